This design comes from an exercise in tuning for small area, a short achievable clock period and few clock cycles per item on the open sky130 flow, not from production work.
The RTL was checked by simulation tests, not by an equivalence proof against the original design.
The runs stand in the order in which they began. Some may have run side by side, so a run need not build on the results above it, and the first need not be the original design.
The series may have gaps, and a smaller design here may also do less where the tests do not look.
Power and IR drop assume default switching activity.

===== flow/design.v =====
package erfsb_pkg;
    localparam int SIX_Q16 = 393216;
endpackage
module erfsb_mul (
    input  logic signed [32:0] i_a,
    input  logic signed [16:0] i_b,
    output logic signed [49:0] o_p
);
    assign o_p = 50'(i_a) * 50'(i_b);
endmodule
module erfsb_erf (
    input  logic [8:0]  i_m,
    output logic [16:0] o_e
);
    logic [16:0] w_e0;
    logic [16:0] w_e1;
    logic [16:0] w_e2;
    always_comb begin
        case (i_m[6:0])
            7'd0: w_e0 = 17'd424;
            7'd1: w_e0 = 17'd1273;
            7'd2: w_e0 = 17'd2122;
            7'd3: w_e0 = 17'd2971;
            7'd4: w_e0 = 17'd3819;
            7'd5: w_e0 = 17'd4668;
            7'd6: w_e0 = 17'd5517;
            7'd7: w_e0 = 17'd6366;
            7'd8: w_e0 = 17'd7215;
            7'd9: w_e0 = 17'd8064;
            7'd10: w_e0 = 17'd8913;
            7'd11: w_e0 = 17'd9761;
            7'd12: w_e0 = 17'd10610;
            7'd13: w_e0 = 17'd11459;
            7'd14: w_e0 = 17'd12308;
            7'd15: w_e0 = 17'd13157;
            7'd16: w_e0 = 17'd14006;
            7'd17: w_e0 = 17'd14855;
            7'd18: w_e0 = 17'd15703;
            7'd19: w_e0 = 17'd16552;
            7'd20: w_e0 = 17'd17401;
            7'd21: w_e0 = 17'd18234;
            7'd22: w_e0 = 17'd18984;
            7'd23: w_e0 = 17'd19734;
            7'd24: w_e0 = 17'd20484;
            7'd25: w_e0 = 17'd21234;
            7'd26: w_e0 = 17'd21984;
            7'd27: w_e0 = 17'd22734;
            7'd28: w_e0 = 17'd23484;
            7'd29: w_e0 = 17'd24234;
            7'd30: w_e0 = 17'd24984;
            7'd31: w_e0 = 17'd25734;
            7'd32: w_e0 = 17'd26485;
            7'd33: w_e0 = 17'd27235;
            7'd34: w_e0 = 17'd27985;
            7'd35: w_e0 = 17'd28735;
            7'd36: w_e0 = 17'd29485;
            7'd37: w_e0 = 17'd30235;
            7'd38: w_e0 = 17'd30985;
            7'd39: w_e0 = 17'd31735;
            7'd40: w_e0 = 17'd32485;
            7'd41: w_e0 = 17'd33235;
            7'd42: w_e0 = 17'd33985;
            7'd43: w_e0 = 17'd34599;
            7'd44: w_e0 = 17'd35184;
            7'd45: w_e0 = 17'd35770;
            7'd46: w_e0 = 17'd36356;
            7'd47: w_e0 = 17'd36941;
            7'd48: w_e0 = 17'd37527;
            7'd49: w_e0 = 17'd38113;
            7'd50: w_e0 = 17'd38699;
            7'd51: w_e0 = 17'd39284;
            7'd52: w_e0 = 17'd39870;
            7'd53: w_e0 = 17'd40456;
            7'd54: w_e0 = 17'd41041;
            7'd55: w_e0 = 17'd41627;
            7'd56: w_e0 = 17'd42213;
            7'd57: w_e0 = 17'd42798;
            7'd58: w_e0 = 17'd43384;
            7'd59: w_e0 = 17'd43970;
            7'd60: w_e0 = 17'd44556;
            7'd61: w_e0 = 17'd45141;
            7'd62: w_e0 = 17'd45727;
            7'd63: w_e0 = 17'd46313;
            7'd64: w_e0 = 17'd46808;
            7'd65: w_e0 = 17'd47212;
            7'd66: w_e0 = 17'd47616;
            7'd67: w_e0 = 17'd48020;
            7'd68: w_e0 = 17'd48424;
            7'd69: w_e0 = 17'd48828;
            7'd70: w_e0 = 17'd49232;
            7'd71: w_e0 = 17'd49636;
            7'd72: w_e0 = 17'd50040;
            7'd73: w_e0 = 17'd50445;
            7'd74: w_e0 = 17'd50849;
            7'd75: w_e0 = 17'd51253;
            7'd76: w_e0 = 17'd51657;
            7'd77: w_e0 = 17'd52061;
            7'd78: w_e0 = 17'd52465;
            7'd79: w_e0 = 17'd52869;
            7'd80: w_e0 = 17'd53273;
            7'd81: w_e0 = 17'd53677;
            7'd82: w_e0 = 17'd54082;
            7'd83: w_e0 = 17'd54486;
            7'd84: w_e0 = 17'd54890;
            7'd85: w_e0 = 17'd55268;
            7'd86: w_e0 = 17'd55514;
            7'd87: w_e0 = 17'd55760;
            7'd88: w_e0 = 17'd56007;
            7'd89: w_e0 = 17'd56253;
            7'd90: w_e0 = 17'd56499;
            7'd91: w_e0 = 17'd56746;
            7'd92: w_e0 = 17'd56992;
            7'd93: w_e0 = 17'd57239;
            7'd94: w_e0 = 17'd57485;
            7'd95: w_e0 = 17'd57731;
            7'd96: w_e0 = 17'd57978;
            7'd97: w_e0 = 17'd58224;
            7'd98: w_e0 = 17'd58470;
            7'd99: w_e0 = 17'd58717;
            7'd100: w_e0 = 17'd58963;
            7'd101: w_e0 = 17'd59210;
            7'd102: w_e0 = 17'd59456;
            7'd103: w_e0 = 17'd59702;
            7'd104: w_e0 = 17'd59949;
            7'd105: w_e0 = 17'd60195;
            7'd106: w_e0 = 17'd60441;
            7'd107: w_e0 = 17'd60593;
            7'd108: w_e0 = 17'd60726;
            7'd109: w_e0 = 17'd60859;
            7'd110: w_e0 = 17'd60991;
            7'd111: w_e0 = 17'd61124;
            7'd112: w_e0 = 17'd61257;
            7'd113: w_e0 = 17'd61390;
            7'd114: w_e0 = 17'd61522;
            7'd115: w_e0 = 17'd61655;
            7'd116: w_e0 = 17'd61788;
            7'd117: w_e0 = 17'd61921;
            7'd118: w_e0 = 17'd62053;
            7'd119: w_e0 = 17'd62186;
            7'd120: w_e0 = 17'd62319;
            7'd121: w_e0 = 17'd62452;
            7'd122: w_e0 = 17'd62584;
            7'd123: w_e0 = 17'd62717;
            7'd124: w_e0 = 17'd62850;
            7'd125: w_e0 = 17'd62983;
            7'd126: w_e0 = 17'd63115;
            7'd127: w_e0 = 17'd63248;
            default: w_e0 = 17'd65536;
        endcase
    end
    always_comb begin
        case (i_m[6:0])
            7'd0: w_e1 = 17'd63346;
            7'd1: w_e1 = 17'd63409;
            7'd2: w_e1 = 17'd63472;
            7'd3: w_e1 = 17'd63536;
            7'd4: w_e1 = 17'd63599;
            7'd5: w_e1 = 17'd63662;
            7'd6: w_e1 = 17'd63725;
            7'd7: w_e1 = 17'd63788;
            7'd8: w_e1 = 17'd63852;
            7'd9: w_e1 = 17'd63915;
            7'd10: w_e1 = 17'd63978;
            7'd11: w_e1 = 17'd64041;
            7'd12: w_e1 = 17'd64104;
            7'd13: w_e1 = 17'd64168;
            7'd14: w_e1 = 17'd64231;
            7'd15: w_e1 = 17'd64294;
            7'd16: w_e1 = 17'd64357;
            7'd17: w_e1 = 17'd64420;
            7'd18: w_e1 = 17'd64483;
            7'd19: w_e1 = 17'd64547;
            7'd20: w_e1 = 17'd64610;
            7'd21: w_e1 = 17'd64667;
            7'd22: w_e1 = 17'd64693;
            7'd23: w_e1 = 17'd64720;
            7'd24: w_e1 = 17'd64747;
            7'd25: w_e1 = 17'd64773;
            7'd26: w_e1 = 17'd64800;
            7'd27: w_e1 = 17'd64826;
            7'd28: w_e1 = 17'd64853;
            7'd29: w_e1 = 17'd64879;
            7'd30: w_e1 = 17'd64906;
            7'd31: w_e1 = 17'd64932;
            7'd32: w_e1 = 17'd64959;
            7'd33: w_e1 = 17'd64985;
            7'd34: w_e1 = 17'd65012;
            7'd35: w_e1 = 17'd65038;
            7'd36: w_e1 = 17'd65065;
            7'd37: w_e1 = 17'd65091;
            7'd38: w_e1 = 17'd65118;
            7'd39: w_e1 = 17'd65144;
            7'd40: w_e1 = 17'd65171;
            7'd41: w_e1 = 17'd65198;
            7'd42: w_e1 = 17'd65224;
            7'd43: w_e1 = 17'd65237;
            7'd44: w_e1 = 17'd65247;
            7'd45: w_e1 = 17'd65257;
            7'd46: w_e1 = 17'd65266;
            7'd47: w_e1 = 17'd65276;
            7'd48: w_e1 = 17'd65286;
            7'd49: w_e1 = 17'd65296;
            7'd50: w_e1 = 17'd65306;
            7'd51: w_e1 = 17'd65316;
            7'd52: w_e1 = 17'd65326;
            7'd53: w_e1 = 17'd65336;
            7'd54: w_e1 = 17'd65346;
            7'd55: w_e1 = 17'd65355;
            7'd56: w_e1 = 17'd65365;
            7'd57: w_e1 = 17'd65375;
            7'd58: w_e1 = 17'd65385;
            7'd59: w_e1 = 17'd65395;
            7'd60: w_e1 = 17'd65405;
            7'd61: w_e1 = 17'd65415;
            7'd62: w_e1 = 17'd65425;
            7'd63: w_e1 = 17'd65435;
            7'd64: w_e1 = 17'd65441;
            7'd65: w_e1 = 17'd65444;
            7'd66: w_e1 = 17'd65448;
            7'd67: w_e1 = 17'd65451;
            7'd68: w_e1 = 17'd65454;
            7'd69: w_e1 = 17'd65457;
            7'd70: w_e1 = 17'd65461;
            7'd71: w_e1 = 17'd65464;
            7'd72: w_e1 = 17'd65467;
            7'd73: w_e1 = 17'd65470;
            7'd74: w_e1 = 17'd65473;
            7'd75: w_e1 = 17'd65477;
            7'd76: w_e1 = 17'd65480;
            7'd77: w_e1 = 17'd65483;
            7'd78: w_e1 = 17'd65486;
            7'd79: w_e1 = 17'd65490;
            7'd80: w_e1 = 17'd65493;
            7'd81: w_e1 = 17'd65496;
            7'd82: w_e1 = 17'd65499;
            7'd83: w_e1 = 17'd65503;
            7'd84: w_e1 = 17'd65506;
            7'd85: w_e1 = 17'd65509;
            7'd86: w_e1 = 17'd65510;
            7'd87: w_e1 = 17'd65511;
            7'd88: w_e1 = 17'd65511;
            7'd89: w_e1 = 17'd65512;
            7'd90: w_e1 = 17'd65513;
            7'd91: w_e1 = 17'd65514;
            7'd92: w_e1 = 17'd65515;
            7'd93: w_e1 = 17'd65516;
            7'd94: w_e1 = 17'd65517;
            7'd95: w_e1 = 17'd65518;
            7'd96: w_e1 = 17'd65519;
            7'd97: w_e1 = 17'd65520;
            7'd98: w_e1 = 17'd65521;
            7'd99: w_e1 = 17'd65522;
            7'd100: w_e1 = 17'd65523;
            7'd101: w_e1 = 17'd65524;
            7'd102: w_e1 = 17'd65525;
            7'd103: w_e1 = 17'd65526;
            7'd104: w_e1 = 17'd65526;
            7'd105: w_e1 = 17'd65527;
            7'd106: w_e1 = 17'd65528;
            7'd107: w_e1 = 17'd65529;
            7'd108: w_e1 = 17'd65529;
            7'd109: w_e1 = 17'd65529;
            7'd110: w_e1 = 17'd65530;
            7'd111: w_e1 = 17'd65530;
            7'd112: w_e1 = 17'd65530;
            7'd113: w_e1 = 17'd65530;
            7'd114: w_e1 = 17'd65531;
            7'd115: w_e1 = 17'd65531;
            7'd116: w_e1 = 17'd65531;
            7'd117: w_e1 = 17'd65532;
            7'd118: w_e1 = 17'd65532;
            7'd119: w_e1 = 17'd65532;
            7'd120: w_e1 = 17'd65532;
            7'd121: w_e1 = 17'd65533;
            7'd122: w_e1 = 17'd65533;
            7'd123: w_e1 = 17'd65533;
            7'd124: w_e1 = 17'd65534;
            7'd125: w_e1 = 17'd65534;
            7'd126: w_e1 = 17'd65534;
            7'd127: w_e1 = 17'd65534;
            default: w_e1 = 17'd65536;
        endcase
    end
    always_comb begin
        case (i_m[6:0])
            7'd0: w_e2 = 17'd65535;
            7'd1: w_e2 = 17'd65535;
            7'd2: w_e2 = 17'd65535;
            7'd3: w_e2 = 17'd65535;
            7'd4: w_e2 = 17'd65535;
            7'd5: w_e2 = 17'd65535;
            7'd6: w_e2 = 17'd65535;
            7'd7: w_e2 = 17'd65535;
            7'd8: w_e2 = 17'd65535;
            7'd9: w_e2 = 17'd65535;
            7'd10: w_e2 = 17'd65535;
            7'd11: w_e2 = 17'd65535;
            7'd12: w_e2 = 17'd65535;
            7'd13: w_e2 = 17'd65535;
            7'd14: w_e2 = 17'd65535;
            7'd15: w_e2 = 17'd65535;
            7'd16: w_e2 = 17'd65535;
            7'd17: w_e2 = 17'd65535;
            7'd18: w_e2 = 17'd65535;
            7'd19: w_e2 = 17'd65535;
            7'd20: w_e2 = 17'd65535;
            7'd21: w_e2 = 17'd65536;
            7'd22: w_e2 = 17'd65536;
            7'd23: w_e2 = 17'd65536;
            7'd24: w_e2 = 17'd65536;
            7'd25: w_e2 = 17'd65536;
            7'd26: w_e2 = 17'd65536;
            7'd27: w_e2 = 17'd65536;
            7'd28: w_e2 = 17'd65536;
            7'd29: w_e2 = 17'd65536;
            7'd30: w_e2 = 17'd65536;
            7'd31: w_e2 = 17'd65536;
            7'd32: w_e2 = 17'd65536;
            7'd33: w_e2 = 17'd65536;
            7'd34: w_e2 = 17'd65536;
            7'd35: w_e2 = 17'd65536;
            7'd36: w_e2 = 17'd65536;
            7'd37: w_e2 = 17'd65536;
            7'd38: w_e2 = 17'd65536;
            7'd39: w_e2 = 17'd65536;
            7'd40: w_e2 = 17'd65536;
            7'd41: w_e2 = 17'd65536;
            7'd42: w_e2 = 17'd65536;
            7'd43: w_e2 = 17'd65536;
            7'd44: w_e2 = 17'd65536;
            7'd45: w_e2 = 17'd65536;
            7'd46: w_e2 = 17'd65536;
            7'd47: w_e2 = 17'd65536;
            7'd48: w_e2 = 17'd65536;
            7'd49: w_e2 = 17'd65536;
            7'd50: w_e2 = 17'd65536;
            7'd51: w_e2 = 17'd65536;
            7'd52: w_e2 = 17'd65536;
            7'd53: w_e2 = 17'd65536;
            7'd54: w_e2 = 17'd65536;
            7'd55: w_e2 = 17'd65536;
            7'd56: w_e2 = 17'd65536;
            7'd57: w_e2 = 17'd65536;
            7'd58: w_e2 = 17'd65536;
            7'd59: w_e2 = 17'd65536;
            7'd60: w_e2 = 17'd65536;
            7'd61: w_e2 = 17'd65536;
            7'd62: w_e2 = 17'd65536;
            7'd63: w_e2 = 17'd65536;
            7'd64: w_e2 = 17'd65536;
            7'd65: w_e2 = 17'd65536;
            7'd66: w_e2 = 17'd65536;
            7'd67: w_e2 = 17'd65536;
            7'd68: w_e2 = 17'd65536;
            7'd69: w_e2 = 17'd65536;
            7'd70: w_e2 = 17'd65536;
            7'd71: w_e2 = 17'd65536;
            7'd72: w_e2 = 17'd65536;
            7'd73: w_e2 = 17'd65536;
            7'd74: w_e2 = 17'd65536;
            7'd75: w_e2 = 17'd65536;
            7'd76: w_e2 = 17'd65536;
            7'd77: w_e2 = 17'd65536;
            7'd78: w_e2 = 17'd65536;
            7'd79: w_e2 = 17'd65536;
            7'd80: w_e2 = 17'd65536;
            7'd81: w_e2 = 17'd65536;
            7'd82: w_e2 = 17'd65536;
            7'd83: w_e2 = 17'd65536;
            7'd84: w_e2 = 17'd65536;
            7'd85: w_e2 = 17'd65536;
            7'd86: w_e2 = 17'd65536;
            7'd87: w_e2 = 17'd65536;
            7'd88: w_e2 = 17'd65536;
            7'd89: w_e2 = 17'd65536;
            7'd90: w_e2 = 17'd65536;
            7'd91: w_e2 = 17'd65536;
            7'd92: w_e2 = 17'd65536;
            7'd93: w_e2 = 17'd65536;
            7'd94: w_e2 = 17'd65536;
            7'd95: w_e2 = 17'd65536;
            7'd96: w_e2 = 17'd65536;
            7'd97: w_e2 = 17'd65536;
            7'd98: w_e2 = 17'd65536;
            7'd99: w_e2 = 17'd65536;
            7'd100: w_e2 = 17'd65536;
            7'd101: w_e2 = 17'd65536;
            7'd102: w_e2 = 17'd65536;
            7'd103: w_e2 = 17'd65536;
            7'd104: w_e2 = 17'd65536;
            7'd105: w_e2 = 17'd65536;
            7'd106: w_e2 = 17'd65536;
            7'd107: w_e2 = 17'd65536;
            7'd108: w_e2 = 17'd65536;
            7'd109: w_e2 = 17'd65536;
            7'd110: w_e2 = 17'd65536;
            7'd111: w_e2 = 17'd65536;
            7'd112: w_e2 = 17'd65536;
            7'd113: w_e2 = 17'd65536;
            7'd114: w_e2 = 17'd65536;
            7'd115: w_e2 = 17'd65536;
            7'd116: w_e2 = 17'd65536;
            7'd117: w_e2 = 17'd65536;
            7'd118: w_e2 = 17'd65536;
            7'd119: w_e2 = 17'd65536;
            7'd120: w_e2 = 17'd65536;
            7'd121: w_e2 = 17'd65536;
            7'd122: w_e2 = 17'd65536;
            7'd123: w_e2 = 17'd65536;
            7'd124: w_e2 = 17'd65536;
            7'd125: w_e2 = 17'd65536;
            7'd126: w_e2 = 17'd65536;
            7'd127: w_e2 = 17'd65536;
            default: w_e2 = 17'd65536;
        endcase
    end
    assign o_e = (i_m[8:7] == 2'd0) ? w_e0 : (i_m[8:7] == 2'd1) ? w_e1 : (i_m[8:7] == 2'd2) ? w_e2 : 17'd65536;
endmodule
import erfsb_pkg::*;
module erf_smoothed_box_profile (
    input  logic               i_clk,
    input  logic               i_rst_n,
    input  logic               i_valid,
    output logic               o_stall,
    input  logic               i_mode,
    input  logic [4:0]         i_param_index,
    input  logic signed [31:0] i_param_value,
    input  logic [11:0]        i_point_index,
    output logic               o_valid,
    input  logic               i_stall,
    output logic [11:0]        o_point_out,
    output logic signed [47:0] o_density,
    input  logic               i_cfg_we,
    input  logic [2:0]         i_cfg_idx,
    input  logic [31:0]        i_cfg_data
);
    localparam logic [3:0] EN_IDLE = 4'd0;
    localparam logic [3:0] EN_PREP = 4'd1;
    localparam logic [3:0] EN_BOX  = 4'd2;
    localparam logic [3:0] EN_J    = 4'd3;
    localparam logic [3:0] EN_E    = 4'd4;
    localparam logic [3:0] EN_P1   = 4'd5;
    localparam logic [3:0] EN_P2   = 4'd6;
    localparam logic [3:0] EN_ACC  = 4'd7;
    localparam logic [3:0] EN_FIN  = 4'd8;
    logic signed [31:0] r_scale;
    logic [15:0]        r_inv;
    logic [4:0]         r_bcnt;
    logic [15:0]        r_psp;
    logic [23:0]        r_loff;
    logic [23:0]        r_bsp;
    logic signed [31:0] r_param [17];
    logic signed [47:0] r_step  [16];
    logic signed [47:0] r_super;
    logic               r_b0v, r_b1v;
    logic               r_b0m, r_b1m;
    logic [4:0]         r_b0i, r_b1i;
    logic signed [31:0] r_b0d, r_b1d;
    logic [11:0]        r_b0x, r_b1x;
    logic               r_stall;
    logic               r_l1v, r_l2v, r_l3v;
    logic [4:0]         r_l1i, r_l2i, r_l3i;
    logic signed [32:0] r_la;
    logic [15:0]        r_lsh;
    logic signed [49:0] r_plo;
    logic signed [49:0] r_phi;
    logic               r_dbusy;
    logic [3:0]         r_dcnt;
    logic [18:0]        r_dnum;
    logic [16:0]        r_drem;
    logic [18:0]        r_dq;
    logic [18:0]        r_h;
    logic               r_hnz;
    logic               r_dirty;
    logic signed [47:0] r_rsat;
    logic signed [31:0] r_ths;
    logic signed [31:0] r_thz;
    logic               r_e1v, r_e2v;
    logic [11:0]        r_e1x, r_e2x;
    logic [27:0]        r_e2p;
    logic [3:0]         r_en;
    logic [4:0]         r_k;
    logic signed [55:0] r_acc;
    logic signed [31:0] r_d;
    logic signed [31:0] r_thr;
    logic [19:0]        r_t;
    logic [8:0]         r_m;
    logic               r_pos;
    logic [15:0]        r_e16;
    logic               r_neg;
    logic signed [47:0] r_sk;
    logic signed [49:0] r_p1;
    logic signed [49:0] r_p2;
    logic               r_ov;
    logic [11:0]        r_opt;
    logic signed [47:0] r_dens;
    logic [4:0]         w_n;
    logic               w_inv0;
    logic               w_out_rdy;
    logic               w_acc_item;
    logic               w_ld_idle;
    assign w_n       = (r_bcnt > 5'd16) ? 5'd16 : r_bcnt;
    assign w_inv0    = (r_inv == 16'd0);
    assign w_out_rdy = !r_ov || !i_stall;
    assign w_acc_item = i_valid && !r_stall;
    assign w_ld_idle = !r_l1v && !r_l2v && !r_l3v;
    function automatic logic signed [47:0] f_clamp2(input logic signed [55:0] a);
        logic signed [56:0] v;
        v = {a, 1'b0};
        if (v[56:47] == {10{v[56]}}) f_clamp2 = v[47:0];
        else if (v[56])              f_clamp2 = {1'b1, {47{1'b0}}};
        else                         f_clamp2 = {1'b0, {47{1'b1}}};
    endfunction
    logic signed [47:0] w_stepk;
    assign w_stepk = r_step[r_k[3:0]];
    logic w_fs, w_fz, w_fast;
    logic w_e2_go, w_e2_free, w_e1_go, w_e1_free;
    logic w_disp_ev, w_disp_ld, w_pop;
    logic w_ev_ok;
    logic w_slow_start;
    logic w_fin_go;
    assign w_fs   = (w_n != 5'd0) && !w_inv0 && ($signed({1'b0, r_e2p}) > 33'(r_ths));
    assign w_fz   = (w_n == 5'd0) || (!w_inv0 && ($signed({1'b0, r_e2p}) <= 33'(r_thz)));
    assign w_fast = w_fs || w_fz;
    assign w_fin_go   = (r_en == EN_FIN) && w_out_rdy;
    assign w_e2_go    = r_e2v && ((w_fast && w_out_rdy) || w_fin_go);
    assign w_e2_free  = !r_e2v || w_e2_go;
    assign w_e1_go    = r_e1v && w_e2_free;
    assign w_e1_free  = !r_e1v || w_e1_go;
    assign w_slow_start = r_e2v && !w_fast && (r_en == EN_IDLE);
    assign w_ev_ok   = !r_dirty && !r_dbusy && w_ld_idle && (r_en == EN_IDLE || r_en >= EN_BOX);
    assign w_disp_ev = r_b0v && r_b0m && w_ev_ok && w_e1_free;
    assign w_disp_ld = r_b0v && !r_b0m && !r_l1v && !r_e1v && !r_e2v &&
                       (r_en == EN_IDLE || r_en == EN_PREP);
    assign w_pop     = w_disp_ev || w_disp_ld;
    logic signed [32:0] w_ma;
    logic signed [16:0] w_mb;
    logic signed [49:0] w_mp;
    always_comb begin
        if (r_l1v) begin
            w_ma = r_la;
            w_mb = {1'b0, r_scale[15:0]};
        end else if (r_l2v) begin
            w_ma = r_la;
            w_mb = {r_lsh[15], r_lsh};
        end else if (r_en == EN_BOX) begin
            w_ma = 33'(r_d);
            w_mb = {1'b0, r_inv};
        end else if (r_en == EN_P1) begin
            w_ma = {9'd0, r_sk[23:0]};
            w_mb = {1'b0, r_e16};
        end else if (r_en == EN_P2) begin
            w_ma = 33'($signed(r_sk[47:24]));
            w_mb = {1'b0, r_e16};
        end else begin
            w_ma = {17'd0, r_psp};
            w_mb = {5'd0, r_e1x};
        end
    end
    erfsb_mul u_mul (
        .i_a (w_ma),
        .i_b (w_mb),
        .o_p (w_mp)
    );
    logic [16:0] w_e;
    erfsb_erf u_erf (
        .i_m (r_m),
        .o_e (w_e)
    );
    logic [19:0] w_y;
    logic [11:0] w_u;
    logic [27:0] w_u3;
    logic [10:0] w_jr;
    logic [9:0]  w_j;
    assign w_y  = r_t + 20'(SIX_Q16);
    assign w_u  = w_y[19:8];
    assign w_u3 = 28'(w_u) * 28'd43691;
    assign w_jr = w_u3[27:17];
    assign w_j  = (w_jr >= 11'd1024) ? 10'd1023 : w_jr[9:0];
    logic w_sat, w_nz;
    logic signed [32:0] w_hs, w_ls;
    assign w_hs  = $signed({14'd0, r_h});
    assign w_ls  = -$signed({14'd0, r_h}) - $signed({32'd0, r_hnz});
    assign w_sat = !w_inv0 && (33'(r_d) > w_hs);
    assign w_nz  = w_inv0 || (33'(r_d) > w_ls);
    logic signed [55:0] w_tsum;
    logic signed [55:0] w_term;
    assign w_tsum = (56'(r_p2) <<< 8) + 56'(r_p1[49:16]) + 56'(r_neg && (r_p1[15:0] != 16'd0));
    assign w_term = r_neg ? -w_tsum : w_tsum;
    logic w_last;
    assign w_last = ((r_k + 5'd1) >= w_n);
    logic w_cfg_any;
    assign w_cfg_any = i_cfg_we && (i_cfg_idx <= 3'd5);
    always_ff @(posedge i_clk) begin
        if (!i_rst_n) begin
            r_scale <= 32'sd65536;
            r_inv   <= 16'd256;
            r_bcnt  <= 5'd1;
            r_psp   <= 16'd85;
            r_loff  <= '0;
            r_bsp   <= 24'd256;
            r_super <= '0;
            r_b0v   <= 1'b0;
            r_b1v   <= 1'b0;
            r_stall <= 1'b0;
            r_l1v   <= 1'b0;
            r_l2v   <= 1'b0;
            r_l3v   <= 1'b0;
            r_dbusy <= 1'b0;
            r_h     <= 19'd1536;
            r_hnz   <= 1'b0;
            r_dirty <= 1'b1;
            r_e1v   <= 1'b0;
            r_e2v   <= 1'b0;
            r_en    <= EN_IDLE;
            r_ov    <= 1'b0;
        end else begin
            if (i_cfg_we) begin
                case (i_cfg_idx)
                    3'd0: r_scale <= i_cfg_data;
                    3'd1: r_inv   <= i_cfg_data[15:0];
                    3'd2: r_bcnt  <= i_cfg_data[4:0];
                    3'd3: r_psp   <= i_cfg_data[15:0];
                    3'd4: r_loff  <= i_cfg_data[23:0];
                    3'd5: r_bsp   <= i_cfg_data[23:0];
                    default: ;
                endcase
            end
            begin
                logic nb0v, nb1v;
                nb0v = r_b0v;
                nb1v = r_b1v;
                if (w_pop) begin
                    nb0v = r_b1v;
                    nb1v = 1'b0;
                end
                if (w_acc_item) begin
                    if (!nb0v) nb0v = 1'b1;
                    else       nb1v = 1'b1;
                end
                r_b0v <= nb0v;
                r_b1v <= nb1v;
                r_stall <= nb1v ||
                           (nb0v && !(w_pop ? (r_b1v ? r_b1m : i_mode) : (r_b0v ? r_b0m : i_mode)));
            end
            r_l1v <= w_disp_ld && (r_b0i <= 5'd16);
            r_l2v <= r_l1v;
            r_l3v <= r_l2v;
            if (r_l3v) begin
                if (r_l3i == 5'd0) r_super <= 48'(r_phi + (r_plo >>> 16));
            end
            if (i_cfg_we && i_cfg_idx == 3'd1) begin
                r_dbusy <= 1'b1;
                r_dcnt  <= 4'd0;
            end else if (r_dbusy) begin
                if (r_dcnt == 4'd10) begin
                    r_dbusy <= 1'b0;
                    r_h     <= r_dq;
                    r_hnz   <= (r_drem != 17'd0);
                end
                r_dcnt <= r_dcnt + 4'd1;
            end
            if (w_disp_ld || w_cfg_any) r_dirty <= 1'b1;
            else if (r_en == EN_PREP && r_k >= w_n && !r_dbusy) r_dirty <= 1'b0;
            if (w_e1_go)       r_e2v <= 1'b1;
            else if (w_e2_go)  r_e2v <= 1'b0;
            if (w_disp_ev)     r_e1v <= 1'b1;
            else if (w_e1_go)  r_e1v <= 1'b0;
            case (r_en)
                EN_IDLE: begin
                    if (w_slow_start) r_en <= EN_BOX;
                    else if (r_dirty && !r_dbusy && w_ld_idle && !r_e1v && !r_e2v &&
                             !w_disp_ld && !w_cfg_any)
                        r_en <= EN_PREP;
                end
                EN_PREP: begin
                    if (w_disp_ld || w_cfg_any) r_en <= EN_IDLE;
                    else if (r_k >= w_n) r_en <= EN_IDLE;
                end
                EN_BOX: begin
                    if (w_sat) r_en <= w_last ? EN_FIN : EN_BOX;
                    else if (w_nz) r_en <= EN_J;
                    else r_en <= EN_FIN;
                end
                EN_J: r_en <= EN_E;
                EN_E: begin
                    if (r_pos && w_e[16]) r_en <= w_last ? EN_FIN : EN_BOX;
                    else if (!r_pos && w_e[16]) r_en <= w_last ? EN_FIN : EN_BOX;
                    else r_en <= EN_P1;
                end
                EN_P1: r_en <= EN_P2;
                EN_P2: r_en <= EN_ACC;
                EN_ACC: r_en <= w_last ? EN_FIN : EN_BOX;
                EN_FIN: if (w_out_rdy) r_en <= EN_IDLE;
                default: r_en <= EN_IDLE;
            endcase
            if (w_e2_go) r_ov <= 1'b1;
            else if (!i_stall) r_ov <= 1'b0;
        end
    end
    always_ff @(posedge i_clk) begin
        if (w_pop) begin
            r_b0m <= r_b1v ? r_b1m : i_mode;
            r_b0i <= r_b1v ? r_b1i : i_param_index;
            r_b0d <= r_b1v ? r_b1d : i_param_value;
            r_b0x <= r_b1v ? r_b1x : i_point_index;
        end else if (!r_b0v) begin
            r_b0m <= i_mode;
            r_b0i <= i_param_index;
            r_b0d <= i_param_value;
            r_b0x <= i_point_index;
        end
        if (!r_b1v) begin
            r_b1m <= i_mode;
            r_b1i <= i_param_index;
            r_b1d <= i_param_value;
            r_b1x <= i_point_index;
        end
        if (w_disp_ld) begin
            r_l1i <= r_b0i;
            r_lsh <= r_scale[31:16];
            if (r_b0i == 5'd0) r_la <= 33'(r_b0d);
            else               r_la <= 33'(r_b0d) - 33'(r_param[r_b0i - 5'd1]);
            if (r_b0i <= 5'd16) r_param[r_b0i] <= r_b0d;
        end
        if (r_l1v) begin
            r_plo <= w_mp;
            r_l2i <= r_l1i;
        end
        if (r_l2v) begin
            r_phi <= w_mp;
            r_l3i <= r_l2i;
        end
        if (r_l3v && r_l3i != 5'd0) begin
            r_step[r_l3i[3:0] - 4'd1] <= 48'((r_phi + (r_plo >>> 16)) >>> 1);
        end
        if (i_cfg_we && i_cfg_idx == 3'd1) begin
            r_dnum <= 19'(SIX_Q16);
            r_drem <= '0;
            r_dq   <= '0;
        end else if (r_dbusy && r_dcnt != 4'd10) begin
            logic [17:0] a1, a2;
            logic [16:0] m1, m2;
            logic        q1, q2;
            a1 = {r_drem, r_dnum[18]};
            q1 = (a1 >= {2'd0, r_inv});
            m1 = q1 ? 17'(a1 - {2'd0, r_inv}) : a1[16:0];
            a2 = {m1, r_dnum[17]};
            q2 = (a2 >= {2'd0, r_inv});
            m2 = q2 ? 17'(a2 - {2'd0, r_inv}) : a2[16:0];
            if (r_dcnt == 4'd9) begin
                r_drem <= m1;
                r_dq   <= {r_dq[17:0], q1};
            end else begin
                r_drem <= m2;
                r_dq   <= {r_dq[16:0], q1, q2};
            end
            r_dnum <= {r_dnum[16:0], 2'b00};
        end
        if (w_disp_ev) r_e1x <= r_b0x;
        if (w_e1_go) begin
            r_e2x <= r_e1x;
            r_e2p <= w_mp[27:0];
        end
        case (r_en)
            EN_IDLE: begin
                r_k   <= '0;
                r_acc <= 56'(r_super);
                r_thr <= 32'(r_h) + 32'(r_loff);
                r_d   <= 32'(r_e2p) - 32'(r_loff);
            end
            EN_PREP: begin
                if (r_k < w_n) begin
                    r_acc <= r_acc + 56'($signed({w_stepk, 1'b0}));
                    if (r_k != 5'd0) r_thr <= r_thr + 32'(r_bsp);
                    r_k <= r_k + 5'd1;
                end else begin
                    r_rsat <= f_clamp2(r_acc);
                    r_ths  <= r_thr;
                    r_thz  <= 32'(r_loff) - 32'(r_h) - 32'(r_hnz);
                end
            end
            EN_BOX: begin
                r_t  <= w_mp[19:0];
                r_sk <= w_stepk;
                if (w_sat) begin
                    r_acc <= r_acc + 56'($signed({w_stepk, 1'b0}));
                    r_d   <= r_d - 32'(r_bsp);
                    r_k   <= r_k + 5'd1;
                end
            end
            EN_J: begin
                r_pos <= w_j[9];
                r_m   <= w_j[9] ? w_j[8:0] : ~w_j[8:0];
            end
            EN_E: begin
                r_e16 <= w_e[15:0];
                r_neg <= !r_pos;
                if (w_e[16]) begin
                    if (r_pos) r_acc <= r_acc + 56'($signed({r_sk, 1'b0}));
                    r_d <= r_d - 32'(r_bsp);
                    r_k <= r_k + 5'd1;
                end else begin
                    r_acc <= r_acc + 56'(r_sk);
                end
            end
            EN_P1: r_p1 <= w_mp;
            EN_P2: r_p2 <= w_mp;
            EN_ACC: begin
                r_acc <= r_acc + w_term;
                r_d   <= r_d - 32'(r_bsp);
                r_k   <= r_k + 5'd1;
            end
            default: ;
        endcase
        if (w_e2_go) begin
            r_opt  <= r_e2x;
            if (w_fin_go)  r_dens <= f_clamp2(r_acc);
            else if (w_fs) r_dens <= r_rsat;
            else           r_dens <= f_clamp2(56'(r_super));
        end
    end
    assign o_stall     = r_stall;
    assign o_valid     = r_ov;
    assign o_point_out = r_opt;
    assign o_density   = r_dens;
endmodule

===== flow/run.sh =====
#!/bin/bash
# synth_recipe.tcl (not shown) runs the flow's synth.tcl, then flattens the netlist and writes it again
# the make line also repeats each setting of config.mk as NAME=value (left out here)
make -C /OpenROAD-flow-scripts/flow DESIGN_CONFIG=/design/flow/config.mk WORK_HOME=/design/flow/orfs CLKGATE_MAP_FILE= SYNTH_SCRIPT=/design/flow/synth_recipe.tcl finish

===== flow/config.mk =====
export PLATFORM = sky130hd
export DESIGN_NAME = erf_smoothed_box_profile
export DESIGN_NICKNAME = erf_smoothed_box_profile
export VERILOG_FILES = /design/flow/design.v
export SDC_FILE = /design/flow/constraint.sdc
export NUM_CORES = 4
export LEC_CHECK = 0
export CAP_MARGIN = 20
export CORE_MARGIN = 2
export CORE_UTILIZATION = 40
export SLEW_MARGIN = 20

===== flow/constraint.sdc =====
create_clock -name core_clock -period 15.0 [get_ports {i_clk}]
set_input_delay 3.0000 -clock core_clock [delete_from_list [all_inputs] [get_ports {i_clk}]]
set_output_delay 3.0000 -clock core_clock [all_outputs]
set_load 0.01 [all_outputs]

==> flow_summary.toml, run 1 <==
[run_status]
outcome = "finished clean"

[sta]
fin_crit_sh = 0.749
setup_violations = 0
fin_skew_ns = 0.0928
finalSetupTns_ns = 0
rsz0062_at_grt = "no"
worst_slew_margin_rel = 0.183
slew_viol_final = 0
worst_pin_slew_ns = 1.22
fmax_ghz = 0.0890
layout_min_cycle_time_ns = 11.24
hold_viol_final = 0
hold_ws_ns = 0.414

[job]
drv_cap = 0

[place]
hpwl_um = 332000
place_congestion = 0.962
port_buffers = 151

[detailed_routing]
routed_wl_um = 459000
viasPerCell = 5.78
antenna_left = 0
detail_route.iter0.violations = 10900
drc = 0
drt_pass1_iterations = 6
avgRoutedWirePerCell_um = 26.2
vias = 101000

[power]
power_leakage_nw = 61.7
powerDensity_nw_per_um2 = 154
ir_worst_vdd_mv = 0.300

[clock_network]
cts_sinks = 2362
post_cts.repair.setup_buffers = 0
clk_transition_reported_paths_ns = 0.06
cts-hold-fix-buffers = 0
clock_path_buffers = 4
tritoncts = "done"
htree_levels = 5
clock_latency_ns = 0.94
numCtsBuffers = 273
clock-root-buffer = "clkbuf_16"
cts_resized = 0

[worst_setup_path]
arrival_ns = 11.84
startpoint_type = "flop"
end_kind = "flop"
cpPeakStageDelay_ns = 0.91
worst_path_most_repeated_cell = "fa_1"
reg2reg_slack_ns = 3.76
slowest_stage = "a2111oi_0"
critPathKind = "reg -> reg"
required_ns = 15.61
critPathMaxFanout = 41

[floorplanning]
coreArea_sq_um = 359000
die_h_um = 605
start_util = 0.402
die_area_sq_um = 366000
io_pins = 152
die_w_um = 605
row_count = 220

[yosys]
ys_warn_count = 2
synth-edff-count = 2040
synth_area_sq_um = 144000
synth_nets = 13900
yosys.cell_types.count = 106
synth.avg_cell_area_sq_um = 11.7
synth_top_area_cell = "edfxtp_1"
synth_most_common_cell = "edfxtp_1"
synthCells = 12400
yosys-top-cells-area = "edfxtp_1 (42%), fa_1 (8.2%), ha_1 (7.1%)"
synth.top_cells.by_count = "edfxtp_1 (2040), nand2_1 (1295), inv_1 (1023)"
async_reset_ff_frac = 0
seq_area_frac_synth = 0.469
synth_seq_cells = 2362
synth_top_area_frac = 0.425
yosys_most_used_dff = "edfxtp_1"

[global_routing]
grt-ovfl-total = 0
grt_start_max_net_pins = 87
antenna_found_initial = 17
grt_usage = 0.247
grt_first_pass_wirelength_um = 671000
grt_pass1_vias = 98000

[cells_and_area]
drive_above_1_share = 0.112
final_nets = 14000
area_delta_synth_final_pct = 12.0

[hold_path]
hold_path_class = "reg -> reg"
[power by group]
part	internal (mW)	switching [mW]	leakage (nW)	total [mW]
sequential	8.25	0.396	21.4	8.65
combinational	3.44	6.11	36.0	9.55
clock	3.94	2.81	4.37	6.76
[final cells by class]
type | count | area [sq um]
clock inverter | 141 | 1650
fill | 32900 | 198000
multi-input combinational | 8444 | 71400
clock buffer | 352 | 7360
tap | 4773 | 5970
antenna | 9 | 22.5
inverter | 1028 | 3860
timing repair buffer | 424 | 3580
sequential | 2362 | 67700
[metrics by stage]
step	power, mW	utilization	setup slack [ns]	instance area [sq um]	cells
floorplan	14.5	-	4.33	144000	12400
global placement	18.2	0.425	3.44	153000	17000
detailed placement	18.2	0.425	3.28	153000	17000
CTS	25.0	0.450	3.20	162000	17500
global route	26.1	0.450	3.25	162000	17500
finish	25.0	0.450	3.76	162000	17500
[placed cells by master (no fill, tap or decap), types with 29 or more instances in the layout]
master / netlist / routed
clkinv_2: 0 / 33
a31oi_1: 100 / 98
a211oi_1: 87 / 84
o21ai_0: 588 / 587
nand3_1: 145 / 144
inv_1: 1023 / 1019
a21oi_1: 667 / 660
o211ai_1: 71 / 71
a221oi_1: 51 / 49
nand4_1: 101 / 101
a21o_1: 355 / 355
fa_1: 592 / 592
mux2i_1: 83 / 83
clkdlybuf4s50_1: 0 / 150
or3_1: 49 / 49
nor4_1: 54 / 53
o22ai_1: 30 / 29
clkbuf_1: 467 / 65
buf_4: 4 / 268
and2_1: 83 / 70
nand2_1: 1295 / 1292
clkinv_1: 4 / 40
xor2_1: 202 / 198
clkbuf_16: 0 / 281
a22oi_1: 32 / 31
nand2b_1: 118 / 117
nor3_1: 136 / 128
dfxtp_1: 322 / 315
nor2_1: 756 / 729
o21bai_1: 78 / 78
ha_1: 818 / 817
o31ai_1: 58 / 57
mux4_2: 400 / 400
o21a_1: 80 / 80
and3_1: 74 / 72
mux2_2: 155 / 155
nor2b_1: 128 / 127
a21boi_0: 192 / 192
xnor2_1: 386 / 374
edfxtp_1: 2040 / 2040
[final timing paths]
path,from,end,cells past startpoint
setup reg to reg,r_en[2],r_plo[47],31
hold reg to reg,r_l2i[2],r_l3i[2],0
setup / recovery,r_en[2],r_plo[47],31
hold / removal,r_l2i[2],r_l3i[2],0
[kinds of logic after synthesis]
logic type | synth area share
adder cells (fa/ha/maj) | 0.153
AO/OA/AOI/OAI | 0.124
XOR/XNOR | 0.0358
buffers and inverters | 0.0407
AND/OR/NAND/NOR | 0.0972
flip-flops | 0.469
multiplexers | 0.0803
[critical path: cells and delay by family (launching register included)]
| family | cells | cell delay, ns |
|---|---|---|
| compound gates | 14 | 4.91 |
| mux | 1 | 0.26 |
| flops | 1 | 0.50 |
| simple gates | 3 | 0.81 |
| buf+inv | 5 | 0.83 |
| fa+ha+maj | 7 | 3.40 |
| xor+xnor | 1 | 0.19 |
[state kept, by name, indices dropped and copies added, names as in the netlist, 49 cells and up, named ones only]
signal   flops
r_phi       49
r_step     768
r_param    544
r_acc       56
r_p1        50
[routing by layer]
layer,vias up,wire [um],track usage
met1,51200,195000,0.341
met5,-,13,0
met2,4011,210000,0.392
met4,2,19400,0.0921
li1,45500,-,-
met3,738,34400,0.0404
Testbench counts, summed over its fixed seeds: cycles 1,232, points 512.
==> run 2, diff against run 1 <==
--- a/flow/design.v
+++ b/flow/design.v
@@ -5,7 +5,57 @@
     input  logic signed [32:0] i_a,
     input  logic signed [16:0] i_b,
-    output logic signed [49:0] o_p
+    input  logic               i_neg,
+    input  logic               i_six,
+    output logic [49:0]        o_s,
+    output logic [49:0]        o_c
 );
-    assign o_p = 50'(i_a) * 50'(i_b);
+    localparam int R = 9;
+    logic [17:0] w_bx;
+    logic [49:0] w_pp [R+1];
+    always_comb begin
+        w_bx = {i_b, 1'b0};
+        w_pp[R] = '0;
+        for (int r = 0; r < R; r++) begin
+            logic [2:0]  g;
+            logic        one, two, neg;
+            logic [34:0] a2;
+            logic [34:0] v;
+            g   = (r == R - 1) ? {i_b[16], i_b[16], i_b[15]} : w_bx[2*r +: 3];
+            one = g[1] ^ g[0];
+            two = (g == 3'b011) || (g == 3'b100);
+            neg = (one || two) && ((g[2] && !(g[1] && g[0])) ^ i_neg);
+            a2  = {{2{i_a[32]}}, i_a};
+            v   = one ? a2 : (two ? {a2[33:0], 1'b0} : 35'd0);
+            v   = neg ? ~v : v;
+            w_pp[r] = 50'($signed(v)) << (2*r);
+            w_pp[R][2*r] = neg;
+        end
+        w_pp[R][17] = i_six;
+        w_pp[R][18] = i_six;
+    end
+    function automatic void f_csa(input logic [49:0] x, input logic [49:0] y, input logic [49:0] z,
+                                  output logic [49:0] s, output logic [49:0] c);
+        s = x ^ y ^ z;
+        c = ((x & y) | (x & z) | (y & z)) << 1;
+    endfunction
+    logic [49:0] w_l1 [7];
+    logic [49:0] w_l2 [5];
+    logic [49:0] w_l3 [4];
+    logic [49:0] w_l4 [3];
+    always_comb begin
+        f_csa(w_pp[0], w_pp[1], w_pp[2], w_l1[0], w_l1[1]);
+        f_csa(w_pp[3], w_pp[4], w_pp[5], w_l1[2], w_l1[3]);
+        f_csa(w_pp[6], w_pp[7], w_pp[8], w_l1[4], w_l1[5]);
+        w_l1[6] = w_pp[9];
+        f_csa(w_l1[0], w_l1[1], w_l1[2], w_l2[0], w_l2[1]);
+        f_csa(w_l1[3], w_l1[4], w_l1[5], w_l2[2], w_l2[3]);
+        w_l2[4] = w_l1[6];
+        f_csa(w_l2[0], w_l2[1], w_l2[2], w_l3[0], w_l3[1]);
+        w_l3[2] = w_l2[3];
+        w_l3[3] = w_l2[4];
+        f_csa(w_l3[0], w_l3[1], w_l3[2], w_l4[0], w_l4[1]);
+        w_l4[2] = w_l3[3];
+        f_csa(w_l4[0], w_l4[1], w_l4[2], o_s, o_c);
+    end
 endmodule
 module erfsb_erf (
@@ -442,6 +492,7 @@
     localparam logic [3:0] EN_P1   = 4'd5;
     localparam logic [3:0] EN_P2   = 4'd6;
-    localparam logic [3:0] EN_ACC  = 4'd7;
-    localparam logic [3:0] EN_FIN  = 4'd8;
+    localparam logic [3:0] EN_P3   = 4'd7;
+    localparam logic [3:0] EN_P4   = 4'd8;
+    localparam logic [3:0] EN_FIN  = 4'd9;
     logic signed [31:0] r_scale;
     logic [15:0]        r_inv;
@@ -456,53 +507,47 @@
     logic               r_b0m, r_b1m;
     logic [4:0]         r_b0i, r_b1i;
-    logic signed [31:0] r_b0d, r_b1d;
-    logic [11:0]        r_b0x, r_b1x;
+    logic [31:0]        r_b0d, r_b1d;
     logic               r_stall;
-    logic               r_l1v, r_l2v, r_l3v;
-    logic [4:0]         r_l1i, r_l2i, r_l3i;
+    logic               r_l1v, r_l2v, r_l3v, r_l4v;
+    logic [4:0]         r_l1i, r_l2i, r_l3i, r_l4i;
     logic signed [32:0] r_la;
     logic [15:0]        r_lsh;
-    logic signed [49:0] r_plo;
-    logic signed [49:0] r_phi;
+    logic [49:0]        r_ms, r_mc;
+    logic signed [49:0] r_p;
     logic               r_dbusy;
-    logic [3:0]         r_dcnt;
+    logic [4:0]         r_dcnt;
     logic [18:0]        r_dnum;
     logic [16:0]        r_drem;
     logic [18:0]        r_dq;
     logic [18:0]        r_h;
-    logic               r_hnz;
+    logic signed [19:0] r_l;
     logic               r_dirty;
     logic signed [47:0] r_rsat;
     logic signed [31:0] r_ths;
-    logic signed [31:0] r_thz;
-    logic               r_e1v, r_e2v;
-    logic [11:0]        r_e1x, r_e2x;
-    logic [27:0]        r_e2p;
+    logic               r_e1v, r_emv, r_e2v;
+    logic [11:0]        r_e1x, r_emx, r_e2x;
+    logic signed [31:0] r_emp, r_e2p;
+    logic               r_e2fs, r_e2fz;
     logic [3:0]         r_en;
     logic [4:0]         r_k;
     logic signed [55:0] r_acc;
     logic signed [31:0] r_d;
-    logic signed [31:0] r_thr;
-    logic [19:0]        r_t;
     logic [8:0]         r_m;
     logic               r_pos;
-    logic [15:0]        r_e16;
-    logic               r_neg;
-    logic signed [47:0] r_sk;
-    logic signed [49:0] r_p1;
-    logic signed [49:0] r_p2;
-    logic               r_ov;
-    logic [11:0]        r_opt;
-    logic signed [47:0] r_dens;
-    logic [4:0]         w_n;
-    logic               w_inv0;
-    logic               w_out_rdy;
-    logic               w_acc_item;
-    logic               w_ld_idle;
-    assign w_n       = (r_bcnt > 5'd16) ? 5'd16 : r_bcnt;
-    assign w_inv0    = (r_inv == 16'd0);
-    assign w_out_rdy = !r_ov || !i_stall;
+    logic [15:0]        r_e;
+    logic               r_eneg;
+    logic               r_ov, r_sv;
+    logic [11:0]        r_opt, r_spt;
+    logic signed [47:0] r_dens, r_sdens;
+    logic [4:0] w_n;
+    logic       w_inv0;
+    logic       w_acc_item;
+    logic       w_ld_idle;
+    logic       w_cfg_any;
+    assign w_n        = (r_bcnt > 5'd16) ? 5'd16 : r_bcnt;
+    assign w_inv0     = (r_inv == 16'd0);
     assign w_acc_item = i_valid && !r_stall;
-    assign w_ld_idle = !r_l1v && !r_l2v && !r_l3v;
+    assign w_ld_idle  = !r_l1v && !r_l2v && !r_l3v && !r_l4v;
+    assign w_cfg_any  = i_cfg_we && (i_cfg_idx <= 3'd5);
     function automatic logic signed [47:0] f_clamp2(input logic signed [55:0] a);
         logic signed [56:0] v;
@@ -514,82 +559,91 @@
     logic signed [47:0] w_stepk;
     assign w_stepk = r_step[r_k[3:0]];
-    logic w_fs, w_fz, w_fast;
-    logic w_e2_go, w_e2_free, w_e1_go, w_e1_free;
+    logic w_last;
+    assign w_last = ((r_k + 5'd1) >= w_n);
+    logic w_fin;
+    logic w_e2_go, w_e2_free, w_em_go, w_em_free, w_e1_go, w_e1_free;
     logic w_disp_ev, w_disp_ld, w_pop;
     logic w_ev_ok;
-    logic w_slow_start;
-    logic w_fin_go;
-    assign w_fs   = (w_n != 5'd0) && !w_inv0 && ($signed({1'b0, r_e2p}) > 33'(r_ths));
-    assign w_fz   = (w_n == 5'd0) || (!w_inv0 && ($signed({1'b0, r_e2p}) <= 33'(r_thz)));
-    assign w_fast = w_fs || w_fz;
-    assign w_fin_go   = (r_en == EN_FIN) && w_out_rdy;
-    assign w_e2_go    = r_e2v && ((w_fast && w_out_rdy) || w_fin_go);
+    logic w_slow_start, w_prep_start;
+    assign w_fin      = (r_en == EN_FIN);
+    assign w_e2_go    = r_e2v && (r_e2fs || r_e2fz || w_fin) && !r_sv;
     assign w_e2_free  = !r_e2v || w_e2_go;
-    assign w_e1_go    = r_e1v && w_e2_free;
+    assign w_em_go    = r_emv && w_e2_free;
+    assign w_em_free  = !r_emv || w_em_go;
+    assign w_e1_go    = r_e1v && w_em_free;
     assign w_e1_free  = !r_e1v || w_e1_go;
-    assign w_slow_start = r_e2v && !w_fast && (r_en == EN_IDLE);
-    assign w_ev_ok   = !r_dirty && !r_dbusy && w_ld_idle && (r_en == EN_IDLE || r_en >= EN_BOX);
+    assign w_slow_start = r_e2v && !r_e2fs && !r_e2fz && (r_en == EN_IDLE);
+    assign w_ev_ok   = !r_dirty && !r_dbusy && w_ld_idle && (r_en != EN_PREP);
     assign w_disp_ev = r_b0v && r_b0m && w_ev_ok && w_e1_free;
-    assign w_disp_ld = r_b0v && !r_b0m && !r_l1v && !r_e1v && !r_e2v &&
+    assign w_disp_ld = r_b0v && !r_b0m && !r_l1v && !r_e1v && !r_emv && !r_e2v &&
                        (r_en == EN_IDLE || r_en == EN_PREP);
     assign w_pop     = w_disp_ev || w_disp_ld;
+    assign w_prep_start = (r_en == EN_IDLE) && !w_slow_start && r_dirty && !r_dbusy && w_ld_idle &&
+                          !r_e1v && !r_emv && !r_e2v && !w_disp_ld && !w_cfg_any;
+    logic signed [31:0] w_pos;
+    assign w_pos = 32'(r_e1x) * 32'(r_psp) - 32'(r_loff);
+    logic               w_sel_ld, w_sel_t, w_sel_p1, w_sel_p2;
     logic signed [32:0] w_ma;
     logic signed [16:0] w_mb;
+    logic               w_mneg;
+    logic [49:0]        w_ms, w_mc;
     logic signed [49:0] w_mp;
+    assign w_sel_ld = r_l1v || r_l2v;
+    assign w_sel_t  = (r_en == EN_BOX);
+    assign w_sel_p1 = (r_en == EN_P1);
+    assign w_sel_p2 = (r_en == EN_P2);
     always_comb begin
-        if (r_l1v) begin
-            w_ma = r_la;
-            w_mb = {1'b0, r_scale[15:0]};
-        end else if (r_l2v) begin
+        w_ma   = '0;
+        w_mb   = '0;
+        w_mneg = 1'b0;
+        if (w_sel_ld) begin
             w_ma = r_la;
-            w_mb = {r_lsh[15], r_lsh};
-        end else if (r_en == EN_BOX) begin
+            w_mb = r_l1v ? {1'b0, r_scale[15:0]} : {r_lsh[15], r_lsh};
+        end else if (w_sel_t) begin
             w_ma = 33'(r_d);
             w_mb = {1'b0, r_inv};
-        end else if (r_en == EN_P1) begin
-            w_ma = {9'd0, r_sk[23:0]};
-            w_mb = {1'b0, r_e16};
-        end else if (r_en == EN_P2) begin
-            w_ma = 33'($signed(r_sk[47:24]));
-            w_mb = {1'b0, r_e16};
-        end else begin
-            w_ma = {17'd0, r_psp};
-            w_mb = {5'd0, r_e1x};
+        end else if (w_sel_p1 || w_sel_p2) begin
+            w_ma   = w_sel_p1 ? {9'd0, w_stepk[23:0]} : 33'($signed(w_stepk[47:24]));
+            w_mb   = {1'b0, r_e};
+            w_mneg = r_eneg;
         end
     end
     erfsb_mul u_mul (
-        .i_a (w_ma),
-        .i_b (w_mb),
-        .o_p (w_mp)
-    );
-    logic [16:0] w_e;
-    erfsb_erf u_erf (
-        .i_m (r_m),
-        .o_e (w_e)
+        .i_a   (w_ma),
+        .i_b   (w_mb),
+        .i_neg (w_mneg),
+        .i_six (w_sel_t),
+        .o_s   (w_ms),
+        .o_c   (w_mc)
     );
-    logic [19:0] w_y;
+    assign w_mp = $signed(r_ms + r_mc);
     logic [11:0] w_u;
     logic [27:0] w_u3;
     logic [10:0] w_jr;
     logic [9:0]  w_j;
-    assign w_y  = r_t + 20'(SIX_Q16);
-    assign w_u  = w_y[19:8];
+    logic [16:0] w_e;
+    assign w_u  = w_mp[19:8];
     assign w_u3 = 28'(w_u) * 28'd43691;
     assign w_jr = w_u3[27:17];
     assign w_j  = (w_jr >= 11'd1024) ? 10'd1023 : w_jr[9:0];
+    erfsb_erf u_erf (
+        .i_m (r_m),
+        .o_e (w_e)
+    );
     logic w_sat, w_nz;
-    logic signed [32:0] w_hs, w_ls;
-    assign w_hs  = $signed({14'd0, r_h});
-    assign w_ls  = -$signed({14'd0, r_h}) - $signed({32'd0, r_hnz});
-    assign w_sat = !w_inv0 && (33'(r_d) > w_hs);
-    assign w_nz  = w_inv0 || (33'(r_d) > w_ls);
-    logic signed [55:0] w_tsum;
-    logic signed [55:0] w_term;
-    assign w_tsum = (56'(r_p2) <<< 8) + 56'(r_p1[49:16]) + 56'(r_neg && (r_p1[15:0] != 16'd0));
-    assign w_term = r_neg ? -w_tsum : w_tsum;
-    logic w_last;
-    assign w_last = ((r_k + 5'd1) >= w_n);
-    logic w_cfg_any;
-    assign w_cfg_any = i_cfg_we && (i_cfg_idx <= 3'd5);
+    assign w_sat = !w_inv0 && (33'(r_d) > $signed({14'd0, r_h}));
+    assign w_nz  = w_inv0 || (33'(r_d) > 33'(r_l));
+    logic signed [55:0] w_opb;
+    logic signed [55:0] w_sum;
+    always_comb begin
+        if (r_l4v)                                     w_opb = 56'(r_p);
+        else if (r_en == EN_P3)                        w_opb = 56'(r_p >>> 16);
+        else if (r_en == EN_P4)                        w_opb = 56'(r_p) <<< 8;
+        else if (r_en == EN_E && !w_e[16])             w_opb = 56'(w_stepk);
+        else                                           w_opb = 56'($signed({w_stepk, 1'b0}));
+    end
+    assign w_sum = r_acc + w_opb;
+    logic signed [47:0] w_res;
+    assign w_res = w_fin ? f_clamp2(r_acc) : (r_e2fs ? r_rsat : f_clamp2(56'(r_super)));
     always_ff @(posedge i_clk) begin
         if (!i_rst_n) begin
@@ -607,12 +661,15 @@
             r_l2v   <= 1'b0;
             r_l3v   <= 1'b0;
+            r_l4v   <= 1'b0;
             r_dbusy <= 1'b0;
             r_h     <= 19'd1536;
-            r_hnz   <= 1'b0;
+            r_l     <= -20'sd1536;
             r_dirty <= 1'b1;
             r_e1v   <= 1'b0;
+            r_emv   <= 1'b0;
             r_e2v   <= 1'b0;
             r_en    <= EN_IDLE;
             r_ov    <= 1'b0;
+            r_sv    <= 1'b0;
         end else begin
             if (i_cfg_we) begin
@@ -628,5 +685,5 @@
             end
             begin
-                logic nb0v, nb1v;
+                logic nb0v, nb1v, hm;
                 nb0v = r_b0v;
                 nb1v = r_b1v;
@@ -639,62 +696,60 @@
                     else       nb1v = 1'b1;
                 end
+                hm = w_pop ? (r_b1v ? r_b1m : i_mode) : (r_b0v ? r_b0m : i_mode);
                 r_b0v <= nb0v;
                 r_b1v <= nb1v;
-                r_stall <= nb1v ||
-                           (nb0v && !(w_pop ? (r_b1v ? r_b1m : i_mode) : (r_b0v ? r_b0m : i_mode)));
+                r_stall <= nb1v || (nb0v && !hm);
             end
             r_l1v <= w_disp_ld && (r_b0i <= 5'd16);
             r_l2v <= r_l1v;
             r_l3v <= r_l2v;
-            if (r_l3v) begin
-                if (r_l3i == 5'd0) r_super <= 48'(r_phi + (r_plo >>> 16));
-            end
+            r_l4v <= r_l3v;
+            if (r_l4v && r_l4i == 5'd0) r_super <= 48'(w_sum);
             if (i_cfg_we && i_cfg_idx == 3'd1) begin
                 r_dbusy <= 1'b1;
-                r_dcnt  <= 4'd0;
-            end else if (r_dbusy) begin
-                if (r_dcnt == 4'd10) begin
-                    r_dbusy <= 1'b0;
-                    r_h     <= r_dq;
-                    r_hnz   <= (r_drem != 17'd0);
-                end
-                r_dcnt <= r_dcnt + 4'd1;
-            end
-            if (w_disp_ld || w_cfg_any) r_dirty <= 1'b1;
-            else if (r_en == EN_PREP && r_k >= w_n && !r_dbusy) r_dirty <= 1'b0;
-            if (w_e1_go)       r_e2v <= 1'b1;
-            else if (w_e2_go)  r_e2v <= 1'b0;
-            if (w_disp_ev)     r_e1v <= 1'b1;
-            else if (w_e1_go)  r_e1v <= 1'b0;
+            end else if (r_dbusy && r_dcnt == 5'd19) begin
+                r_dbusy <= 1'b0;
+                r_h     <= r_dq;
+                r_l     <= -$signed({1'b0, r_dq}) - $signed({19'd0, (r_drem != 17'd0)});
+            end
+            if (w_disp_ld || w_cfg_any)                r_dirty <= 1'b1;
+            else if (r_en == EN_PREP && r_k >= w_n)    r_dirty <= 1'b0;
+            if (w_disp_ev)    r_e1v <= 1'b1;
+            else if (w_e1_go) r_e1v <= 1'b0;
+            if (w_e1_go)      r_emv <= 1'b1;
+            else if (w_em_go) r_emv <= 1'b0;
+            if (w_em_go)      r_e2v <= 1'b1;
+            else if (w_e2_go) r_e2v <= 1'b0;
             case (r_en)
                 EN_IDLE: begin
-                    if (w_slow_start) r_en <= EN_BOX;
-                    else if (r_dirty && !r_dbusy && w_ld_idle && !r_e1v && !r_e2v &&
-                             !w_disp_ld && !w_cfg_any)
-                        r_en <= EN_PREP;
+                    if (w_slow_start)      r_en <= EN_BOX;
+                    else if (w_prep_start) r_en <= EN_PREP;
                 end
                 EN_PREP: begin
-                    if (w_disp_ld || w_cfg_any) r_en <= EN_IDLE;
-                    else if (r_k >= w_n) r_en <= EN_IDLE;
+                    if (w_disp_ld || w_cfg_any || r_k >= w_n) r_en <= EN_IDLE;
                 end
                 EN_BOX: begin
-                    if (w_sat) r_en <= w_last ? EN_FIN : EN_BOX;
+                    if (w_sat)     r_en <= w_last ? EN_FIN : EN_BOX;
                     else if (w_nz) r_en <= EN_J;
-                    else r_en <= EN_FIN;
+                    else           r_en <= EN_FIN;
                 end
-                EN_J: r_en <= EN_E;
+                EN_J:  r_en <= EN_E;
                 EN_E: begin
-                    if (r_pos && w_e[16]) r_en <= w_last ? EN_FIN : EN_BOX;
-                    else if (!r_pos && w_e[16]) r_en <= w_last ? EN_FIN : EN_BOX;
-                    else r_en <= EN_P1;
+                    if (w_e[16]) r_en <= w_last ? EN_FIN : EN_BOX;
+                    else         r_en <= EN_P1;
                 end
                 EN_P1: r_en <= EN_P2;
-                EN_P2: r_en <= EN_ACC;
-                EN_ACC: r_en <= w_last ? EN_FIN : EN_BOX;
-                EN_FIN: if (w_out_rdy) r_en <= EN_IDLE;
+                EN_P2: r_en <= EN_P3;
+                EN_P3: r_en <= EN_P4;
+                EN_P4: r_en <= w_last ? EN_FIN : EN_BOX;
+                EN_FIN: if (!r_sv) r_en <= EN_IDLE;
                 default: r_en <= EN_IDLE;
             endcase
-            if (w_e2_go) r_ov <= 1'b1;
-            else if (!i_stall) r_ov <= 1'b0;
+            if (!r_ov || !i_stall) begin
+                r_ov <= r_sv || w_e2_go;
+                r_sv <= 1'b0;
+            end else if (w_e2_go) begin
+                r_sv <= 1'b1;
+            end
         end
     end
@@ -703,90 +758,88 @@
             r_b0m <= r_b1v ? r_b1m : i_mode;
             r_b0i <= r_b1v ? r_b1i : i_param_index;
-            r_b0d <= r_b1v ? r_b1d : i_param_value;
-            r_b0x <= r_b1v ? r_b1x : i_point_index;
+            r_b0d <= r_b1v ? r_b1d : (i_mode ? 32'(i_point_index) : i_param_value);
         end else if (!r_b0v) begin
             r_b0m <= i_mode;
             r_b0i <= i_param_index;
-            r_b0d <= i_param_value;
-            r_b0x <= i_point_index;
+            r_b0d <= i_mode ? 32'(i_point_index) : i_param_value;
         end
         if (!r_b1v) begin
             r_b1m <= i_mode;
             r_b1i <= i_param_index;
-            r_b1d <= i_param_value;
-            r_b1x <= i_point_index;
+            r_b1d <= i_mode ? 32'(i_point_index) : i_param_value;
         end
         if (w_disp_ld) begin
             r_l1i <= r_b0i;
             r_lsh <= r_scale[31:16];
-            if (r_b0i == 5'd0) r_la <= 33'(r_b0d);
-            else               r_la <= 33'(r_b0d) - 33'(r_param[r_b0i - 5'd1]);
+            if (r_b0i == 5'd0) r_la <= 33'($signed(r_b0d));
+            else               r_la <= 33'($signed(r_b0d)) - 33'(r_param[r_b0i - 5'd1]);
             if (r_b0i <= 5'd16) r_param[r_b0i] <= r_b0d;
         end
-        if (r_l1v) begin
-            r_plo <= w_mp;
-            r_l2i <= r_l1i;
-        end
-        if (r_l2v) begin
-            r_phi <= w_mp;
-            r_l3i <= r_l2i;
-        end
-        if (r_l3v && r_l3i != 5'd0) begin
-            r_step[r_l3i[3:0] - 4'd1] <= 48'((r_phi + (r_plo >>> 16)) >>> 1);
-        end
+        r_l2i <= r_l1i;
+        r_l3i <= r_l2i;
+        r_l4i <= r_l3i;
+        if (r_l4v && r_l4i != 5'd0) begin
+            r_step[r_l4i[3:0] - 4'd1] <= 48'(w_sum >>> 1);
+        end
+        r_ms <= w_ms;
+        r_mc <= w_mc;
+        r_p  <= w_mp;
         if (i_cfg_we && i_cfg_idx == 3'd1) begin
+            r_dcnt <= '0;
             r_dnum <= 19'(SIX_Q16);
             r_drem <= '0;
             r_dq   <= '0;
-        end else if (r_dbusy && r_dcnt != 4'd10) begin
-            logic [17:0] a1, a2;
-            logic [16:0] m1, m2;
-            logic        q1, q2;
+        end else if (r_dbusy && r_dcnt != 5'd19) begin
+            logic [17:0] a1;
+            logic        q1;
             a1 = {r_drem, r_dnum[18]};
             q1 = (a1 >= {2'd0, r_inv});
-            m1 = q1 ? 17'(a1 - {2'd0, r_inv}) : a1[16:0];
-            a2 = {m1, r_dnum[17]};
-            q2 = (a2 >= {2'd0, r_inv});
-            m2 = q2 ? 17'(a2 - {2'd0, r_inv}) : a2[16:0];
-            if (r_dcnt == 4'd9) begin
-                r_drem <= m1;
-                r_dq   <= {r_dq[17:0], q1};
-            end else begin
-                r_drem <= m2;
-                r_dq   <= {r_dq[16:0], q1, q2};
-            end
-            r_dnum <= {r_dnum[16:0], 2'b00};
+            r_drem <= q1 ? 17'(a1 - {2'd0, r_inv}) : a1[16:0];
+            r_dq   <= {r_dq[17:0], q1};
+            r_dnum <= {r_dnum[17:0], 1'b0};
+            r_dcnt <= r_dcnt + 5'd1;
         end
-        if (w_disp_ev) r_e1x <= r_b0x;
+        if (w_disp_ev) r_e1x <= r_b0d[11:0];
         if (w_e1_go) begin
-            r_e2x <= r_e1x;
-            r_e2p <= w_mp[27:0];
+            r_emx <= r_e1x;
+            r_emp <= w_pos;
+        end
+        if (w_em_go) begin
+            r_e2x  <= r_emx;
+            r_e2p  <= r_emp;
+            r_e2fs <= (w_n != 5'd0) && !w_inv0 && (r_emp > r_ths);
+            r_e2fz <= (w_n == 5'd0) || (!w_inv0 && (r_emp <= 32'(r_l)));
+        end
+        if (r_l2v) begin
+            r_acc <= 56'(w_mp >>> 16);
+        end else if (r_l4v) begin
+        end else begin
+            case (r_en)
+                EN_IDLE: if (w_slow_start || w_prep_start) r_acc <= 56'(r_super);
+                EN_PREP: if (r_k < w_n) r_acc <= w_sum;
+                EN_BOX:  if (w_sat) r_acc <= w_sum;
+                EN_E:    if (!w_e[16] || r_pos) r_acc <= w_sum;
+                EN_P3:   r_acc <= w_sum;
+                EN_P4:   r_acc <= w_sum;
+                default: ;
+            endcase
         end
         case (r_en)
             EN_IDLE: begin
-                r_k   <= '0;
-                r_acc <= 56'(r_super);
-                r_thr <= 32'(r_h) + 32'(r_loff);
-                r_d   <= 32'(r_e2p) - 32'(r_loff);
+                r_k <= '0;
+                r_d <= w_slow_start ? r_e2p : 32'(r_h);
             end
             EN_PREP: begin
                 if (r_k < w_n) begin
-                    r_acc <= r_acc + 56'($signed({w_stepk, 1'b0}));
-                    if (r_k != 5'd0) r_thr <= r_thr + 32'(r_bsp);
+                    if (r_k != 5'd0) r_d <= r_d + 32'(r_bsp);
                     r_k <= r_k + 5'd1;
                 end else begin
                     r_rsat <= f_clamp2(r_acc);
-                    r_ths  <= r_thr;
-                    r_thz  <= 32'(r_loff) - 32'(r_h) - 32'(r_hnz);
+                    r_ths  <= r_d;
                 end
             end
             EN_BOX: begin
-                r_t  <= w_mp[19:0];
-                r_sk <= w_stepk;
-                if (w_sat) begin
-                    r_acc <= r_acc + 56'($signed({w_stepk, 1'b0}));
-                    r_d   <= r_d - 32'(r_bsp);
-                    r_k   <= r_k + 5'd1;
-                end
+                r_d <= r_d - 32'(r_bsp);
+                if (w_sat) r_k <= r_k + 5'd1;
             end
             EN_J: begin
@@ -795,28 +848,22 @@
             end
             EN_E: begin
-                r_e16 <= w_e[15:0];
-                r_neg <= !r_pos;
-                if (w_e[16]) begin
-                    if (r_pos) r_acc <= r_acc + 56'($signed({r_sk, 1'b0}));
-                    r_d <= r_d - 32'(r_bsp);
-                    r_k <= r_k + 5'd1;
-                end else begin
-                    r_acc <= r_acc + 56'(r_sk);
-                end
-            end
-            EN_P1: r_p1 <= w_mp;
-            EN_P2: r_p2 <= w_mp;
-            EN_ACC: begin
-                r_acc <= r_acc + w_term;
-                r_d   <= r_d - 32'(r_bsp);
-                r_k   <= r_k + 5'd1;
+                r_e    <= w_e[15:0];
+                r_eneg <= !r_pos;
+                if (w_e[16]) r_k <= r_k + 5'd1;
             end
+            EN_P4: r_k <= r_k + 5'd1;
             default: ;
         endcase
-        if (w_e2_go) begin
-            r_opt  <= r_e2x;
-            if (w_fin_go)  r_dens <= f_clamp2(r_acc);
-            else if (w_fs) r_dens <= r_rsat;
-            else           r_dens <= f_clamp2(56'(r_super));
+        if (!r_ov || !i_stall) begin
+            if (r_sv) begin
+                r_opt  <= r_spt;
+                r_dens <= r_sdens;
+            end else if (w_e2_go) begin
+                r_opt  <= r_e2x;
+                r_dens <= w_res;
+            end
+        end else if (w_e2_go) begin
+            r_spt   <= r_e2x;
+            r_sdens <= w_res;
         end
     end
==> run 2 against run 1 <==
Net effect:
- non-clock buffer count is 38 lower
- cell count shrank 15%
- area after synthesis is 11% lower
- worst setup slack gained 0.30 ns
- sequential cell count fell by 44
- via count fell by 14%
- clock-buffer cell count shrank 11
- clock power fell by 3%
- largest cell class is now sequential cells
==> flow_summary.toml, run 2 <==
[yosys]
synthCells = 10500
synth_seq_cells = 2318
synth_top_area_frac = 0.428
synth-edff-count = 1819
yosys_most_used_dff = "edfxtp_1"
seq_area_frac_synth = 0.506
synth.top_cells.by_count = "edfxtp_1 (1819), nand2_1 (1099), inv_1 (846)"
ys_warn_count = 8
synth_most_common_cell = "edfxtp_1"
synth.avg_cell_area_sq_um = 12.1
synth_nets = 11700
synth_top_area_cell = "edfxtp_1"
async_reset_ff_frac = 0
synth_area_sq_um = 128000
yosys-top-cells-area = "edfxtp_1 (43%), dfxtp_1 (7.8%), fa_1 (7.4%)"
yosys.cell_types.count = 103

[floorplanning]
coreArea_sq_um = 318000
start_util = 0.402
row_count = 207
die_area_sq_um = 324000
io_pins = 152
die_w_um = 569
die_h_um = 569

[global_routing]
grt_start_max_net_pins = 97
grt_pass1_vias = 87000
antenna_found_initial = 18
grt_usage = 0.241
grt-ovfl-total = 0
grt_first_pass_wirelength_um = 583000

[place]
port_buffers = 151
place_congestion = 0.933
hpwl_um = 271000
dp_cells = 14500
placed_cell_area_sq_um = 135000

[worst_setup_path]
crit_family = "compound AO/OA/AOI/OAI gates"
critPathMaxFanout = 29
startpoint_type = "flop"
cp-startpoint = "r_ms[1]"
cpPeakStageDelay_ns = 0.77
critPathKind = "reg -> reg"
crit_buf_inv = 5
slowest_stage = "a2111oi_0"
reg2reg_slack_ns = 4.07
worstReg2RegStart = "r_ms[1]"
r2r-end = "u_erf.w_e1[0]"
required_ns = 15.69
cp_num_cells = 37
end_kind = "flop"
rr_worst_depth = 37
arrival_ns = 11.62
critical_path.endpoint = "u_erf.w_e1[0]"

[clock_network]
clk_transition_reported_paths_ns = 0.07
tritoncts = "done"
cts_resized = 0
cts_sinks = 2318
htree_levels = 5
clock_latency_ns = 0.93
clock_path_buffers = 4
cts-hold-fix-buffers = 0
clock-root-buffer = "clkbuf_16"
post_cts.repair.setup_buffers = 0
numCtsBuffers = 267

[sta]
worst_pin_slew_ns = 1.21
hold_ws_ns = 0.316
hold_viol_final = 0
slew_viol_final = 0
fin_crit_sh = 0.729
setup_violations = 0
worst_slew_margin_rel = 0.188
layout_min_cycle_time_ns = 10.93
rsz0062_at_grt = "no"
fin_skew_ns = 0.0921
finalSetupTns_ns = 0
fmax_ghz = 0.0915

[cells_and_area]
stdcell_area_sq_um = 144000
largest_reg_flops = 768
multi_input_area_sq_um = 58300
regArea_sq_um = 64600
area_delta_synth_final_pct = 12.4
layout_commonest_cell = "edfxtp_1"
layout_common_cells = "edfxtp_1 (1819), nand2_1 (1088), inv_1 (844)"
final_nets = 11700
fillers = 28400
drive_above_1_share = 0.129
fin_cells = 15000

[detailed_routing]
drc = 0
m1WireLength_um = 166000
vias = 87200
detail_route.iter0.violations = 9739
wl_met3_um = 33000
highest_layer = "met5"
viasPerCell = 5.83
drt_pass1_iterations = 12
antenna_left = 0
avgRoutedWirePerCell_um = 26.6
dr_wl_met2_um = 178000
routed_wl_um = 398000

[hold_path]
hold_path_class = "reg -> reg"

[run_status]
outcome = "finished clean"

[power]
ir_worst_vdd_mv = 0.154
powerDensity_nw_per_um2 = 176
power_leakage_nw = 53.2

[job]
drv_cap = 0
[run 2: power breakdown]
part,switching [mW],internal (mW)
combinational,5.91,3.18
clock,2.74,3.84
sequential,0.585,8.96
total,9.23,16.0
[run 2: cell type report]
cell class | instances | share of cell area
flip-flops and latches | 2318 | 0.450
multi-input cells | 6756 | 0.406
clock buffers | 341 | 0.0503
well taps | 4180 | 0.0364
repair buffers | 386 | 0.0232
inverters | 850 | 0.0223
clock inverters | 136 | 0.0110
diodes | 3 | 0.0000523
[run 2: layer usage]
metal / GRT usage / vias up
li1: - / 38200
met1: 0.332 / 44400
met2: 0.372 / 3758
met3: 0.0415 / 800
met4: 0.112 / 8
met5: 0 / -
[run 2: cells by family (layout without fill, tap and decap cells)]
group                    Yosys count  after routing  synth area share
flip-flops                      2318           2318             0.506
AND/OR/NAND/NOR                 2253           2253            0.0776
AO/OA/AOI/OAI                   2217           2217             0.110
buffers and inverters           1449           1713            0.0432
adder cells (fa/ha/maj)         1047           1047             0.130
multiplexers                     677            677            0.0939
XOR/XNOR                         562            562            0.0388
other                              0              3                 0
[run 2: worst min path at each step]
| stage | to | startpoint | slack (ns) | cells past startpoint |
|---|---|---|---|---|
| 2_1_floorplan | r_l3i[0] | r_l2i[0] | 0.31 | 0 |
| 3_3_place_gp | r_p[0] | r_ms[0] | 0.31 | 0 |
| 3_5_place_dp | r_l4i[2] | r_l3i[2] | 0.31 | 0 |
| 4_1_cts | r_l3i[3] | r_l2i[3] | 0.32 | 0 |
| 5_1_grt | r_l3i[1] | r_l2i[1] | 0.33 | 0 |
| 6_report | r_l3i[3] | r_l2i[3] | 0.32 | 0 |
[run 2: through the flow]
step | setup slack, ns | util | power (mW)
after global routing | 3.40 | 0.452 | 26.4
final | 4.07 | 0.452 | 25.2
after global placement | 4.20 | 0.424 | 18.3
after detailed placement | 4.25 | 0.424 | 18.6
after CTS | 4.23 | 0.451 | 25.2
after floorplan | 5.79 | - | 15.2
Testbench counts for the RTL of run 2, summed over its fixed seeds: cycles 1,268, points 512.
==> run 3, diff against run 2 <==
--- a/flow/design.v
+++ b/flow/design.v
@@ -485,14 +485,17 @@
     input  logic [31:0]        i_cfg_data
 );
-    localparam logic [3:0] EN_IDLE = 4'd0;
-    localparam logic [3:0] EN_PREP = 4'd1;
-    localparam logic [3:0] EN_BOX  = 4'd2;
-    localparam logic [3:0] EN_J    = 4'd3;
-    localparam logic [3:0] EN_E    = 4'd4;
-    localparam logic [3:0] EN_P1   = 4'd5;
-    localparam logic [3:0] EN_P2   = 4'd6;
-    localparam logic [3:0] EN_P3   = 4'd7;
-    localparam logic [3:0] EN_P4   = 4'd8;
-    localparam logic [3:0] EN_FIN  = 4'd9;
+    localparam int S_IDLE = 0;
+    localparam int S_PREP = 1;
+    localparam int S_BOX  = 2;
+    localparam int S_J    = 3;
+    localparam int S_J2   = 4;
+    localparam int S_E    = 5;
+    localparam int S_EX   = 6;
+    localparam int S_P1   = 7;
+    localparam int S_P2   = 8;
+    localparam int S_P3   = 9;
+    localparam int S_P4   = 10;
+    localparam int S_FIN  = 11;
+    localparam int NS     = 12;
     logic signed [31:0] r_scale;
     logic [15:0]        r_inv;
@@ -501,5 +504,9 @@
     logic [23:0]        r_loff;
     logic [23:0]        r_bsp;
-    logic signed [31:0] r_param [17];
+    logic               r_cw;
+    logic [2:0]         r_ci;
+    logic [31:0]        r_cd;
+    logic signed [31:0] r_pr [17];
+    logic [4:0]         r_hp;
     logic signed [47:0] r_step  [16];
     logic signed [47:0] r_super;
@@ -509,15 +516,15 @@
     logic [31:0]        r_b0d, r_b1d;
     logic               r_stall;
-    logic               r_l1v, r_l2v, r_l3v, r_l4v;
-    logic [4:0]         r_l1i, r_l2i, r_l3i, r_l4i;
-    logic signed [32:0] r_la;
-    logic [15:0]        r_lsh;
+    logic               r_l1v, r_l2v, r_l3v, r_l4v, r_l5v;
+    logic [4:0]         r_l1i, r_l2i, r_l3i, r_l4i, r_l5i;
+    logic signed [48:0] r_lr;
+    logic signed [32:0] r_ma;
+    logic signed [16:0] r_mb;
+    logic               r_mneg;
     logic [49:0]        r_ms, r_mc;
     logic signed [49:0] r_p;
     logic               r_dbusy;
     logic [4:0]         r_dcnt;
-    logic [18:0]        r_dnum;
     logic [16:0]        r_drem;
-    logic [18:0]        r_dq;
     logic [18:0]        r_h;
     logic signed [19:0] r_l;
@@ -527,14 +534,14 @@
     logic               r_e1v, r_emv, r_e2v;
     logic [11:0]        r_e1x, r_emx, r_e2x;
-    logic signed [31:0] r_emp, r_e2p;
+    logic signed [31:0] r_emp;
     logic               r_e2fs, r_e2fz;
-    logic [3:0]         r_en;
+    logic [NS-1:0]      r_st;
     logic [4:0]         r_k;
+    logic [15:0]        r_koh;
     logic signed [55:0] r_acc;
     logic signed [31:0] r_d;
-    logic [8:0]         r_m;
-    logic               r_pos;
-    logic [15:0]        r_e;
-    logic               r_eneg;
+    logic [11:0]        r_u;
+    logic [9:0]         r_j;
+    logic               r_fsat, r_fnz;
     logic               r_ov, r_sv;
     logic [11:0]        r_opt, r_spt;
@@ -548,6 +555,6 @@
     assign w_inv0     = (r_inv == 16'd0);
     assign w_acc_item = i_valid && !r_stall;
-    assign w_ld_idle  = !r_l1v && !r_l2v && !r_l3v && !r_l4v;
-    assign w_cfg_any  = i_cfg_we && (i_cfg_idx <= 3'd5);
+    assign w_ld_idle  = !r_l1v && !r_l2v && !r_l3v && !r_l4v && !r_l5v;
+    assign w_cfg_any  = r_cw && (r_ci <= 3'd5);
     function automatic logic signed [47:0] f_clamp2(input logic signed [55:0] a);
         logic signed [56:0] v;
@@ -558,14 +565,17 @@
     endfunction
     logic signed [47:0] w_stepk;
-    assign w_stepk = r_step[r_k[3:0]];
+    always_comb begin
+        w_stepk = '0;
+        for (int i = 0; i < 16; i++) begin
+            w_stepk = w_stepk | (r_step[i] & {48{r_koh[i]}});
+        end
+    end
     logic w_last;
     assign w_last = ((r_k + 5'd1) >= w_n);
-    logic w_fin;
     logic w_e2_go, w_e2_free, w_em_go, w_em_free, w_e1_go, w_e1_free;
     logic w_disp_ev, w_disp_ld, w_pop;
     logic w_ev_ok;
     logic w_slow_start, w_prep_start;
-    assign w_fin      = (r_en == EN_FIN);
-    assign w_e2_go    = r_e2v && (r_e2fs || r_e2fz || w_fin) && !r_sv;
+    assign w_e2_go    = r_e2v && (r_e2fs || r_e2fz || r_st[S_FIN]) && !r_sv;
     assign w_e2_free  = !r_e2v || w_e2_go;
     assign w_em_go    = r_emv && w_e2_free;
@@ -573,79 +583,115 @@
     assign w_e1_go    = r_e1v && w_em_free;
     assign w_e1_free  = !r_e1v || w_e1_go;
-    assign w_slow_start = r_e2v && !r_e2fs && !r_e2fz && (r_en == EN_IDLE);
-    assign w_ev_ok   = !r_dirty && !r_dbusy && w_ld_idle && (r_en != EN_PREP);
+    logic w_emfs, w_emfz, w_emsat;
+    assign w_emfs  = (w_n != 5'd0) && !w_inv0 && (r_emp > r_ths);
+    assign w_emfz  = (w_n == 5'd0) || (!w_inv0 && (r_emp <= 32'(r_l)));
+    assign w_emsat = !w_inv0 && (33'(r_emp) > $signed({14'd0, r_h}));
+    assign w_slow_start = w_em_go && !w_emfs && !w_emfz;
+    assign w_ev_ok   = !r_dirty && !r_dbusy && w_ld_idle && !r_st[S_PREP];
     assign w_disp_ev = r_b0v && r_b0m && w_ev_ok && w_e1_free;
-    assign w_disp_ld = r_b0v && !r_b0m && !r_l1v && !r_e1v && !r_emv && !r_e2v &&
-                       (r_en == EN_IDLE || r_en == EN_PREP);
+    logic w_ld_head, w_ld_here, w_turn;
+    assign w_ld_head = r_b0v && !r_b0m && !r_l1v && !r_e1v && !r_emv && !r_e2v &&
+                       (r_st[S_IDLE] || r_st[S_PREP]);
+    assign w_ld_here = (r_b0i > 5'd16) || (r_hp == ((r_b0i == 5'd0) ? 5'd16 : (r_b0i - 5'd1)));
+    assign w_disp_ld = w_ld_head && w_ld_here;
+    assign w_turn    = w_ld_head && (r_b0i <= 5'd16);
     assign w_pop     = w_disp_ev || w_disp_ld;
-    assign w_prep_start = (r_en == EN_IDLE) && !w_slow_start && r_dirty && !r_dbusy && w_ld_idle &&
-                          !r_e1v && !r_emv && !r_e2v && !w_disp_ld && !w_cfg_any;
+    assign w_prep_start = r_st[S_IDLE] && r_dirty && !r_dbusy && w_ld_idle &&
+                          !r_e1v && !r_emv && !r_e2v && !w_disp_ld;
     logic signed [31:0] w_pos;
     assign w_pos = 32'(r_e1x) * 32'(r_psp) - 32'(r_loff);
-    logic               w_sel_ld, w_sel_t, w_sel_p1, w_sel_p2;
-    logic signed [32:0] w_ma;
-    logic signed [16:0] w_mb;
-    logic               w_mneg;
     logic [49:0]        w_ms, w_mc;
     logic signed [49:0] w_mp;
-    assign w_sel_ld = r_l1v || r_l2v;
-    assign w_sel_t  = (r_en == EN_BOX);
-    assign w_sel_p1 = (r_en == EN_P1);
-    assign w_sel_p2 = (r_en == EN_P2);
-    always_comb begin
-        w_ma   = '0;
-        w_mb   = '0;
-        w_mneg = 1'b0;
-        if (w_sel_ld) begin
-            w_ma = r_la;
-            w_mb = r_l1v ? {1'b0, r_scale[15:0]} : {r_lsh[15], r_lsh};
-        end else if (w_sel_t) begin
-            w_ma = 33'(r_d);
-            w_mb = {1'b0, r_inv};
-        end else if (w_sel_p1 || w_sel_p2) begin
-            w_ma   = w_sel_p1 ? {9'd0, w_stepk[23:0]} : 33'($signed(w_stepk[47:24]));
-            w_mb   = {1'b0, r_e};
-            w_mneg = r_eneg;
-        end
-    end
     erfsb_mul u_mul (
-        .i_a   (w_ma),
-        .i_b   (w_mb),
-        .i_neg (w_mneg),
-        .i_six (w_sel_t),
+        .i_a   (r_st[S_BOX] ? 33'(r_d) : r_ma),
+        .i_b   (r_mb),
+        .i_neg (r_mneg),
+        .i_six (r_st[S_BOX]),
         .o_s   (w_ms),
         .o_c   (w_mc)
     );
     assign w_mp = $signed(r_ms + r_mc);
-    logic [11:0] w_u;
     logic [27:0] w_u3;
     logic [10:0] w_jr;
     logic [9:0]  w_j;
-    logic [16:0] w_e;
-    assign w_u  = w_mp[19:8];
-    assign w_u3 = 28'(w_u) * 28'd43691;
+    assign w_u3 = 28'(r_u) * 28'd43691;
     assign w_jr = w_u3[27:17];
     assign w_j  = (w_jr >= 11'd1024) ? 10'd1023 : w_jr[9:0];
+    logic        w_rpos;
+    logic [8:0]  w_m;
+    logic        w_full;
+    logic [16:0] w_e;
+    assign w_rpos = r_j[9];
+    assign w_m    = r_j[9] ? r_j[8:0] : ~r_j[8:0];
+    assign w_full = (w_m >= 9'd277);
     erfsb_erf u_erf (
-        .i_m (r_m),
+        .i_m (w_m),
         .o_e (w_e)
     );
-    logic w_sat, w_nz;
-    assign w_sat = !w_inv0 && (33'(r_d) > $signed({14'd0, r_h}));
-    assign w_nz  = w_inv0 || (33'(r_d) > 33'(r_l));
+    logic signed [31:0] w_dn;
+    logic w_nsat, w_nnz;
+    assign w_dn   = r_d - 32'(r_bsp);
+    assign w_nsat = !w_inv0 && (33'(w_dn) > $signed({14'd0, r_h}));
+    assign w_nnz  = w_inv0 || (33'(w_dn) > 33'(r_l));
     logic signed [55:0] w_opb;
     logic signed [55:0] w_sum;
     always_comb begin
-        if (r_l4v)                                     w_opb = 56'(r_p);
-        else if (r_en == EN_P3)                        w_opb = 56'(r_p >>> 16);
-        else if (r_en == EN_P4)                        w_opb = 56'(r_p) <<< 8;
-        else if (r_en == EN_E && !w_e[16])             w_opb = 56'(w_stepk);
-        else                                           w_opb = 56'($signed({w_stepk, 1'b0}));
+        if (r_l4v || r_st[S_P3] || r_st[S_P4]) w_opb = 56'(r_p);
+        else if (r_st[S_E] || r_st[S_EX])      w_opb = 56'(w_stepk);
+        else                            w_opb = 56'($signed({w_stepk, 1'b0}));
     end
     assign w_sum = r_acc + w_opb;
     logic signed [47:0] w_res;
-    assign w_res = w_fin ? f_clamp2(r_acc) : (r_e2fs ? r_rsat : f_clamp2(56'(r_super)));
+    assign w_res = r_st[S_FIN] ? f_clamp2(r_acc) : (r_e2fs ? r_rsat : f_clamp2(56'(r_super)));
+    logic [NS-1:0] w_nst;
+    logic          w_after;    
+    assign w_after = w_last || !r_fnz;
+    always_comb begin
+        w_nst = '0;
+        if (w_slow_start) begin
+            w_nst[S_BOX] = 1'b1;
+        end else begin
+            if (r_st[S_IDLE]) begin
+                if (w_prep_start) w_nst[S_PREP] = 1'b1; else w_nst[S_IDLE] = 1'b1;
+            end
+            if (r_st[S_PREP]) begin
+                    if (w_disp_ld || w_cfg_any || r_dbusy || r_k >= w_n) w_nst[S_IDLE] = 1'b1;
+                    else                                                   w_nst[S_PREP] = 1'b1;
+            end
+            if (r_st[S_BOX]) begin
+                    if (r_fsat) begin
+                        if (w_last || !w_nnz) w_nst[S_FIN] = 1'b1;
+                        else                  w_nst[S_BOX] = 1'b1;
+                    end else if (r_fnz) begin
+                        w_nst[S_J] = 1'b1;
+                    end else begin
+                        w_nst[S_FIN] = 1'b1;
+                    end
+            end
+            if (r_st[S_J])  w_nst[S_J2] = 1'b1;
+            if (r_st[S_J2]) w_nst[S_E] = 1'b1;
+            if (r_st[S_E]) begin
+                    if (!w_full)     w_nst[S_P1] = 1'b1;
+                    else if (w_rpos) w_nst[S_EX] = 1'b1;
+                    else if (w_after) w_nst[S_FIN] = 1'b1;
+                    else             w_nst[S_BOX] = 1'b1;
+            end
+            if (r_st[S_EX]) begin
+                if (w_after) w_nst[S_FIN] = 1'b1; else w_nst[S_BOX] = 1'b1;
+            end
+            if (r_st[S_P1]) w_nst[S_P2] = 1'b1;
+            if (r_st[S_P2]) w_nst[S_P3] = 1'b1;
+            if (r_st[S_P3]) w_nst[S_P4] = 1'b1;
+            if (r_st[S_P4]) begin
+                if (w_after) w_nst[S_FIN] = 1'b1; else w_nst[S_BOX] = 1'b1;
+            end
+            if (r_st[S_FIN]) begin
+                if (!r_sv) w_nst[S_IDLE] = 1'b1; else w_nst[S_FIN] = 1'b1;
+            end
+        end
+    end
     always_ff @(posedge i_clk) begin
         if (!i_rst_n) begin
+            r_cw    <= 1'b0;
             r_scale <= 32'sd65536;
             r_inv   <= 16'd256;
@@ -658,8 +704,10 @@
             r_b1v   <= 1'b0;
             r_stall <= 1'b0;
+            r_hp    <= 5'd16;
             r_l1v   <= 1'b0;
             r_l2v   <= 1'b0;
             r_l3v   <= 1'b0;
             r_l4v   <= 1'b0;
+            r_l5v   <= 1'b0;
             r_dbusy <= 1'b0;
             r_h     <= 19'd1536;
@@ -669,16 +717,17 @@
             r_emv   <= 1'b0;
             r_e2v   <= 1'b0;
-            r_en    <= EN_IDLE;
+            r_st    <= NS'(1);
             r_ov    <= 1'b0;
             r_sv    <= 1'b0;
         end else begin
-            if (i_cfg_we) begin
-                case (i_cfg_idx)
-                    3'd0: r_scale <= i_cfg_data;
-                    3'd1: r_inv   <= i_cfg_data[15:0];
-                    3'd2: r_bcnt  <= i_cfg_data[4:0];
-                    3'd3: r_psp   <= i_cfg_data[15:0];
-                    3'd4: r_loff  <= i_cfg_data[23:0];
-                    3'd5: r_bsp   <= i_cfg_data[23:0];
+            r_cw <= i_cfg_we;
+            if (r_cw) begin
+                case (r_ci)
+                    3'd0: r_scale <= r_cd;
+                    3'd1: r_inv   <= r_cd[15:0];
+                    3'd2: r_bcnt  <= r_cd[4:0];
+                    3'd3: r_psp   <= r_cd[15:0];
+                    3'd4: r_loff  <= r_cd[23:0];
+                    3'd5: r_bsp   <= r_cd[23:0];
                     default: ;
                 endcase
@@ -701,18 +750,26 @@
                 r_stall <= nb1v || (nb0v && !hm);
             end
+            if (w_turn) r_hp <= (r_hp == 5'd16) ? 5'd0 : (r_hp + 5'd1);
             r_l1v <= w_disp_ld && (r_b0i <= 5'd16);
             r_l2v <= r_l1v;
             r_l3v <= r_l2v;
             r_l4v <= r_l3v;
-            if (r_l4v && r_l4i == 5'd0) r_super <= 48'(w_sum);
-            if (i_cfg_we && i_cfg_idx == 3'd1) begin
+            r_l5v <= r_l4v;
+            if (r_l5v && r_l5i == 5'd0) r_super <= r_lr[47:0];
+            if (r_cw && r_ci == 3'd1) begin
                 r_dbusy <= 1'b1;
-            end else if (r_dbusy && r_dcnt == 5'd19) begin
-                r_dbusy <= 1'b0;
-                r_h     <= r_dq;
-                r_l     <= -$signed({1'b0, r_dq}) - $signed({19'd0, (r_drem != 17'd0)});
+                r_h     <= '0;
+            end else if (r_dbusy) begin
+                if (r_dcnt == 5'd19) begin
+                    r_dbusy <= 1'b0;
+                    r_l     <= -$signed({1'b0, r_h}) - $signed({19'd0, (r_drem != 17'd0)});
+                end else begin
+                    logic [17:0] a1;
+                    a1 = {r_drem, (r_dcnt < 5'd2)};
+                    r_h <= {r_h[17:0], (a1 >= {2'd0, r_inv})};
+                end
             end
-            if (w_disp_ld || w_cfg_any)                r_dirty <= 1'b1;
-            else if (r_en == EN_PREP && r_k >= w_n)    r_dirty <= 1'b0;
+            if (w_disp_ld || w_cfg_any)                         r_dirty <= 1'b1;
+            else if (r_st[S_PREP] && r_k >= w_n && !r_dbusy)    r_dirty <= 1'b0;
             if (w_disp_ev)    r_e1v <= 1'b1;
             else if (w_e1_go) r_e1v <= 1'b0;
@@ -721,29 +778,5 @@
             if (w_em_go)      r_e2v <= 1'b1;
             else if (w_e2_go) r_e2v <= 1'b0;
-            case (r_en)
-                EN_IDLE: begin
-                    if (w_slow_start)      r_en <= EN_BOX;
-                    else if (w_prep_start) r_en <= EN_PREP;
-                end
-                EN_PREP: begin
-                    if (w_disp_ld || w_cfg_any || r_k >= w_n) r_en <= EN_IDLE;
-                end
-                EN_BOX: begin
-                    if (w_sat)     r_en <= w_last ? EN_FIN : EN_BOX;
-                    else if (w_nz) r_en <= EN_J;
-                    else           r_en <= EN_FIN;
-                end
-                EN_J:  r_en <= EN_E;
-                EN_E: begin
-                    if (w_e[16]) r_en <= w_last ? EN_FIN : EN_BOX;
-                    else         r_en <= EN_P1;
-                end
-                EN_P1: r_en <= EN_P2;
-                EN_P2: r_en <= EN_P3;
-                EN_P3: r_en <= EN_P4;
-                EN_P4: r_en <= w_last ? EN_FIN : EN_BOX;
-                EN_FIN: if (!r_sv) r_en <= EN_IDLE;
-                default: r_en <= EN_IDLE;
-            endcase
+            r_st <= w_nst;
             if (!r_ov || !i_stall) begin
                 r_ov <= r_sv || w_e2_go;
@@ -755,4 +788,6 @@
     end
     always_ff @(posedge i_clk) begin
+        r_ci <= i_cfg_idx;
+        r_cd <= i_cfg_data;
         if (w_pop) begin
             r_b0m <= r_b1v ? r_b1m : i_mode;
@@ -769,33 +804,50 @@
             r_b1d <= i_mode ? 32'(i_point_index) : i_param_value;
         end
-        if (w_disp_ld) begin
-            r_l1i <= r_b0i;
-            r_lsh <= r_scale[31:16];
-            if (r_b0i == 5'd0) r_la <= 33'($signed(r_b0d));
-            else               r_la <= 33'($signed(r_b0d)) - 33'(r_param[r_b0i - 5'd1]);
-            if (r_b0i <= 5'd16) r_param[r_b0i] <= r_b0d;
+        if (w_disp_ld) r_l1i <= r_b0i;
+        if (w_turn) begin
+            r_pr[0] <= w_disp_ld ? r_b0d : r_pr[1];
+            for (int i = 1; i < 16; i++) r_pr[i] <= r_pr[i+1];
+            r_pr[16] <= r_pr[0];
         end
         r_l2i <= r_l1i;
         r_l3i <= r_l2i;
         r_l4i <= r_l3i;
-        if (r_l4v && r_l4i != 5'd0) begin
-            r_step[r_l4i[3:0] - 4'd1] <= 48'(w_sum >>> 1);
+        r_l5i <= r_l4i;
+        r_lr  <= 49'(w_sum);
+        if (r_l5v && r_l5i != 5'd0) begin
+            r_step[r_l5i[3:0] - 4'd1] <= r_lr[48:1];
+        end
+        if (w_disp_ld) begin
+            if (r_b0i == 5'd0) r_ma <= 33'($signed(r_b0d));
+            else               r_ma <= 33'($signed(r_b0d)) - 33'(r_pr[0]);
+            r_mb   <= {1'b0, r_scale[15:0]};
+            r_mneg <= 1'b0;
+        end else if (r_l1v) begin
+            r_mb   <= {r_scale[31], r_scale[31:16]};
+        end else if (w_slow_start) begin
+            r_mb   <= {1'b0, r_inv};
+            r_mneg <= 1'b0;
+        end else if (r_st[S_E] && !w_full) begin
+            r_ma   <= {9'd0, w_stepk[23:0]};
+            r_mb   <= {1'b0, w_e[15:0]};
+            r_mneg <= !w_rpos;
+        end else if (r_st[S_P1]) begin
+            r_ma   <= 33'($signed(w_stepk[47:24]));
+        end else if (r_st[S_P2]) begin
+            r_mb   <= {1'b0, r_inv};
+            r_mneg <= 1'b0;
         end
         r_ms <= w_ms;
         r_mc <= w_mc;
-        r_p  <= w_mp;
-        if (i_cfg_we && i_cfg_idx == 3'd1) begin
+        if (r_st[S_P2])      r_p <= w_mp >>> 16;
+        else if (r_st[S_P3]) r_p <= w_mp <<< 8;
+        else                 r_p <= w_mp;
+        if (r_cw && r_ci == 3'd1) begin
             r_dcnt <= '0;
-            r_dnum <= 19'(SIX_Q16);
             r_drem <= '0;
-            r_dq   <= '0;
         end else if (r_dbusy && r_dcnt != 5'd19) begin
             logic [17:0] a1;
-            logic        q1;
-            a1 = {r_drem, r_dnum[18]};
-            q1 = (a1 >= {2'd0, r_inv});
-            r_drem <= q1 ? 17'(a1 - {2'd0, r_inv}) : a1[16:0];
-            r_dq   <= {r_dq[17:0], q1};
-            r_dnum <= {r_dnum[17:0], 1'b0};
+            a1 = {r_drem, (r_dcnt < 5'd2)};
+            r_drem <= (a1 >= {2'd0, r_inv}) ? 17'(a1 - {2'd0, r_inv}) : a1[16:0];
             r_dcnt <= r_dcnt + 5'd1;
         end
@@ -807,31 +859,37 @@
         if (w_em_go) begin
             r_e2x  <= r_emx;
-            r_e2p  <= r_emp;
-            r_e2fs <= (w_n != 5'd0) && !w_inv0 && (r_emp > r_ths);
-            r_e2fz <= (w_n == 5'd0) || (!w_inv0 && (r_emp <= 32'(r_l)));
+            r_e2fs <= w_emfs;
+            r_e2fz <= w_emfz;
         end
         if (r_l2v) begin
             r_acc <= 56'(w_mp >>> 16);
         end else if (r_l4v) begin
+        end else if (w_slow_start) begin
+            r_acc <= 56'(r_super);
+        end else if (r_st[S_IDLE]) begin
+            if (w_prep_start) r_acc <= 56'(r_super);
+        end else if ((r_st[S_PREP] && r_k < w_n) || (r_st[S_BOX] && r_fsat) ||
+                     (r_st[S_E] && (!w_full || w_rpos)) || r_st[S_EX] || r_st[S_P3] || r_st[S_P4]) begin
+            r_acc <= w_sum;
+        end
+        if (w_slow_start) begin
+            r_k    <= '0;
+            r_koh  <= 16'd1;
+            r_d    <= r_emp;
+            r_fsat <= w_emsat;
+            r_fnz  <= 1'b1;
+        end else if (r_st[S_IDLE]) begin
+            r_k   <= '0;
+            r_koh <= 16'd1;
+            r_d   <= 32'(r_h);
         end else begin
-            case (r_en)
-                EN_IDLE: if (w_slow_start || w_prep_start) r_acc <= 56'(r_super);
-                EN_PREP: if (r_k < w_n) r_acc <= w_sum;
-                EN_BOX:  if (w_sat) r_acc <= w_sum;
-                EN_E:    if (!w_e[16] || r_pos) r_acc <= w_sum;
-                EN_P3:   r_acc <= w_sum;
-                EN_P4:   r_acc <= w_sum;
-                default: ;
-            endcase
-        end
-        case (r_en)
-            EN_IDLE: begin
-                r_k <= '0;
-                r_d <= w_slow_start ? r_e2p : 32'(r_h);
+            if ((r_st[S_PREP] && r_k < w_n) || (r_st[S_BOX] && r_fsat) ||
+                (r_st[S_E] && w_full && !w_rpos) || r_st[S_EX] || r_st[S_P4]) begin
+                r_k   <= r_k + 5'd1;
+                r_koh <= {r_koh[14:0], 1'b0};
             end
-            EN_PREP: begin
+            if (r_st[S_PREP]) begin
                 if (r_k < w_n) begin
                     if (r_k != 5'd0) r_d <= r_d + 32'(r_bsp);
-                    r_k <= r_k + 5'd1;
                 end else begin
                     r_rsat <= f_clamp2(r_acc);
@@ -839,20 +897,12 @@
                 end
             end
-            EN_BOX: begin
-                r_d <= r_d - 32'(r_bsp);
-                if (w_sat) r_k <= r_k + 5'd1;
-            end
-            EN_J: begin
-                r_pos <= w_j[9];
-                r_m   <= w_j[9] ? w_j[8:0] : ~w_j[8:0];
-            end
-            EN_E: begin
-                r_e    <= w_e[15:0];
-                r_eneg <= !r_pos;
-                if (w_e[16]) r_k <= r_k + 5'd1;
-            end
-            EN_P4: r_k <= r_k + 5'd1;
-            default: ;
-        endcase
+            if (r_st[S_BOX]) begin
+                r_d    <= w_dn;
+                r_fsat <= w_nsat;
+                r_fnz  <= w_nnz;
+            end
+            if (r_st[S_J])  r_u <= w_mp[19:8];
+            if (r_st[S_J2]) r_j <= w_j;
+        end
         if (!r_ov || !i_stall) begin
             if (r_sv) begin
--- a/flow/config.mk
+++ b/flow/config.mk
@@ -8,4 +8,5 @@
 export CAP_MARGIN = 20
 export CORE_MARGIN = 2
-export CORE_UTILIZATION = 40
+export CORE_UTILIZATION = 60
+export CTS_BUF_LIST = sky130_fd_sc_hd__clkbuf_8
 export SLEW_MARGIN = 20
==> run 3 against run 2 <==
Net effect:
- now fails the layout checks on antenna violations
- hold slack worse by 0.028 ns
- area after synthesis down 1.1%
- largest power group is now combinational logic
- synthesized cell count rose by 4.9%
- largest cell class unchanged
==> flow_summary.toml, run 3 <==
[detailed_routing]
vias = 90900
detail_route.iter0.violations = 11600
drc = 0
routed_wl_um = 404000
drt_pass1_iterations = 8
avgRoutedWirePerCell_um = 28.3
antenna_left = 1
viasPerCell = 6.38

[yosys]
synth_nets = 12200
synth_comb_area_leader = "compound AO/OA/AOI/OAI gates"
synth-edff-count = 1781
synth-simple-area-share = 0.0902
yosys.area_share.adder = 0.135
synth_xor_area_frac = 0.0366
synth_top_area_cell = "edfxtp_1"
synth_most_common_cell = "edfxtp_1"
synthCells = 11000
yosys-top-cells-area = "edfxtp_1 (42%), dfxtp_1 (9.1%), fa_1 (7.4%)"
synth.avg_cell_area_sq_um = 11.5
ys_warn_count = 9
synth-compound-area-share = 0.137
yosys.cell_types.count = 110
synth_area_sq_um = 126000
synth.top_cells.by_count = "edfxtp_1 (1781), nand2_1 (1136), inv_1 (839)"
synth_top_area_frac = 0.423
synth_seq_cells = 2353
async_reset_ff_frac = 0
yosys_most_used_dff = "edfxtp_1"
seq_area_frac_synth = 0.514
synth.area.mux_share = 0.0426

[cells_and_area]
area_delta_synth_final_pct = 9.41
layout_common_cells = "edfxtp_1 (1781), nand2_1 (1134), inv_1 (967)"
drive_above_1_share = 0.0975
largest_reg_flops = 768
fillers = 15900
final_nets = 12300
layout_commonest_cell = "edfxtp_1"

[worst_setup_path]
arrival_ns = 7.38
slowest_stage = "edfxtp_1"
worstPathCellList = "nand2_1, fa_1, inv_1, fa_1, fa_1, inv_1, fa_1, inv_1, fa_1, ha_1, or4_1, a31oi_1, a21oi_1, a221oi_1, nor2b_1, o41ai_1, o21ai_1, o41ai_1, xnor2_1"
cpPeakStageDelay_ns = 0.80
critPathKind = "reg -> reg"
startpoint_type = "flop"
end_kind = "flop"
critPathMaxFanout = 17
required_ns = 15.75
worst_path_most_repeated_cell = "fa_1"
r2r-end = "r_emp[27]"
reg2reg_slack_ns = 8.37
rr_worst_depth = 19
worstReg2RegStart = "r_e1x[4]"

[sta]
hold_viol_final = 0
worst_pin_slew_ns = 1.26
finalSetupTns_ns = 0
fmax_ghz = 0.151
fin_crit_sh = 0.442
slew_viol_final = 0
hold_ws_ns = 0.289
rsz0062_at_grt = "no"
layout_min_cycle_time_ns = 6.63
fin_skew_ns = 0.120
setup_violations = 0
worst_slew_margin_rel = 0.154

[floorplanning]
die_w_um = 463
start_util = 0.604
coreArea_sq_um = 209000
row_count = 168
die_h_um = 463
die_area_sq_um = 214000
io_pins = 152

[clock_network]
tritoncts = "done"
htree_levels = 5
cts-hold-fix-buffers = 0
numCtsBuffers = 385
cts_resized = 0
clk_transition_reported_paths_ns = 0.06
post_cts.repair.setup_buffers = 0
clock-root-buffer = "clkbuf_8"
clock_latency_ns = 1.13
cts_sinks = 2353
clock_path_buffers = 4

[global_routing]
grt_pass1_vias = 89500
grt_usage = 0.370
grt_start_max_net_pins = 219
antenna_found_initial = 28
grt_first_pass_wirelength_um = 589000
grt-ovfl-total = 0

[run_status]
outcome = "failed layout checks"
so_faults = "antenna violations"

[power]
power_leakage_nw = 53.1
powerDensity_nw_per_um2 = 171
power_mw = 23.6
ir_worst_vdd_mv = 0.144

[place]
port_buffers = 151
hpwl_um = 281000
place_congestion = 1.00

[hold_path]
hold-path-cell-count = 0
hold_path_class = "reg -> reg"
hold_start = "r_l2i[1]"
hold_end = "r_l3i[1]"

[job]
drv_cap = 0
-- run 3: cell types whose count changed in the layout (fill, tap and decap cells not counted), moves of 84 or more --
cell	previous run	this run
inv_1	844	967
a22o_1	6	129
mux4_2	400	1
xor2_1	237	118
mux2_2	163	252
clkbuf_8	10	424
clkbuf_16	274	0
a22oi_1	245	368
a21oi_1	722	531
a21boi_0	15	178
mux2i_1	113	248
nand3_1	89	173
o21ai_0	401	505
-- run 3: kinds of logic after synthesis --
kind of cell | after synthesis
flip-flops | 2353
adder cells (fa/ha/maj) | 1083
AND/OR/NAND/NOR | 2526
buffers and inverters | 1471
XOR/XNOR | 523
multiplexers | 504
AO/OA/AOI/OAI | 2575
-- run 3: stage by stage --
| step | utilization | setup WS [ns] | cells | instance area, sq um |
|---|---|---|---|---|
| 5_1_grt | 0.660 | 8.09 | 14200 | 138000 |
| 6_report | 0.660 | 8.37 | 14300 | 138000 |
| 3_3_place_gp | 0.625 | 8.51 | 13500 | 131000 |
| 4_1_cts | 0.660 | 8.42 | 14200 | 138000 |
| 3_5_place_dp | 0.625 | 8.48 | 13500 | 131000 |
| 2_1_floorplan | - | 5.09 | 11000 | 126000 |
-- run 3: worst max-delay path by stage --
stage,from,to,depth (start not counted)
after floorplan,i_stall,r_sdens[0],2
after global placement,r_e1x[1],r_emp[27],19
after detailed placement,r_e1x[4],r_emp[27],19
after CTS,r_e1x[4],r_emp[27],19
final,r_e1x[4],r_emp[27],19
after global routing,r_e1x[1],r_emp[27],19
-- run 3: worst max-delay path, delay by kind of cell, from the launching register on --
family	cells	cell delay, ns
adder cells (fa/ha/maj)	6	2.85
AO/OA/AOI/OAI	6	1.64
flip-flops	1	0.80
AND/OR/NAND/NOR	3	0.78
buffers and inverters	3	0.16
XOR/XNOR	1	0.10
-- run 3: final cells by class --
class                      count  area [sq um]  share of cell area
sequential                  2353         65000               0.470
clock buffer                 424          5840              0.0422
timing repair buffer         331          2890              0.0209
multi-input combinational   7211         56300               0.407
tap                         2805          3510              0.0254
clock inverter               263          1510              0.0109
inverter                     844          3170              0.0229
antenna                       19          47.5            0.000344
-- run 3: per-layer routing --
metal / vias to the layer above / wire, um / part of all wire / track usage
met2: 5282 / 180000 / 0.45 / 0.569
met3: 1093 / 39900 / 0.099 / 0.0748
met5: - / 103 / 0.00026 / 0
met1: 44700 / 159000 / 0.39 / 0.496
met4: 16 / 25000 / 0.062 / 0.205
li1: 39800 / - / - / -
-- run 3: power breakdown --
group | internal [mW] | total (mW) | switching, mW
registers | 8.22 | 9.05 | 0.832
logic | 3.33 | 9.13 | 5.80
clock network | 2.85 | 5.41 | 2.56
total | 14.4 | 23.6 | 9.19
Testbench counts for the RTL of run 3, summed over its fixed seeds: cycles 1,255, points 512.
==> run 4, diff against run 3 <==
--- a/flow/design.v
+++ b/flow/design.v
@@ -4,6 +4,7 @@
 module erfsb_mul (
     input  logic signed [32:0] i_a,
-    input  logic signed [16:0] i_b,
-    input  logic               i_neg,
+    input  logic [8:0]         i_one,
+    input  logic [8:0]         i_two,
+    input  logic [8:0]         i_neg,
     input  logic               i_six,
     output logic [49:0]        o_s,
@@ -11,23 +12,15 @@
 );
     localparam int R = 9;
-    logic [17:0] w_bx;
     logic [49:0] w_pp [R+1];
     always_comb begin
-        w_bx = {i_b, 1'b0};
         w_pp[R] = '0;
         for (int r = 0; r < R; r++) begin
-            logic [2:0]  g;
-            logic        one, two, neg;
             logic [34:0] a2;
             logic [34:0] v;
-            g   = (r == R - 1) ? {i_b[16], i_b[16], i_b[15]} : w_bx[2*r +: 3];
-            one = g[1] ^ g[0];
-            two = (g == 3'b011) || (g == 3'b100);
-            neg = (one || two) && ((g[2] && !(g[1] && g[0])) ^ i_neg);
             a2  = {{2{i_a[32]}}, i_a};
-            v   = one ? a2 : (two ? {a2[33:0], 1'b0} : 35'd0);
-            v   = neg ? ~v : v;
+            v   = i_one[r] ? a2 : (i_two[r] ? {a2[33:0], 1'b0} : 35'd0);
+            v   = i_neg[r] ? ~v : v;
             w_pp[r] = 50'($signed(v)) << (2*r);
-            w_pp[R][2*r] = neg;
+            w_pp[R][2*r] = i_neg[r];
         end
         w_pp[R][17] = i_six;
@@ -520,6 +513,5 @@
     logic signed [48:0] r_lr;
     logic signed [32:0] r_ma;
-    logic signed [16:0] r_mb;
-    logic               r_mneg;
+    logic [8:0]         r_bone, r_btwo, r_bneg;
     logic [49:0]        r_ms, r_mc;
     logic signed [49:0] r_p;
@@ -531,5 +523,7 @@
     logic               r_dirty;
     logic signed [47:0] r_rsat;
-    logic signed [31:0] r_ths;
+    logic signed [31:0] r_ths;      
+    logic signed [31:0] r_hl;       
+    logic signed [31:0] r_lz;       
     logic               r_e1v, r_emv, r_e2v;
     logic [11:0]        r_e1x, r_emx, r_e2x;
@@ -544,4 +538,5 @@
     logic [9:0]         r_j;
     logic               r_fsat, r_fnz;
+    logic               r_op_p, r_op_1;
     logic               r_ov, r_sv;
     logic [11:0]        r_opt, r_spt;
@@ -583,8 +578,10 @@
     assign w_e1_go    = r_e1v && w_em_free;
     assign w_e1_free  = !r_e1v || w_e1_go;
+    logic signed [31:0] w_epos;
     logic w_emfs, w_emfz, w_emsat;
+    assign w_epos  = r_emp - 32'(r_loff);
     assign w_emfs  = (w_n != 5'd0) && !w_inv0 && (r_emp > r_ths);
-    assign w_emfz  = (w_n == 5'd0) || (!w_inv0 && (r_emp <= 32'(r_l)));
-    assign w_emsat = !w_inv0 && (33'(r_emp) > $signed({14'd0, r_h}));
+    assign w_emfz  = (w_n == 5'd0) || (!w_inv0 && (r_emp <= r_lz));
+    assign w_emsat = !w_inv0 && (r_emp > r_hl);
     assign w_slow_start = w_em_go && !w_emfs && !w_emfz;
     assign w_ev_ok   = !r_dirty && !r_dbusy && w_ld_idle && !r_st[S_PREP];
@@ -600,11 +597,28 @@
                           !r_e1v && !r_emv && !r_e2v && !w_disp_ld;
     logic signed [31:0] w_pos;
-    assign w_pos = 32'(r_e1x) * 32'(r_psp) - 32'(r_loff);
+    assign w_pos = 32'(r_e1x) * 32'(r_psp);
     logic [49:0]        w_ms, w_mc;
     logic signed [49:0] w_mp;
+    function automatic logic [26:0] f_booth(input logic signed [16:0] b, input logic neg);
+        logic [17:0] bx;
+        logic [8:0]  one, two, ng;
+        bx = {b, 1'b0};
+        for (int r = 0; r < 9; r++) begin
+            logic [2:0] g;
+            g = (r == 8) ? {b[16], b[16], b[15]} : bx[2*r +: 3];
+            one[r] = g[1] ^ g[0];
+            two[r] = (g == 3'b011) || (g == 3'b100);
+            ng[r]  = (one[r] || two[r]) && ((g[2] && !(g[1] && g[0])) ^ neg);
+        end
+        f_booth = {one, two, ng};
+    endfunction
+    logic               w_mb_ld;
+    logic signed [16:0] w_mb;
+    logic               w_mb_neg;
     erfsb_mul u_mul (
-        .i_a   (r_st[S_BOX] ? 33'(r_d) : r_ma),
-        .i_b   (r_mb),
-        .i_neg (r_mneg),
+        .i_a   (r_ma),
+        .i_one (r_bone),
+        .i_two (r_btwo),
+        .i_neg (r_bneg),
         .i_six (r_st[S_BOX]),
         .o_s   (w_ms),
@@ -629,4 +643,18 @@
         .o_e (w_e)
     );
+    always_comb begin
+        w_mb_ld  = 1'b1;
+        w_mb_neg = 1'b0;
+        if (w_disp_ld)                   w_mb = {1'b0, r_scale[15:0]};
+        else if (r_l1v)                  w_mb = {r_scale[31], r_scale[31:16]};
+        else if (w_slow_start || r_st[S_P2]) w_mb = {1'b0, r_inv};
+        else if (r_st[S_E] && !w_full) begin
+            w_mb     = {1'b0, w_e[15:0]};
+            w_mb_neg = !w_rpos;
+        end else begin
+            w_mb    = '0;
+            w_mb_ld = 1'b0;
+        end
+    end
     logic signed [31:0] w_dn;
     logic w_nsat, w_nnz;
@@ -637,6 +665,6 @@
     logic signed [55:0] w_sum;
     always_comb begin
-        if (r_l4v || r_st[S_P3] || r_st[S_P4]) w_opb = 56'(r_p);
-        else if (r_st[S_E] || r_st[S_EX])      w_opb = 56'(w_stepk);
+        if (r_op_p)      w_opb = 56'(r_p);
+        else if (r_op_1) w_opb = 56'(w_stepk);
         else                            w_opb = 56'($signed({w_stepk, 1'b0}));
     end
@@ -718,4 +746,6 @@
             r_e2v   <= 1'b0;
             r_st    <= NS'(1);
+            r_op_p  <= 1'b0;
+            r_op_1  <= 1'b0;
             r_ov    <= 1'b0;
             r_sv    <= 1'b0;
@@ -779,4 +809,6 @@
             else if (w_e2_go) r_e2v <= 1'b0;
             r_st <= w_nst;
+            r_op_p <= r_l3v || w_nst[S_P3] || w_nst[S_P4];
+            r_op_1 <= w_nst[S_E] || w_nst[S_EX];
             if (!r_ov || !i_stall) begin
                 r_ov <= r_sv || w_e2_go;
@@ -821,21 +853,16 @@
             if (r_b0i == 5'd0) r_ma <= 33'($signed(r_b0d));
             else               r_ma <= 33'($signed(r_b0d)) - 33'(r_pr[0]);
-            r_mb   <= {1'b0, r_scale[15:0]};
-            r_mneg <= 1'b0;
-        end else if (r_l1v) begin
-            r_mb   <= {r_scale[31], r_scale[31:16]};
         end else if (w_slow_start) begin
-            r_mb   <= {1'b0, r_inv};
-            r_mneg <= 1'b0;
+            r_ma <= 33'(w_epos);
+        end else if (r_st[S_BOX]) begin
+            r_ma <= 33'(w_dn);
         end else if (r_st[S_E] && !w_full) begin
-            r_ma   <= {9'd0, w_stepk[23:0]};
-            r_mb   <= {1'b0, w_e[15:0]};
-            r_mneg <= !w_rpos;
+            r_ma <= {9'd0, w_stepk[23:0]};
         end else if (r_st[S_P1]) begin
-            r_ma   <= 33'($signed(w_stepk[47:24]));
+            r_ma <= 33'($signed(w_stepk[47:24]));
         end else if (r_st[S_P2]) begin
-            r_mb   <= {1'b0, r_inv};
-            r_mneg <= 1'b0;
+            r_ma <= 33'(r_d);
         end
+        if (w_mb_ld) {r_bone, r_btwo, r_bneg} <= f_booth(w_mb, w_mb_neg);
         r_ms <= w_ms;
         r_mc <= w_mc;
@@ -876,5 +903,5 @@
             r_k    <= '0;
             r_koh  <= 16'd1;
-            r_d    <= r_emp;
+            r_d    <= w_epos;
             r_fsat <= w_emsat;
             r_fnz  <= 1'b1;
@@ -882,5 +909,5 @@
             r_k   <= '0;
             r_koh <= 16'd1;
-            r_d   <= 32'(r_h);
+            r_d   <= 32'(r_h) + 32'(r_loff);
         end else begin
             if ((r_st[S_PREP] && r_k < w_n) || (r_st[S_BOX] && r_fsat) ||
@@ -890,10 +917,5 @@
             end
             if (r_st[S_PREP]) begin
-                if (r_k < w_n) begin
-                    if (r_k != 5'd0) r_d <= r_d + 32'(r_bsp);
-                end else begin
-                    r_rsat <= f_clamp2(r_acc);
-                    r_ths  <= r_d;
-                end
+                if (r_k < w_n && r_k != 5'd0) r_d <= r_d + 32'(r_bsp);
             end
             if (r_st[S_BOX]) begin
@@ -905,4 +927,10 @@
             if (r_st[S_J2]) r_j <= w_j;
         end
+        if (r_st[S_PREP] && r_k >= w_n) begin
+            r_rsat <= f_clamp2(r_acc);
+            r_ths  <= r_d;
+            r_hl   <= 32'(r_h) + 32'(r_loff);
+            r_lz   <= 32'(r_l) + 32'(r_loff);
+        end
         if (!r_ov || !i_stall) begin
             if (r_sv) begin
==> run 4 against run 3 <==
Net effect:
- now clean on timing, DRC and antenna
- clock power up 6.3%
- sequential cell count up 60
- register-to-register slack worse by 0.14 ns
- synthesized cell count up 7.7%
==> flow_summary.toml, run 4 <==
[run_status]
outcome = "finished clean"

[yosys]
synth_xor_area_frac = 0.0425
yosys_most_used_dff = "edfxtp_1"
synth-edff-count = 1841
synth_area_sq_um = 131000
synth.area.mux_share = 0.0216
synth-simple-area-share = 0.100
seq_area_frac_synth = 0.510
synth.top_cells.by_count = "edfxtp_1 (1841), nand2_1 (1446), inv_1 (894)"
synth.avg_cell_area_sq_um = 11.0
synth_top_area_cell = "edfxtp_1"
synth-compound-area-share = 0.146
ys_warn_count = 9
synthCells = 11900
synth_seq_cells = 2413
async_reset_ff_frac = 0
synth_comb_area_leader = "compound AO/OA/AOI/OAI gates"
yosys.cell_types.count = 101
synth_top_area_frac = 0.422
yosys.area_share.adder = 0.133
yosys-top-cells-area = "edfxtp_1 (42%), dfxtp_1 (8.7%), fa_1 (6.9%)"
synth_most_common_cell = "edfxtp_1"
synth_nets = 13100

[cells_and_area]
fillers = 16700
drive_above_1_share = 0.0867
area_delta_synth_final_pct = 9.15
layout_commonest_cell = "edfxtp_1"
finish.utilization = 0.659
final_nets = 13100
layout_common_cells = "edfxtp_1 (1841), nand2_1 (1444), inv_1 (1006)"
regArea_sq_um = 66800
largest_reg_flops = 768
multi_input_area_sq_um = 58400
fin_cells = 15100

[worst_setup_path]
critPathKind = "reg -> reg"
end_kind = "flop"
critPathMaxFanout = 4
startpoint_type = "flop"
arrival_ns = 7.68
required_ns = 15.92

[place]
port_buffers = 151
dp_slack_ns = 8.25
dp_cells = 14300
hpwl_um = 290000
place_congestion = 1.01

[clock_network]
clock_latency_ns = 1.14
htree_levels = 5
numCtsBuffers = 395
cts_resized = 0
tritoncts = "done"
cts_sinks = 2413
clock-root-buffer = "clkbuf_8"
clk_transition_reported_paths_ns = 0.06
post_cts.repair.setup_buffers = 0
clock_path_buffers = 4
cts-hold-fix-buffers = 0

[sta]
worst_slew_margin_rel = 0.147
setup_violations = 0
fin_skew_ns = 0.135
fin_ws_ns = 8.23
finalSetupTns_ns = 0
hold_viol_final = 0
fin_crit_sh = 0.451
worst_pin_slew_ns = 1.27
slew_viol_final = 0
layout_min_cycle_time_ns = 6.77
rsz0062_at_grt = "no"
fmax_ghz = 0.148

[floorplanning]
row_count = 171
start_util = 0.604
die_h_um = 471
io_pins = 152
die_w_um = 471
die_area_sq_um = 222000
coreArea_sq_um = 217000

[job]
drv_cap = 0

[hold_path]
hold_path_class = "reg -> reg"

[detailed_routing]
antenna_left = 0
drc = 0
routed_wl_um = 422000
detail_route.iter0.violations = 11400
drt_pass1_iterations = 7
avgRoutedWirePerCell_um = 28.0
viasPerCell = 6.45
vias = 97200

[power]
powerDensity_nw_per_um2 = 168
power_leakage_nw = 54.9
ir_worst_vdd_mv = 0.143

[global_routing]
antenna_found_initial = 20
grt_usage = 0.373
grt_first_pass_wirelength_um = 617000
grt_start_max_net_pins = 217
grt-ovfl-total = 0
grt_pass1_vias = 94800
[run 4: changes by cell type in the layout (fill, tap and decap cells not counted), sizes merged, moves of 43 or more]
cell    previous run  this run
nand2           1136      1446
mux2i            250        86
o21ai            524       639
mux2             253       173
xnor2            400       479
a22oi            368       445
a21oi            546       622
a22o             129        69
edfxtp          1781      1841
ha               613       670
inv              978      1025
o211ai            65       112
nand4             82       125
[run 4: logic make-up after synthesis]
logic type / Yosys count
simple gates: 2935
compound gates: 2902
flops: 2413
buf+inv: 1622
fa+ha+maj: 1123
xor+xnor: 635
mux: 260
[run 4: cell type report]
cell class                      instances  area share
Sequential cell                      2413       0.467
Multi-Input combinational cell       7855       0.409
Clock buffer                          449      0.0432
Tap cell                             2854      0.0250
Inverter                              906      0.0238
Timing Repair Buffer                  323      0.0201
Clock inverter                        268      0.0117
Antenna cell                           10    0.000175
[run 4: critical path: stages (launching register included)]
cell,delay (ns)
edfxtp_1,0.53
inv_1,0.10
ha_1,0.17
inv_1,0.06
fa_1,0.42
a21oi_1,0.22
o31ai_1,0.15
o311a_1,0.40
o221ai_1,0.34
a2111oi_0,0.22
o31ai_1,0.51
nor3b_1,0.29
xnor2_1,0.31
inv_1,0.10
ha_1,0.32
nand4_1,0.09
or2_2,0.32
nor4_2,0.71
o21ai_0,0.53
a21o_1,0.28
a31oi_1,0.26
and3_1,0.19
o21ai_0,0.07
[run 4: report_power, final]
part / total (mW) / internal [mW] / switching [mW]
Clock: 5.75 / 3.07 / 2.68
Sequential: 9.43 / 8.49 / 0.942
Combinational: 8.85 / 3.16 / 5.69
[run 4: metal layers]
layer	global-route usage	up-vias	part of all wire
met2	0.573	5717	0.44
met1	0.495	47700	0.39
met5	0	-	0.00024
met3	0.0752	1249	0.10
met4	0.218	14	0.067
li1	-	42500	-
[run 4: final timing paths]
| kind | cells past startpoint | startpoint | slack, ns | end |
|---|---|---|---|---|
| hold / removal | 0 | r_l4i[3] | 0.32 | r_l5i[3] |
| setup reg to reg | 22 | r_d[0] | 8.23 | r_fnz |
| setup / recovery | 22 | r_d[0] | 8.23 | r_fnz |
| hold reg to reg | 0 | r_l4i[3] | 0.32 | r_l5i[3] |
[run 4: through the flow]
step | cell area, sq um | total power, mW | hold WS, ns
global placement | 135000 | 17.9 | 0.311
finish | 143000 | 24.0 | 0.324
CTS | 143000 | 23.9 | 0.326
floorplan | 131000 | 14.8 | 0.310
global route | 143000 | 25.2 | 0.333
detailed placement | 135000 | 18.1 | 0.312
Testbench counts for the RTL of run 4, summed over its fixed seeds: cycles 1,255, points 512.
==> run 5, diff against run 4 <==
--- a/flow/design.v
+++ b/flow/design.v
@@ -526,4 +526,6 @@
     logic signed [31:0] r_hl;       
     logic signed [31:0] r_lz;       
+    logic signed [31:0] r_hb;       
+    logic signed [31:0] r_lb;       
     logic               r_e1v, r_emv, r_e2v;
     logic [11:0]        r_e1x, r_emx, r_e2x;
@@ -660,6 +662,6 @@
     logic w_nsat, w_nnz;
     assign w_dn   = r_d - 32'(r_bsp);
-    assign w_nsat = !w_inv0 && (33'(w_dn) > $signed({14'd0, r_h}));
-    assign w_nnz  = w_inv0 || (33'(w_dn) > 33'(r_l));
+    assign w_nsat = !w_inv0 && (r_d > r_hb);
+    assign w_nnz  = w_inv0 || (r_d > r_lb);
     logic signed [55:0] w_opb;
     logic signed [55:0] w_sum;
@@ -932,4 +934,6 @@
             r_hl   <= 32'(r_h) + 32'(r_loff);
             r_lz   <= 32'(r_l) + 32'(r_loff);
+            r_hb   <= 32'(r_h) + 32'(r_bsp);
+            r_lb   <= 32'(r_l) + 32'(r_bsp);
         end
         if (!r_ov || !i_stall) begin
==> run 5 against run 4 <==
Net effect:
- still clean
- die area grew 1.7%
- register-to-register slack better by 0.14 ns
- design area rose by 1.9%
- first-iteration DRC count rose by 1.5%
- worst setup slack better by 0.14 ns
- clock skew is 0.0013 ns higher
- utilization is 0.27 points higher
- maximum frequency grew 2.1%
- power is 1.3% higher
- largest cell class unchanged
- largest power group unchanged
==> flow_summary.toml, run 5 <==
[run_status]
outcome = "finished clean"

[power]
power_mw = 24.3
ir_worst_vdd_mv = 0.120
powerDensity_nw_per_um2 = 167
power_leakage_nw = 56.2

[yosys]
synth_xor_area_frac = 0.0442
synth.area.mux_share = 0.0231
synth-simple-area-share = 0.0960
synth_most_common_cell = "edfxtp_1"
synth-compound-area-share = 0.142
yosys-top-cells-area = "edfxtp_1 (43%), dfxtp_1 (8.6%), fa_1 (6.8%)"
yosys_most_used_dff = "edfxtp_1"
synth_seq_cells = 2464
yosys.area_share.adder = 0.136
synth_area_sq_um = 133000
async_reset_ff_frac = 0
synth_top_area_frac = 0.427
synth-edff-count = 1892
yosys.cell_types.count = 105
synth_comb_area_leader = "compound AO/OA/AOI/OAI gates"
ys_warn_count = 9
synth_top_area_cell = "edfxtp_1"
synth.top_cells.by_count = "edfxtp_1 (1892), nand2_1 (1381), inv_1 (977)"
synth.avg_cell_area_sq_um = 11.1
seq_area_frac_synth = 0.512
synthCells = 12000
synth_nets = 13300

[place]
place_congestion = 1.02
port_buffers = 151
hpwl_um = 297000

[worst_setup_path]
worstReg2RegStart = "r_e1x[3]"
reg2reg_slack_ns = 8.38
required_ns = 15.82
worst_path_most_repeated_cell = "fa_1"
slowest_stage = "edfxtp_1"
cpPeakStageDelay_ns = 0.80
rr_worst_depth = 21
arrival_ns = 7.45
critPathKind = "reg -> reg"
critPathMaxFanout = 17
startpoint_type = "flop"
r2r-end = "r_emp[26]"
end_kind = "flop"
worstPathCellList = "nand2_1, fa_1, inv_1, fa_1, inv_1, fa_1, inv_1, fa_1, fa_1, ha_1, o21a_1, o21ai_0, a21oi_1, o21a_1, o21a_1, o21ai_0, a211oi_1, or3_1, a31o_2, a21oi_1, xnor2_1"

[sta]
hold_ws_ns = 0.324
worst_slew_margin_rel = 0.152
fin_crit_sh = 0.442
rsz0062_at_grt = "no"
layout_min_cycle_time_ns = 6.62
worst_pin_slew_ns = 1.27
slew_viol_final = 0
fmax_ghz = 0.151
finalSetupTns_ns = 0
hold_viol_final = 0
setup_violations = 0
fin_skew_ns = 0.137

[cells_and_area]
layout_common_cells = "edfxtp_1 (1892), nand2_1 (1378), inv_1 (1089)"
fillers = 16700
drive_above_1_share = 0.0856
area_delta_synth_final_pct = 9.33
final_nets = 13300
largest_reg_flops = 768
finish.utilization = 0.662
layout_commonest_cell = "edfxtp_1"

[job]
drv_cap = 0

[global_routing]
grt_start_max_net_pins = 99
grt_pass1_vias = 97400
grt-ovfl-total = 0
grt_usage = 0.377
antenna_found_initial = 24
grt_first_pass_wirelength_um = 628000

[detailed_routing]
antenna_left = 0
routed_wl_um = 431000
vias = 98400
viasPerCell = 6.40
detail_route.iter0.violations = 11600
avgRoutedWirePerCell_um = 28.0
drt_pass1_iterations = 9
drc = 0

[clock_network]
post_cts.repair.setup_buffers = 0
numCtsBuffers = 408
clock-root-buffer = "clkbuf_8"
clk_transition_reported_paths_ns = 0.06
tritoncts = "done"
cts-hold-fix-buffers = 0
clock_path_buffers = 4
clock_latency_ns = 1.15
htree_levels = 5
cts_sinks = 2464
cts_resized = 0

[hold_path]
hold_start = "r_l3i[1]"
hold_path_class = "reg -> reg"
hold_end = "r_l4i[1]"
hold-path-cell-count = 0

[floorplanning]
die_h_um = 475
die_w_um = 475
io_pins = 152
start_util = 0.605
coreArea_sq_um = 220000
die_area_sq_um = 226000
row_count = 172
-- run 5: cell types whose count changed after synthesis, sizes merged, moves of 17 or more --
cell	previous run	this run
o211ai	112	76
nand2	1446	1381
edfxtp	1841	1892
o21ai	639	666
nand4	125	100
clkbuf	597	538
nor2	554	574
a31oi	96	73
inv	903	984
ha	670	720
a21oi	622	650
a211oi	94	77
xnor2	479	501
-- run 5: logic make-up after synthesis --
logic type               Yosys count
buffers and inverters           1650
AO/OA/AOI/OAI                   2883
flip-flops                      2464
XOR/XNOR                         667
adder cells (fa/ha/maj)         1173
multiplexers                     283
AND/OR/NAND/NOR                 2871
-- run 5: stage by stage --
stage	cell area, sq um	worst slack (ns)	std cells
final	146000	8.38	15400
after global routing	146000	8.04	15400
after CTS	146000	8.39	15300
after detailed placement	138000	8.40	14600
after global placement	138000	8.39	14600
after floorplan	133000	5.09	12000
-- run 5: worst max-delay path, delay by kind of cell (launching register included) --
kind | cells | cell delay [ns]
and+or+nand+nor | 2 | 0.62
buffers and inverters | 3 | 0.17
xor gates and xnor gates | 1 | 0.08
DFF | 1 | 0.80
adders and majority gates | 6 | 2.82
AOI/OAI and AO/OA | 9 | 1.89
-- run 5: routing by layer --
| layer | share of wire | track usage | vias to the layer above |
|---|---|---|---|
| met5 | 0.00032 | 0 | - |
| met4 | 0.067 | 0.222 | 20 |
| met1 | 0.38 | 0.489 | 48300 |
| met3 | 0.10 | 0.0806 | 1307 |
| met2 | 0.45 | 0.587 | 5771 |
| li1 | - | - | 43000 |
-- run 5: worst max-delay path by stage --
stage                  start  slack, ns    endpoint  cells past startpoint
floorplan            i_stall       5.09  r_sdens[0]                      2
global placement    r_e1x[3]       8.39   r_emp[26]                     21
detailed placement  r_e1x[3]       8.40   r_emp[26]                     21
CTS                 r_e1x[3]       8.39   r_emp[26]                     21
global route          r_j[2]       8.04   r_bneg[5]                     19
finish              r_e1x[3]       8.38   r_emp[26]                     21
-- run 5: report_power, final --
part	internal [mW]	leakage, nW	switching [mW]	total [mW]
sequential	8.71	22.0	0.953	9.67
clock	3.08	4.48	2.73	5.80
combinational	3.24	29.7	5.63	8.87
total	15.0	56.2	9.31	24.3
-- run 5: area by class of cell --
| cell class | instances | area, sq um | share of cell area |
|---|---|---|---|
| Sequential cell | 2464 | 68300 | 0.469 |
| Multi-Input combinational cell | 7877 | 59100 | 0.406 |
| Clock buffer | 456 | 6280 | 0.0431 |
| Inverter | 987 | 3710 | 0.0255 |
| Tap cell | 2958 | 3700 | 0.0254 |
| Timing Repair Buffer | 331 | 2870 | 0.0197 |
| Clock inverter | 278 | 1660 | 0.0114 |
| Antenna cell | 18 | 45.0 | 0.000309 |
Testbench counts for the RTL of run 5, summed over its fixed seeds: cycles 1,255, points 512.
==> run 6, diff against run 5 <==
==> flow/design.v: back to that of run 3 <==
--- a/flow/config.mk
+++ b/flow/config.mk
@@ -8,5 +8,5 @@
 export CAP_MARGIN = 20
 export CORE_MARGIN = 2
-export CORE_UTILIZATION = 60
+export CORE_UTILIZATION = 55
 export CTS_BUF_LIST = sky130_fd_sc_hd__clkbuf_8
 export SLEW_MARGIN = 20
==> run 6 against run 5 <==
Net effect:
- still clean
- wire length decreased by 7.5%
- worst setup slack worse by 0.061 ns
- design area down 4.9%
- cell count down 6.0%
- critical path type unchanged
- highest routed layer unchanged
==> flow_summary.toml, run 6 <==
[place]
placed_cell_area_sq_um = 131000
port_buffers = 151
place_congestion = 0.962
hpwl_um = 271000

[sta]
fin_skew_ns = 0.153
finalSetupTns_ns = 0
fin_crit_sh = 0.446
hold_viol_final = 0
slew_viol_final = 0
worst_slew_margin_rel = 0.145
rsz0062_at_grt = "no"
layout_min_cycle_time_ns = 6.69
setup_violations = 0
fmax_ghz = 0.150
worst_pin_slew_ns = 1.28
hold_ws_ns = 0.321

[clock_network]
clock_latency_ns = 1.16
clock_path_buffers = 4
numCtsBuffers = 398
cts_sinks = 2353
post_cts.repair.setup_buffers = 0
clk_transition_reported_paths_ns = 0.06
cts-hold-fix-buffers = 0
clock-root-buffer = "clkbuf_8"
tritoncts = "done"
htree_levels = 5
cts_resized = 0

[detailed_routing]
antenna_left = 0
routed_wl_um = 398000
detail_route.iter0.violations = 10100
viasPerCell = 6.21
vias = 89700
drt_pass1_iterations = 6
drc = 0
avgRoutedWirePerCell_um = 27.6

[floorplanning]
start_util = 0.554
die_area_sq_um = 234000
die_h_um = 483
row_count = 175
coreArea_sq_um = 228000
die_w_um = 483
io_pins = 152

[worst_setup_path]
reg2reg_slack_ns = 8.31
critPathMaxFanout = 17
end_kind = "flop"
arrival_ns = 7.47
slowest_stage = "edfxtp_1"
cpPeakStageDelay_ns = 0.78
required_ns = 15.79
worstPathCellList = "nand2_1, fa_1, inv_1, fa_1, fa_1, inv_1, fa_1, inv_1, fa_1, ha_1, or4_1, a31oi_1, a21oi_1, a221oi_1, nor2b_1, o41ai_1, o21ai_1, o41ai_1, xnor2_1"
startpoint_type = "flop"
critPathKind = "reg -> reg"
worst_path_most_repeated_cell = "fa_1"

[yosys]
synth_top_area_cell = "edfxtp_1"
async_reset_ff_frac = 0
yosys.cell_types.count = 110
synth_nets = 12200
synth.avg_cell_area_sq_um = 11.5
synth-edff-count = 1781
synth_top_area_frac = 0.423
seq_area_frac_synth = 0.514
synth.top_cells.by_count = "edfxtp_1 (1781), nand2_1 (1136), inv_1 (839)"
yosys_most_used_dff = "edfxtp_1"
synth_most_common_cell = "edfxtp_1"
synth_area_sq_um = 126000
yosys-top-cells-area = "edfxtp_1 (42%), dfxtp_1 (9.1%), fa_1 (7.4%)"
ys_warn_count = 9
synth_seq_cells = 2353
synthCells = 11000

[cells_and_area]
stdcell_area_sq_um = 139000
area_delta_synth_final_pct = 9.65
final_nets = 12300
layout_commonest_cell = "edfxtp_1"
fillers = 18600
regArea_sq_um = 65000
largest_reg_flops = 768
drive_above_1_share = 0.0985
layout_common_cells = "edfxtp_1 (1781), nand2_1 (1135), inv_1 (958)"
multi_input_area_sq_um = 56300

[global_routing]
antenna_found_initial = 17
grt_pass1_vias = 88400
grt_usage = 0.334
grt_first_pass_wirelength_um = 583000
grt_start_max_net_pins = 228
grt-ovfl-total = 0

[power]
ir_worst_vdd_mv = 0.115
power_leakage_nw = 53.2
powerDensity_nw_per_um2 = 169

[hold_path]
hold_path_class = "reg -> reg"

[job]
drv_cap = 0

[run_status]
outcome = "finished clean"
[run 6: critical path: cells and delay by family (launching register included)]
kind,cells,cell delay [ns]
AOI/OAI and AO/OA,6,1.76
xor gates and xnor gates,1,0.10
adders and majority gates,6,2.82
buffers and inverters,3,0.15
DFF,1,0.78
and+or+nand+nor,3,0.79
[run 6: cell families (layout without fill, tap and decap cells)]
family                   Yosys count  after routing  synth area share
AND/OR/NAND/NOR                 2526           2526            0.0902
multiplexers                     504            504            0.0426
adder cells (fa/ha/maj)         1083           1083             0.135
buffers and inverters           1471           1863            0.0444
flip-flops                      2353           2353             0.514
XOR/XNOR                         523            523            0.0366
other                              0              6                 0
AO/OA/AOI/OAI                   2575           2575             0.137
[run 6: final cells by class]
| type | instances | share of cell area |
|---|---|---|
| Multi-Input combinational cell | 7211 | 0.406 |
| Sequential cell | 2353 | 0.469 |
| Antenna cell | 6 | 0.000108 |
| Timing Repair Buffer | 312 | 0.0201 |
| Clock inverter | 267 | 0.0110 |
| Clock buffer | 440 | 0.0437 |
| Inverter | 844 | 0.0229 |
| Tap cell | 3009 | 0.0272 |
[run 6: final timing paths]
kind | startpoint | end | cells past startpoint
worst max-delay path | r_e1x[4] | r_emp[27] | 19
worst min-delay path | r_l4i[0] | r_l5i[0] | 0
worst max register to register | r_e1x[4] | r_emp[27] | 19
worst min register to register | r_l4i[0] | r_l5i[0] | 0
[run 6: metal layers]
layer  wire (um)  vias to the layer above  global-route usage
met2      175000                     4373               0.505
met1      169000                    44700               0.469
li1            -                    39800                   -
met4       18700                       16               0.147
met5         108                        -                   0
met3       35700                      793              0.0668
[run 6: per-stage QoR]
step,util,power [mW],instances,setup slack [ns]
2_1_floorplan,-,14.8,11000,5.09
3_3_place_gp,0.574,17.7,13700,8.36
3_5_place_dp,0.574,17.9,13700,8.34
4_1_cts,0.608,23.5,14400,8.33
5_1_grt,0.608,24.9,14400,7.92
6_report,0.608,23.5,14400,8.31
[run 6: power breakdown]
group          switching [mW]  internal (mW)
clock                    2.63           2.92
sequential              0.813           8.22
combinational            5.57           3.33
total                    9.01           14.5
Testbench counts for the RTL of run 6, summed over its fixed seeds: cycles 1,255, points 512.
==> run 7, diff against run 6 <==
--- a/flow/design.v
+++ b/flow/design.v
@@ -532,4 +532,6 @@
     logic signed [47:0] r_rsat;
     logic signed [31:0] r_ths;
+    logic signed [31:0] r_hb;       
+    logic signed [31:0] r_lb;       
     logic               r_e1v, r_emv, r_e2v;
     logic [11:0]        r_e1x, r_emx, r_e2x;
@@ -632,6 +634,6 @@
     logic w_nsat, w_nnz;
     assign w_dn   = r_d - 32'(r_bsp);
-    assign w_nsat = !w_inv0 && (33'(w_dn) > $signed({14'd0, r_h}));
-    assign w_nnz  = w_inv0 || (33'(w_dn) > 33'(r_l));
+    assign w_nsat = !w_inv0 && (r_d > r_hb);
+    assign w_nnz  = w_inv0 || (r_d > r_lb);
     logic signed [55:0] w_opb;
     logic signed [55:0] w_sum;
@@ -895,4 +897,6 @@
                     r_rsat <= f_clamp2(r_acc);
                     r_ths  <= r_d;
+                    r_hb   <= 32'(r_h) + 32'(r_bsp);
+                    r_lb   <= 32'(r_l) + 32'(r_bsp);
                 end
             end
==> run 7 against run 6 <==
Net effect:
- clock skew down 0.0051 ns
- clock power rose by 2%
- non-clock buffer count up 27
- synthesized cell count up 2.5%
- worst setup slack worse by 0.10 ns
- register-to-register slack got worse by 0.10 ns
- hold slack improved by 0.0021 ns
- die area rose by 1.7%
- maximum frequency fell by 1.5%
- area after synthesis rose by 1.7%
- sequential power rose by 2.8%
- largest power group unchanged
==> flow_summary.toml, run 7 <==
[detailed_routing]
avgRoutedWirePerCell_um = 27.4
antenna_left = 0
routed_wl_um = 406000
viasPerCell = 6.17
detail_route.iter0.violations = 11000
drt_pass1_iterations = 8
drc = 0
vias = 91400

[worst_setup_path]
arrival_ns = 7.59
r2r-end = "r_acc[51]"
critPathKind = "reg -> reg"
end_kind = "flop"
rr_worst_depth = 21
worstReg2RegStart = "r_koh[12]"
critPathMaxFanout = 26
startpoint_type = "flop"
required_ns = 15.81
reg2reg_slack_ns = 8.22

[clock_network]
post_cts.repair.setup_buffers = 0
cts_sinks = 2404
clk_transition_reported_paths_ns = 0.06
clock_path_buffers = 4
numCtsBuffers = 398
tritoncts = "done"
htree_levels = 5
clock_latency_ns = 1.17
clock-root-buffer = "clkbuf_8"
cts-hold-fix-buffers = 0
cts_resized = 0

[yosys]
yosys_most_used_dff = "edfxtp_1"
synth_nets = 12500
synthCells = 11300
synth_top_area_frac = 0.428
synth.top_cells.by_count = "edfxtp_1 (1832), nand2_1 (1189), inv_1 (885)"
synth_seq_cells = 2404
synth_top_area_cell = "edfxtp_1"
synth.avg_cell_area_sq_um = 11.4
async_reset_ff_frac = 0
synth_area_sq_um = 129000
ys_warn_count = 9
seq_area_frac_synth = 0.517
synth_most_common_cell = "edfxtp_1"
yosys.cell_types.count = 99
synth-edff-count = 1832
yosys-top-cells-area = "edfxtp_1 (43%), dfxtp_1 (8.9%), fa_1 (7.3%)"

[power]
p_sw_frac = 0.371
pwr-share-comb = 0.343
seqPwrFrac = 0.409
ir_worst_vdd_mv = 0.109
power_mw = 22.7
power_leakage_nw = 54.8
internal_power_mw = 14.3
powerDensity_nw_per_um2 = 161
p_switching_mw = 8.44
clockPowerShare = 0.248

[sta]
worst_slew_margin_rel = 0.230
rsz0062_at_grt = "no"
fmax_ghz = 0.147
finalSetupTns_ns = 0
slew_viol_final = 0
hold_viol_final = 0
fin_ws_ns = 8.22
fin_skew_ns = 0.148
fin_crit_sh = 0.452
layout_min_cycle_time_ns = 6.78
setup_violations = 0
worst_pin_slew_ns = 1.13

[global_routing]
use_met3 = 0.0705
met2_usage = 0.521
grt_pass1_vias = 90300
grt_start_max_net_pins = 206
grt-ovfl-total = 0
grt_first_pass_wirelength_um = 595000
antenna_found_initial = 23
grt.busiest_layer = "met2"
use_met1 = 0.470
grt_usage = 0.338

[place]
port_buffers = 151
dp_slack_ns = 8.49
place_congestion = 0.955
hpwl_um = 282000

[floorplanning]
die_w_um = 487
io_pins = 152
die_area_sq_um = 238000
coreArea_sq_um = 233000
row_count = 177
die_h_um = 487
start_util = 0.553

[cells_and_area]
layout_commonest_cell = "edfxtp_1"
final_nets = 12700
layout_common_cells = "edfxtp_1 (1832), nand2_1 (1186), inv_1 (1014)"
drive_above_1_share = 0.0955
finish.utilization = 0.607
area_delta_synth_final_pct = 9.91
largest_reg_flops = 768

[hold_path]
hold_start = "r_l2i[2]"
hold_path_class = "reg -> reg"
hold_end = "r_l3i[2]"
hold-path-cell-count = 0

[job]
drv_cap = 0

[run_status]
outcome = "finished clean"
-- run 7: cell count changes after synthesis, moves of 45 or more --
cell      previous run  this run
o21ai_0            509       567
a21oi_1            532       578
inv_1              839       885
nor2_1             541       653
mux2i_1            250       205
edfxtp_1          1781      1832
nand2_1           1136      1189
-- run 7: how the worst max path moves through the flow --
stage	cells after the start	slack [ns]	to	start
final	21	8.22	r_acc[51]	r_koh[12]
after global routing	21	8.04	r_acc[51]	r_koh[12]
after CTS	21	8.49	r_acc[51]	r_koh[12]
after detailed placement	23	8.49	r_emp[28]	r_e1x[1]
after global placement	23	8.53	r_emp[27]	r_e1x[1]
after floorplan	15	1.78	r_hb[0]	r_l[19]
-- run 7: area by class of cell --
type,instances,area [sq um]
diodes,11,27.5
clock buffers,433,5960
clock inverters,282,1720
fillers,19000,91300
inverters,889,3340
multi-input cells,7415,56900
flip-flops and latches,2404,66500
well taps,3043,3810
repair buffers,339,2970
-- run 7: worst max-delay path: stages (launching register included) --
cell and delay (ns):
dfxtp_2 0.58, buf_4 0.43, a22o_1 0.27, a221oi_1 0.25, nand3_1 0.11, nor2_1 0.85, mux2_2 0.32, o21ai_0 0.08
ha_1 0.37, and2_1 0.17, a311oi_1 0.36, o2bb2ai_1 0.31, o31ai_2 0.17, a221o_1 0.41, a2111oi_2 0.46, o41a_2 0.30
o31ai_1 0.14, o41ai_2 0.35, o21ai_0 0.18, xor2_1 0.17, nand2_1 0.08, a21oi_1 0.08
-- run 7: metrics by stage --
stage | hold WS [ns] | cell area, sq um | std cells
3_5_place_dp | 0.312 | 134000 | 14100
5_1_grt | 0.331 | 141000 | 14800
3_3_place_gp | 0.311 | 134000 | 14100
6_report | 0.323 | 141000 | 14800
2_1_floorplan | 0.310 | 129000 | 11300
4_1_cts | 0.324 | 141000 | 14800
-- run 7: cells by family (layout without fill, tap and decap cells) --
kind of cell,count (synthesis),after routing,share of synthesized area
flip-flops,2404,2404,0.517
multiplexers,460,460,0.0385
adder cells (fa/ha/maj),1119,1119,0.136
AO/OA/AOI/OAI,2607,2607,0.134
XOR/XNOR,559,559,0.0382
other,0,11,0
buffers and inverters,1488,1943,0.0437
AND/OR/NAND/NOR,2670,2670,0.0926
-- run 7: layer usage --
layer / vias up / routed length (um)
li1: 40700 / -
met3: 813 / 38600
met5: - / 80
met1: 45400 / 169000
met4: 14 / 16900
met2: 4511 / 182000
-- run 7: power groups by stage --
| stage | logic, mW | clock network (mW) | registers [mW] |
|---|---|---|---|
| floorplan | 5.25 | 0 | 8.91 |
| global placement | 7.58 | 0 | 9.36 |
| detailed placement | 7.69 | 0 | 9.37 |
| CTS | 7.75 | 5.74 | 9.24 |
| global route | 8.70 | 6.03 | 9.32 |
| finish | 7.80 | 5.64 | 9.28 |
Testbench counts for the RTL of run 7, summed over its fixed seeds: cycles 1,255, points 512.

-- what the ideal ports hide --
In the flow no input, the clock included, has a driving cell. The finished layouts below were timed again as built, in two steps. Step 1 sets driving cells, clkbuf_16 on the clock port and buf_2 on the other inputs (assumed; they add their load-dependent delay and slew). Step 2 moves the port delays by t, midway between the first and last clock arrival at a register: inputs arrive t later, outputs are due t later. That takes back most of the time a late clock gives input paths. a / b / c = ideal ports / drivers / drivers and shift; a / b = the first two.
run	t, ns	slack for setup (ns)	slew at the worst register clock pin (ns)	pins driven straight from the clock port
run 1	0.995	3.764 / 3.764 / 3.764	0.07 / 0.07	1
run 2	0.974	4.067 / 4.067 / 4.067	0.07 / 0.07	1
run 3	1.155	8.370 / 8.370 / 8.370	0.08 / 0.08	1
run 4	1.159	8.234 / 8.234 / 8.234	0.08 / 0.08	1
run 5	1.184	8.375 / 8.375 / 8.375	0.07 / 0.07	1
run 6	1.169	8.315 / 8.315 / 8.315	0.08 / 0.08	1
run 7	1.181	8.215 / 8.215 / 8.215	0.07 / 0.07	1
